This design comes from an exercise in tuning for small area and a short achievable clock period on the open sky130 flow, not from production work. In this exercise RTL edits were held to simulation tests only and were not proved equivalent to the original. Runs are listed by start time; runs that overlapped did not see each other's results, and the first one shown may already differ from the original design. The series may have gaps, and a smaller design here may also do less where the tests do not look.

## flow/config.mk

```make
export PLATFORM = sky130hd
export DESIGN_NAME = chess_top
export DESIGN_NICKNAME = chess_top
export VERILOG_FILES = /design/flow/design.v
export SDC_FILE = /design/flow/constraint.sdc
export NUM_CORES = 4
export LEC_CHECK = 0
export CAP_MARGIN = 20
export CORE_MARGIN = 2
export CORE_UTILIZATION = 40
export SLEW_MARGIN = 20
```

## flow/design.v

```verilog
package chess_pkg;
    typedef logic [2:0]   coord_t;    
    typedef logic [7:0]   square_t;   
    typedef logic [511:0] board_t;    
    typedef logic [11:0]  disp_t;     
    typedef logic [2:0]   sound_t;
    typedef logic [2:0]   click_t;
    typedef enum logic [1:0] {
        st_play      = 2'b01,
        st_black_win = 2'b10,
        st_white_win = 2'b11
    } game_state_e;
    localparam logic color_white = 1'b0;
    localparam logic color_black = 1'b1;
    localparam logic [2:0] piece_king   = 3'd1;
    localparam logic [2:0] piece_queen  = 3'd2;
    localparam logic [2:0] piece_bishop = 3'd3;
    localparam logic [2:0] piece_knight = 3'd4;
    localparam logic [2:0] piece_rook   = 3'd5;
    localparam logic [2:0] piece_pawn   = 3'd6;
    localparam sound_t snd_select   = 3'd1;
    localparam sound_t snd_deselect = 3'd2;
    localparam sound_t snd_move     = 3'd3;
    localparam sound_t snd_capture  = 3'd4;
    localparam sound_t snd_illegal  = 3'd5;
    localparam sound_t snd_gameover = 3'd7;
    localparam click_t click_none     = 3'd0;
    localparam click_t click_select   = 3'd1;
    localparam click_t click_deselect = 3'd2;
    localparam click_t click_try_move = 3'd3;
    localparam click_t click_illegal  = 3'd4;
endpackage
import chess_pkg::*;
module click_decode (
    input  logic   clk,
    input  logic   rstn,
    input  logic   is_pressed,
    input  chess_pkg::coord_t cursor_x,
    input  chess_pkg::coord_t cursor_y,
    input  chess_pkg::board_t board,
    input  logic   turn,
    input  logic   has_selected,
    input  chess_pkg::coord_t sel_x,
    input  chess_pkg::coord_t sel_y,
    output chess_pkg::click_t click_kind
);
    logic    prev_pressed;
    logic    press_pulse;
    chess_pkg::square_t target;
    logic    own_piece;
    logic    on_selection;
    always_ff @(posedge clk or negedge rstn) begin
        if (!rstn) begin
            prev_pressed <= 1'b0;
        end else begin
            prev_pressed <= is_pressed;
        end
    end
    assign press_pulse = is_pressed & ~prev_pressed;
    assign target       = board[{cursor_y, cursor_x, 3'b000} +: 8];
    assign own_piece    = target[4] && (target[3] == turn);
    assign on_selection = has_selected && (cursor_x == sel_x) && (cursor_y == sel_y);
    always_comb begin
        click_kind = click_none;
        if (press_pulse) begin
            if (on_selection) begin
                click_kind = click_deselect;
            end else if (own_piece) begin
                click_kind = click_select;    
            end else if (has_selected) begin
                click_kind = click_try_move;  
            end else begin
                click_kind = click_illegal;
            end
        end
    end
endmodule
import chess_pkg::*;
module move_check (
    input  chess_pkg::board_t board,
    input  chess_pkg::coord_t sel_x,
    input  chess_pkg::coord_t sel_y,
    input  chess_pkg::coord_t cursor_x,
    input  chess_pkg::coord_t cursor_y,
    output logic   legal
);
    logic       sel_color;
    logic [2:0] sel_kind;
    chess_pkg::coord_t     dx;
    chess_pkg::coord_t     dy;
    chess_pkg::coord_t     span;
    chess_pkg::coord_t     step_x;
    chess_pkg::coord_t     step_y;
    chess_pkg::coord_t     mid_y;
    logic       target_full;
    logic       mid_full;
    logic       straight;
    logic       diagonal;
    logic       path_clear;
    logic       fwd_one;
    logic       fwd_two;
    logic       pawn_ok;
    logic       knight_ok;
    logic       king_ok;
    assign sel_kind  = board[{sel_y, sel_x, 3'b000} +: 3];
    assign sel_color = board[{sel_y, sel_x, 3'b011}];
    assign dx = (cursor_x > sel_x) ? cursor_x - sel_x : sel_x - cursor_x;
    assign dy = (cursor_y > sel_y) ? cursor_y - sel_y : sel_y - cursor_y;
    assign span = (dx > dy) ? dx : dy;
    assign step_x = (cursor_x > sel_x) ? 3'd1 : ((cursor_x < sel_x) ? 3'd7 : 3'd0);
    assign step_y = (cursor_y > sel_y) ? 3'd1 : ((cursor_y < sel_y) ? 3'd7 : 3'd0);
    assign target_full = board[{cursor_y, cursor_x, 3'b100}];
    assign straight = (dx == 3'd0) != (dy == 3'd0);
    assign diagonal = (dx == dy) && (dx != 3'd0);
    always_comb begin
        chess_pkg::coord_t px;
        chess_pkg::coord_t py;
        px         = sel_x;
        py         = sel_y;
        path_clear = 1'b1;
        for (int k = 1; k < 7; k++) begin
            px = px + step_x;
            py = py + step_y;
            if (k < int'(span) && board[{py, px, 3'b100}]) begin
                path_clear = 1'b0;
            end
        end
    end
    always_comb begin
        if (sel_color == color_white) begin
            fwd_one = ({1'b0, cursor_y} == {1'b0, sel_y} + 4'd1);
            fwd_two = (sel_y == 3'd1) && (cursor_y == 3'd3);
            mid_y   = 3'd2;
        end else begin
            fwd_one = ({1'b0, sel_y} == {1'b0, cursor_y} + 4'd1);
            fwd_two = (sel_y == 3'd6) && (cursor_y == 3'd4);
            mid_y   = 3'd5;
        end
    end
    assign mid_full = board[{mid_y, sel_x, 3'b100}];
    assign pawn_ok = ((dx == 3'd0) && fwd_one && !target_full)
                  || ((dx == 3'd0) && fwd_two && !mid_full && !target_full)
                  || ((dx == 3'd1) && fwd_one && target_full);    
    assign knight_ok = ((dx == 3'd1) && (dy == 3'd2)) || ((dx == 3'd2) && (dy == 3'd1));
    assign king_ok   = (dx <= 3'd1) && (dy <= 3'd1) && (span != 3'd0);
    always_comb begin
        case (sel_kind)
            piece_pawn:   legal = pawn_ok;
            piece_knight: legal = knight_ok;
            piece_king:   legal = king_ok;
            piece_rook:   legal = straight && path_clear;
            piece_bishop: legal = diagonal && path_clear;
            piece_queen:  legal = (straight || diagonal) && path_clear;
            default:      legal = 1'b0;
        endcase
    end
endmodule
import chess_pkg::*;
module game_control (
    input  logic         clk,
    input  logic         rstn,
    input  chess_pkg::click_t       click_kind,
    input  logic         legal,
    input  chess_pkg::coord_t       cursor_x,
    input  chess_pkg::coord_t       cursor_y,
    output chess_pkg::board_t       board,
    output logic         turn,
    output logic         has_selected,
    output chess_pkg::coord_t       sel_x,
    output chess_pkg::coord_t       sel_y,
    output chess_pkg::game_state_e  state,
    output chess_pkg::sound_t       sound_code,
    output logic         play_sound,
    output chess_pkg::disp_t [63:0] board_data
);
    chess_pkg::square_t src_sq;
    chess_pkg::square_t dst_sq;
    logic    king_taken;
    function automatic logic [511:0] opening_board();
        logic [511:0] b;
        logic [2:0] kind;
        b = '0;
        for (int f = 0; f < 8; f++) begin
            case (f)
                0, 7:    kind = piece_rook;
                1, 6:    kind = piece_knight;
                2, 5:    kind = piece_bishop;
                3:       kind = piece_queen;
                default: kind = piece_king;
            endcase
            b[(0 * 8 + f) * 8 +: 8] = {3'b000, 1'b1, color_white, kind};
            b[(1 * 8 + f) * 8 +: 8] = {3'b000, 1'b1, color_white, piece_pawn};
            b[(6 * 8 + f) * 8 +: 8] = {3'b000, 1'b1, color_black, piece_pawn};
            b[(7 * 8 + f) * 8 +: 8] = {3'b000, 1'b1, color_black, kind};
        end
        opening_board = b;
    endfunction
    assign src_sq     = board[{sel_y, sel_x, 3'b000} +: 8];
    assign dst_sq     = board[{cursor_y, cursor_x, 3'b000} +: 8];
    assign king_taken = dst_sq[4] && (dst_sq[2:0] == piece_king);
    always_ff @(posedge clk or negedge rstn) begin
        if (!rstn) begin
            board        <= opening_board();
            turn         <= color_white;
            has_selected <= 1'b0;
            sel_x        <= '0;
            sel_y        <= '0;
            state        <= st_play;
            sound_code   <= '0;
            play_sound   <= 1'b0;
        end else begin
            play_sound <= 1'b0;   
            if (state == st_play && click_kind != click_none) begin
                play_sound <= 1'b1;
                case (click_kind)
                    click_select: begin
                        has_selected <= 1'b1;
                        sel_x        <= cursor_x;
                        sel_y        <= cursor_y;
                        sound_code   <= snd_select;
                    end
                    click_deselect: begin
                        has_selected <= 1'b0;
                        sound_code   <= snd_deselect;
                    end
                    click_try_move: begin
                        if (legal) begin
                            board[{cursor_y, cursor_x, 3'b000} +: 8] <= src_sq;
                            board[{sel_y, sel_x, 3'b000} +: 8]       <= '0;
                            turn         <= ~turn;
                            has_selected <= 1'b0;
                            if (king_taken) begin
                                sound_code <= snd_gameover;
                                state <= (turn == color_white) ? st_white_win : st_black_win;
                            end else if (dst_sq[4]) begin
                                sound_code <= snd_capture;
                            end else begin
                                sound_code <= snd_move;
                            end
                        end else begin
                            sound_code <= snd_illegal;   
                        end
                    end
                    default: begin
                        sound_code <= snd_illegal;
                    end
                endcase
            end
        end
    end
    for (genvar i = 0; i < 64; i++) begin : g_disp
        logic is_cursor;
        logic is_sel;
        assign is_cursor = ({cursor_y, cursor_x} == 6'(i));
        assign is_sel    = has_selected && ({sel_y, sel_x} == 6'(i));
        assign board_data[i] = {2'b00, is_sel, is_cursor | is_sel, board[i * 8 +: 8]};
    end
endmodule
import chess_pkg::*;
module chess_top (
    input  logic         clk,
    input  logic         rstn,
    input  logic [2:0]   cursor_x,
    input  logic [2:0]   cursor_y,
    input  logic         is_pressed,
    output logic [1:0]   state,
    output logic [767:0] board_data,    
    output logic [2:0]   sound_code,
    output logic         play_sound
);
    chess_pkg::board_t board;
    logic   turn;
    logic   has_selected;
    chess_pkg::coord_t sel_x;
    chess_pkg::coord_t sel_y;
    chess_pkg::click_t click_kind;
    logic   legal;
    click_decode u_click_decode (
        .clk          (clk),
        .rstn         (rstn),
        .is_pressed   (is_pressed),
        .cursor_x     (cursor_x),
        .cursor_y     (cursor_y),
        .board        (board),
        .turn         (turn),
        .has_selected (has_selected),
        .sel_x        (sel_x),
        .sel_y        (sel_y),
        .click_kind   (click_kind)
    );
    move_check u_move_check (
        .board    (board),
        .sel_x    (sel_x),
        .sel_y    (sel_y),
        .cursor_x (cursor_x),
        .cursor_y (cursor_y),
        .legal    (legal)
    );
    game_control u_game_control (
        .clk          (clk),
        .rstn         (rstn),
        .click_kind   (click_kind),
        .legal        (legal),
        .cursor_x     (cursor_x),
        .cursor_y     (cursor_y),
        .board        (board),
        .turn         (turn),
        .has_selected (has_selected),
        .sel_x        (sel_x),
        .sel_y        (sel_y),
        .state        (state),
        .sound_code   (sound_code),
        .play_sound   (play_sound),
        .board_data   (board_data)
    );
endmodule
```

## flow/constraint.sdc

```tcl
create_clock -name core_clock -period 10.0 [get_ports {clk}]
set_input_delay 2.0000 -clock core_clock [delete_from_list [all_inputs] [get_ports {clk}]]
set_output_delay 2.0000 -clock core_clock [all_outputs]
set_load 0.01 [all_outputs]
```

## flow/run.sh

```bash
#!/bin/bash
# synth_recipe.tcl (not shown) runs the flow's synth.tcl, then flattens the netlist and writes it again
# the make line also repeats each setting of config.mk as NAME=value (left out here)
make -C /OpenROAD-flow-scripts/flow DESIGN_CONFIG=/design/flow/config.mk WORK_HOME=/design/flow/orfs CLKGATE_MAP_FILE= SYNTH_SCRIPT=/design/flow/synth_recipe.tcl finish
```

==> impl_results.md, run 1 <==
- EDFF count, synth: 0
- WHS Endpoint: u_game_control.board[2]
- Minimum clock period: 9292 ps
- Grt ovf: 0
- FF-to-FF End: u_game_control.sound_code[1]
- Drt first pass iters: 6
- Via count: 31.63k
- DR DRC count: 0
- Min-delay src: u_game_control.board[2]
- Min-delay worst type: flip-flop to flip-flop
- CTS Buffer Depth: 3
- Reg2reg start: u_game_control.sel_x[1]
- Row count: 107
- Post-Route Skew: 29.22 ps
- Hold buffers post-CTS: 0
- Share of layout cells above drive strength 1: 0.1943
- Met3 global-route usage: 0.1022
- # clock sinks: between 500 and 600
- Synthesis-to-finish area growth: 26.05%
- Final std cells w/o fill: 4716
- Die Area: 88770 sq um
- Hold-critical path depth: 1
- Kind of critical path: input pin to flip-flop
- Die height: 297.9 um
- Crit path arrival time: between 9000 and 10000 ps
- Status: no timing/DRC/antenna violations
- Final setup margin: 708.2 ps
- Finished Core Util: 0.5101
- Largest net degree at the start of global routing: 130
- Clock latency at the later pin of the worst-skew pair: 630 ps
- Yosys warnings: 3
- CTS Buf Count: 54
- IO Count: 783
- Synth Register Bits: approximately 530
- Overall track demand over capacity in global routing: 0.3696
- DRT Wirelength: 168300 um
- First-pass GRT wire length: 237800 um
- Post-DP HPWL: 123600 um
- Wirelength per Cell: 35.69 um
- Worst Path Required: between 10000 and 15000 ps
- Die width: 297.9 um
- Cells after synthesis: 2995
- Cell variety after synth: 80
- Slew Limit Fails: 0
- CTS tree: done
- Post-route clock period utilization: 0.9292
- Number of max-cap violations: 0
- Worst-path clk slew: ~60 ps
- Vias in the first global route: 30.26k
- FMAX: ~110 MHz
- Post-CTS Setup Inserts: 0
- R2R Setup Slk: ~940 ps
- RSZ-0062 raised after global routing: no
- N_diodes: 0
- Mapped Avg Cell Area: 11.54 sq um
- Global routing usage on met1: 0.4825
- CTS HTree Levels: 2
- Cells on worst reg2reg path: 25
- 1st-iter DRT viols: 3943
- Starting Density: 0.4046
- Root buf cell: clkbuf_16
- Worst Setup End Kind: flip-flop
- CP startpoint kind: input pin
- Slew headroom: 0.1949
- Vias per inst: 6.707
- Placed Cells: 4615
- Post-CTS sizing: 0
- Worst-Margin Slew: 1200 ps
- Net count, final: 3590
- Final-report hold violation count: 0
- Async set-or-reset flop fraction in the synthesized netlist: 1.000
- Final TNS setup: 0 ps
- Cell Area, Synth: 34560 sq um
- Gp weighted congestion: 1.002
- Core box area: 85410 sq um
- Worst slack, placed: 252.5 ps
- Crit Path Max Fanout: 17
- Setup violators final: 0
- Final ANT Viol Nets: 0
- Port Buffers: 654
- Met2 GRT Util: 0.5757
- Register area share after synthesis: 0.3854
- Initial antenna violation count: 10
- # fillers: between 7k and 8k
- Most crowded layer after global routing: met2
- Main flop type after synthesis: dfrtp_1
through the flow:
step                      hold slack [ps]  instance area [sq um]
after floorplan                     491.4                  35070
after global placement              489.0                  41670
after detailed placement            494.5                  41670
after CTS                           504.4                  43540
after global routing                512.0                  43570
final                               504.0                  43570
layout by cell type, fill, tap and decap left out, types with 17 or more instances in the layout:
| master | count |
|---|---|
| a211oi_1 | 28 |
| a21o_1 | 17 |
| a21oi_1 | 76 |
| a22oi_1 | 26 |
| buf_4 | 92 |
| clkbuf_16 | 55 |
| clkdlybuf4s50_1 | 649 |
| conb_1 | 128 |
| dfrtp_1 | 419 |
| dfstp_2 | 105 |
| ha_1 | 36 |
| inv_1 | 52 |
| mux2_2 | 27 |
| mux2i_1 | 71 |
| mux4_2 | 270 |
| nand2_1 | 163 |
| nand2b_1 | 18 |
| nand3_1 | 49 |
| nand3_2 | 55 |
| nor2_1 | 186 |
| nor3_1 | 66 |
| o21ai_0 | 57 |
| o21ai_1 | 20 |
| o22ai_1 | 85 |
| o2bb2ai_1 | 506 |
| xnor2_1 | 22 |
worst max path at each step:
stage	slack, ps	start	to	depth (start not counted)
finish	710	cursor_x[2]	u_game_control.sound_code[1]	25
global placement	370	cursor_y[1]	u_game_control.board[295]	23
global route	370	cursor_y[1]	u_game_control.sound_code[1]	22
CTS	870	cursor_y[1]	u_game_control.board[289]	23
detailed placement	250	cursor_y[1]	u_game_control.board[288]	23
floorplan	40	cursor_y[0]	u_game_control.board[344]	30
worst max-delay path, cell delays in order:
cell and delay (ps):
buf_2 130, ha_1 380, a21oi_1 240, nand2_1 100, nand2_1 150, ha_1 220, inv_1 70, fa_1 520
inv_1 110, fa_1 530, fa_1 620, fa_1 480, fa_1 530, fa_1 560, buf_4 250, mux4_2 230
mux2i_1 80, mux4_2 490, a211oi_1 240, o31ai_1 100, a21oi_1 310, o31a_1 790, nor2_1 150, buf_4 190
a221o_1 300
layer usage:
metal  wire length [um]  share of wire
met1              63140           0.38
met2              77150           0.46
met3              19190           0.11
met4               8739          0.052
met5                115        0.00068
cell type report:
| type | count | area [sq um] | share of cell area |
|---|---|---|---|
| clock inverter | 13 | 214.0 | 0.004911 |
| sequential | 527 | 13330 | 0.3059 |
| inverter | 58 | 217.7 | 0.004997 |
| clock buffer | 87 | 1657 | 0.03802 |
| multi-input combinational | 2126 | 19170 | 0.4401 |
| timing repair buffer | 761 | 7547 | 0.1732 |
| tap | 1144 | 1431 | 0.03285 |
flip-flops by register name (all words and copies together) (netlist names):
register and flops:
u_click_decode.prev_pressed 1, u_game_control.board 512, u_game_control.has_selected 1, u_game_control.play_sound 1, u_game_control.sel_x 3, u_game_control.sel_y 3, u_game_control.sound_code 3, u_game_control.state 2
u_game_control.turn 1
logic make-up (layout without fill, tap and decap cells):
family / after synthesis / count (layout) / share of synthesized area
fa+ha+maj: 53 / 53 / 0.02266
buf+inv: 469 / 919 / 0.07577
xor+xnor: 40 / 40 / 0.01347
flops: 527 / 527 / 0.3854
other cells: 1 / 128 / 0.0001085
simple gates: 635 / 635 / 0.09463
compound gates: 901 / 901 / 0.2024
mux: 369 / 369 / 0.2056
cells in the mapped netlist (7+ instances only):
cell | count | area share
a211oi_1 | 28 | 0.0061
a21o_1 | 17 | 0.0037
a21oi_1 | 77 | 0.011
a22oi_1 | 26 | 0.0056
a31oi_1 | 8 | 0.0014
and3_1 | 11 | 0.0020
buf_1 | 25 | 0.0027
buf_2 | 50 | 0.0072
buf_4 | 206 | 0.045
clkbuf_1 | 127 | 0.014
dfrtp_1 | 422 | 0.31
dfstp_2 | 105 | 0.080
fa_1 | 16 | 0.0093
ha_1 | 37 | 0.013
inv_1 | 52 | 0.0056
mux2_2 | 27 | 0.0088
mux2i_1 | 71 | 0.021
mux4_2 | 270 | 0.18
nand2_1 | 163 | 0.018
nand2b_1 | 18 | 0.0033
nand3_1 | 55 | 0.0080
nand3_2 | 49 | 0.014
nand3_4 | 10 | 0.0051
nand4_1 | 11 | 0.0020
nor2_1 | 189 | 0.021
nor2b_1 | 12 | 0.0022
nor3_1 | 66 | 0.0096
nor3b_1 | 7 | 0.0015
o211ai_1 | 9 | 0.0020
o21ai_0 | 57 | 0.0083
o21ai_1 | 21 | 0.0030
o22ai_1 | 85 | 0.015
o2bb2ai_1 | 506 | 0.13
or2_2 | 7 | 0.0013
or3_1 | 15 | 0.0027
xnor2_1 | 22 | 0.0056
xor2_1 | 9 | 0.0023
Power of run 1 is not shown: the default activity estimate is doubtful for this run.
==> run 2, diff against run 1 <==
==> flow/design.v (replaced) <==
package chess_pkg;
    typedef logic [2:0]   coord_t;    
    typedef logic [7:0]   square_t;   
    typedef logic [511:0] board_t;    
    typedef logic [11:0]  disp_t;     
    typedef logic [2:0]   sound_t;
    typedef logic [2:0]   click_t;
    typedef enum logic [1:0] {
        st_play      = 2'b01,
        st_black_win = 2'b10,
        st_white_win = 2'b11
    } game_state_e;
    localparam logic color_white = 1'b0;
    localparam logic color_black = 1'b1;
    localparam logic [2:0] piece_king   = 3'd1;
    localparam logic [2:0] piece_queen  = 3'd2;
    localparam logic [2:0] piece_bishop = 3'd3;
    localparam logic [2:0] piece_knight = 3'd4;
    localparam logic [2:0] piece_rook   = 3'd5;
    localparam logic [2:0] piece_pawn   = 3'd6;
    localparam sound_t snd_select   = 3'd1;
    localparam sound_t snd_deselect = 3'd2;
    localparam sound_t snd_move     = 3'd3;
    localparam sound_t snd_capture  = 3'd4;
    localparam sound_t snd_illegal  = 3'd5;
    localparam sound_t snd_gameover = 3'd7;
    localparam click_t click_none     = 3'd0;
    localparam click_t click_select   = 3'd1;
    localparam click_t click_deselect = 3'd2;
    localparam click_t click_try_move = 3'd3;
    localparam click_t click_illegal  = 3'd4;
endpackage
module chess_top (
    input  logic         clk,
    input  logic         rstn,
    input  logic [2:0]   cursor_x,
    input  logic [2:0]   cursor_y,
    input  logic         is_pressed,
    output logic [1:0]   state,
    output logic [767:0] board_data,
    output logic [2:0]   sound_code,
    output logic         play_sound
);
    logic         prev_pressed;
    logic         turn;           
    logic         has_sel;
    logic [2:0]   sx, sy;         
    logic [2:0]   skind;          
    logic [255:0] brd;            
    wire [2:0] cx = cursor_x;
    wire [2:0] cy = cursor_y;
    wire [5:0] cpos = {cy, cx};
    wire [5:0] spos = {sy, sx};
    logic [63:0] cur_oh, sel_oh, occ;
    for (genvar i = 0; i < 64; i++) begin : g_dec
        assign cur_oh[i] = (cpos == 6'(i));
        assign sel_oh[i] = has_sel && (spos == 6'(i));
        assign occ[i]    = |brd[i*4 +: 3];
    end
    wire [3:0] t      = brd[{cpos, 2'b00} +: 4];
    wire       t_occ  = |t[2:0];
    wire       t_king = (t[2:0] == 3'd1);
    wire       own    = t_occ && (t[3] == turn);
    wire       on_sel = has_sel && (cpos == spos);
    wire       click  = is_pressed && !prev_pressed && !state[1];
    wire [2:0] dx = (cx > sx) ? cx - sx : sx - cx;
    wire [2:0] dy = (cy > sy) ? cy - sy : sy - cy;
    wire same_rank = (cy == sy);
    wire same_file = (cx == sx);
    wire on_d1     = ({1'b0, cx} + {1'b0, sy}) == ({1'b0, sx} + {1'b0, cy});
    wire on_d2     = ({1'b0, cx} + {1'b0, cy}) == ({1'b0, sx} + {1'b0, sy});
    wire straight  = same_rank ^ same_file;
    wire diagonal  = (on_d1 || on_d2) && !same_rank;
    wire  [2:0] dsum  = sx + sy;
    wire  [2:0] ddiff = sy - sx;
    logic [7:0] o_line, o_file, bx, by;
    always_comb begin
        for (int k = 0; k < 8; k++) begin
            logic [2:0] ly;
            ly        = same_rank ? sy : on_d1 ? 3'(ddiff + 3'(k)) : 3'(dsum - 3'(k));
            o_line[k] = occ[{ly, 3'(k)}];
            o_file[k] = occ[{3'(k), sx}];
            bx[k]     = ((sx < 3'(k)) && (3'(k) < cx)) || ((cx < 3'(k)) && (3'(k) < sx));
            by[k]     = ((sy < 3'(k)) && (3'(k) < cy)) || ((cy < 3'(k)) && (3'(k) < sy));
        end
    end
    wire path_clear = same_file ? !(|(o_file & by)) : !(|(o_line & bx));
    wire fwd_one = turn ? ({1'b0, sy} == {1'b0, cy} + 4'd1) : ({1'b0, cy} == {1'b0, sy} + 4'd1);
    wire fwd_two = turn ? (sy == 3'd6 && cy == 3'd4) : (sy == 3'd1 && cy == 3'd3);
    wire pawn_ok   = ((dx == 3'd0) && fwd_one && !t_occ)
                  || ((dx == 3'd0) && fwd_two && path_clear && !t_occ)
                  || ((dx == 3'd1) && fwd_one && t_occ);
    wire knight_ok = ((dx == 3'd1) && (dy == 3'd2)) || ((dx == 3'd2) && (dy == 3'd1));
    wire king_ok   = (dx <= 3'd1) && (dy <= 3'd1);
    logic legal;
    always_comb begin
        case (skind)
            3'd6:    legal = pawn_ok;
            3'd4:    legal = knight_ok;
            3'd1:    legal = king_ok;
            3'd5:    legal = straight && path_clear;
            3'd3:    legal = diagonal && path_clear;
            3'd2:    legal = (straight || diagonal) && path_clear;
            default: legal = 1'b0;
        endcase
    end
    wire do_desel = click && on_sel;
    wire do_sel   = click && !on_sel && own;
    wire move     = click && !on_sel && !own && has_sel && legal;
    always_ff @(posedge clk or negedge rstn) begin
        if (!rstn) begin
            prev_pressed <= 1'b0;
            turn         <= 1'b0;
            has_sel      <= 1'b0;
            state        <= 2'b01;
            sound_code   <= 3'd0;
            play_sound   <= 1'b0;
        end else begin
            prev_pressed <= is_pressed;
            play_sound   <= click;
            if (click) begin
                if (on_sel) begin
                    has_sel    <= 1'b0;
                    sound_code <= 3'd2;
                end else if (own) begin
                    has_sel    <= 1'b1;
                    sound_code <= 3'd1;
                end else if (move) begin
                    has_sel    <= 1'b0;
                    turn       <= ~turn;
                    if (t_king) begin
                        sound_code <= 3'd7;
                        state      <= turn ? 2'b10 : 2'b11;
                    end else begin
                        sound_code <= t_occ ? 3'd4 : 3'd3;
                    end
                end else begin
                    sound_code <= 3'd5;
                end
            end
        end
    end
    always_ff @(posedge clk) begin
        if (do_sel) begin
            sx    <= cx;
            sy    <= cy;
            skind <= t[2:0];
        end
    end
    for (genvar i = 0; i < 64; i++) begin : g_sq
        localparam int X = i % 8;
        localparam int Y = i / 8;
        localparam logic [2:0] BACK = (X == 0 || X == 7) ? 3'd5 :
                                      (X == 1 || X == 6) ? 3'd4 :
                                      (X == 2 || X == 5) ? 3'd3 :
                                      (X == 3)           ? 3'd2 : 3'd1;
        localparam logic [3:0] INIT = (Y == 0) ? {1'b0, BACK} :
                                      (Y == 1) ? 4'b0110 :
                                      (Y == 6) ? 4'b1110 :
                                      (Y == 7) ? {1'b1, BACK} : 4'b0000;
        always_ff @(posedge clk or negedge rstn) begin
            if (!rstn) begin
                brd[i*4 +: 4] <= INIT;
            end else if (move && (cur_oh[i] || sel_oh[i])) begin
                brd[i*4 +: 4] <= cur_oh[i] ? {turn, skind} : 4'b0000;
            end
        end
        assign board_data[i*12 +: 12] = {2'b00, sel_oh[i], cur_oh[i] | sel_oh[i],
                                         3'b000, occ[i], brd[i*4 +: 4]};
    end
endmodule
==> flow/flow/run.sh (new file) <==
#!/bin/bash
# Standard ORFS layout with three changes: port buffers are the smallest
# buffer, constant output ports share tie cells with their neighbours on the
# die edge, and CTS uses no dummy loads.
set -euo pipefail
R=$PWD/orfs/results/sky130hd/chess_top/base
export BUFFER_PORTS_ARGS="-buffer_cell sky130_fd_sc_hd__buf_1"
export CTS_ARGS="-sink_clustering_enable -repair_clock_nets -dont_use_dummy_load -buf_list {sky130_fd_sc_hd__clkbuf_2 sky130_fd_sc_hd__clkbuf_4 sky130_fd_sc_hd__clkbuf_8}"
bash standard.sh synth > log_synth.txt 2>&1
bash standard.sh $R/3_2_place_iop.odb > log_floorplan_iop.txt 2>&1
REGROUP_ODB=$R/3_2_place_iop.odb openroad -no_init -exit flow/regroup.tcl > log_regroup.txt 2>&1
bash standard.sh > log_finish.txt 2>&1
==> flow/flow/regroup.tcl (new file) <==
# Share tie-low cells between constant output ports that sit next to each
# other on the die edge: each group of at most K neighbouring constant ports
# is driven by one tie cell. Any buffer between a tie and its port is dropped.
set odb $::env(REGROUP_ODB)
set K 8
set SPAN 12000
read_db $odb
set block [ord::get_db_block]
set die [$block getDieArea]
set W [$die xMax]; set H [$die yMax]
set entries {}
foreach inst [$block getInsts] {
  if {[[$inst getMaster] getName] ne "sky130_fd_sc_hd__conb_1"} continue
  set lo [$inst findITerm LO]
  set net [$lo getNet]
  if {$net eq "NULL"} continue
  set bufs {}
  set ports [$net getBTerms]
  foreach it [$net getITerms] {
    set i2 [$it getInst]
    if {$i2 eq $inst} continue
    set m [[$i2 getMaster] getName]
    if {![string match "sky130_fd_sc_hd__buf_*" $m]} { set ports {}; break }
    lappend bufs $i2
    set onet [[$i2 findITerm X] getNet]
    if {[llength [$onet getITerms]] != 1} { set ports {}; break }
    foreach b [$onet getBTerms] { lappend ports $b }
  }
  if {[llength $ports] != 1 || [llength $bufs] > 1} continue
  set p [lindex $ports 0]
  set bb [$p getBBox]
  set cx [expr {([$bb xMin] + [$bb xMax]) / 2}]
  set cy [expr {([$bb yMin] + [$bb yMax]) / 2}]
  if {$cy <= [$bb yMax] && [$bb yMin] <= 0} { set pos $cx } \
  elseif {[$bb xMax] >= $W} { set pos [expr {$W + $cy}] } \
  elseif {[$bb yMax] >= $H} { set pos [expr {$W + $H + $W - $cx}] } \
  else { set pos [expr {2 * $W + $H + $H - $cy}] }
  lappend entries [list $pos $inst $net $bufs $p]
}
set entries [lsort -integer -index 0 $entries]
set groups 0; set removed 0
set cur {}
proc flush {} {
  upvar cur cur groups groups removed removed
  if {[llength $cur] == 0} return
  incr groups
  set keep [lindex $cur 0]
  set knet [lindex $keep 2]
  foreach e $cur {
    lassign $e pos inst net bufs p
    set pnet [$p getNet]
    $p disconnect
    foreach b $bufs {
      set onet [[$b findITerm X] getNet]
      odb::dbInst_destroy $b
      if {$onet ne $knet && [llength [$onet getITerms]] == 0 && [llength [$onet getBTerms]] == 0} { odb::dbNet_destroy $onet }
    }
    if {$inst ne [lindex $keep 1]} {
      odb::dbInst_destroy $inst
      if {[llength [$net getITerms]] == 0 && [llength [$net getBTerms]] == 0} { odb::dbNet_destroy $net }
      incr removed
    }
    $p connect $knet
  }
  set cur {}
}
foreach e $entries {
  if {[llength $cur] >= $K || ([llength $cur] > 0 && [lindex $e 0] - [lindex [lindex $cur 0] 0] > $SPAN)} { flush }
  lappend cur $e
}
flush
puts "regroup: [llength $entries] constant ports, $groups tie cells kept, $removed removed"
write_db $odb
==> flow/standard.sh (new file) <==
#!/bin/bash
# synth_recipe.tcl (not shown) runs the flow's synth.tcl, then flattens the netlist and writes it again
# the make line also repeats each setting of config.mk as NAME=value (left out here)
make -C /OpenROAD-flow-scripts/flow DESIGN_CONFIG=/design/flow/config.mk WORK_HOME=/design/flow/orfs CLKGATE_MAP_FILE= SYNTH_SCRIPT=/design/flow/synth_recipe.tcl "${@:-finish}"
removed: flow/run.sh
==> impl_results.md, run 2 <==
- Mapped Avg Cell Area: 9.681 sq um (was 11.54 sq um)
- DR DRC count: 0 (unchanged)
- Net count, final: 2222 (was 3590)
- Largest cells by area after synthesis: dfrtp_1 25%, buf_4 13%, dfstp_2 9.9% (was dfrtp_1 31%, mux4_2 18%, o2bb2ai_1 13%)
- IO Count: 783 (unchanged)
- CP startpoint kind: input pin (unchanged)
- Most frequent cells in the layout: 459 x buf_1, 192 x dfrtp_1, 157 x o2bb2ai_1 (was 649 x clkdlybuf4s50_1, 506 x o2bb2ai_1, 419 x dfrtp_1)
- Min-delay src: state[0] (was u_game_control.board[2])
- Cell Area, Synth: 19400 sq um (was 34560 sq um)
- CTS tree: done (unchanged)
- Most common cell after layout, fill and taps aside: buf_1 (was clkdlybuf4s50_1)
- Hold buffers post-CTS: 0 (unchanged)
- Row count: 80 (was 107)
- Cell area after layout: 20100 sq um (was 43570 sq um)
- Setup violators final: 0 (unchanged)
- Grt ovf: 0 (unchanged)
- Hold-critical path depth: 2 (was 1)
- Post-Route Skew: 58.42 ps (was 29.22 ps)
- Area after DPL: 19410 sq um (was 41670 sq um)
- Core box area: 47850 sq um (was 85410 sq um)
- Kind of critical path: input pin to flip-flop (unchanged)
- Worst Path Buf+Inv: 2 (was 5)
- Crit Path Max Fanout: 40 (was 17)
- Post-CTS Setup Inserts: 0 (unchanged)
- Slew Limit Fails: 0 (unchanged)
- Number of max-cap violations: 0 (unchanged)
- Worst Path Required: 10470 ps (was 10500 ps)
- Drt first pass iters: 6 (unchanged)
- Most common cell in the netlist: buf_4 (was o2bb2ai_1)
- Min-delay worst type: flip-flop to flip-flop (unchanged)
- Cell taking the most area after synthesis: dfrtp_1 (unchanged)
- Final-report hold violation count: 0 (unchanged)
- Max incr delay on CP: 900 ps (was 790 ps)
- Critical path origin: cursor_x[0] (was cursor_x[2])
- # fillers: 4857 (was 7702)
- Gp weighted congestion: 1.003 (was 1.002)
- Cells after synthesis: 2004 (was 2995)
- Crit-path slowest cell: nand3_2 (was o31a_1)
- Worst-Margin Slew: 1189 ps (was 1200 ps)
- Largest register FFs: 256 (was 512)
- Post-CTS sizing: 0 (unchanged)
- Reg2reg start: sy[2] (was u_game_control.sel_x[1])
- Post-route clock period utilization: 0.7842 (was 0.9292)
- FF-to-FF End: brd[31] (was u_game_control.sound_code[1])
- Worst path cell trace: clkbuf_4, mux4_4, a22oi_1, a21oi_1, or4_4, nor3_4, a41oi_1, nor4_2, a22o_2, nand3_2, buf_4, o21ai_1
- Cells on worst reg2reg path: 14 (was 25)
- Cell variety after synth: 81 (was 80)
- WHS Endpoint: state[0] (was u_game_control.board[2])
- Synthesis-to-finish area growth: 3.586% (was 26.05%)
- FMAX: 127.5 MHz (was 107.6 MHz)
- Synth Register Bits: 274 (was 527)
- RSZ-0062 raised after global routing: no (unchanged)
- Via count: 18.48k (was 31.63k)
- # clock sinks: 274 (was 527)
- CP delay by family, top: simple AND/OR/NAND/NOR gates (was adder cells)
- Final TNS setup: 0 ps (unchanged)
- Crit path arrival time: 8310 ps (was 9800 ps)
- First-pass GRT wire length: 131900 um (was 237800 um)
- CTS HTree Levels: 2 (unchanged)
- Slew headroom: 0.2076 (was 0.1949)
- Port Buffers: 462 (was 654)
- Vias per inst: 6.648 (was 6.707)
- Share of layout cells above drive strength 1: 0.1234 (was 0.1943)
- DRT Wirelength: 94410 um (was 168300 um)
- Root buf cell: clkbuf_8 (was clkbuf_16)
- Main flop type after synthesis: dfrtp_1 (unchanged)
- Vias in the first global route: 17.70k (was 30.26k)
- Initial antenna violation count: 7 (was 10)
- Worst-path clk slew: 50 ps (was 60 ps)
- Top reg by flops: brd (was u_game_control.board)
- Die width: 224.2 um (was 297.9 um)
- 1st-iter DRT viols: 2678 (was 3943)
- Clock latency at the later pin of the worst-skew pair: 610 ps (was 630 ps)
- Status: no timing/DRC/antenna violations (unchanged)
- CTS Buffer Depth: 3 (unchanged)
- Overall track demand over capacity in global routing: 0.3652 (was 0.3696)
- Largest net degree at the start of global routing: 100 (was 130)
- Minimum clock period: 7842 ps (was 9292 ps)
- Die height: 224.2 um (was 297.9 um)
- EDFF count, synth: 9 (was 0)
- Wirelength per Cell: 33.96 um (was 35.69 um)
- Yosys top cell area share: 0.2476 (was 0.3055)
- Register area share after synthesis: 0.3604 (was 0.3854)
- Final ANT Viol Nets: 0 (unchanged)
- Die Area: 50280 sq um (was 88770 sq um)
- CTS Buf Count: 46 (was 54)
- Async set-or-reset flop fraction in the synthesized netlist: 0.9672 (was 1.000)
- Worst Setup End Kind: flip-flop (unchanged)
- Synth cell count leaders: 329 x buf_4, 192 x dfrtp_1, 157 x o2bb2ai_1, 129 x nand2_1, 127 x o21ai_0 (was 506 x o2bb2ai_1, 422 x dfrtp_1, 270 x mux4_2, 206 x buf_4, 189 x nor2_1)
- Starting Density: 0.4055 (was 0.4046)
- Yosys warnings: 1 (was 3)
- Post-DP HPWL: 70890 um (was 123600 um)
- R2R Setup Slk: 3440 ps (was 940 ps)
[run 2: through the flow]
step	cells	hold WS, ps	worst slack, ps	util
finish	2780	473.5	2158	0.4200
global route	2779	497.4	1857	0.4200
floorplan	2323	470.1	3958	-
CTS	2777	480.4	2222	0.4190
detailed placement	2731	471.9	1594	0.4058
global placement	2731	465.8	1808	0.4058
[run 2: metal layers]
layer  GRT usage  routed length, um
met1      0.4731              34950
met2      0.5492              40950
met3      0.1050              11720
met4      0.2064               6720
met5           0                 57
[run 2: layout make-up]
class / instances / area, sq um / share of cell area
Antenna cell: 1 / 2.502 / 0.0001245
Inverter: 67 / 251.5 / 0.01251
Clock buffer: 46 / 633.1 / 0.03150
Sequential cell: 274 / 6993 / 0.3480
Timing Repair Buffer: 505 / 2100 / 0.1045
Multi-Input combinational cell: 1272 / 9348 / 0.4651
Tap cell: 615 / 769.5 / 0.03829
[run 2: how the worst max path moves through the flow]
stage	end	slack (ps)	depth (start not counted)
after floorplan	brd[143]	3960	21
after global placement	brd[77]	1810	14
after detailed placement	brd[77]	1590	14
after CTS	brd[77]	2220	14
after global routing	brd[24]	1860	14
final	brd[31]	2160	12
[run 2: logic make-up after synthesis]
| kind of cell | Yosys count | share of synthesized area |
|---|---|---|
| AO/OA/AOI/OAI | 579 | 0.1998 |
| buffers and inverters | 508 | 0.1689 |
| AND/OR/NAND/NOR | 454 | 0.1112 |
| flip-flops | 274 | 0.3604 |
| multiplexers | 113 | 0.1131 |
| adder cells (fa/ha/maj) | 47 | 0.03379 |
| XOR/XNOR | 28 | 0.01264 |
| other | 1 | 0.0001933 |
[run 2: tightest hold or removal path: stages (launching register included)]
cell and delay (ps):
dfstp_2 360, inv_1 40, mux2i_1 60
Power of run 2 is not shown: the default activity estimate is doubtful for this run.
==> run 3, diff against run 2 <==
--- a/flow/design.v
+++ b/flow/design.v
@@ -63,6 +63,29 @@
     wire       own    = t_occ && (t[3] == turn);
     wire       on_sel = has_sel && (cpos == spos);
     wire       click  = is_pressed && !prev_pressed && !state[1];
+    function automatic logic [7:0] reach(input logic [7:0] o, input logic [2:0] p);
+        logic [7:0] up, dn;
+        up[0] = 1'b0;
+        for (int k = 1; k < 8; k++) up[k] = (p == 3'(k - 1)) || (up[k-1] && !o[k-1]);
+        dn[7] = 1'b0;
+        for (int k = 6; k >= 0; k--) dn[k] = (p == 3'(k + 1)) || (dn[k+1] && !o[k+1]);
+        reach = up | dn;
+    endfunction
+    logic [7:0] o_rank, o_file, o_d1, o_d2;
+    wire  [2:0] dsum  = sx + sy;
+    wire  [2:0] ddiff = sy - sx;
+    always_comb begin
+        for (int k = 0; k < 8; k++) begin
+            o_rank[k] = occ[{sy, 3'(k)}];
+            o_file[k] = occ[{3'(k), sx}];
+            o_d1[k]   = occ[{3'(ddiff + 3'(k)), 3'(k)}];
+            o_d2[k]   = occ[{3'(dsum - 3'(k)), 3'(k)}];
+        end
+    end
+    wire [7:0] r_rank = reach(o_rank, sx);
+    wire [7:0] r_file = reach(o_file, sy);
+    wire [7:0] r_d1   = reach(o_d1, sx);
+    wire [7:0] r_d2   = reach(o_d2, sx);
     wire [2:0] dx = (cx > sx) ? cx - sx : sx - cx;
     wire [2:0] dy = (cy > sy) ? cy - sy : sy - cy;
     wire same_rank = (cy == sy);
@@ -71,20 +94,9 @@
     wire on_d2     = ({1'b0, cx} + {1'b0, cy}) == ({1'b0, sx} + {1'b0, sy});
     wire straight  = same_rank ^ same_file;
     wire diagonal  = (on_d1 || on_d2) && !same_rank;
-    wire  [2:0] dsum  = sx + sy;
-    wire  [2:0] ddiff = sy - sx;
-    logic [7:0] o_line, o_file, bx, by;
-    always_comb begin
-        for (int k = 0; k < 8; k++) begin
-            logic [2:0] ly;
-            ly        = same_rank ? sy : on_d1 ? 3'(ddiff + 3'(k)) : 3'(dsum - 3'(k));
-            o_line[k] = occ[{ly, 3'(k)}];
-            o_file[k] = occ[{3'(k), sx}];
-            bx[k]     = ((sx < 3'(k)) && (3'(k) < cx)) || ((cx < 3'(k)) && (3'(k) < sx));
-            by[k]     = ((sy < 3'(k)) && (3'(k) < cy)) || ((cy < 3'(k)) && (3'(k) < sy));
-        end
-    end
-    wire path_clear = same_file ? !(|(o_file & by)) : !(|(o_line & bx));
+    wire path_clear = same_rank ? r_rank[cx] :
+                      same_file ? r_file[cy] :
+                      on_d1     ? r_d1[cx]   : r_d2[cx];
     wire fwd_one = turn ? ({1'b0, sy} == {1'b0, cy} + 4'd1) : ({1'b0, cy} == {1'b0, sy} + 4'd1);
     wire fwd_two = turn ? (sy == 3'd6 && cy == 3'd4) : (sy == 3'd1 && cy == 3'd3);
     wire pawn_ok   = ((dx == 3'd0) && fwd_one && !t_occ)
==> impl_results.md, run 3 <==
- Status: no timing/DRC/antenna violations (unchanged)
- CTS Buf Count: 47 (was 46)
- Final ANT Viol Nets: 0 (unchanged)
- CTS HTree Levels: 2 (unchanged)
- Crit path arrival time: 8210 ps (was 8310 ps)
- Cell Area, Synth: 20160 sq um (was 19400 sq um)
- Most common cell in the netlist: buf_4 (unchanged)
- Hold-critical path depth: 2 (unchanged)
- Max incr delay on CP: 830 ps (was 900 ps)
- Cell area after layout: 21160 sq um (was 20100 sq um)
- Synth Register Bits: 274 (unchanged)
- Die height: 228.5 um (was 224.2 um)
- 1st-iter DRT viols: 2962 (was 2678)
- Most common cell after layout, fill and taps aside: buf_1 (unchanged)
- Crit-path slowest cell: nand4_1 (was nand3_2)
- Critical path origin: cursor_x[0] (unchanged)
- Largest cells by area after synthesis: dfrtp_1 24%, buf_4 12%, o2bb2ai_1 11% (was dfrtp_1 25%, buf_4 13%, dfstp_2 9.9%)
- CTS tree: done (unchanged)
- Cell variety after synth: 77 (was 81)
- Row count: 82 (was 80)
- DR DRC count: 0 (unchanged)
- CTS Buffer Depth: 3 (unchanged)
- Async set-or-reset flop fraction in the synthesized netlist: 0.9672 (unchanged)
- WHS Endpoint: state[0] (unchanged)
- CP startpoint kind: input pin (unchanged)
- Share of layout cells above drive strength 1: 0.1387 (was 0.1234)
- Grt ovf: 0 (unchanged)
- Vias in the first global route: 18.95k (was 17.70k)
- Synth cell count leaders: 326 x buf_4, 259 x o2bb2ai_1, 192 x dfrtp_1, 96 x nand2_1, 96 x nor2_1 (was 329 x buf_4, 192 x dfrtp_1, 157 x o2bb2ai_1, 129 x nand2_1, 127 x o21ai_0)
- Cell taking the most area after synthesis: dfrtp_1 (unchanged)
- Worst Setup End Kind: flip-flop (unchanged)
- # clock sinks: 274 (unchanged)
- Gp weighted congestion: 0.9895 (was 1.003)
- Synthesis-to-finish area growth: 4.934% (was 3.586%)
- R2R Setup Slk: 2390 ps (was 3440 ps)
- Setup violators final: 0 (unchanged)
- Finished Core Util: 0.4234 (was 0.4200)
- Yosys warnings: 1 (unchanged)
- Slew Limit Fails: 0 (unchanged)
- Starting Density: 0.4035 (was 0.4055)
- IO Count: 783 (unchanged)
- Core box area: 49970 sq um (was 47850 sq um)
- Die Area: 52210 sq um (was 50280 sq um)
- Die width: 228.5 um (was 224.2 um)
- FMAX: 130.3 MHz (was 127.5 MHz)
- Initial antenna violation count: 6 (was 7)
- Area after DPL: 20430 sq um (was 19410 sq um)
- Yosys top cell area share: 0.2383 (was 0.2476)
- Crit path top cell by count: buf_4
- Post-CTS Setup Inserts: 0 (unchanged)
- Post-DP HPWL: 80600 um (was 70890 um)
- Final TNS setup: 0 ps (unchanged)
- Mapped Avg Cell Area: 9.926 sq um (was 9.681 sq um)
- Final-report hold violation count: 0 (unchanged)
- Main flop type after synthesis: dfrtp_1 (unchanged)
- Worst Path Required: 10540 ps (was 10470 ps)
- Clock latency at the later pin of the worst-skew pair: 650 ps (was 610 ps)
- Top reg by flops: brd (unchanged)
- Hold buffers post-CTS: 0 (unchanged)
- Port Buffers: 462 (unchanged)
- EDFF count, synth: 9 (unchanged)
- Min-delay worst type: flip-flop to flip-flop (unchanged)
- Hold WS: 475.1 ps (was 473.5 ps)
- Kind of critical path: input pin to flip-flop (unchanged)
- Minimum clock period: 7676 ps (was 7842 ps)
- Cells after synthesis: 2031 (was 2004)
- Post-route clock period utilization: 0.7676 (was 0.7842)
- Root buf cell: clkbuf_8 (unchanged)
- Number of max-cap violations: 0 (unchanged)
- Worst path cell trace: clkbuf_4, buf_4, mux4_2, a22oi_1, a21oi_1, or4_1, or3_1, o21ai_0, nand3_1, o31ai_4, buf_4, nand4_1, o2bb2ai_1 (was clkbuf_4, mux4_4, a22oi_1, a21oi_1, or4_4, nor3_4, a41oi_1, nor4_2, a22o_2, nand3_2, buf_4, o21ai_1)
- Register area share after synthesis: 0.3469 (was 0.3604)
- Post-Route Skew: 70.88 ps (was 58.42 ps)
- RSZ-0062 raised after global routing: no (unchanged)
- Slew headroom: 0.1725 (was 0.2076)
- Reg2reg start: sy[0] (was sy[2])
- DRT Wirelength: 108300 um (was 94410 um)
- Crit Path Max Fanout: 50 (was 40)
- Min-delay src: state[0] (unchanged)
- Most frequent cells in the layout: 459 x buf_1, 259 x o2bb2ai_1, 192 x dfrtp_1 (was 459 x buf_1, 192 x dfrtp_1, 157 x o2bb2ai_1)
- Post-CTS sizing: 0 (unchanged)
- FF-to-FF End: brd[28] (was brd[31])
- Vias per inst: 6.957 (was 6.648)
- Largest net degree at the start of global routing: 78 (was 100)
- # fillers: 5056 (was 4857)
- Worst-Margin Slew: 1232 ps (was 1189 ps)
- Cells on worst reg2reg path: 18 (was 14)
- Worst-path clk slew: 60 ps (was 50 ps)
- Net count, final: 2247 (was 2222)
- Overall track demand over capacity in global routing: 0.4022 (was 0.3652)
- Via count: 19.98k (was 18.48k)
- First-pass GRT wire length: 149500 um (was 131900 um)
- Wirelength per Cell: 37.72 um (was 33.96 um)
- Largest register FFs: 256 (unchanged)
- Drt first pass iters: 6 (unchanged)
-- run 3: layout make-up --
| cell class | instances | area (sq um) | share of cell area |
|---|---|---|---|
| diodes | 9 | 22.52 | 0.001065 |
| clock buffers | 47 | 646.9 | 0.03058 |
| inverters | 71 | 266.5 | 0.01260 |
| multi-input cells | 1279 | 10180 | 0.4813 |
| flip-flops and latches | 274 | 6993 | 0.3306 |
| well taps | 672 | 840.8 | 0.03974 |
| repair buffers | 520 | 2205 | 0.1042 |
-- run 3: critical path: cells and delay by family --
family          cells  cell delay [ps]
mux                 1              570
buf+inv             3             1720
compound gates      5             1690
simple gates        4             2110
-- run 3: layer usage --
layer,global-route usage,vias up,routed length (um)
met3,0.1341,454,14260
met2,0.5817,1894,45510
li1,-,7638,-
met1,0.5141,9991,40040
met4,0.2590,4,8491
met5,0,-,23
-- run 3: per-stage QoR --
stage                     cells  setup WS (ps)
after floorplan            2350           3344
after global placement     2813           2181
after detailed placement   2813           1913
after CTS                  2860           2528
after global routing       2863           2147
final                      2872           2324
-- run 3: cell families (layout without fill, tap and decap cells) --
kind of cell    after synthesis  after routing  share of synthesized area
compound gates              546            546                     0.2119
xor+xnor                     32             32                    0.01638
fa+ha+maj                    45             45                    0.03128
buf+inv                     527            638                     0.1612
flops                       274            274                     0.3469
mux                         108            108                    0.09998
other cells                   1             59                  0.0001860
simple gates                498            498                     0.1322
-- run 3: how the worst max path moves through the flow --
| stage | endpoint | slack, ps |
|---|---|---|
| 2_1_floorplan | brd[55] | 3340 |
| 3_3_place_gp | brd[28] | 2180 |
| 3_5_place_dp | brd[28] | 1910 |
| 4_1_cts | brd[28] | 2530 |
| 5_1_grt | brd[30] | 2150 |
| 6_report | brd[28] | 2320 |
Power of run 3 is not shown: the default activity estimate is doubtful for this run.
==> run 4, diff against run 3 <==
--- a/flow/design.v
+++ b/flow/design.v
@@ -57,53 +57,68 @@
         assign sel_oh[i] = has_sel && (spos == 6'(i));
         assign occ[i]    = |brd[i*4 +: 3];
     end
-    wire [3:0] t      = brd[{cpos, 2'b00} +: 4];
+    logic [31:0] t_rank;
+    logic [3:0] t;
+    always_comb begin
+        case (cy)
+            3'd0: t_rank = brd[0 +: 32];
+            3'd1: t_rank = brd[32 +: 32];
+            3'd2: t_rank = brd[64 +: 32];
+            3'd3: t_rank = brd[96 +: 32];
+            3'd4: t_rank = brd[128 +: 32];
+            3'd5: t_rank = brd[160 +: 32];
+            3'd6: t_rank = brd[192 +: 32];
+            default: t_rank = brd[224 +: 32];
+        endcase
+        case (cx)
+            3'd0: t = t_rank[0 +: 4];
+            3'd1: t = t_rank[4 +: 4];
+            3'd2: t = t_rank[8 +: 4];
+            3'd3: t = t_rank[12 +: 4];
+            3'd4: t = t_rank[16 +: 4];
+            3'd5: t = t_rank[20 +: 4];
+            3'd6: t = t_rank[24 +: 4];
+            default: t = t_rank[28 +: 4];
+        endcase
+    end
     wire       t_occ  = |t[2:0];
     wire       t_king = (t[2:0] == 3'd1);
     wire       own    = t_occ && (t[3] == turn);
     wire       on_sel = has_sel && (cpos == spos);
     wire       click  = is_pressed && !prev_pressed && !state[1];
-    function automatic logic [7:0] reach(input logic [7:0] o, input logic [2:0] p);
-        logic [7:0] up, dn;
-        up[0] = 1'b0;
-        for (int k = 1; k < 8; k++) up[k] = (p == 3'(k - 1)) || (up[k-1] && !o[k-1]);
-        dn[7] = 1'b0;
-        for (int k = 6; k >= 0; k--) dn[k] = (p == 3'(k + 1)) || (dn[k+1] && !o[k+1]);
-        reach = up | dn;
-    endfunction
-    logic [7:0] o_rank, o_file, o_d1, o_d2;
+    wire [3:0] ddx = {1'b0, cx} - {1'b0, sx};
+    wire [3:0] ddy = {1'b0, cy} - {1'b0, sy};
+    wire zx  = (cx == sx);
+    wire zy  = (cy == sy);
+    wire ax1 = (ddx == 4'd1) || (ddx == 4'hf);
+    wire ay1 = (ddy == 4'd1) || (ddy == 4'hf);
+    wire ax2 = (ddx == 4'd2) || (ddx == 4'he);
+    wire ay2 = (ddy == 4'd2) || (ddy == 4'he);
+    wire on_d1 = (ddx == ddy);
+    wire on_d2 = (4'(ddx + ddy) == 4'd0);
+    wire straight = zx ^ zy;
+    wire diagonal = (on_d1 || on_d2) && !zy;
     wire  [2:0] dsum  = sx + sy;
     wire  [2:0] ddiff = sy - sx;
+    logic [7:0] o_line, o_file, bx, by;
     always_comb begin
         for (int k = 0; k < 8; k++) begin
-            o_rank[k] = occ[{sy, 3'(k)}];
+            logic [2:0] ly;
+            ly        = zy ? sy : on_d1 ? 3'(ddiff + 3'(k)) : 3'(dsum - 3'(k));
+            o_line[k] = occ[{ly, 3'(k)}];
             o_file[k] = occ[{3'(k), sx}];
-            o_d1[k]   = occ[{3'(ddiff + 3'(k)), 3'(k)}];
-            o_d2[k]   = occ[{3'(dsum - 3'(k)), 3'(k)}];
+            bx[k]     = ((sx < 3'(k)) && (3'(k) < cx)) || ((cx < 3'(k)) && (3'(k) < sx));
+            by[k]     = ((sy < 3'(k)) && (3'(k) < cy)) || ((cy < 3'(k)) && (3'(k) < sy));
         end
     end
-    wire [7:0] r_rank = reach(o_rank, sx);
-    wire [7:0] r_file = reach(o_file, sy);
-    wire [7:0] r_d1   = reach(o_d1, sx);
-    wire [7:0] r_d2   = reach(o_d2, sx);
-    wire [2:0] dx = (cx > sx) ? cx - sx : sx - cx;
-    wire [2:0] dy = (cy > sy) ? cy - sy : sy - cy;
-    wire same_rank = (cy == sy);
-    wire same_file = (cx == sx);
-    wire on_d1     = ({1'b0, cx} + {1'b0, sy}) == ({1'b0, sx} + {1'b0, cy});
-    wire on_d2     = ({1'b0, cx} + {1'b0, cy}) == ({1'b0, sx} + {1'b0, sy});
-    wire straight  = same_rank ^ same_file;
-    wire diagonal  = (on_d1 || on_d2) && !same_rank;
-    wire path_clear = same_rank ? r_rank[cx] :
-                      same_file ? r_file[cy] :
-                      on_d1     ? r_d1[cx]   : r_d2[cx];
-    wire fwd_one = turn ? ({1'b0, sy} == {1'b0, cy} + 4'd1) : ({1'b0, cy} == {1'b0, sy} + 4'd1);
+    wire path_clear = zx ? !(|(o_file & by)) : !(|(o_line & bx));
+    wire fwd_one = turn ? (ddy == 4'hf) : (ddy == 4'd1);
     wire fwd_two = turn ? (sy == 3'd6 && cy == 3'd4) : (sy == 3'd1 && cy == 3'd3);
-    wire pawn_ok   = ((dx == 3'd0) && fwd_one && !t_occ)
-                  || ((dx == 3'd0) && fwd_two && path_clear && !t_occ)
-                  || ((dx == 3'd1) && fwd_one && t_occ);
-    wire knight_ok = ((dx == 3'd1) && (dy == 3'd2)) || ((dx == 3'd2) && (dy == 3'd1));
-    wire king_ok   = (dx <= 3'd1) && (dy <= 3'd1);
+    wire pawn_ok   = (zx && fwd_one && !t_occ)
+                  || (zx && fwd_two && path_clear && !t_occ)
+                  || (ax1 && fwd_one && t_occ);
+    wire knight_ok = (ax1 && ay2) || (ax2 && ay1);
+    wire king_ok   = (zx || ax1) && (zy || ay1);
     logic legal;
     always_comb begin
         case (skind)
--- a/flow/config.mk
+++ b/flow/config.mk
@@ -8,4 +8,5 @@
 export CAP_MARGIN = 20
 export CORE_MARGIN = 2
 export CORE_UTILIZATION = 40
+export SETUP_SLACK_MARGIN = 3
 export SLEW_MARGIN = 20
==> impl_results.md, run 4 <==
- Port Buffers: 462 (unchanged)
- FMAX: 139.6 MHz (was 130.3 MHz)
- Cells after synthesis: 1960 (was 2031)
- Most common cell after layout, fill and taps aside: buf_1 (unchanged)
- Crit path arrival time: 5160 ps (was 8210 ps)
- Largest cells by area after synthesis: dfrtp_1 26%, buf_4 13%, o2bb2ai_1 12% (was dfrtp_1 24%, buf_4 12%, o2bb2ai_1 11%)
- Post-DP HPWL: 73950 um (was 80600 um)
- Most common cell in the netlist: buf_4 (unchanged)
- Minimum clock period: 7164 ps (was 7676 ps)
- Largest register FFs: 256 (unchanged)
- Cells on worst reg2reg path: 18 (unchanged)
- Top reg by flops: brd (unchanged)
- CTS tree: done (unchanged)
- Final TNS setup: 0 ps (unchanged)
- Met2 GRT Util: 0.5842 (was 0.5817)
- EDFF count, synth: 9 (unchanged)
- CP startpoint kind: input pin (unchanged)
- Vias in the first global route: 17.48k (was 18.95k)
- Synthesis-to-finish area growth: 4.853% (was 4.934%)
- 1st-iter DRT viols: 2940 (was 2962)
- Kind of critical path: input pin to primary output (was input pin to flip-flop)
- Via count: 18.78k (was 19.98k)
- Met3 global-route usage: 0.1336 (was 0.1341)
- DR DRC count: 0 (unchanged)
- Vias per inst: 6.841 (was 6.957)
- Yosys warnings: 1 (unchanged)
- Slew Limit Fails: 0 (unchanged)
- Synth Register Bits: 274 (unchanged)
- Cell Area, Synth: 18720 sq um (was 20160 sq um)
- Yosys top cell area share: 0.2567 (was 0.2383)
- Most frequent cells in the layout: 458 x buf_1, 246 x o2bb2ai_1, 192 x dfrtp_1 (was 459 x buf_1, 259 x o2bb2ai_1, 192 x dfrtp_1)
- CTS HTree Levels: 2 (unchanged)
- Clock latency at the later pin of the worst-skew pair: 620 ps (was 650 ps)
- Synth cell count leaders: 327 x buf_4, 246 x o2bb2ai_1, 192 x dfrtp_1, 190 x nand2_1, 121 x nor2_1 (was 326 x buf_4, 259 x o2bb2ai_1, 192 x dfrtp_1, 96 x nand2_1, 96 x nor2_1)
- Root buf cell: clkbuf_8 (unchanged)
- Post-route clock period utilization: 0.7164 (was 0.7676)
- Cell variety after synth: 89 (was 77)
- Net count, final: 2166 (was 2247)
- Status: no timing/DRC/antenna violations (unchanged)
- Cell taking the most area after synthesis: dfrtp_1 (unchanged)
- Number of max-cap violations: 0 (unchanged)
- Initial antenna violation count: 5 (was 6)
- Largest net degree at the start of global routing: 163 (was 78)
- # fillers: 4641 (was 5056)
- IO Count: 783 (unchanged)
- Die width: 220.3 um (was 228.5 um)
- Starting Density: 0.4038 (was 0.4035)
- Worst-Margin Slew: 1199 ps (was 1232 ps)
- Drt first pass iters: 8 (was 6)
- Mapped Avg Cell Area: 9.551 sq um (was 9.926 sq um)
- Crit Path Max Fanout: 45 (was 50)
- RSZ-0062 raised after global routing: no (unchanged)
- DRT Wirelength: 99790 um (was 108300 um)
- Row count: 79 (was 82)
- Main flop type after synthesis: dfrtp_1 (unchanged)
- Slew headroom: 0.1977 (was 0.1725)
- Hold buffers post-CTS: 0 (unchanged)
- Die height: 220.3 um (was 228.5 um)
- Worst Setup End Kind: primary output (was flip-flop)
- Share of layout cells above drive strength 1: 0.1288 (was 0.1387)
- Global routing usage on met1: 0.5146 (was 0.5141)
- First-pass GRT wire length: 136600 um (was 149500 um)
- Final ANT Viol Nets: 0 (unchanged)
- Most crowded layer after global routing: met2 (unchanged)
- Worst-path clk slew: 40 ps (was 60 ps)
- Wirelength per Cell: 36.35 um (was 37.72 um)
- Die Area: 48550 sq um (was 52210 sq um)
- Grt ovf: 0 (unchanged)
- CTS Buf Count: 47 (unchanged)
- Register area share after synthesis: 0.3736 (was 0.3469)
- Final-report hold violation count: 0 (unchanged)
- Overall track demand over capacity in global routing: 0.3992 (was 0.4022)
- Worst Path Required: 8000 ps (was 10540 ps)
- CTS Buffer Depth: 3 (unchanged)
- Post-Route Skew: 43.43 ps (was 70.88 ps)
- Gp weighted congestion: 1.016 (was 0.9895)
- Core box area: 46360 sq um (was 49970 sq um)
- # clock sinks: 274 (unchanged)
- Setup violators final: 0 (unchanged)
- Min-delay worst type: flip-flop to flip-flop (unchanged)
- Hold-critical path depth: 2 (unchanged)
- Async set-or-reset flop fraction in the synthesized netlist: 0.9672 (unchanged)
[run 4: changes by cell type in the layout (fill, tap and decap cells not counted), moves of 34 or more]
cell / change
nand2_1: +91
nand3_1: -62
mux4_2: -55
nor3_1: -49
inv_1: -44
mux2_2: +36
or3_1: +34
[run 4: through the flow]
step / util / cell area, sq um / std cells / worst slack, ps / hold slack [ps]
finish: 0.4234 / 19630 / 2745 / 2836 / 480.3
global route: 0.4232 / 19620 / 2742 / 3010 / 504.5
CTS: 0.4222 / 19570 / 2742 / 3001 / 487.9
detailed placement: 0.4061 / 18830 / 2689 / 1740 / 480.4
global placement: 0.4061 / 18830 / 2689 / 1818 / 469.1
floorplan: - / 19920 / 2279 / 3216 / 473.9
[run 4: routing by layer]
metal / up-vias / wire length, um
li1: 7222 / -
met1: 9393 / 36510
met2: 1731 / 42840
met3: 425 / 13470
met4: 8 / 6836
met5: - / 139
[run 4: critical path, cell delays in order]
cell and delay (ps):
clkbuf_2 120, buf_4 540, nor2b_1 730, buf_4 320, nand2_1 490, o22ai_1 700, buf_1 220
[run 4: worst paths after layout]
check / from / endpoint / slack [ps]
worst max-delay path: cursor_y[0] / board_data[164] / 2840
worst min-delay path: state[0] / state[0] / 480
worst max register to register: sy[2] / brd[198] / 3880
worst min register to register: state[0] / state[0] / 480
max in group asynchronous: rstn / brd[85] / 6290
min in group asynchronous: rstn / brd[15] / 1480
[run 4: repair_timing]
action,in CTS,in global routing
gates cloned,1,0
endpoints found under the setup margin,244,249
gates resized for setup,11,10
setup buffers,5,0
[run 4: cell type report]
type                            instances  area [sq um]  area share
Timing Repair Buffer                  512          2145      0.1093
Antenna cell                            3         7.507   0.0003825
Clock buffer                           47         646.9     0.03296
Sequential cell                       274          6993      0.3563
Tap cell                              607         759.5     0.03869
Inverter                               31         121.4    0.006183
Multi-Input combinational cell       1271          8955      0.4562
[run 4: kinds of logic (layout without fill, tap and decap cells)]
family | count (synthesis) | after routing | synth area share
other | 1 | 59 | 0.0002003
DFF | 274 | 274 | 0.3736
AOI/OAI and AO/OA | 553 | 554 | 0.2296
muxes | 114 | 114 | 0.07693
xor gates and xnor gates | 20 | 20 | 0.009759
adders and majority gates | 20 | 20 | 0.01537
buffers and inverters | 471 | 590 | 0.1642
and+or+nand+nor | 507 | 507 | 0.1303
Power of run 4 is not shown: the default activity estimate is doubtful for this run.
==> run 5, diff against run 4 <==
--- a/flow/config.mk
+++ b/flow/config.mk
@@ -8,5 +8,5 @@
 export CAP_MARGIN = 20
 export CORE_MARGIN = 2
 export CORE_UTILIZATION = 40
-export SETUP_SLACK_MARGIN = 3
+export SETUP_SLACK_MARGIN = 5
 export SLEW_MARGIN = 20
==> impl_results.md, run 5 <==
- Status: failed layout checks (was no timing/DRC/antenna violations)
- SO Viols: capacitance limit, slew limit
- Via count: 20.97k (was 18.78k)
- DRT Wirelength: 118800 um (was 99790 um)
- Share of layout cells above drive strength 1: 0.4406 (was 0.1288)
- N_diodes: 0 (was 3)
- Vias per inst: 6.958 (was 6.841)
- Main flop type after synthesis: dfrtp_1 (unchanged)
- Final-report hold violation count: 0 (unchanged)
- Initial antenna violation count: 4 (was 5)
- DR DRC count: 0 (unchanged)
- Wirelength per Cell: 39.44 um (was 36.35 um)
- Top reg by flops: brd (unchanged)
- CTS Buf Count: 48 (was 47)
- Post-Route Skew: 85.22 ps (was 43.43 ps)
- # clock sinks: 274 (unchanged)
- Worst-path clk slew: 60 ps (was 40 ps)
- Cell variety after synth: 89 (unchanged)
- Grt ovf: 0 (unchanged)
- CP startpoint kind: input pin (unchanged)
- Setup violators final: 0 (unchanged)
- Most common cell after layout, fill and taps aside: buf_1 (unchanged)
- Port Buffers: 462 (unchanged)
- Mapped Avg Cell Area: 9.551 sq um (unchanged)
- Die width: 220.3 um (unchanged)
- FMAX: 149.2 MHz (was 139.6 MHz)
- Clock latency at the later pin of the worst-skew pair: 690 ps (was 620 ps)
- Cell taking the most area after synthesis: dfrtp_1 (unchanged)
- Net count, final: 2437 (was 2166)
- Core box area: 46360 sq um (unchanged)
- Yosys top cell area share: 0.2567 (unchanged)
- Async set-or-reset flop fraction in the synthesized netlist: 0.9672 (unchanged)
- Worst-Margin Slew: 1676 ps (was 1199 ps)
- RSZ-0062 raised after global routing: yes (was no)
- 1st-iter DRT viols: 3321 (was 2940)
- Slew headroom: -0.1290 (was 0.1977)
- Root buf cell: clkbuf_8 (unchanged)
- Cells after synthesis: 1960 (unchanged)
- Gp weighted congestion: 1.016 (about the same)
- Final TNS setup: 0 ps (unchanged)
- Yosys warnings: 1 (unchanged)
- Number of max-cap violations: 1 (was 0)
- Worst Setup End Kind: flip-flop (was primary output)
- Drt first pass iters: 9 (was 8)
- Synth cell count leaders: 327 x buf_4, 246 x o2bb2ai_1, 192 x dfrtp_1, 190 x nand2_1, 121 x nor2_1 (unchanged)
- First-pass GRT wire length: 155700 um (was 136600 um)
- Most common cell in the netlist: buf_4 (unchanged)
- Worst Path Required: 10510 ps (was 8000 ps)
- Kind of critical path: input pin to flip-flop (was input pin to primary output)
- Post-DP HPWL: 79010 um (was 73950 um)
- Final ANT Viol Nets: 0 (unchanged)
- Post-route clock period utilization: 0.6702 (was 0.7164)
- IO Count: 783 (unchanged)
- Most frequent cells in the layout: 394 x buf_1, 192 x dfrtp_1, 179 x buf_4 (was 458 x buf_1, 246 x o2bb2ai_1, 192 x dfrtp_1)
- Minimum clock period: 6702 ps (was 7164 ps)
- Crit path arrival time: 7210 ps (was 5160 ps)
- EDFF count, synth: 9 (unchanged)
- CTS Buffer Depth: 3 (unchanged)
- Starting Density: 0.4038 (unchanged)
- Largest cells by area after synthesis: dfrtp_1 26%, buf_4 13%, o2bb2ai_1 12% (unchanged)
- Synth Register Bits: 274 (unchanged)
- Overall track demand over capacity in global routing: 0.4619 (was 0.3992)
- Row count: 79 (unchanged)
- Crit Path Max Fanout: 23 (was 45)
- Synthesis-to-finish area growth: 51.99% (was 4.853%)
- Register area share after synthesis: 0.3736 (unchanged)
- Slew Limit Fails: 2 (was 0)
- Die height: 220.3 um (unchanged)
- Largest net degree at the start of global routing: 77 (was 163)
- Largest register FFs: 256 (unchanged)
- CTS HTree Levels: 2 (unchanged)
- Die Area: 48550 sq um (unchanged)
- Min-delay worst type: flip-flop to flip-flop (unchanged)
- Cell Area, Synth: 18720 sq um (unchanged)
- Vias in the first global route: 19.65k (was 17.48k)
- CTS tree: done (unchanged)
## run 5: changes by cell type in the layout (fill, tap and decap cells not counted), sizes merged
cell / previous run / this run
diode: 3 / 0
buf: 509 / 756
clkinvlp: 0 / 1
a31o: 4 / 5
nand2: 195 / 207
inv: 31 / 28
clkbuf: 50 / 57
bufbuf: 0 / 3
clkinv: 0 / 3
## run 5: timing repair
action | 4_1_cts | 5_1_grt
resized for setup | 524 | 342
endpoints found under the setup margin | 358 | 355
hold buffers | 0 | 0
gates cloned | 31 | 5
pin swaps | 135 | 123
setup buffers | 146 | 91
## run 5: final timing paths
path                              from        to  slack [ps]  cells past startpoint
setup / recovery           cursor_y[2]  brd[180]        3300                     17
max in group asynchronous         rstn  brd[149]        6510                      3
hold reg to reg               brd[223]  brd[223]         490                      1
hold / removal                brd[223]  brd[223]         490                      1
min in group asynchronous         rstn  brd[127]        1390                      1
setup reg to reg              brd[204]  brd[180]        4780                     15
## run 5: kinds of logic (layout without fill, tap and decap cells)
logic type / Yosys count / after routing / share of synthesized area
AOI/OAI and AO/OA: 553 / 555 / 0.2296
muxes: 114 / 114 / 0.07693
DFF: 274 / 274 / 0.3736
buffers and inverters: 471 / 848 / 0.1642
other: 1 / 56 / 0.0002003
adders and majority gates: 20 / 20 / 0.01537
xor gates and xnor gates: 20 / 20 / 0.009759
and+or+nand+nor: 507 / 519 / 0.1303
## run 5: per-layer routing
layer  global-route usage  routed length [um]
met2               0.6655               49890
met3               0.1891               17000
met4               0.3591               12520
met5              0.01313                  54
met1               0.5442               39370
## run 5: worst max-delay path, stage by stage
cell       delay, ps
clkbuf_16        220
buf_6            330
mux2_2           400
a22oi_1          210
nor2_1            90
o21ai_0         1270
and3_1           330
a22oi_1           90
buf_4            190
o21ai_1          380
nand2_1          230
nor2_4           350
a41o_4           380
buf_12           150
buf_12           140
nand2_2          180
o2bb2ai_4        180
## run 5: final cells by class
class,instances,area (sq um)
multi-input cells,1284,14100
fillers,3666,17910
clock buffers,48,660.6
well taps,607,759.5
flip-flops and latches,274,6993
repair buffers,768,5784
repair inverters,1,8.758
inverters,31,145.1
## run 5: metrics by stage
step	setup slack (ps)	std cells	cell area, sq um	hold WS, ps	utilization
2_1_floorplan	3848	2279	21400	473.9	-
3_3_place_gp	2220	2691	19990	466.8	0.4312
3_5_place_dp	2080	2691	19990	481.5	0.4312
4_1_cts	4224	2916	25320	490.9	0.5461
5_1_grt	3573	3013	28450	500.2	0.6137
6_report	3298	3013	28450	492.8	0.6137
Power of run 5 is not shown: the default activity estimate is doubtful for this run.
==> run 6, diff against run 5 <==
--- a/flow/design.v
+++ b/flow/design.v
@@ -57,30 +57,8 @@
         assign sel_oh[i] = has_sel && (spos == 6'(i));
         assign occ[i]    = |brd[i*4 +: 3];
     end
-    logic [31:0] t_rank;
-    logic [3:0] t;
-    always_comb begin
-        case (cy)
-            3'd0: t_rank = brd[0 +: 32];
-            3'd1: t_rank = brd[32 +: 32];
-            3'd2: t_rank = brd[64 +: 32];
-            3'd3: t_rank = brd[96 +: 32];
-            3'd4: t_rank = brd[128 +: 32];
-            3'd5: t_rank = brd[160 +: 32];
-            3'd6: t_rank = brd[192 +: 32];
-            default: t_rank = brd[224 +: 32];
-        endcase
-        case (cx)
-            3'd0: t = t_rank[0 +: 4];
-            3'd1: t = t_rank[4 +: 4];
-            3'd2: t = t_rank[8 +: 4];
-            3'd3: t = t_rank[12 +: 4];
-            3'd4: t = t_rank[16 +: 4];
-            3'd5: t = t_rank[20 +: 4];
-            3'd6: t = t_rank[24 +: 4];
-            default: t = t_rank[28 +: 4];
-        endcase
-    end
+    wire [31:0] t_rank = brd[{cy, 5'b00000} +: 32];
+    wire [3:0]  t      = t_rank[{cx, 2'b00} +: 4];
     wire       t_occ  = |t[2:0];
     wire       t_king = (t[2:0] == 3'd1);
     wire       own    = t_occ && (t[3] == turn);
--- a/flow/config.mk
+++ b/flow/config.mk
@@ -8,5 +8,6 @@
 export CAP_MARGIN = 20
 export CORE_MARGIN = 2
 export CORE_UTILIZATION = 40
-export SETUP_SLACK_MARGIN = 5
+export SETUP_SLACK_MARGIN = 4
 export SLEW_MARGIN = 20
+export TNS_END_PERCENT = 10
==> impl_results.md, run 6 <==
- Port Buffers: 462 (unchanged)
- Post-route clock period utilization: 0.6130 (was 0.6702)
- Max incr delay on CP: 420 ps (was 1270 ps)
- Cell variety after synth: 77 (was 89)
- Die width: 219.3 um (was 220.3 um)
- Final TNS setup: 0 ps (unchanged)
- Share of layout cells above drive strength 1: 0.2028 (was 0.4406)
- Most common cell after layout, fill and taps aside: buf_1 (unchanged)
- CP delay by family, top: buffers and inverters (was compound AO/OA/AOI/OAI gates)
- IO Count: 783 (unchanged)
- Gp weighted congestion: 1.028 (was 1.016)
- Overall track demand over capacity in global routing: 0.3740 (was 0.4619)
- Main flop type after synthesis: dfrtp_1 (unchanged)
- CP startpoint kind: input pin (unchanged)
- Kind of critical path: input pin to primary output (was input pin to flip-flop)
- Largest net degree at the start of global routing: 145 (was 77)
- # clock sinks: 274 (unchanged)
- CTS Buf Count: 45 (was 48)
- Top reg by flops: brd (unchanged)
- Worst slack, placed: 1994 ps (was 2080 ps)
- Cell taking the most area after synthesis: dfrtp_1 (unchanged)
- Crit Path Max Fanout: 25 (was 23)
- Synthesis-to-finish area growth: 10.05% (was 51.99%)
- Grt ovf: 0 (unchanged)
- Die height: 219.3 um (was 220.3 um)
- Worst-Margin Slew: 1324 ps (was 1676 ps)
- Hold buffers post-CTS: 0 (unchanged)
- Crit-path slowest cell: nor2b_4 (was o21ai_0)
- Worst Path Buf+Inv: 3 (was 5)
- Status: no timing/DRC/antenna violations (was failed layout checks)
- 1st-iter DRT viols: 2297 (was 3321)
- Final-report hold violation count: 0 (unchanged)
- Cell Area, Synth: 18530 sq um (was 18720 sq um)
- Cells after synthesis: 1866 (was 1960)
- Min-delay worst type: flip-flop to flip-flop (unchanged)
- Async set-or-reset flop fraction in the synthesized netlist: 0.9672 (unchanged)
- Area after DPL: 18760 sq um (was 19990 sq um)
- Largest register FFs: 256 (unchanged)
- Worst path cell trace: buf_2, buf_4, nor2b_4, nand3_1, o22ai_1, buf_1 (was clkbuf_16, buf_6, mux2_2, a22oi_1, nor2_1, o21ai_0, and3_1, a22oi_1, buf_4, o21ai_1, nand2_1, nor2_4, a41o_4, buf_12, buf_12, nand2_2, o2bb2ai_4)
- Yosys warnings: 1 (unchanged)
- Worst Path Required: 8000 ps (was 10510 ps)
- Final ANT Viol Nets: 0 (unchanged)
- Minimum clock period: 6130 ps (was 6702 ps)
- Synth Register Bits: 274 (unchanged)
- Largest cells by area after synthesis: dfrtp_1 26%, buf_4 13%, dfstp_2 10% (was dfrtp_1 26%, buf_4 13%, o2bb2ai_1 12%)
- Most common cell in the netlist: buf_4 (unchanged)
- R2R Setup Slk: 4410 ps (was 4780 ps)
- Core box area: 45580 sq um (was 46360 sq um)
- Initial antenna violation count: 3 (was 4)
- Slew Limit Fails: 0 (was 2)
- FMAX: 163.1 MHz (was 149.2 MHz)
- Via count: 17.74k (was 20.97k)
- Setup violators final: 0 (unchanged)
- Root buf cell: clkbuf_8 (unchanged)
- Slew headroom: 0.1152 (was -0.1290)
- Net count, final: 2087 (was 2437)
- RSZ-0062 raised after global routing: yes (unchanged)
- Number of max-cap violations: 0 (was 1)
- Worst-path clk slew: 50 ps (was 60 ps)
- Drt first pass iters: 5 (was 9)
- Synth cell count leaders: 332 x buf_4, 197 x o2bb2ai_1, 192 x dfrtp_1, 123 x o21ai_0, 112 x nand2_1 (was 327 x buf_4, 246 x o2bb2ai_1, 192 x dfrtp_1, 190 x nand2_1, 121 x nor2_1)
- EDFF count, synth: 9 (unchanged)
- Vias per inst: 6.676 (was 6.958)
- DR DRC count: 0 (unchanged)
- CTS tree: done (unchanged)
- CTS HTree Levels: 2 (unchanged)
- Row count: 78 (was 79)
- First-pass GRT wire length: 127600 um (was 155700 um)
- Post-Route Skew: 58.21 ps (was 85.22 ps)
- Clock latency at the later pin of the worst-skew pair: 600 ps (was 690 ps)
- Vias in the first global route: 16.90k (was 19.65k)
- Crit path arrival time: 4130 ps (was 7210 ps)
- Final setup margin: 3870 ps (was 3298 ps)
- Most frequent cells in the layout: 455 x buf_1, 192 x dfrtp_1, 187 x o2bb2ai_1 (was 394 x buf_1, 192 x dfrtp_1, 179 x buf_4)
- Die Area: 48070 sq um (was 48550 sq um)
- Mapped Avg Cell Area: 9.932 sq um (was 9.551 sq um)
- Post-DP HPWL: 67530 um (was 79010 um)
- Cell area after layout: 20400 sq um (was 28450 sq um)
- Starting Density: 0.4066 (was 0.4038)
- Yosys top cell area share: 0.2592 (was 0.2567)
- DRT Wirelength: 92910 um (was 118800 um)
- Worst Setup End Kind: primary output (was flip-flop)
- CTS Buffer Depth: 3 (unchanged)
- Register area share after synthesis: 0.3773 (was 0.3736)
- Wirelength per Cell: 34.97 um (was 39.44 um)
==> run 6: cell count changes in the layout (fill, tap and decap cells not counted), sizes merged, moves of 16 or more <==
cell     previous run  this run
o2bb2ai           246       197
buf               756       525
mux2i              49        24
nand3              25        49
a221oi             18         2
mux4               19        74
nand2             207       121
o21ai              55       139
mux2               46        15
==> run 6: per-layer routing <==
| metal | share of wire | wire, um | global-route usage |
|---|---|---|---|
| met3 | 0.13 | 12340 | 0.1199 |
| met1 | 0.37 | 34160 | 0.4845 |
| met2 | 0.44 | 40730 | 0.5617 |
| met5 | 0.000075 | 7 | 0 |
| met4 | 0.061 | 5674 | 0.1872 |
==> run 6: layout make-up <==
type                       instances  area [sq um]
multi-input combinational       1167          9329
tap                              600         750.7
clock buffer                      45         619.3
antenna                            1         2.502
timing repair buffer             531          2534
inverter                          39         167.7
sequential                       274          6993
fill                            4491         25180
==> run 6: logic make-up after synthesis <==
kind of cell / count (synthesis) / share of synthesized area
other: 1 / 0.0002023
AOI/OAI and AO/OA: 535 / 0.2035
muxes: 113 / 0.1127
DFF: 274 / 0.3773
xor gates and xnor gates: 19 / 0.01080
adders and majority gates: 20 / 0.01553
buffers and inverters: 480 / 0.1680
and+or+nand+nor: 424 / 0.1120
==> run 6: what timing repair did <==
| action | 4_1_cts | 5_1_grt |
|---|---|---|
| setup buffers | 16 | 14 |
| pin swaps | 6 | 5 |
| cloned | 5 | 4 |
| setup endpoints to repair | 321 | 300 |
| resized for setup | 66 | 72 |
==> run 6: worst paths after layout <==
| path | start | end | cells past startpoint |
|---|---|---|---|
| max | cursor_x[1] | board_data[752] | 6 |
| min | state[1] | state[1] | 1 |
| max reg2reg | sy[2] | brd[97] | 16 |
| min reg2reg | state[1] | state[1] | 1 |
| max in group asynchronous | rstn | brd[200] | 2 |
| min in group asynchronous | rstn | brd[63] | 1 |
==> run 6: stage by stage <==
step | cells | hold WS (ps) | utilization
6_report | 2657 | 497.7 | 0.4475
5_1_grt | 2656 | 503.4 | 0.4475
2_1_floorplan | 2185 | 490.5 | -
4_1_cts | 2636 | 497.6 | 0.4380
3_3_place_gp | 2568 | 478.7 | 0.4110
3_5_place_dp | 2570 | 485.0 | 0.4116
Power of run 6 is not shown: the default activity estimate is doubtful for this run.
==> run 7, diff against run 6 <==
--- a/flow/design.v
+++ b/flow/design.v
@@ -76,20 +76,32 @@
     wire on_d2 = (4'(ddx + ddy) == 4'd0);
     wire straight = zx ^ zy;
     wire diagonal = (on_d1 || on_d2) && !zy;
+    function automatic logic [7:0] reach(input logic [7:0] o, input logic [2:0] p);
+        logic [7:0] up, dn;
+        up[0] = 1'b0;
+        for (int k = 1; k < 8; k++) up[k] = (p == 3'(k - 1)) || (up[k-1] && !o[k-1]);
+        dn[7] = 1'b0;
+        for (int k = 6; k >= 0; k--) dn[k] = (p == 3'(k + 1)) || (dn[k+1] && !o[k+1]);
+        reach = up | dn;
+    endfunction
+    logic [7:0] o_rank, o_file, o_d1, o_d2;
     wire  [2:0] dsum  = sx + sy;
     wire  [2:0] ddiff = sy - sx;
-    logic [7:0] o_line, o_file, bx, by;
     always_comb begin
         for (int k = 0; k < 8; k++) begin
-            logic [2:0] ly;
-            ly        = zy ? sy : on_d1 ? 3'(ddiff + 3'(k)) : 3'(dsum - 3'(k));
-            o_line[k] = occ[{ly, 3'(k)}];
+            o_rank[k] = occ[{sy, 3'(k)}];
             o_file[k] = occ[{3'(k), sx}];
-            bx[k]     = ((sx < 3'(k)) && (3'(k) < cx)) || ((cx < 3'(k)) && (3'(k) < sx));
-            by[k]     = ((sy < 3'(k)) && (3'(k) < cy)) || ((cy < 3'(k)) && (3'(k) < sy));
+            o_d1[k]   = occ[{3'(ddiff + 3'(k)), 3'(k)}];
+            o_d2[k]   = occ[{3'(dsum - 3'(k)), 3'(k)}];
         end
     end
-    wire path_clear = zx ? !(|(o_file & by)) : !(|(o_line & bx));
+    wire [7:0] r_rank = reach(o_rank, sx);
+    wire [7:0] r_file = reach(o_file, sy);
+    wire [7:0] r_d1   = reach(o_d1, sx);
+    wire [7:0] r_d2   = reach(o_d2, sx);
+    wire path_clear = zy    ? r_rank[cx] :
+                      zx    ? r_file[cy] :
+                      on_d1 ? r_d1[cx]   : r_d2[cx];
     wire fwd_one = turn ? (ddy == 4'hf) : (ddy == 4'd1);
     wire fwd_two = turn ? (sy == 3'd6 && cy == 3'd4) : (sy == 3'd1 && cy == 3'd3);
     wire pawn_ok   = (zx && fwd_one && !t_occ)
==> impl_results.md, run 7 <==
- Status: no timing/DRC/antenna violations (unchanged)
- Yosys warnings: 1 (unchanged)
- Crit-path slowest cell: nor2_1 (was nor2b_4)
- Crit path arrival time: 4400 ps (was 4130 ps)
- Crit Path Max Fanout: 31 (was 25)
- Synthesis-to-finish area growth: 9.527% (was 10.05%)
- Largest register FFs: 256 (unchanged)
- Final TNS setup: 0 ps (unchanged)
- CP startpoint kind: flip-flop (was input pin)
- # clock sinks: 274 (unchanged)
- Die width: 236.1 um (was 219.3 um)
- Mapped Avg Cell Area: 8.648 sq um (was 9.932 sq um)
- Final ANT Viol Nets: 0 (unchanged)
- Root buf cell: clkbuf_8 (unchanged)
- CTS Buf Count: 45 (unchanged)
- Vias per inst: 7.139 (was 6.676)
- 1st-iter DRT viols: 4469 (was 2297)
- Row count: 85 (was 78)
- Crit path top cell by count: buf_4
- RSZ-0062 raised after global routing: yes (unchanged)
- Via count: 24.10k (was 17.74k)
- Worst-Margin Slew: 1336 ps (was 1324 ps)
- Minimum clock period: 6396 ps (was 6130 ps)
- Max incr delay on CP: 700 ps (was 420 ps)
- CTS tree: done (unchanged)
- Slew Limit Fails: 0 (unchanged)
- Share of layout cells above drive strength 1: 0.1586 (was 0.2028)
- Slew headroom: 0.1012 (was 0.1152)
- Net count, final: 2709 (was 2087)
- Post-route clock period utilization: 0.6396 (was 0.6130)
- DR DRC count: 0 (unchanged)
- Core box area: 53500 sq um (was 45580 sq um)
- Gp weighted congestion: 1.001 (was 1.028)
- Register area share after synthesis: 0.3245 (was 0.3773)
- Worst path cell trace: buf_4, inv_1, nor2_1, nand2_1, buf_4, nor3_1, a21o_1, buf_1 (was buf_2, buf_4, nor2b_4, nand3_1, o22ai_1, buf_1)
- Die height: 236.1 um (was 219.3 um)
- Min-delay worst type: flip-flop to flip-flop (unchanged)
- Number of max-cap violations: 0 (unchanged)
- Final std cells w/o fill: 3376 (was 2657)
- Largest cells by area after synthesis: dfrtp_1 22%, buf_4 12%, dfstp_2 8.9% (was dfrtp_1 26%, buf_4 13%, dfstp_2 10%)
- Kind of critical path: flip-flop to primary output (was input pin to primary output)
- CP delay by family, top: simple AND/OR/NAND/NOR gates (was buffers and inverters)
- Cells after synthesis: 2492 (was 1866)
- Post-Route Skew: 67.90 ps (was 58.21 ps)
- Main flop type after synthesis: dfrtp_1 (unchanged)
- Async set-or-reset flop fraction in the synthesized netlist: 0.9672 (unchanged)
- Port Buffers: 462 (unchanged)
- R2R Setup Slk: 4250 ps (was 4410 ps)
- CTS Buffer Depth: 3 (unchanged)
- FMAX: 156.4 MHz (was 163.1 MHz)
- Yosys top cell area share: 0.2229 (was 0.2592)
- Synth Register Bits: 274 (unchanged)
- Post-DP HPWL: 88660 um (was 67530 um)
- Overall track demand over capacity in global routing: 0.4319 (was 0.3740)
- Cell Area, Synth: 21550 sq um (was 18530 sq um)
- Clock latency at the later pin of the worst-skew pair: 630 ps (was 600 ps)
- Vias in the first global route: 22.60k (was 16.90k)
- Worst-path clk slew: 70 ps (was 50 ps)
- Starting Density: 0.4029 (was 0.4066)
- Synth cell count leaders: 332 x buf_4, 285 x nand3_1, 192 x dfrtp_1, 161 x o21ai_0, 118 x inv_1 (was 332 x buf_4, 197 x o2bb2ai_1, 192 x dfrtp_1, 123 x o21ai_0, 112 x nand2_1)
- Cell taking the most area after synthesis: dfrtp_1 (unchanged)
- Drt first pass iters: 8 (was 5)
- EDFF count, synth: 9 (unchanged)
- Wirelength per Cell: 37.61 um (was 34.97 um)
- Worst Path Buf+Inv: 4 (was 3)
- Most common cell in the netlist: buf_4 (unchanged)
- First-pass GRT wire length: 172100 um (was 127600 um)
- Worst Setup End Kind: primary output (unchanged)
- Most frequent cells in the layout: 458 x buf_1, 284 x nand3_1, 192 x dfrtp_1 (was 455 x buf_1, 192 x dfrtp_1, 187 x o2bb2ai_1)
- Worst Path Required: 8000 ps (about the same)
- Setup violators final: 0 (unchanged)
- CTS HTree Levels: 2 (unchanged)
- Largest net degree at the start of global routing: 82 (was 145)
- Die Area: 55750 sq um (was 48070 sq um)
- Top reg by flops: brd (unchanged)
- Final-report hold violation count: 0 (unchanged)
- Grt ovf: 0 (unchanged)
- Most common cell after layout, fill and taps aside: buf_1 (unchanged)
- Initial antenna violation count: 7 (was 3)
- DRT Wirelength: 127000 um (was 92910 um)
- Placed Cells: 3283 (was 2570)
- IO Count: 783 (unchanged)
- Cell variety after synth: 96 (was 77)
run 7: worst paths after layout:
| check | endpoint | from | depth (start not counted) |
|---|---|---|---|
| min reg2reg | brd[223] | brd[223] | 2 |
| min in group asynchronous | brd[162] | rstn | 1 |
| max reg2reg | brd[120] | sx[1] | 17 |
| max in group asynchronous | brd[15] | rstn | 3 |
| min | brd[223] | brd[223] | 2 |
| max | board_data[428] | sy[2] | 8 |
run 7: timing repair:
action,4_1_cts,5_1_grt
gates cloned,6,10
pin swaps,12,17
resized for setup,65,59
setup buffers,20,10
endpoints found under the setup margin,325,320
hold buffers,0,0
run 7: cell type report:
class	count	area (sq um)
clock buffers	45	619.3
diodes	1	2.502
multi-input cells	1654	11570
fillers	5424	29890
repair buffers	579	3065
inverters	127	486.7
well taps	696	870.8
flip-flops and latches	274	6993
run 7: metrics by stage:
step	hold WS (ps)	util	setup WS [ps]	instance area, sq um
finish	495.8	0.4412	3604	23600
global route	507.1	0.4412	3752	23600
CTS	490.7	0.4308	3778	23050
detailed placement	481.6	0.4078	2232	21810
global placement	470.1	0.4077	2289	21810
floorplan	470.1	-	4004	22800
run 7: kinds of logic (layout without fill, tap and decap cells):
family	after synthesis	in the layout	synth area share
mux	133	133	0.08790
flops	274	274	0.3245
fa+ha+maj	19	19	0.01277
buf+inv	625	751	0.1715
simple gates	720	721	0.1691
other cells	1	56	0.0001740
compound gates	705	711	0.2250
xor+xnor	15	15	0.009057
run 7: worst register-to-register path: cells and delay by family (launching register included):
kind / cells / cell delay [ps]
compound gates: 6 / 1720
fa+ha+maj: 2 / 1440
buf+inv: 5 / 1300
flops: 1 / 360
mux: 2 / 510
simple gates: 2 / 350
run 7: routing by layer:
| layer | wire, um | global-route usage | vias up |
|---|---|---|---|
| met5 | 67 | 0 | - |
| met2 | 52020 | 0.6196 | 2519 |
| met3 | 19970 | 0.1676 | 634 |
| li1 | - | - | 9231 |
| met1 | 44800 | 0.5421 | 11710 |
| met4 | 10130 | 0.2743 | 10 |
Power of run 7 is not shown: the default activity estimate is doubtful for this run.
==> run 8, diff against run 7 <==
--- a/flow/design.v
+++ b/flow/design.v
@@ -76,32 +76,20 @@
     wire on_d2 = (4'(ddx + ddy) == 4'd0);
     wire straight = zx ^ zy;
     wire diagonal = (on_d1 || on_d2) && !zy;
-    function automatic logic [7:0] reach(input logic [7:0] o, input logic [2:0] p);
-        logic [7:0] up, dn;
-        up[0] = 1'b0;
-        for (int k = 1; k < 8; k++) up[k] = (p == 3'(k - 1)) || (up[k-1] && !o[k-1]);
-        dn[7] = 1'b0;
-        for (int k = 6; k >= 0; k--) dn[k] = (p == 3'(k + 1)) || (dn[k+1] && !o[k+1]);
-        reach = up | dn;
-    endfunction
-    logic [7:0] o_rank, o_file, o_d1, o_d2;
     wire  [2:0] dsum  = sx + sy;
     wire  [2:0] ddiff = sy - sx;
+    logic [7:0] o_line, o_file, bx, by;
     always_comb begin
         for (int k = 0; k < 8; k++) begin
-            o_rank[k] = occ[{sy, 3'(k)}];
+            logic [2:0] ly;
+            ly        = zy ? sy : on_d1 ? 3'(ddiff + 3'(k)) : 3'(dsum - 3'(k));
+            o_line[k] = occ[{ly, 3'(k)}];
             o_file[k] = occ[{3'(k), sx}];
-            o_d1[k]   = occ[{3'(ddiff + 3'(k)), 3'(k)}];
-            o_d2[k]   = occ[{3'(dsum - 3'(k)), 3'(k)}];
+            bx[k]     = ((sx < 3'(k)) && (3'(k) < cx)) || ((cx < 3'(k)) && (3'(k) < sx));
+            by[k]     = ((sy < 3'(k)) && (3'(k) < cy)) || ((cy < 3'(k)) && (3'(k) < sy));
         end
     end
-    wire [7:0] r_rank = reach(o_rank, sx);
-    wire [7:0] r_file = reach(o_file, sy);
-    wire [7:0] r_d1   = reach(o_d1, sx);
-    wire [7:0] r_d2   = reach(o_d2, sx);
-    wire path_clear = zy    ? r_rank[cx] :
-                      zx    ? r_file[cy] :
-                      on_d1 ? r_d1[cx]   : r_d2[cx];
+    wire path_clear = zx ? !(|(o_file & by)) : !(|(o_line & bx));
     wire fwd_one = turn ? (ddy == 4'hf) : (ddy == 4'd1);
     wire fwd_two = turn ? (sy == 3'd6 && cy == 3'd4) : (sy == 3'd1 && cy == 3'd3);
     wire pawn_ok   = (zx && fwd_one && !t_occ)
--- a/flow/config.mk
+++ b/flow/config.mk
@@ -8,6 +8,6 @@
 export CAP_MARGIN = 20
 export CORE_MARGIN = 2
 export CORE_UTILIZATION = 40
-export SETUP_SLACK_MARGIN = 4
+export SETUP_SLACK_MARGIN = 4.6
 export SLEW_MARGIN = 20
 export TNS_END_PERCENT = 10
==> impl_results.md, run 8 <==
- Post-Route Skew: 73.19 ps (was 67.90 ps)
- IO Count: 783 (unchanged)
- Synthesis-to-finish area growth: 15.03% (was 9.527%)
- DRT Wirelength: 96260 um (was 127000 um)
- Crit-path slowest cell: nor2_2 (was nor2_1)
- Met3 global-route usage: 0.1119 (was 0.1676)
- Crit path arrival time: 3970 ps (was 4400 ps)
- Die height: 219.3 um (was 236.1 um)
- Yosys warnings: 1 (unchanged)
- Async set-or-reset flop fraction in the synthesized netlist: 0.9672 (unchanged)
- Share of layout cells above drive strength 1: 0.2454 (was 0.1586)
- Starting Density: 0.4066 (was 0.4029)
- Wirelength per Cell: 35.61 um (was 37.61 um)
- Worst path cell trace: buf_1, buf_8, clkinv_1, buf_4, nor2_2, buf_4, a21oi_1, inv_1, buf_1 (was buf_4, inv_1, nor2_1, nand2_1, buf_4, nor3_1, a21o_1, buf_1)
- Final ANT Viol Nets: 0 (unchanged)
- Net count, final: 2130 (was 2709)
- Kind of critical path: input pin to primary output (was flip-flop to primary output)
- First-pass GRT wire length: 130500 um (was 172100 um)
- Largest cells by area after synthesis: dfrtp_1 26%, buf_4 13%, dfstp_2 10% (was dfrtp_1 22%, buf_4 12%, dfstp_2 8.9%)
- Slew Limit Fails: 0 (unchanged)
- RSZ-0062 raised after global routing: yes (unchanged)
- Most common cell after layout, fill and taps aside: buf_1 (unchanged)
- # clock sinks: 274 (unchanged)
- Most common cell in the netlist: buf_4 (unchanged)
- Max incr delay on CP: 450 ps (was 700 ps)
- Main flop type after synthesis: dfrtp_1 (unchanged)
- Synth Register Bits: 274 (unchanged)
- Vias per inst: 6.695 (was 7.139)
- Global routing usage on met1: 0.4990 (was 0.5421)
- Root buf cell: clkbuf_8 (unchanged)
- Worst-Margin Slew: 1155 ps (was 1336 ps)
- Most crowded layer after global routing: met2 (unchanged)
- Die width: 219.3 um (was 236.1 um)
- Hold-critical path depth: 1 (was 2)
- CTS tree: done (unchanged)
- Yosys top cell area share: 0.2592 (was 0.2229)
- Top reg by flops: brd (unchanged)
- Clock latency at the later pin of the worst-skew pair: 610 ps (was 630 ps)
- Largest register FFs: 256 (unchanged)
- Minimum clock period: 5969 ps (was 6396 ps)
- Cell taking the most area after synthesis: dfrtp_1 (unchanged)
- CP startpoint kind: input pin (was flip-flop)
- Mapped Avg Cell Area: 9.932 sq um (was 8.648 sq um)
- DR DRC count: 0 (unchanged)
- Final TNS setup: 0 ps (unchanged)
- Worst-path clk slew: 40 ps (was 70 ps)
- Post-route clock period utilization: 0.5969 (was 0.6396)
- Number of max-cap violations: 0 (unchanged)
- CTS Buffer Depth: 3 (unchanged)
- Grt ovf: 0 (unchanged)
- Most frequent cells in the layout: 458 x buf_1, 192 x dfrtp_1, 154 x o2bb2ai_1 (was 458 x buf_1, 284 x nand3_1, 192 x dfrtp_1)
- Synth cell count leaders: 332 x buf_4, 197 x o2bb2ai_1, 192 x dfrtp_1, 123 x o21ai_0, 112 x nand2_1 (was 332 x buf_4, 285 x nand3_1, 192 x dfrtp_1, 161 x o21ai_0, 118 x inv_1)
- CP delay by family, top: buffers and inverters (was simple AND/OR/NAND/NOR gates)
- Via count: 18.10k (was 24.10k)
- Drt first pass iters: 6 (was 8)
- Worst Setup End Kind: primary output (unchanged)
- Setup violators final: 0 (unchanged)
- FF-to-FF End: brd[198] (was brd[120])
- Vias in the first global route: 17.02k (was 22.60k)
- Row count: 78 (was 85)
- EDFF count, synth: 9 (unchanged)
- Min-delay worst type: flip-flop to flip-flop (unchanged)
- CTS Buf Count: 46 (was 45)
- Crit Path Max Fanout: 29 (was 31)
- Worst Path Buf+Inv: 7 (was 4)
- Gp weighted congestion: 0.9876 (was 1.001)
- Die Area: 48070 sq um (was 55750 sq um)
- Hold buffers post-CTS: 0 (unchanged)
- Core box area: 45580 sq um (was 53500 sq um)
- Reg2reg start: sy[0] (was sx[1])
- R2R Setup Slk: 4760 ps (was 4250 ps)
- Port Buffers: 462 (unchanged)
- Overall track demand over capacity in global routing: 0.3844 (was 0.4319)
- Register area share after synthesis: 0.3773 (was 0.3245)
- Post-DP HPWL: 68090 um (was 88660 um)
- WHS Endpoint: sound_code[2] (was brd[223])
- CTS HTree Levels: 2 (unchanged)
- 1st-iter DRT viols: 2309 (was 4469)
- Met2 GRT Util: 0.5672 (was 0.6196)
- Cells on worst reg2reg path: 17 (unchanged)
- Status: no timing/DRC/antenna violations (unchanged)
- Final-report hold violation count: 0 (unchanged)
- Cells after synthesis: 1866 (was 2492)
- FMAX: 167.5 MHz (was 156.4 MHz)
- Cell variety after synth: 77 (was 96)
- Worst Path Required: 8000 ps (about the same)
- Largest net degree at the start of global routing: 152 (was 82)
- Cell Area, Synth: 18530 sq um (was 21550 sq um)
- Slew headroom: 0.2278 (was 0.1012)
- Initial antenna violation count: 1 (was 7)
- Min-delay src: sound_code[2] (was brd[223])
-- run 8: cell types whose count changed in the layout (fill, tap and decap cells not counted), sizes merged, moves of 32 or more --
| cell | before | now |
|---|---|---|
| nand3 | 286 | 51 |
| o2bb2ai | 4 | 197 |
| o21ai | 235 | 139 |
| inv | 120 | 35 |
| o2111ai | 54 | 1 |
| nor3 | 73 | 23 |
| o22ai | 107 | 57 |
| nor2b | 55 | 8 |
| or3 | 31 | 70 |
| mux2i | 61 | 24 |
| nand2 | 85 | 121 |
| mux4 | 42 | 74 |
-- run 8: layer usage --
metal	vias to the layer above	wire length, um	share of wire
met5	-	0	0
met3	366	12540	0.13
met4	0	7306	0.076
met1	9127	35160	0.37
met2	1598	41250	0.43
li1	7006	-	-
-- run 8: per-stage QoR --
step	cells	hold WS (ps)	setup slack, ps	util	area [sq um]
3_3_place_gp	2572	466.3	2122	0.4117	18760
3_5_place_dp	2574	468.2	2005	0.4125	18800
5_1_grt	2699	509.3	4027	0.4675	21310
6_report	2703	476.1	4031	0.4677	21320
2_1_floorplan	2185	490.5	3489	-	20020
4_1_cts	2664	478.0	4046	0.4527	20630
-- run 8: cell type report --
| type | instances | area, sq um |
|---|---|---|
| antenna | 4 | 10.01 |
| clock buffer | 46 | 633.1 |
| fill | 4389 | 24260 |
| inverter | 39 | 171.4 |
| multi-input combinational | 1169 | 9744 |
| sequential | 274 | 6993 |
| tap | 600 | 750.7 |
| timing repair buffer | 571 | 3015 |
-- run 8: worst register-to-register path: stages (launching register included) --
cell and delay, ps:
edfxtp_1 890, inv_1 300, ha_1 270, inv_1 70, fa_1 510, ha_1 330
or3_4 410, mux2_4 320, nand2_4 70, mux2_4 290, mux4_2 500, o21ai_4 100
a41o_4 270, buf_12 150, buf_16 130, buf_12 140, nand3_4 180, o2bb2ai_2 200
-- run 8: logic make-up (layout without fill, tap and decap cells) --
kind of cell,count (synthesis),after routing,share of synthesized area
compound gates,535,538,0.2035
simple gates,424,428,0.1120
xor+xnor,19,19,0.01080
other cells,1,55,0.0002023
mux,113,113,0.1127
fa+ha+maj,20,20,0.01553
flops,274,274,0.3773
buf+inv,480,656,0.1680
-- run 8: worst max-delay path by stage --
| stage | startpoint | to | slack [ps] | depth (start not counted) |
|---|---|---|---|---|
| 3_5_place_dp | cursor_y[0] | brd[133] | 2000 | 17 |
| 5_1_grt | cursor_x[0] | brd[198] | 4030 | 20 |
| 2_1_floorplan | cursor_y[0] | brd[135] | 3490 | 22 |
| 6_report | cursor_y[2] | board_data[680] | 4030 | 9 |
| 4_1_cts | cursor_x[0] | brd[44] | 4050 | 21 |
| 3_3_place_gp | cursor_y[0] | brd[14] | 2120 | 14 |
-- run 8: timing repair --
item | in CTS | in global routing
setup buffers | 35 | 26
resized for setup | 141 | 96
hold endpoints to repair | 0 | 0
pin swaps | 26 | 20
cloned | 9 | 8
endpoints found under the setup margin | 336 | 327
Power of run 8 is not shown: the default activity estimate is doubtful for this run.
==> run 9, diff against run 8 <==
==> flow/flow/run.sh (replaced) <==
#!/bin/bash
# Standard ORFS layout with three changes: port buffers are the smallest
# buffer, constant output ports share tie cells with their neighbours on the
# die edge, and CTS uses no dummy loads.
set -euo pipefail
R=$PWD/orfs/results/sky130hd/chess_top/base
cfg() { sed -n "s/^export $1 *= *//p" config.mk | tail -1; }
BUFS=$(cfg CTS_BUF_LIST)
[ -n "$BUFS" ] || BUFS="sky130_fd_sc_hd__clkbuf_2 sky130_fd_sc_hd__clkbuf_4 sky130_fd_sc_hd__clkbuf_8"
CTS="-sink_clustering_enable -repair_clock_nets -dont_use_dummy_load -buf_list {$BUFS}"
[ -z "$(cfg CTS_CLUSTER_SIZE)" ] || CTS="$CTS -sink_clustering_size $(cfg CTS_CLUSTER_SIZE)"
[ -z "$(cfg CTS_CLUSTER_DIAMETER)" ] || CTS="$CTS -sink_clustering_max_diameter $(cfg CTS_CLUSTER_DIAMETER)"
export CTS_ARGS="$CTS"
echo "CTS_ARGS=$CTS_ARGS" > log_cts_args.txt
export BUFFER_PORTS_ARGS="-buffer_cell sky130_fd_sc_hd__buf_1"
bash standard.sh synth > log_synth.txt 2>&1
bash standard.sh $R/3_2_place_iop.odb > log_floorplan_iop.txt 2>&1
REGROUP_ODB=$R/3_2_place_iop.odb openroad -no_init -exit flow/regroup.tcl > log_regroup.txt 2>&1
bash standard.sh > log_finish.txt 2>&1
--- a/flow/config.mk
+++ b/flow/config.mk
@@ -7,7 +7,7 @@
 export LEC_CHECK = 0
 export CAP_MARGIN = 20
 export CORE_MARGIN = 2
-export CORE_UTILIZATION = 40
-export SETUP_SLACK_MARGIN = 4.6
+export CORE_UTILIZATION = 55
+export SETUP_SLACK_MARGIN = 4
 export SLEW_MARGIN = 20
 export TNS_END_PERCENT = 10
==> impl_results.md, run 9 <==
- Starting Density: 0.5555 (was 0.4066)
- Register area share after synthesis: 0.3773 (unchanged)
- Cell variety after synth: 77 (unchanged)
- Largest cells by area after synthesis: dfrtp_1 26%, buf_4 13%, dfstp_2 10% (unchanged)
- Die width: 187.6 um (was 219.3 um)
- Yosys warnings: 1 (unchanged)
- Cells after synthesis: 1866 (unchanged)
- Synth cell count leaders: 332 x buf_4, 197 x o2bb2ai_1, 192 x dfrtp_1, 123 x o21ai_0, 112 x nand2_1 (unchanged)
- Mapped Avg Cell Area: 9.932 sq um (unchanged)
- Synth Register Bits: 274 (unchanged)
- Die height: 187.6 um (was 219.3 um)
- EDFF count, synth: 9 (unchanged)
- Cell Area, Synth: 18530 sq um (unchanged)
- Row count: 67 (was 78)
- Cell taking the most area after synthesis: dfrtp_1 (unchanged)
- Stop Error: [ERROR PPL-0024] Number of IO pins (783) exceeds maximum number of available positions (672). Increase the die perimeter from 750.26um to 1064.88um.
- Yosys top cell area share: 0.2592 (unchanged)
- Most common cell in the netlist: buf_4 (unchanged)
- Stopped at: I/O pin placement
- Main flop type after synthesis: dfrtp_1 (unchanged)
- Status: stopped before the end (was no timing/DRC/antenna violations)
- Async set-or-reset flop fraction in the synthesized netlist: 0.9672 (unchanged)
-- run 9: cell counts after synthesis --
Identical to the previous run, type by type.
-- run 9: logic make-up after synthesis --
logic type	count (synthesis)	synth area share
buffers and inverters	480	0.1680
AO/OA/AOI/OAI	535	0.2035
other	1	0.0002023
XOR/XNOR	19	0.01080
multiplexers	113	0.1127
adder cells (fa/ha/maj)	20	0.01553
flip-flops	274	0.3773
AND/OR/NAND/NOR	424	0.1120
==> run 10, diff against run 9 <==
--- a/flow/config.mk
+++ b/flow/config.mk
@@ -8,6 +8,7 @@
 export CAP_MARGIN = 20
 export CORE_MARGIN = 2
 export CORE_UTILIZATION = 55
+export PLACE_DENSITY = 0.75
 export SETUP_SLACK_MARGIN = 4
 export SLEW_MARGIN = 20
 export TNS_END_PERCENT = 10
==> impl_results.md, run 10 <==
- Status: stopped before the end (unchanged)
- Die height: 187.6 um (unchanged)
- EDFF count, synth: 9 (unchanged)
- Cell taking the most area after synthesis: dfrtp_1 (unchanged)
- Synth Register Bits: 274 (unchanged)
- Most common cell in the netlist: buf_4 (unchanged)
- Cells after synthesis: 1866 (unchanged)
- Yosys top cell area share: 0.2592 (unchanged)
- Synth cell count leaders: 332 x buf_4, 197 x o2bb2ai_1, 192 x dfrtp_1, 123 x o21ai_0, 112 x nand2_1 (unchanged)
- Stopped at: I/O pin placement (unchanged)
- Die width: 187.6 um (unchanged)
- Async set-or-reset flop fraction in the synthesized netlist: 0.9672 (unchanged)
- Main flop type after synthesis: dfrtp_1 (unchanged)
- Row count: 67 (unchanged)
- Cell Area, Synth: 18530 sq um (unchanged)
- Cell variety after synth: 77 (unchanged)
- Yosys warnings: 1 (unchanged)
- Stop Error: [ERROR PPL-0024] Number of IO pins (783) exceeds maximum number of available positions (672). Increase the die perimeter from 750.26um to 1064.88um. (unchanged)
- Starting Density: 0.5555 (unchanged)
- Largest cells by area after synthesis: dfrtp_1 26%, buf_4 13%, dfstp_2 10% (unchanged)
- Mapped Avg Cell Area: 9.932 sq um (unchanged)
- Register area share after synthesis: 0.3773 (unchanged)
[run 10: cell families after synthesis]
logic type / after synthesis / share of synthesized area
DFF: 274 / 0.3773
and+or+nand+nor: 424 / 0.1120
xor gates and xnor gates: 19 / 0.01080
AOI/OAI and AO/OA: 535 / 0.2035
buffers and inverters: 480 / 0.1680
other: 1 / 0.0002023
adders and majority gates: 20 / 0.01553
muxes: 113 / 0.1127
==> run 11, diff against run 10 <==
--- a/flow/config.mk
+++ b/flow/config.mk
@@ -7,8 +7,8 @@
 export LEC_CHECK = 0
 export CAP_MARGIN = 20
 export CORE_MARGIN = 2
-export CORE_UTILIZATION = 55
-export PLACE_DENSITY = 0.75
+export CORE_UTILIZATION = 40
+export CTS_BUF_LIST = sky130_fd_sc_hd__clkbuf_4
 export SETUP_SLACK_MARGIN = 4
 export SLEW_MARGIN = 20
 export TNS_END_PERCENT = 10
==> impl_results.md, run 11 <==
- Status: no timing/DRC/antenna violations (was stopped before the end)
- Port Buffers: around 460
- Most frequent cells in the layout: 457 x buf_1, 192 x dfrtp_1, 190 x o2bb2ai_1
- Cell variety after synth: 77 (unchanged)
- CTS Buf Count: 74
- Yosys warnings: 1 (unchanged)
- Largest cells by area after synthesis: dfrtp_1 26%, buf_4 13%, dfstp_2 10% (unchanged)
- Slew Limit Fails: 0
- Wirelength per Cell: 34.67 um
- Synth Register Bits: 274 (unchanged)
- FMAX: 159.3 MHz
- Slew headroom: 0.1285
- DRT Wirelength: approximately 93000 um
- Cells after synthesis: 1866 (unchanged)
- Minimum clock period: between 6000 and 7000 ps
- Crit Path Max Fanout: 32
- Main flop type after synthesis: dfrtp_1 (unchanged)
- Largest net degree at the start of global routing: 145
- Initial antenna violation count: 3
- Overall track demand over capacity in global routing: 0.3750
- WHS Endpoint: brd[207]
- Worst-Margin Slew: 1304 ps
- Cell taking the most area after synthesis: dfrtp_1 (unchanged)
- R2R Setup Slk: 4390 ps
- Drt first pass iters: 6
- # fillers: 4536
- IO Count: 783
- Cell Area, Synth: 18530 sq um (unchanged)
- Post-Route Skew: 60.03 ps
- Most common cell in the netlist: buf_4 (unchanged)
- DR DRC count: 0
- CTS Buffer Depth: 3
- Crit path arrival time: 4280 ps
- CTS tree: done
- FF/Latch Area: 6993 sq um
- Hold buffers post-CTS: 0
- Worst Path Required: 8000 ps
- Number of max-cap violations: 0
- Final ANT Viol Nets: 0
- Worst Setup End Kind: primary output
- Crit-path slowest cell: buf_1
- Die width: 219.3 um (was 187.6 um)
- Yosys top cell area share: 0.2592 (unchanged)
- Net count, final: between 2k and 2.5k
- Final TNS setup: 0 ps
- Clock latency at the later pin of the worst-skew pair: approximately 750 ps
- Grt ovf: 0
- Gp weighted congestion: 1.028
- Vias in the first global route: 16.95k
- Post-DP HPWL: ~68000 um
- Synth cell count leaders: 332 x buf_4, 197 x o2bb2ai_1, 192 x dfrtp_1, 123 x o21ai_0, 112 x nand2_1 (unchanged)
- Max incr delay on CP: 480 ps
- EDFF count, synth: 9 (unchanged)
- Hold-critical path depth: 1
- Core box area: ~46000 sq um
- Die height: 219.3 um (was 187.6 um)
- Share of layout cells above drive strength 1: 0.2110
- Reg2reg start: sy[2]
- FF-to-FF End: brd[63]
- Register area share after synthesis: 0.3773 (unchanged)
- Most common cell after layout, fill and taps aside: buf_1
- Vias per inst: roughly 6.7
- Area of the multi-input gates: ~9000 sq um
- Setup violators final: 0
- Min-delay worst type: flip-flop to flip-flop
- Crit path top cell by count: buf_1
- Starting Density: 0.4066 (was 0.5555)
- Root buf cell: clkbuf_4
- RSZ-0062 raised after global routing: yes
- Synthesis-to-finish area growth: 9.391%
- Final-report hold violation count: 0
- CTS HTree Levels: 3
- Kind of critical path: input pin to primary output
- Via count: 18.10k
- Top reg by flops: brd
- 1st-iter DRT viols: 2219
- First-pass GRT wire length: 127700 um
- Post-route clock period utilization: 0.6278
- Row count: 78 (was 67)
- Worst path cell trace: buf_1, buf_6, nor2b_2, nand2_1, o22ai_1, buf_1
- Cells on worst reg2reg path: 17
- CP startpoint kind: input pin
- Mapped Avg Cell Area: 9.932 sq um (unchanged)
- Largest register FFs: 256
- Async set-or-reset flop fraction in the synthesized netlist: 0.9672 (unchanged)
- Min-delay src: brd[207]
- Worst-path clk slew: 50 ps
- # clock sinks: 274
- Die Area: between 40000 and 50000 sq um
-- run 11: cell counts after synthesis --
Identical to the previous run, type by type.
-- run 11: cell families (layout without fill, tap and decap cells) --
| family | Yosys count | after routing | synth area share |
|---|---|---|---|
| simple gates | 424 | 426 | 0.1120 |
| fa+ha+maj | 20 | 20 | 0.01553 |
| other cells | 1 | 55 | 0.0002023 |
| compound gates | 535 | 537 | 0.2035 |
| flops | 274 | 274 | 0.3773 |
| mux | 113 | 113 | 0.1127 |
| xor+xnor | 19 | 19 | 0.01080 |
| buf+inv | 480 | 650 | 0.1680 |
-- run 11: timing repair --
| item | 4_1_cts | 5_1_grt |
|---|---|---|
| gates cloned | 3 | 4 |
| resized for setup | 53 | 47 |
| setup buffers | 17 | 22 |
| endpoints found under the setup margin | 322 | 298 |
| pin swaps | 7 | 8 |
-- run 11: layer usage --
layer | track usage | vias to the layer above | part of all wire | wire length [um]
li1 | - | 7018 | - | -
met1 | 0.4938 | 9252 | 0.37 | 34780
met2 | 0.5580 | 1562 | 0.44 | 41400
met3 | 0.1123 | 265 | 0.13 | 11970
met4 | 0.1919 | 0 | 0.056 | 5244
met5 | 0 | - | 0 | 0
-- run 11: worst max-delay path, delay by kind of cell --
kind / cells / cell delay (ps)
simple gates: 2 / 650
buf+inv: 3 / 1100
compound gates: 1 / 480
-- run 11: worst max-delay path by stage --
stage                 from              end  slack (ps)  depth (start not counted)
2_1_floorplan  cursor_y[0]         brd[135]        3490                         22
3_3_place_gp   cursor_x[0]         brd[116]        2120                         18
3_5_place_dp   cursor_x[0]         brd[246]        1990                         18
4_1_cts        cursor_x[2]  board_data[644]        3920                          6
5_1_grt        cursor_x[2]   board_data[68]        3800                          6
6_report       cursor_x[2]  board_data[644]        3720                          6
-- run 11: through the flow --
step	worst slack, ps	hold slack (ps)	util	cells	instance area [sq um]
after floorplan	3489	490.5	-	2185	20010
after global placement	2117	478.7	0.4110	2568	18730
after detailed placement	1994	485.0	0.4116	2570	18760
after CTS	3920	499.7	0.4343	2664	19790
after global routing	3797	505.4	0.4448	2693	20270
final	3722	502.9	0.4448	2694	20270
-- run 11: area by class of cell --
type / instances / share of cell area
diodes: 4 / 0.0004937
clock buffers: 74 / 0.02740
repair buffers: 537 / 0.1249
flip-flops and latches: 274 / 0.3449
multi-input cells: 1166 / 0.4570
inverters: 39 / 0.008270
well taps: 600 / 0.03703
Power of run 11 is not shown: the default activity estimate is doubtful for this run.
==> run 12, diff against run 11 <==
--- a/flow/design.v
+++ b/flow/design.v
@@ -64,16 +64,24 @@
     wire       own    = t_occ && (t[3] == turn);
     wire       on_sel = has_sel && (cpos == spos);
     wire       click  = is_pressed && !prev_pressed && !state[1];
-    wire [3:0] ddx = {1'b0, cx} - {1'b0, sx};
-    wire [3:0] ddy = {1'b0, cy} - {1'b0, sy};
-    wire zx  = (cx == sx);
-    wire zy  = (cy == sy);
-    wire ax1 = (ddx == 4'd1) || (ddx == 4'hf);
-    wire ay1 = (ddy == 4'd1) || (ddy == 4'hf);
-    wire ax2 = (ddx == 4'd2) || (ddx == 4'he);
-    wire ay2 = (ddy == 4'd2) || (ddy == 4'he);
-    wire on_d1 = (ddx == ddy);
-    wire on_d2 = (4'(ddx + ddy) == 4'd0);
+    logic [7:0] sxo, syo;
+    for (genvar k = 0; k < 8; k++) begin : g_oh
+        assign sxo[k] = (sx == 3'(k));
+        assign syo[k] = (sy == 3'(k));
+    end
+    wire [7:0] mx1 = (sxo << 1) | (sxo >> 1);
+    wire [7:0] my1 = (syo << 1) | (syo >> 1);
+    wire [7:0] mx2 = (sxo << 2) | (sxo >> 2);
+    wire [7:0] my2 = (syo << 2) | (syo >> 2);
+    wire [7:0] mfw = turn ? (syo >> 1) : (syo << 1);    
+    wire zx  = sxo[cx];
+    wire zy  = syo[cy];
+    wire ax1 = mx1[cx];
+    wire ay1 = my1[cy];
+    wire ax2 = mx2[cx];
+    wire ay2 = my2[cy];
+    wire on_d1 = ({1'b0, cx} + {1'b0, sy}) == ({1'b0, cy} + {1'b0, sx});
+    wire on_d2 = ({1'b0, cx} + {1'b0, cy}) == ({1'b0, sx} + {1'b0, sy});
     wire straight = zx ^ zy;
     wire diagonal = (on_d1 || on_d2) && !zy;
     wire  [2:0] dsum  = sx + sy;
@@ -90,7 +98,7 @@
         end
     end
     wire path_clear = zx ? !(|(o_file & by)) : !(|(o_line & bx));
-    wire fwd_one = turn ? (ddy == 4'hf) : (ddy == 4'd1);
+    wire fwd_one = mfw[cy];
     wire fwd_two = turn ? (sy == 3'd6 && cy == 3'd4) : (sy == 3'd1 && cy == 3'd3);
     wire pawn_ok   = (zx && fwd_one && !t_occ)
                   || (zx && fwd_two && path_clear && !t_occ)
--- a/flow/config.mk
+++ b/flow/config.mk
@@ -8,7 +8,6 @@
 export CAP_MARGIN = 20
 export CORE_MARGIN = 2
 export CORE_UTILIZATION = 40
-export CTS_BUF_LIST = sky130_fd_sc_hd__clkbuf_4
 export SETUP_SLACK_MARGIN = 4
 export SLEW_MARGIN = 20
 export TNS_END_PERCENT = 10
==> impl_results.md, run 12 <==
- Reg2reg start: sx[1] (was sy[2])
- Crit Path Max Fanout: 41 (was 32)
- Setup violators final: 0 (unchanged)
- Die height: 221.4 um (was 219.3 um)
- Worst-Margin Slew: 1239 ps (was 1304 ps)
- CTS Buf Count: 46 (was 74)
- Worst Path Buf+Inv: 5 (was 3)
- Drt first pass iters: 8 (was 6)
- Clock latency at the later pin of the worst-skew pair: 600 ps (was 750 ps)
- Core box area: 46560 sq um (was 45580 sq um)
- Top reg by flops: brd (unchanged)
- Hold buffers post-CTS: 0 (unchanged)
- Worst Path Required: 8000 ps (about the same)
- Gp weighted congestion: 0.9827 (was 1.028)
- Net count, final: 2227 (was 2121)
- Largest net degree at the start of global routing: 114 (was 145)
- Yosys top cell area share: 0.2541 (was 0.2592)
- Min-delay src: brd[255] (was brd[207])
- DRT Wirelength: 93180 um (was 93390 um)
- Min-delay worst type: flip-flop to flip-flop (unchanged)
- Yosys warnings: 1 (unchanged)
- Slew headroom: 0.1722 (was 0.1285)
- Cell taking the most area after synthesis: dfrtp_1 (unchanged)
- Share of layout cells above drive strength 1: 0.1596 (was 0.2110)
- IO Count: 783 (unchanged)
- RSZ-0062 raised after global routing: yes (unchanged)
- Die width: 221.4 um (was 219.3 um)
- Crit path arrival time: 4290 ps (was 4280 ps)
- CTS tree: done (unchanged)
- Final ANT Viol Nets: 0 (unchanged)
- Overall track demand over capacity in global routing: 0.3628 (was 0.3750)
- Worst path cell trace: clkbuf_2, buf_8, nor2_2, buf_4, a21oi_1, inv_1, buf_1 (was buf_1, buf_6, nor2b_2, nand2_1, o22ai_1, buf_1)
- Post-route clock period utilization: 0.6291 (was 0.6278)
- Register area share after synthesis: 0.3699 (was 0.3773)
- Most common cell after layout, fill and taps aside: buf_1 (unchanged)
- # clock sinks: 274 (unchanged)
- Minimum clock period: 6291 ps (was 6278 ps)
- Max incr delay on CP: 600 ps (was 480 ps)
- Starting Density: 0.4061 (was 0.4066)
- CTS HTree Levels: 2 (was 3)
- Via count: 18.47k (was 18.10k)
- Cells after synthesis: 2016 (was 1866)
- Cell variety after synth: 85 (was 77)
- Synth cell count leaders: 352 x o21ai_0, 329 x buf_4, 192 x dfrtp_1, 111 x nor2_1, 99 x inv_1 (was 332 x buf_4, 197 x o2bb2ai_1, 192 x dfrtp_1, 123 x o21ai_0, 112 x nand2_1)
- CP delay by family, top: buffers and inverters (unchanged)
- 1st-iter DRT viols: 2373 (was 2219)
- R2R Setup Slk: 4660 ps (was 4390 ps)
- Initial antenna violation count: 4 (was 3)
- Kind of critical path: input pin to primary output (unchanged)
- CTS Buffer Depth: 3 (unchanged)
- Crit-path slowest cell: nor2_2 (was buf_1)
- Main flop type after synthesis: dfrtp_1 (unchanged)
- Largest register FFs: 256 (unchanged)
- Post-Route Skew: 51.26 ps (was 60.03 ps)
- Grt ovf: 0 (unchanged)
- Final-report hold violation count: 0 (unchanged)
- Final TNS setup: 0 ps (unchanged)
- WHS Endpoint: brd[255] (was brd[207])
- Most common cell in the netlist: o21ai_0 (was buf_4)
- Worst-path clk slew: 50 ps (about the same)
- DR DRC count: 0 (unchanged)
- FMAX: 158.9 MHz (was 159.3 MHz)
- Async set-or-reset flop fraction in the synthesized netlist: 0.9672 (unchanged)
- First-pass GRT wire length: 129900 um (was 127700 um)
- Row count: 79 (was 78)
- Synth Register Bits: 274 (unchanged)
- Port Buffers: 462 (unchanged)
- Wirelength per Cell: 33.24 um (was 34.67 um)
- Number of max-cap violations: 0 (unchanged)
- Vias per inst: 6.588 (was 6.718)
- Post-DP HPWL: 66730 um (was 67530 um)
- Die Area: 49020 sq um (was 48070 sq um)
- FF-to-FF End: brd[170] (was brd[63])
- Vias in the first global route: 17.47k (was 16.95k)
- Root buf cell: clkbuf_8 (was clkbuf_4)
- Critical path origin: cursor_y[2] (was cursor_x[2])
- Mapped Avg Cell Area: 9.378 sq um (was 9.932 sq um)
- Hold-critical path depth: 2 (was 1)
- CP startpoint kind: input pin (unchanged)
- Worst Setup End Kind: primary output (unchanged)
- EDFF count, synth: 9 (unchanged)
- Most frequent cells in the layout: 457 x buf_1, 348 x o21ai_0, 192 x dfrtp_1 (was 457 x buf_1, 192 x dfrtp_1, 190 x o2bb2ai_1)
- Slew Limit Fails: 0 (unchanged)
- Cells on worst reg2reg path: 14 (was 17)
- Status: no timing/DRC/antenna violations (unchanged)
- Cell Area, Synth: 18910 sq um (was 18530 sq um)
- Synthesis-to-finish area growth: 6.261% (was 9.391%)
- Largest cells by area after synthesis: dfrtp_1 25%, buf_4 13%, dfstp_2 10% (was dfrtp_1 26%, buf_4 13%, dfstp_2 10%)
run 12: cell count changes after synthesis, moves of 8 or more:
cell	change
a21oi_1	+30
o21ai_1	-9
a21o_1	+10
nand2_2	-8
a22oi_1	-11
nand2_1	-44
or3_1	-19
o22ai_1	-16
a211oi_1	+15
nor3_1	+14
inv_1	+62
o2bb2ai_1	-141
o21ai_0	+229
run 12: kinds of logic after synthesis:
group,after synthesis,synth area share
AO/OA/AOI/OAI,638,0.2013
XOR/XNOR,27,0.01330
adder cells (fa/ha/maj),23,0.01721
buffers and inverters,549,0.1815
flip-flops,274,0.3699
multiplexers,109,0.1106
other,1,0.0001984
AND/OR/NAND/NOR,395,0.1060
run 12: final cells by class:
cell class                      count  area (sq um)
Antenna cell                        3         7.507
Clock buffer                       46         633.1
Fill cell                        4685         26470
Inverter                          105         397.9
Multi-Input combinational cell   1247          8970
Sequential cell                   274          6993
Tap cell                          607         759.5
Timing Repair Buffer              521          2328
run 12: worst max path at each step:
stage,endpoint,slack (ps),cells after the start
2_1_floorplan,board_data[416],4210,8
3_3_place_gp,brd[3],2440,12
3_5_place_dp,brd[67],2310,12
4_1_cts,board_data[104],3750,8
5_1_grt,board_data[440],3790,7
6_report,board_data[104],3710,7
run 12: layer usage:
metal / vias to the layer above / wire, um / global-route usage
met5: - / 26 / 0
met4: 4 / 6795 / 0.2284
met3: 347 / 11470 / 0.09255
met2: 1692 / 40710 / 0.5422
met1: 9197 / 34170 / 0.4698
li1: 7226 / - / -
run 12: tightest hold or removal path: stages (launching register included):
cell     delay (ps)
dfstp_2         380
inv_1            50
o22ai_1          60
run 12: stage by stage:
step	worst slack [ps]	instance area, sq um	utilization	hold WS (ps)	std cells
floorplan	4208	20100	-	474.9	2335
global placement	2443	18900	0.4061	473.2	2731
detailed placement	2307	18910	0.4062	485.9	2731
CTS	3751	19840	0.4261	493.0	2791
global route	3789	20080	0.4314	508.9	2801
finish	3709	20090	0.4315	494.8	2803
run 12: timing repair:
item / 4_1_cts / 5_1_grt
setup endpoints to repair: 320 / 306
gates cloned: 3 / 1
pin swaps: 3 / 5
setup buffers: 11 / 7
gates resized for setup: 33 / 31
endpoints found under the hold margin: 0 / 0
Power of run 12 is not shown: the default activity estimate is doubtful for this run.
==> run 13, diff against run 12 <==
--- a/flow/design.v
+++ b/flow/design.v
@@ -64,24 +64,16 @@
     wire       own    = t_occ && (t[3] == turn);
     wire       on_sel = has_sel && (cpos == spos);
     wire       click  = is_pressed && !prev_pressed && !state[1];
-    logic [7:0] sxo, syo;
-    for (genvar k = 0; k < 8; k++) begin : g_oh
-        assign sxo[k] = (sx == 3'(k));
-        assign syo[k] = (sy == 3'(k));
-    end
-    wire [7:0] mx1 = (sxo << 1) | (sxo >> 1);
-    wire [7:0] my1 = (syo << 1) | (syo >> 1);
-    wire [7:0] mx2 = (sxo << 2) | (sxo >> 2);
-    wire [7:0] my2 = (syo << 2) | (syo >> 2);
-    wire [7:0] mfw = turn ? (syo >> 1) : (syo << 1);    
-    wire zx  = sxo[cx];
-    wire zy  = syo[cy];
-    wire ax1 = mx1[cx];
-    wire ay1 = my1[cy];
-    wire ax2 = mx2[cx];
-    wire ay2 = my2[cy];
-    wire on_d1 = ({1'b0, cx} + {1'b0, sy}) == ({1'b0, cy} + {1'b0, sx});
-    wire on_d2 = ({1'b0, cx} + {1'b0, cy}) == ({1'b0, sx} + {1'b0, sy});
+    wire [3:0] ddx = {1'b0, cx} - {1'b0, sx};
+    wire [3:0] ddy = {1'b0, cy} - {1'b0, sy};
+    wire zx  = (cx == sx);
+    wire zy  = (cy == sy);
+    wire ax1 = (ddx == 4'd1) || (ddx == 4'hf);
+    wire ay1 = (ddy == 4'd1) || (ddy == 4'hf);
+    wire ax2 = (ddx == 4'd2) || (ddx == 4'he);
+    wire ay2 = (ddy == 4'd2) || (ddy == 4'he);
+    wire on_d1 = (ddx == ddy);
+    wire on_d2 = (4'(ddx + ddy) == 4'd0);
     wire straight = zx ^ zy;
     wire diagonal = (on_d1 || on_d2) && !zy;
     wire  [2:0] dsum  = sx + sy;
@@ -98,7 +90,7 @@
         end
     end
     wire path_clear = zx ? !(|(o_file & by)) : !(|(o_line & bx));
-    wire fwd_one = mfw[cy];
+    wire fwd_one = turn ? (ddy == 4'hf) : (ddy == 4'd1);
     wire fwd_two = turn ? (sy == 3'd6 && cy == 3'd4) : (sy == 3'd1 && cy == 3'd3);
     wire pawn_ok   = (zx && fwd_one && !t_occ)
                   || (zx && fwd_two && path_clear && !t_occ)
--- a/flow/config.mk
+++ b/flow/config.mk
@@ -8,6 +8,7 @@
 export CAP_MARGIN = 20
 export CORE_MARGIN = 2
 export CORE_UTILIZATION = 40
+export PLACE_DENSITY = 0.8
 export SETUP_SLACK_MARGIN = 4
 export SLEW_MARGIN = 20
 export TNS_END_PERCENT = 10
==> impl_results.md, run 13 <==
- Finished Core Util: 0.4390 (was 0.4315)
- Main flop type after synthesis: dfrtp_1 (unchanged)
- Synthesis-to-finish area growth: 7.967% (was 6.261%)
- RSZ-0062 raised after global routing: yes (unchanged)
- DR DRC count: 0 (unchanged)
- DRT Wirelength: 89080 um (was 93180 um)
- Slew headroom: 0.1682 (was 0.1722)
- Port Buffers: 462 (unchanged)
- Crit path capture: board_data[704] (was board_data[104])
- # clock sinks: 274 (unchanged)
- Die width: 219.3 um (was 221.4 um)
- Cell Area, Synth: 18530 sq um (was 18910 sq um)
- Largest cells by area after synthesis: dfrtp_1 26%, buf_4 13%, dfstp_2 10% (was dfrtp_1 25%, buf_4 13%, dfstp_2 10%)
- Most common cell in the netlist: buf_4 (was o21ai_0)
- Cell variety after synth: 77 (was 85)
- Worst-Margin Slew: 1245 ps (was 1239 ps)
- Core box area: 45580 sq um (was 46560 sq um)
- Final-report hold violation count: 0 (unchanged)
- Met2 GRT Util: 0.5304 (was 0.5422)
- Synth Register Bits: 274 (unchanged)
- R2R Setup Slk: 4480 ps (was 4660 ps)
- Vias per inst: 6.857 (was 6.588)
- Cells after synthesis: 1866 (was 2016)
- CTS tree: done (unchanged)
- CTS Buf Count: 41 (was 46)
- FMAX: 158.9 MHz (about the same)
- Crit Path Max Fanout: 29 (was 41)
- Critical path origin: cursor_x[2] (was cursor_y[2])
- Kind of critical path: input pin to primary output (unchanged)
- Post-DP HPWL: 64600 um (was 66730 um)
- Top reg by flops: brd (unchanged)
- Gp weighted congestion: 1.024 (was 0.9827)
- Register area share after synthesis: 0.3773 (was 0.3699)
- CTS HTree Levels: 2 (unchanged)
- Worst-path clk slew: 60 ps (was 50 ps)
- Via count: 18.06k (was 18.47k)
- CP startpoint kind: input pin (unchanged)
- Share of layout cells above drive strength 1: 0.1875 (was 0.1596)
- Die Area: 48070 sq um (was 49020 sq um)
- Yosys warnings: 1 (unchanged)
- Worst Path Required: 8000 ps (about the same)
- Mapped Avg Cell Area: 9.932 sq um (was 9.378 sq um)
- First-pass GRT wire length: 123900 um (was 129900 um)
- Setup violators final: 0 (unchanged)
- Slew Limit Fails: 0 (unchanged)
- Starting Density: 0.4066 (was 0.4061)
- Status: no timing/DRC/antenna violations (unchanged)
- Global routing usage on met1: 0.4058 (was 0.4698)
- FF-to-FF End: brd[216] (was brd[170])
- Die height: 219.3 um (was 221.4 um)
- IO Count: 783 (unchanged)
- Number of max-cap violations: 0 (unchanged)
- Cell taking the most area after synthesis: dfrtp_1 (unchanged)
- Overall track demand over capacity in global routing: 0.3592 (was 0.3628)
- Initial antenna violation count: 2 (was 4)
- Most frequent cells in the layout: 457 x buf_1, 192 x dfrtp_1, 189 x o2bb2ai_1 (was 457 x buf_1, 348 x o21ai_0, 192 x dfrtp_1)
- Final ANT Viol Nets: 0 (unchanged)
- Post-Route Skew: 31.20 ps (was 51.26 ps)
- Row count: 78 (was 79)
- Cells on worst reg2reg path: 16 (was 14)
- Min-delay worst type: flip-flop to flip-flop (unchanged)
- 1st-iter DRT viols: 2511 (was 2373)
- Met3 global-route usage: 0.1362 (was 0.09255)
- Largest register FFs: 256 (unchanged)
- CTS Buffer Depth: 3 (unchanged)
- Minimum clock period: 6294 ps (was 6291 ps)
- Most common cell after layout, fill and taps aside: buf_1 (unchanged)
- Cell area after layout: 20010 sq um (was 20090 sq um)
- EDFF count, synth: 9 (unchanged)
- Most crowded layer after global routing: met2 (unchanged)
- Yosys top cell area share: 0.2592 (was 0.2541)
- Synth cell count leaders: 332 x buf_4, 197 x o2bb2ai_1, 192 x dfrtp_1, 123 x o21ai_0, 112 x nand2_1 (was 352 x o21ai_0, 329 x buf_4, 192 x dfrtp_1, 111 x nor2_1, 99 x inv_1)
- Final TNS setup: 0 ps (unchanged)
- Reg2reg start: sy[2] (was sx[1])
- Worst Setup End Kind: primary output (unchanged)
- Vias in the first global route: 17.20k (was 17.47k)
- Drt first pass iters: 7 (was 8)
- Largest net degree at the start of global routing: 163 (was 114)
- Clock latency at the later pin of the worst-skew pair: 590 ps (was 600 ps)
- Area after DPL: 18740 sq um (was 18910 sq um)
- Post-route clock period utilization: 0.6294 (was 0.6291)
- Net count, final: 2063 (was 2227)
- Wirelength per Cell: 33.83 um (was 33.24 um)
- Crit path arrival time: 4290 ps (about the same)
- Grt ovf: 0 (unchanged)
- Async set-or-reset flop fraction in the synthesized netlist: 0.9672 (unchanged)
- Root buf cell: clkbuf_8 (unchanged)
[run 13: changes by cell type after synthesis, moves of 8 or more]
cell / before / now
a211oi_1: 22 / 7
a21o_1: 20 / 10
a21oi_1: 75 / 45
a22oi_1: 7 / 18
inv_1: 99 / 37
nand2_1: 68 / 112
nand2_2: 1 / 9
nor3_1: 36 / 22
o21ai_0: 352 / 123
o21ai_1: 7 / 16
o22ai_1: 41 / 57
o2bb2ai_1: 56 / 197
or3_1: 51 / 70
[run 13: metal layers]
layer	wire length [um]	vias to the layer above
met1	28120	8824
met3	12780	501
li1	-	6869
met4	10060	2
met2	38120	1859
met5	10	-
[run 13: worst max-delay path, stage by stage]
cell and delay [ps]:
buf_1 370, buf_4 490, nand2b_1 240, nor2_1 170, a21oi_1 750, inv_1 90
buf_1 160
[run 13: layout make-up]
| cell class | instances | area, sq um |
|---|---|---|
| Fill cell | 4356 | 25570 |
| Clock buffer | 41 | 564.3 |
| Sequential cell | 274 | 6993 |
| Tap cell | 600 | 750.7 |
| Antenna cell | 1 | 2.502 |
| Multi-Input combinational cell | 1160 | 9211 |
| Timing Repair Buffer | 518 | 2327 |
| Inverter | 39 | 160.2 |
[run 13: logic make-up after synthesis]
group,synth area share
mux,0.1127
other cells,0.0002023
compound gates,0.2035
flops,0.3773
fa+ha+maj,0.01553
buf+inv,0.1680
simple gates,0.1120
xor+xnor,0.01080
[run 13: repair_timing]
item | in CTS | in global routing
hold endpoints to repair | 0 | 0
hold buffers | 0 | 0
setup buffers | 11 | 10
setup endpoints to repair | 315 | 303
pin swaps | 7 | 2
gates resized for setup | 57 | 31
gates cloned | 3 | 3
[run 13: metrics by stage]
| stage | setup WS, ps | std cells | hold slack, ps |
|---|---|---|---|
| floorplan | 3489 | 2185 | 490.5 |
| global placement | 2318 | 2562 | 469.3 |
| detailed placement | 2056 | 2564 | 485.9 |
| CTS | 3823 | 2619 | 497.3 |
| global route | 3721 | 2632 | 501.7 |
| finish | 3706 | 2633 | 495.7 |
[run 13: worst min-delay path by stage]
stage | from | endpoint | slack, ps | depth (start not counted)
after detailed placement | state[1] | state[1] | 490 | 1
after floorplan | brd[227] | brd[227] | 490 | 2
after CTS | brd[195] | brd[195] | 500 | 1
after global placement | sound_code[2] | sound_code[2] | 470 | 1
final | state[1] | state[1] | 500 | 1
after global routing | brd[195] | brd[195] | 500 | 1
Power of run 13 is not shown: the default activity estimate is doubtful for this run.
==> run 14, diff against run 13 <==
--- a/flow/config.mk
+++ b/flow/config.mk
@@ -8,7 +8,7 @@
 export CAP_MARGIN = 20
 export CORE_MARGIN = 2
 export CORE_UTILIZATION = 40
-export PLACE_DENSITY = 0.8
+export PLACE_DENSITY = 0.45
 export SETUP_SLACK_MARGIN = 4
 export SLEW_MARGIN = 20
 export TNS_END_PERCENT = 10
==> impl_results.md, run 14 <==
- Cells after synthesis: 1866 (unchanged)
- Port Buffers: 462 (unchanged)
- RSZ-0062 raised after global routing: yes (unchanged)
- Cell Area, Synth: 18530 sq um (unchanged)
- DR DRC count: 0 (unchanged)
- Core box area: 45580 sq um (unchanged)
- Post-synthesis compound-gate area fraction: 0.2035 (unchanged)
- Min-delay worst type: flip-flop to flip-flop (unchanged)
- Grt ovf: 0 (unchanged)
- Root buf cell: clkbuf_8 (unchanged)
- Cell area after layout: 20540 sq um (was 20010 sq um)
- Main combinational cell family by area after synthesis: compound AO/OA/AOI/OAI gates (unchanged)
- Top reg by flops: brd (unchanged)
- Die height: 219.3 um (unchanged)
- Vias per inst: 6.724 (was 6.857)
- Vias in the first global route: 17.03k (was 17.20k)
- First-pass GRT wire length: 139000 um (was 123900 um)
- Most crowded layer after global routing: met2 (unchanged)
- Share of layout cells above drive strength 1: 0.2088 (was 0.1875)
- XOR/XNOR Fraction of Synth Area: 0.01080 (unchanged)
- Final std cells w/o fill: 2675 (was 2633)
- Initial antenna violation count: 4 (was 2)
- Crit path arrival time: 4140 ps (was 4290 ps)
- Wirelength per Cell: 38.67 um (was 33.83 um)
- Gp weighted congestion: 0.9395 (was 1.024)
- Met2 GRT Util: 0.6061 (was 0.5304)
- Simple logic cell fraction of the synthesized area: 0.1120 (unchanged)
- Global routing usage on met1: 0.5742 (was 0.4058)
- Mux cell area share after synthesis: 0.1127 (unchanged)
- CTS tree: done (unchanged)
- Starting Density: 0.4066 (unchanged)
- Placed Cells: 2578 (was 2564)
- Final-report hold violation count: 0 (unchanged)
- IO Count: 783 (unchanged)
- Post-route clock period utilization: 0.6136 (was 0.6294)
- FMAX: 163.0 MHz (was 158.9 MHz)
- Largest register FFs: 256 (unchanged)
- Final ANT Viol Nets: 0 (unchanged)
- Minimum clock period: 6136 ps (was 6294 ps)
- Met3 global-route usage: 0.1200 (was 0.1362)
- Yosys top cell area share: 0.2592 (unchanged)
- Worst Setup End Kind: primary output (unchanged)
- Row count: 78 (unchanged)
- Main flop type after synthesis: dfrtp_1 (unchanged)
- EDFF count, synth: 9 (unchanged)
- Post-DP HPWL: 73850 um (was 64600 um)
- Most common cell in the netlist: buf_4 (unchanged)
- Critical path origin: cursor_x[1] (was cursor_x[2])
- Die width: 219.3 um (unchanged)
- Net count, final: 2105 (was 2063)
- 1st-iter DRT viols: 2523 (was 2511)
- CTS Buf Count: 49 (was 41)
- Min-delay src: brd[223] (was state[1])
- Async set-or-reset flop fraction in the synthesized netlist: 0.9672 (unchanged)
- CP startpoint kind: input pin (unchanged)
- Post-Route Skew: 59.13 ps (was 31.20 ps)
- Cell variety after synth: 77 (unchanged)
- Area after DPL: 18820 sq um (was 18740 sq um)
- Register area share after synthesis: 0.3773 (unchanged)
- CTS Buffer Depth: 3 (unchanged)
- Largest cells by area after synthesis: dfrtp_1 26%, buf_4 13%, dfstp_2 10% (unchanged)
- Finished Core Util: 0.4508 (was 0.4390)
- DRT Wirelength: 103400 um (was 89080 um)
- Yosys warnings: 1 (unchanged)
- Adder-cell area share of the yosys netlist: 0.01553 (unchanged)
- Clock latency at the later pin of the worst-skew pair: 660 ps (was 590 ps)
- Worst-Margin Slew: 986.1 ps (was 1245 ps)
- Slew Limit Fails: 0 (unchanged)
- Overall track demand over capacity in global routing: 0.4179 (was 0.3592)
- Synthesis-to-finish area growth: 10.86% (was 7.967%)
- Most common cell after layout, fill and taps aside: buf_1 (unchanged)
- Via count: 17.99k (was 18.06k)
- Worst-path clk slew: 50 ps (was 60 ps)
- Number of max-cap violations: 0 (unchanged)
- Synth Register Bits: 274 (unchanged)
- Largest net degree at the start of global routing: 133 (was 163)
- Status: no timing/DRC/antenna violations (unchanged)
- Die Area: 48070 sq um (unchanged)
- Most frequent cells in the layout: 456 x buf_1, 192 x dfrtp_1, 185 x o2bb2ai_1 (was 457 x buf_1, 192 x dfrtp_1, 189 x o2bb2ai_1)
- Drt first pass iters: 5 (was 7)
- CTS HTree Levels: 2 (unchanged)
- Crit Path Max Fanout: 25 (was 29)
- # clock sinks: 274 (unchanged)
- Reg2reg start: sy[2] (unchanged)
- Mapped Avg Cell Area: 9.932 sq um (unchanged)
- Kind of critical path: input pin to primary output (unchanged)
- Cell taking the most area after synthesis: dfrtp_1 (unchanged)
- Worst Path Required: 8000 ps (about the same)
- Slew headroom: 0.3426 (was 0.1682)
- Final TNS setup: 0 ps (unchanged)
- Synth cell count leaders: 332 x buf_4, 197 x o2bb2ai_1, 192 x dfrtp_1, 123 x o21ai_0, 112 x nand2_1 (unchanged)
- Setup violators final: 0 (unchanged)
==> run 14: cell count changes in the layout (fill, tap and decap cells not counted), sizes merged <==
cell    previous run  this run
buf              512       539
clkbuf            47        54
conb              45        49
a41o               5         8
nand3             48        49
==> run 14: layout make-up <==
class | count | area (sq um)
flip-flops and latches | 274 | 6993
diodes | 1 | 2.502
inverters | 39 | 170.2
repair buffers | 544 | 2625
well taps | 600 | 750.7
clock buffers | 49 | 674.4
multi-input cells | 1168 | 9329
fillers | 4482 | 25030
==> run 14: critical path, stage by stage <==
cell and delay [ps]:
buf_2 260, buf_4 370, and2_2 510, nand3_1 260, o22ai_1 360, buf_1 350
==> run 14: final timing paths <==
path	endpoint	slack, ps	cells after the start
min in group asynchronous	brd[157]	1490	1
max	board_data[764]	3860	6
max reg2reg	brd[44]	4370	14
max in group asynchronous	has_sel	6970	2
min reg2reg	brd[223]	500	1
min	brd[223]	500	1
==> run 14: metrics by stage <==
stage                     setup WS [ps]  hold WS [ps]
after floorplan                    3489         490.5
after global placement             2122         484.8
after detailed placement           1958         487.5
after CTS                          3959         496.6
after global routing               3882         510.2
final                              3864         495.9
==> run 14: metal layers <==
metal / vias up / share of wire
li1: 6966 / -
met1: 9291 / 0.40
met2: 1450 / 0.43
met3: 277 / 0.12
met4: 2 / 0.050
met5: - / 0.00012
==> run 14: what timing repair did <==
action,in CTS,in global routing
pin swaps,9,16
endpoints found under the setup margin,318,273
resized for setup,66,46
cloned,7,6
setup buffers,19,15
hold buffers,0,0
==> run 14: logic make-up (layout without fill, tap and decap cells) <==
logic type | count (synthesis) | in the layout
AOI/OAI and AO/OA | 535 | 541
buffers and inverters | 480 | 632
and+or+nand+nor | 424 | 426
DFF | 274 | 274
muxes | 113 | 113
adders and majority gates | 20 | 20
xor gates and xnor gates | 19 | 19
other | 1 | 50
Power of run 14 is not shown: the default activity estimate is doubtful for this run.
==> run 15, diff against run 14 <==
--- a/flow/design.v
+++ b/flow/design.v
@@ -76,13 +76,14 @@
     wire on_d2 = (4'(ddx + ddy) == 4'd0);
     wire straight = zx ^ zy;
     wire diagonal = (on_d1 || on_d2) && !zy;
+    wire same_dir = (cx > sx) == (cy > sy);
     wire  [2:0] dsum  = sx + sy;
     wire  [2:0] ddiff = sy - sx;
     logic [7:0] o_line, o_file, bx, by;
     always_comb begin
         for (int k = 0; k < 8; k++) begin
             logic [2:0] ly;
-            ly        = zy ? sy : on_d1 ? 3'(ddiff + 3'(k)) : 3'(dsum - 3'(k));
+            ly        = zy ? sy : same_dir ? 3'(ddiff + 3'(k)) : 3'(dsum - 3'(k));
             o_line[k] = occ[{ly, 3'(k)}];
             o_file[k] = occ[{3'(k), sx}];
             bx[k]     = ((sx < 3'(k)) && (3'(k) < cx)) || ((cx < 3'(k)) && (3'(k) < sx));
--- a/flow/config.mk
+++ b/flow/config.mk
@@ -8,7 +8,6 @@
 export CAP_MARGIN = 20
 export CORE_MARGIN = 2
 export CORE_UTILIZATION = 40
-export PLACE_DENSITY = 0.45
 export SETUP_SLACK_MARGIN = 4
 export SLEW_MARGIN = 20
 export TNS_END_PERCENT = 10
==> impl_results.md, run 15 <==
- CTS HTree Levels: 2 (unchanged)
- Status: no timing/DRC/antenna violations (unchanged)
- EDFF count, synth: 9 (unchanged)
- Crit path arrival time: 4210 ps (was 4140 ps)
- Cell area after layout: 20070 sq um (was 20540 sq um)
- Mapped Avg Cell Area: 9.192 sq um (was 9.932 sq um)
- Cells after synthesis: 2041 (was 1866)
- Register area share after synthesis: 0.3727 (was 0.3773)
- Overall track demand over capacity in global routing: 0.3736 (was 0.4179)
- RSZ-0062 raised after global routing: yes (unchanged)
- Net count, final: 2239 (was 2105)
- Crit-path slowest cell: a21oi_1 (was and2_2)
- CTS tree: done (unchanged)
- Synth Register Bits: 274 (unchanged)
- Worst Setup End Kind: primary output (unchanged)
- M1 WL: 34300 um (was 41160 um)
- FMAX: 160.9 MHz (was 163.0 MHz)
- Largest net degree at the start of global routing: 124 (was 133)
- Vias per inst: 6.582 (was 6.724)
- Yosys warnings: 1 (unchanged)
- Worst path cell trace: buf_1, buf_4, inv_1, nand2_1, nor2_1, a21oi_1, inv_1, buf_1 (was buf_2, buf_4, and2_2, nand3_1, o22ai_1, buf_1)
- Number of max-cap violations: 0 (unchanged)
- Top reg by flops: brd (unchanged)
- WL met2: 41000 um (was 44960 um)
- Clock latency at the later pin of the worst-skew pair: 590 ps (was 660 ps)
- Row count: 79 (was 78)
- Critical path origin: cursor_x[2] (was cursor_x[1])
- Cell variety after synth: 81 (was 77)
- Via count: 18.53k (was 17.99k)
- Die Area: 48650 sq um (was 48070 sq um)
- Yosys top cell area share: 0.2561 (was 0.2592)
- Worst Path Required: 8000 ps (about the same)
- Most common cell in the netlist: buf_4 (unchanged)
- Minimum clock period: 6214 ps (was 6136 ps)
- # fillers: 4668 (was 4482)
- Worst-path clk slew: 60 ps (was 50 ps)
- Grt ovf: 0 (unchanged)
- Async set-or-reset flop fraction in the synthesized netlist: 0.9672 (unchanged)
- Drt first pass iters: 6 (was 5)
- CTS Buffer Depth: 3 (unchanged)
- Main flop type after synthesis: dfrtp_1 (unchanged)
- Core box area: 46460 sq um (was 45580 sq um)
- Largest register FFs: 256 (unchanged)
- Root buf cell: clkbuf_8 (unchanged)
- 1st-iter DRT viols: 2566 (was 2523)
- Min-delay worst type: flip-flop to flip-flop (unchanged)
- DRT Wirelength: 94010 um (was 103400 um)
- WL met3: 11250 um (was 12150 um)
- Post-route clock period utilization: 0.6214 (was 0.6136)
- Crit Path Max Fanout: 31 (was 25)
- Port Buffers: 462 (unchanged)
- Reg2reg start: sy[2] (unchanged)
- Wirelength per Cell: 33.40 um (was 38.67 um)
- Slew headroom: 0.1535 (was 0.3426)
- Synth cell count leaders: 329 x buf_4, 289 x o21ai_0, 192 x dfrtp_1, 118 x nor2_1, 96 x inv_1 (was 332 x buf_4, 197 x o2bb2ai_1, 192 x dfrtp_1, 123 x o21ai_0, 112 x nand2_1)
- Worst Path Buf+Inv: 5 (was 3)
- Max incr delay on CP: 640 ps (was 510 ps)
- Most frequent cells in the layout: 457 x buf_1, 248 x o21ai_0, 192 x dfrtp_1 (was 456 x buf_1, 192 x dfrtp_1, 185 x o2bb2ai_1)
- Worst-Margin Slew: 1267 ps (was 986.1 ps)
- First-pass GRT wire length: 129200 um (was 139000 um)
- Die width: 220.6 um (was 219.3 um)
- Initial antenna violation count: 2 (was 4)
- Final-report hold violation count: 0 (unchanged)
- Setup violators final: 0 (unchanged)
- Cell Area, Synth: 18760 sq um (was 18530 sq um)
- Most common cell after layout, fill and taps aside: buf_1 (unchanged)
- Final ANT Viol Nets: 0 (unchanged)
- Area after DPL: 18720 sq um (was 18820 sq um)
- Min-delay src: state[0] (was brd[223])
- CP startpoint kind: input pin (unchanged)
- Cell taking the most area after synthesis: dfrtp_1 (unchanged)
- Post-Route Skew: 28.83 ps (was 59.13 ps)
- Kind of critical path: input pin to primary output (unchanged)
- Largest cells by area after synthesis: dfrtp_1 26%, buf_4 13%, dfstp_2 10% (unchanged)
- Synthesis-to-finish area growth: 6.996% (was 10.86%)
- Highest metal used: met4 (was met5)
- Final TNS setup: 0 ps (unchanged)
- Share of layout cells above drive strength 1: 0.1455 (was 0.2088)
- Post-DP HPWL: 67510 um (was 73850 um)
- Die height: 220.6 um (was 219.3 um)
- IO Count: 783 (unchanged)
- Slew Limit Fails: 0 (unchanged)
- CP delay by family, top: buffers and inverters (unchanged)
- Starting Density: 0.4039 (was 0.4066)
- Vias in the first global route: 17.50k (was 17.03k)
- # clock sinks: 274 (unchanged)
- DR DRC count: 0 (unchanged)
- Gp weighted congestion: 1.061 (was 0.9395)
- CTS Buf Count: 45 (was 49)
run 15: stage by stage:
| step | std cells | util | hold WS [ps] | setup slack, ps |
|---|---|---|---|---|
| after floorplan | 2360 | - | 470.1 | 3661 |
| after global placement | 2738 | 0.4029 | 460.9 | 2528 |
| after detailed placement | 2739 | 0.4030 | 466.3 | 2242 |
| after CTS | 2807 | 0.4273 | 474.7 | 3874 |
| after global routing | 2813 | 0.4320 | 505.6 | 3820 |
| final | 2815 | 0.4321 | 476.5 | 3786 |
run 15: worst reg2reg max path, delay by kind of cell, from the launching register on:
kind	cells	cell delay [ps]
compound gates	4	1290
mux	2	670
buf+inv	4	1220
fa+ha+maj	1	520
flops	1	870
simple gates	3	1090
run 15: worst paths after layout:
path	to	slack [ps]	cells past startpoint
setup / recovery	board_data[128]	3790	8
hold / removal	state[0]	480	2
setup reg to reg	brd[238]	4270	14
hold reg to reg	state[0]	480	2
max in group asynchronous	prev_pressed	7110	2
min in group asynchronous	brd[87]	1600	1
run 15: layout make-up:
cell class	count	area, sq um	share of cell area
Sequential cell	274	6993	0.3484
Timing Repair Buffer	515	2455	0.1223
Tap cell	607	759.5	0.03783
Inverter	98	385.4	0.01920
Clock buffer	45	619.3	0.03085
Multi-Input combinational cell	1274	8857	0.4412
Antenna cell	2	5.005	0.0002493
run 15: layer usage:
metal	GRT usage	vias to the layer above
met5	0	-
met4	0.2533	0
met3	0.09031	411
met2	0.5576	1645
met1	0.4806	9224
li1	-	7247
run 15: kinds of logic after synthesis:
logic type | synth area share
fa+ha+maj | 0.01747
xor+xnor | 0.007536
buf+inv | 0.1815
other cells | 0.0001999
mux | 0.1079
flops | 0.3727
simple gates | 0.1075
compound gates | 0.2051
run 15: what timing repair did:
| action | CTS | global route |
|---|---|---|
| setup endpoints to repair | 319 | 279 |
| hold endpoints to repair | 0 | 0 |
| pin swaps | 9 | 11 |
| hold buffers | 0 | 0 |
| gates cloned | 9 | 3 |
| gates resized for setup | 49 | 74 |
| setup buffers | 14 | 2 |
Power of run 15 is not shown: the default activity estimate is doubtful for this run.
==> run 16, diff against run 15 <==
--- a/flow/design.v
+++ b/flow/design.v
@@ -72,25 +72,32 @@
     wire ay1 = (ddy == 4'd1) || (ddy == 4'hf);
     wire ax2 = (ddx == 4'd2) || (ddx == 4'he);
     wire ay2 = (ddy == 4'd2) || (ddy == 4'he);
-    wire on_d1 = (ddx == ddy);
-    wire on_d2 = (4'(ddx + ddy) == 4'd0);
+    wire [3:0] cdiff = {1'b0, cx} - {1'b0, cy};
+    wire [3:0] csum  = {1'b0, cx} + {1'b0, cy};
+    wire [3:0] sdiff = {1'b0, sx} - {1'b0, sy};
+    wire [3:0] ssum  = {1'b0, sx} + {1'b0, sy};
+    wire on_d1 = (cdiff == sdiff);
+    wire on_d2 = (csum == ssum);
     wire straight = zx ^ zy;
     wire diagonal = (on_d1 || on_d2) && !zy;
-    wire same_dir = (cx > sx) == (cy > sy);
     wire  [2:0] dsum  = sx + sy;
     wire  [2:0] ddiff = sy - sx;
-    logic [7:0] o_line, o_file, bx, by;
+    logic [7:0] oh, od1, od2, o_file, bx, by;
     always_comb begin
         for (int k = 0; k < 8; k++) begin
-            logic [2:0] ly;
-            ly        = zy ? sy : same_dir ? 3'(ddiff + 3'(k)) : 3'(dsum - 3'(k));
-            o_line[k] = occ[{ly, 3'(k)}];
+            oh[k]     = occ[{sy, 3'(k)}];
+            od1[k]    = occ[{3'(ddiff + 3'(k)), 3'(k)}];
+            od2[k]    = occ[{3'(dsum - 3'(k)), 3'(k)}];
             o_file[k] = occ[{3'(k), sx}];
             bx[k]     = ((sx < 3'(k)) && (3'(k) < cx)) || ((cx < 3'(k)) && (3'(k) < sx));
             by[k]     = ((sy < 3'(k)) && (3'(k) < cy)) || ((cy < 3'(k)) && (3'(k) < sy));
         end
     end
-    wire path_clear = zx ? !(|(o_file & by)) : !(|(o_line & bx));
+    wire clear_h  = !(|(oh & bx));
+    wire clear_d1 = !(|(od1 & bx));
+    wire clear_d2 = !(|(od2 & bx));
+    wire clear_f  = !(|(o_file & by));
+    wire path_clear = zx ? clear_f : zy ? clear_h : on_d1 ? clear_d1 : clear_d2;
     wire fwd_one = turn ? (ddy == 4'hf) : (ddy == 4'd1);
     wire fwd_two = turn ? (sy == 3'd6 && cy == 3'd4) : (sy == 3'd1 && cy == 3'd3);
     wire pawn_ok   = (zx && fwd_one && !t_occ)
==> impl_results.md, run 16 <==
- DRT Wirelength: 99140 um (was 94010 um)
- Core box area: 48850 sq um (was 46460 sq um)
- Number of max-cap violations: 0 (unchanged)
- Top reg by flops: brd (unchanged)
- Yosys warnings: 1 (unchanged)
- Cells on worst reg2reg path: 15 (was 14)
- Mapped Avg Cell Area: 10.05 sq um (was 9.192 sq um)
- CTS tree: done (unchanged)
- Crit path arrival time: 4040 ps (was 4210 ps)
- Most common cell after layout, fill and taps aside: buf_1 (unchanged)
- Min-delay src: sound_code[2] (was state[0])
- Gp weighted congestion: 0.9840 (was 1.061)
- Final TNS setup: 0 ps (unchanged)
- EDFF count, synth: 9 (unchanged)
- Most common cell in the netlist: buf_4 (unchanged)
- Synthesis-to-finish area growth: 4.366% (was 6.996%)
- Post-DP HPWL: 71250 um (was 67510 um)
- Vias per inst: 7.010 (was 6.582)
- IO Count: 783 (unchanged)
- Cells after synthesis: 1968 (was 2041)
- # clock sinks: 274 (unchanged)
- Post-Route Skew: 48.94 ps (was 28.83 ps)
- Largest register FFs: 256 (unchanged)
- Share of layout cells above drive strength 1: 0.1522 (was 0.1455)
- Hold-critical path depth: 1 (was 2)
- Net count, final: 2136 (was 2239)
- Grt ovf: 0 (unchanged)
- Kind of critical path: input pin to primary output (unchanged)
- Die height: 226.3 um (was 220.6 um)
- Hold WS: 477.4 ps (was 476.5 ps)
- First-pass GRT wire length: 136800 um (was 129200 um)
- Hold buffers post-CTS: 0 (unchanged)
- Cell taking the most area after synthesis: dfrtp_1 (unchanged)
- Reg2reg start: sy[0] (was sy[2])
- Minimum clock period: 6036 ps (was 6214 ps)
- Register area share after synthesis: 0.3537 (was 0.3727)
- Async set-or-reset flop fraction in the synthesized netlist: 0.9672 (unchanged)
- Row count: 81 (was 79)
- FF-to-FF End: brd[136] (was brd[238])
- Synth Register Bits: 274 (unchanged)
- Status: no timing/DRC/antenna violations (unchanged)
- Worst-path clk slew: 60 ps (about the same)
- Yosys top cell area share: 0.2430 (was 0.2561)
- R2R Setup Slk: 4220 ps (was 4270 ps)
- WHS Endpoint: sound_code[2] (was state[0])
- DR DRC count: 0 (unchanged)
- Largest cells by area after synthesis: dfrtp_1 24%, buf_4 13%, a32o_1 13% (was dfrtp_1 26%, buf_4 13%, dfstp_2 10%)
- Cell Area, Synth: 19770 sq um (was 18760 sq um)
- 1st-iter DRT viols: 3181 (was 2566)
- CTS Buffer Depth: 3 (unchanged)
- Placed Cells: 2709 (was 2739)
- Port Buffers: 462 (unchanged)
- Wirelength per Cell: 35.88 um (was 33.40 um)
- Largest net degree at the start of global routing: 155 (was 124)
- Worst Setup End Kind: primary output (unchanged)
- Overall track demand over capacity in global routing: 0.3736 (about the same)
- Initial antenna violation count: 4 (was 2)
- Via count: 19.37k (was 18.53k)
- Worst-Margin Slew: 1198 ps (was 1267 ps)
- Vias in the first global route: 18.07k (was 17.50k)
- Crit Path Max Fanout: 17 (was 31)
- Setup violators final: 0 (unchanged)
- Cell variety after synth: 78 (was 81)
- Starting Density: 0.4048 (was 0.4039)
- CTS Buf Count: 46 (was 45)
- Die width: 226.3 um (was 220.6 um)
- CTS HTree Levels: 2 (unchanged)
- Die Area: 51230 sq um (was 48650 sq um)
- Synth cell count leaders: 355 x buf_4, 257 x a32o_1, 192 x dfrtp_1, 122 x nor2_1, 90 x clkbuf_1 (was 329 x buf_4, 289 x o21ai_0, 192 x dfrtp_1, 118 x nor2_1, 96 x inv_1)
- Post-route clock period utilization: 0.6036 (was 0.6214)
- Main flop type after synthesis: dfrtp_1 (unchanged)
- Slew Limit Fails: 0 (unchanged)
- Worst Path Required: 8000 ps (about the same)
- Final-report hold violation count: 0 (unchanged)
- Min-delay worst type: flip-flop to flip-flop (unchanged)
- Critical path origin: cursor_x[0] (was cursor_x[2])
- FMAX: 165.7 MHz (was 160.9 MHz)
- Root buf cell: clkbuf_8 (unchanged)
- CP startpoint kind: input pin (unchanged)
- Drt first pass iters: 8 (was 6)
- Clock latency at the later pin of the worst-skew pair: 590 ps (about the same)
- Slew headroom: 0.1953 (was 0.1535)
- Final ANT Viol Nets: 0 (unchanged)
- RSZ-0062 raised after global routing: yes (unchanged)
- Most frequent cells in the layout: 457 x buf_1, 257 x a32o_1, 192 x dfrtp_1 (was 457 x buf_1, 248 x o21ai_0, 192 x dfrtp_1)
- Final std cells w/o fill: 2763 (was 2815)
run 16: per-stage QoR:
step / cell area (sq um) / utilization / setup slack [ps]
3_5_place_dp: 19830 / 0.4059 / 3287
4_1_cts: 20500 / 0.4197 / 3892
5_1_grt: 20630 / 0.4223 / 3997
3_3_place_gp: 19820 / 0.4058 / 3276
6_report: 20640 / 0.4224 / 3964
2_1_floorplan: 20970 / - / 4322
run 16: how the worst max path moves through the flow:
stage,end,slack (ps),cells after the start
global placement,board_data[224],3280,5
floorplan,board_data[200],4320,7
detailed placement,board_data[224],3290,5
CTS,board_data[608],3890,5
global route,brd[32],4000,13
finish,board_data[152],3960,6
run 16: area by class of cell:
type / instances / area [sq um]
diodes: 3 / 7.507
clock buffers: 46 / 633.1
fillers: 4919 / 28210
inverters: 61 / 239.0
multi-input cells: 1195 / 9664
flip-flops and latches: 274 / 6993
well taps: 664 / 830.8
repair buffers: 520 / 2268
run 16: kinds of logic (layout without fill, tap and decap cells):
family	Yosys count	count (layout)	synth area share
xor+xnor	23	23	0.01095
other cells	1	52	0.0001897
fa+ha+maj	29	29	0.02101
mux	127	127	0.1133
buf+inv	549	627	0.1738
simple gates	473	475	0.1161
flops	274	274	0.3537
compound gates	492	492	0.2109
run 16: critical path: stages:
cell,delay [ps]
buf_1,100
buf_4,220
nor2_1,680
nand3_1,310
o22ai_1,500
buf_1,210
run 16: repair_timing:
action / in CTS / in global routing
setup buffers: 0 / 2
gates cloned: 1 / 1
pin swaps: 1 / 1
resized for setup: 10 / 18
endpoints found under the setup margin: 316 / 297
run 16: metal layers:
layer | routed length [um] | track usage
met1 | 35720 | 0.4821
met2 | 42320 | 0.5458
met3 | 13730 | 0.1193
met4 | 7339 | 0.2260
met5 | 27 | 0
Power of run 16 is not shown: the default activity estimate is doubtful for this run.
==> run 17, diff against run 16 <==
--- a/flow/design.v
+++ b/flow/design.v
@@ -64,40 +64,57 @@
     wire       own    = t_occ && (t[3] == turn);
     wire       on_sel = has_sel && (cpos == spos);
     wire       click  = is_pressed && !prev_pressed && !state[1];
-    wire [3:0] ddx = {1'b0, cx} - {1'b0, sx};
-    wire [3:0] ddy = {1'b0, cy} - {1'b0, sy};
+    function automatic logic [3:0] sub3(input logic [2:0] a, input logic [2:0] b);
+        sub3 = 4'd0;
+        for (int i = 0; i < 8; i++)
+            for (int j = 0; j < 8; j++)
+                if (a == 3'(i) && b == 3'(j)) sub3 = 4'(i - j);
+    endfunction
+    function automatic logic [3:0] add3(input logic [2:0] a, input logic [2:0] b);
+        add3 = 4'd0;
+        for (int i = 0; i < 8; i++)
+            for (int j = 0; j < 8; j++)
+                if (a == 3'(i) && b == 3'(j)) add3 = 4'(i + j);
+    endfunction
+    function automatic logic [7:0] above(input logic [2:0] a);
+        above = 8'd0;
+        for (int i = 0; i < 8; i++)
+            if (a == 3'(i)) for (int k = 0; k < 8; k++) above[k] = (i > k);
+    endfunction
+    function automatic logic [7:0] below(input logic [2:0] a);
+        below = 8'd0;
+        for (int i = 0; i < 8; i++)
+            if (a == 3'(i)) for (int k = 0; k < 8; k++) below[k] = (i < k);
+    endfunction
+    wire [3:0] ddx = sub3(cx, sx);
+    wire [3:0] ddy = sub3(cy, sy);
     wire zx  = (cx == sx);
     wire zy  = (cy == sy);
     wire ax1 = (ddx == 4'd1) || (ddx == 4'hf);
     wire ay1 = (ddy == 4'd1) || (ddy == 4'hf);
     wire ax2 = (ddx == 4'd2) || (ddx == 4'he);
     wire ay2 = (ddy == 4'd2) || (ddy == 4'he);
-    wire [3:0] cdiff = {1'b0, cx} - {1'b0, cy};
-    wire [3:0] csum  = {1'b0, cx} + {1'b0, cy};
-    wire [3:0] sdiff = {1'b0, sx} - {1'b0, sy};
-    wire [3:0] ssum  = {1'b0, sx} + {1'b0, sy};
-    wire on_d1 = (cdiff == sdiff);
-    wire on_d2 = (csum == ssum);
+    wire on_d1 = (sub3(cx, cy) == sub3(sx, sy));
+    wire on_d2 = (add3(cx, cy) == add3(sx, sy));
     wire straight = zx ^ zy;
     wire diagonal = (on_d1 || on_d2) && !zy;
-    wire  [2:0] dsum  = sx + sy;
-    wire  [2:0] ddiff = sy - sx;
-    logic [7:0] oh, od1, od2, o_file, bx, by;
+    wire [7:0] sx_gt = above(sx), sx_lt = below(sx), sy_gt = above(sy), sy_lt = below(sy);
+    wire [7:0] cx_gt = above(cx), cx_lt = below(cx), cy_gt = above(cy), cy_lt = below(cy);
+    wire same_dir = sx_lt[cx] == sy_lt[cy];
+    wire  [2:0] dsum  = 3'(add3(sx, sy));
+    wire  [2:0] ddiff = 3'(sub3(sy, sx));
+    logic [7:0] o_line, o_file, bx, by;
     always_comb begin
         for (int k = 0; k < 8; k++) begin
-            oh[k]     = occ[{sy, 3'(k)}];
-            od1[k]    = occ[{3'(ddiff + 3'(k)), 3'(k)}];
-            od2[k]    = occ[{3'(dsum - 3'(k)), 3'(k)}];
+            logic [2:0] ly;
+            ly        = zy ? sy : same_dir ? 3'(add3(ddiff, 3'(k))) : 3'(sub3(dsum, 3'(k)));
+            o_line[k] = occ[{ly, 3'(k)}];
             o_file[k] = occ[{3'(k), sx}];
-            bx[k]     = ((sx < 3'(k)) && (3'(k) < cx)) || ((cx < 3'(k)) && (3'(k) < sx));
-            by[k]     = ((sy < 3'(k)) && (3'(k) < cy)) || ((cy < 3'(k)) && (3'(k) < sy));
-        end
-    end
-    wire clear_h  = !(|(oh & bx));
-    wire clear_d1 = !(|(od1 & bx));
-    wire clear_d2 = !(|(od2 & bx));
-    wire clear_f  = !(|(o_file & by));
-    wire path_clear = zx ? clear_f : zy ? clear_h : on_d1 ? clear_d1 : clear_d2;
+            bx[k]     = (sx_lt[k] && cx_gt[k]) || (cx_lt[k] && sx_gt[k]);
+            by[k]     = (sy_lt[k] && cy_gt[k]) || (cy_lt[k] && sy_gt[k]);
+        end
+    end
+    wire path_clear = zx ? !(|(o_file & by)) : !(|(o_line & bx));
     wire fwd_one = turn ? (ddy == 4'hf) : (ddy == 4'd1);
     wire fwd_two = turn ? (sy == 3'd6 && cy == 3'd4) : (sy == 3'd1 && cy == 3'd3);
     wire pawn_ok   = (zx && fwd_one && !t_occ)
--- a/flow/flow/regroup.tcl
+++ b/flow/flow/regroup.tcl
@@ -2,8 +2,8 @@
 # other on the die edge: each group of at most K neighbouring constant ports
 # is driven by one tie cell. Any buffer between a tie and its port is dropped.
 set odb $::env(REGROUP_ODB)
-set K 8
-set SPAN 12000
+set K 32
+set SPAN 40000
 read_db $odb
 set block [ord::get_db_block]
 set die [$block getDieArea]
==> impl_results.md, run 17 <==
- Cell taking the most area after synthesis: dfrtp_1 (unchanged)
- CP delay by family, top: buffers and inverters (was simple AND/OR/NAND/NOR gates)
- R2R Setup Slk: 4600 ps (was 4220 ps)
- Core box area: 46750 sq um (was 48850 sq um)
- Root buf cell: clkbuf_8 (unchanged)
- Post-Route Skew: 80.30 ps (was 48.94 ps)
- # clock sinks: 274 (unchanged)
- Register area share after synthesis: 0.3675 (was 0.3537)
- DRT Wirelength: 91140 um (was 99140 um)
- Status: no timing/DRC/antenna violations (unchanged)
- CTS Buffer Depth: 3 (unchanged)
- Final TNS setup: 0 ps (unchanged)
- RSZ-0062 raised after global routing: yes (unchanged)
- Cells after synthesis: 1892 (was 1968)
- Min-delay src: state[0] (was sound_code[2])
- Grt ovf: 0 (unchanged)
- Async set-or-reset flop fraction in the synthesized netlist: 0.9672 (unchanged)
- Mapped Avg Cell Area: 10.06 sq um (was 10.05 sq um)
- Crit path arrival time: 4080 ps (was 4040 ps)
- Initial antenna violation count: 0 (was 4)
- # fillers: 4587 (was 4919)
- Die width: 222.1 um (was 226.3 um)
- Top reg by flops: brd (unchanged)
- Worst Path Required: 8000 ps (about the same)
- CP startpoint kind: input pin (unchanged)
- FF/Latch Area: 6993 sq um (unchanged)
- Most common cell in the netlist: buf_4 (unchanged)
- Area of the multi-input gates: 9266 sq um (was 9664 sq um)
- Minimum clock period: 6077 ps (was 6036 ps)
- Final-report hold violation count: 0 (unchanged)
- Yosys warnings: 1 (unchanged)
- Vias in the first global route: 16.76k (was 18.07k)
- Synth Register Bits: 274 (unchanged)
- IO Count: 783 (unchanged)
- Slew Limit Fails: 0 (unchanged)
- First-pass GRT wire length: 128000 um (was 136800 um)
- Number of max-cap violations: 0 (unchanged)
- Overall track demand over capacity in global routing: 0.3560 (was 0.3736)
- Min-delay worst type: flip-flop to flip-flop (unchanged)
- CTS HTree Levels: 2 (unchanged)
- Cell variety after synth: 87 (was 78)
- Row count: 79 (was 81)
- Worst Setup End Kind: primary output (unchanged)
- Synthesis-to-finish area growth: 5.852% (was 4.366%)
- Most common cell after layout, fill and taps aside: buf_1 (unchanged)
- Net count, final: 2047 (was 2136)
- Clock latency at the later pin of the worst-skew pair: 610 ps (was 590 ps)
- Vias per inst: 6.736 (was 7.010)
- Wirelength per Cell: 34.54 um (was 35.88 um)
- WHS Endpoint: state[0] (was sound_code[2])
- CTS tree: done (unchanged)
- Final ANT Viol Nets: 0 (unchanged)
- Worst Path Buf+Inv: 5 (was 3)
- Port Buffers: 462 (unchanged)
- Yosys top cell area share: 0.2525 (was 0.2430)
- Most frequent cells in the layout: 458 x buf_1, 257 x o2bb2ai_1, 192 x dfrtp_1 (was 457 x buf_1, 257 x a32o_1, 192 x dfrtp_1)
- Crit Path Max Fanout: 22 (was 17)
- Crit path top cell by count: buf_4 (was buf_1)
- DR DRC count: 0 (unchanged)
- Gp weighted congestion: 0.9883 (was 0.9840)
- Worst-Margin Slew: 1151 ps (was 1198 ps)
- Largest cells by area after synthesis: dfrtp_1 25%, buf_4 13%, o2bb2ai_1 12% (was dfrtp_1 24%, buf_4 13%, a32o_1 13%)
- Max incr delay on CP: 390 ps (was 680 ps)
- Post-DP HPWL: 65300 um (was 71250 um)
- Via count: 17.78k (was 19.37k)
- Hold-critical path depth: 2 (was 1)
- Worst path cell trace: clkbuf_4, clkinvlp_4, buf_4, nor3_4, buf_4, nand2_1, o21ai_0, buf_1 (was buf_1, buf_4, nor2_1, nand3_1, o22ai_1, buf_1)
- Setup violators final: 0 (unchanged)
- N_diodes: 0 (was 3)
- Synth cell count leaders: 330 x buf_4, 257 x o2bb2ai_1, 192 x dfrtp_1, 134 x nand2_1, 126 x nor2_1 (was 355 x buf_4, 257 x a32o_1, 192 x dfrtp_1, 122 x nor2_1, 90 x clkbuf_1)
- Largest register FFs: 256 (unchanged)
- Worst-path clk slew: 60 ps (about the same)
- Share of layout cells above drive strength 1: 0.1555 (was 0.1522)
- EDFF count, synth: 9 (unchanged)
- Main flop type after synthesis: dfrtp_1 (unchanged)
- Die Area: 49340 sq um (was 51230 sq um)
- CTS Buf Count: 46 (unchanged)
- Slew headroom: 0.2254 (was 0.1953)
- Cells on worst reg2reg path: 20 (was 15)
- Largest net degree at the start of global routing: 189 (was 155)
- 1st-iter DRT viols: 2474 (was 3181)
- Cell Area, Synth: 19030 sq um (was 19770 sq um)
- Drt first pass iters: 6 (was 8)
- FMAX: 164.6 MHz (was 165.7 MHz)
- Crit-path slowest cell: nor3_4 (was nor2_1)
- Kind of critical path: input pin to primary output (unchanged)
- Post-route clock period utilization: 0.6077 (was 0.6036)
- Reg2reg start: sx[1] (was sy[0])
- FF-to-FF End: brd[248] (was brd[136])
- Hold buffers post-CTS: 0 (unchanged)
- Starting Density: 0.4070 (was 0.4048)
- Die height: 222.1 um (was 226.3 um)
## run 17: cell count changes after synthesis, moves of 41 or more
cell       change
a32o_1       -255
clkbuf_1      -41
inv_1         -41
nand2_1       +52
nand3_1       -63
o211ai_1      +64
o21ai_0       +58
o22ai_1       -67
o2bb2ai_1    +255
## run 17: worst min-delay path: cells and delay by family, from the launching register on
family	cells	cell delay, ps
buffers and inverters	1	50
muxes	1	60
DFF	1	370
## run 17: metal layers
| layer | vias to the layer above | share of wire | track usage |
|---|---|---|---|
| li1 | 7010 | - | - |
| met1 | 8956 | 0.38 | 0.4752 |
| met2 | 1523 | 0.44 | 0.5334 |
| met3 | 288 | 0.12 | 0.08508 |
| met4 | 0 | 0.065 | 0.1944 |
| met5 | - | 0 | 0 |
## run 17: cell type report
cell class / count / area share
multi-input combinational: 1179 / 0.4600
sequential: 274 / 0.3472
timing repair buffer: 518 / 0.1205
tap: 607 / 0.03770
clock buffer: 46 / 0.03143
inverter: 15 / 0.003168
## run 17: worst max-delay path by stage
| stage | startpoint | to | slack (ps) | cells after the start |
|---|---|---|---|---|
| 6_report | cursor_y[2] | board_data[476] | 3920 | 8 |
| 5_1_grt | cursor_y[2] | board_data[476] | 3890 | 8 |
| 4_1_cts | cursor_x[0] | board_data[332] | 3890 | 7 |
| 3_5_place_dp | cursor_y[0] | brd[10] | 2370 | 15 |
| 3_3_place_gp | cursor_y[0] | brd[116] | 2390 | 15 |
| 2_1_floorplan | cursor_y[2] | board_data[128] | 4040 | 9 |
## run 17: kinds of logic after synthesis
kind of cell               synth area share
buffers and inverters                0.1615
DFF                                  0.3675
xor gates and xnor gates            0.01775
muxes                                0.1149
other                             0.0001971
adders and majority gates          0.003682
AOI/OAI and AO/OA                    0.2178
and+or+nand+nor                      0.1167
## run 17: repair_timing
| action | in CTS | in global routing |
|---|---|---|
| endpoints found under the setup margin | 327 | 316 |
| pin swaps | 8 | 0 |
| gates cloned | 4 | 1 |
| resized for setup | 32 | 24 |
| setup buffers | 15 | 2 |
## run 17: stage by stage
stage | hold slack [ps] | area (sq um) | utilization | std cells | setup WS, ps
after floorplan | 473.9 | 20230 | - | 2211 | 4037
after global placement | 462.3 | 18920 | 0.4047 | 2568 | 2386
after detailed placement | 470.8 | 18970 | 0.4058 | 2570 | 2373
after CTS | 482.9 | 19960 | 0.4268 | 2635 | 3894
after global routing | 503.7 | 20140 | 0.4308 | 2639 | 3885
final | 480.4 | 20140 | 0.4308 | 2639 | 3923
Power of run 17 is not shown: the default activity estimate is doubtful for this run.
==> run 18, diff against run 17 <==
--- a/flow/config.mk
+++ b/flow/config.mk
@@ -8,6 +8,6 @@
 export CAP_MARGIN = 20
 export CORE_MARGIN = 2
 export CORE_UTILIZATION = 40
-export SETUP_SLACK_MARGIN = 4
+export SETUP_SLACK_MARGIN = 4.4
 export SLEW_MARGIN = 20
 export TNS_END_PERCENT = 10
==> impl_results.md, run 18 <==
- Status: no timing/DRC/antenna violations (unchanged)
- DRT Wirelength: 92940 um (was 91140 um)
- Minimum clock period: 5671 ps (was 6077 ps)
- Overall track demand over capacity in global routing: 0.3624 (was 0.3560)
- CTS HTree Levels: 2 (unchanged)
- Grt ovf: 0 (unchanged)
- Largest cells by area after synthesis: dfrtp_1 25%, buf_4 13%, o2bb2ai_1 12% (unchanged)
- Most common cell after layout, fill and taps aside: buf_1 (unchanged)
- CP startpoint kind: input pin (unchanged)
- Core box area: 46750 sq um (unchanged)
- Post-Route Skew: 79.26 ps (was 80.30 ps)
- Post-synthesis compound-gate area fraction: 0.2178 (unchanged)
- Net count, final: 2061 (was 2047)
- Crit-path slowest cell: bufbuf_16 (was nor3_4)
- Port Buffers: 462 (unchanged)
- Die height: 222.1 um (unchanged)
- Kind of critical path: input pin to primary output (unchanged)
- Gp weighted congestion: 1.076 (was 0.9883)
- Final TNS setup: 0 ps (unchanged)
- Critical path origin: cursor_y[0] (was cursor_y[2])
- Die width: 222.1 um (unchanged)
- Final-report hold violation count: 0 (unchanged)
- RSZ-0062 raised after global routing: yes (unchanged)
- FMAX: 176.3 MHz (was 164.6 MHz)
- Slew Limit Fails: 0 (unchanged)
- Synth Register Bits: 274 (unchanged)
- Mapped Avg Cell Area: 10.06 sq um (unchanged)
- Cells on worst reg2reg path: 21 (was 20)
- Most common cell in the netlist: buf_4 (unchanged)
- Yosys warnings: 1 (unchanged)
- DR DRC count: 0 (unchanged)
- Crit path capture: board_data[32] (was board_data[476])
- IO Count: 783 (unchanged)
- Initial antenna violation count: 9 (was 0)
- Worst path cell trace: clkbuf_16, bufbuf_16, nor3_2, buf_6, nand2_1, o21ai_0, buf_1 (was clkbuf_4, clkinvlp_4, buf_4, nor3_4, buf_4, nand2_1, o21ai_0, buf_1)
- Worst Setup End Kind: primary output (unchanged)
- 1st-iter DRT viols: 2404 (was 2474)
- Worst Path Required: 8000 ps (about the same)
- # clock sinks: 274 (unchanged)
- Starting Density: 0.4070 (unchanged)
- Min-delay worst type: flip-flop to flip-flop (unchanged)
- Share of layout cells above drive strength 1: 0.1813 (was 0.1555)
- Simple logic cell fraction of the synthesized area: 0.1167 (unchanged)
- Main flop type after synthesis: dfrtp_1 (unchanged)
- Worst-path clk slew: 60 ps (about the same)
- Main combinational cell family by area after synthesis: compound AO/OA/AOI/OAI gates (unchanged)
- FF-to-FF End: brd[217] (was brd[248])
- CTS Buf Count: 45 (was 46)
- Crit Path Max Fanout: 18 (was 22)
- XOR/XNOR Fraction of Synth Area: 0.01775 (unchanged)
- Post-route clock period utilization: 0.5671 (was 0.6077)
- Largest net degree at the start of global routing: 168 (was 189)
- CTS tree: done (unchanged)
- Cells after synthesis: 1892 (unchanged)
- R2R Setup Slk: 4860 ps (was 4600 ps)
- Register area share after synthesis: 0.3675 (unchanged)
- First-pass GRT wire length: 129800 um (was 128000 um)
- Yosys top cell area share: 0.2525 (unchanged)
- Async set-or-reset flop fraction in the synthesized netlist: 0.9672 (unchanged)
- Drt first pass iters: 6 (unchanged)
- Setup violators final: 0 (unchanged)
- Crit path arrival time: 3670 ps (was 4080 ps)
- Most frequent cells in the layout: 446 x buf_1, 257 x o2bb2ai_1, 192 x dfrtp_1 (was 458 x buf_1, 257 x o2bb2ai_1, 192 x dfrtp_1)
- Clock latency at the later pin of the worst-skew pair: 600 ps (was 610 ps)
- Cell taking the most area after synthesis: dfrtp_1 (unchanged)
- Max incr delay on CP: 350 ps (was 390 ps)
- Via count: 18.13k (was 17.78k)
- Synth cell count leaders: 330 x buf_4, 257 x o2bb2ai_1, 192 x dfrtp_1, 134 x nand2_1, 126 x nor2_1 (unchanged)
- Wirelength per Cell: 34.94 um (was 34.54 um)
- Cell variety after synth: 87 (unchanged)
- Die Area: 49340 sq um (unchanged)
- Synthesis-to-finish area growth: 7.660% (was 5.852%)
- Number of max-cap violations: 0 (unchanged)
- Cell Area, Synth: 19030 sq um (unchanged)
- CTS Buffer Depth: 3 (unchanged)
- Mux cell area share after synthesis: 0.1149 (unchanged)
- Post-DP HPWL: 66090 um (was 65300 um)
- Adder-cell area share of the yosys netlist: 0.003682 (unchanged)
- Root buf cell: clkbuf_8 (unchanged)
- Row count: 79 (unchanged)
- Vias per inst: 6.817 (was 6.736)
- Slew headroom: 0.1013 (was 0.2254)
- Final ANT Viol Nets: 0 (unchanged)
- Reg2reg start: sx[1] (unchanged)
- EDFF count, synth: 9 (unchanged)
- Largest register FFs: 256 (unchanged)
- Worst-Margin Slew: 1348 ps (was 1151 ps)
- Vias in the first global route: 17.14k (was 16.76k)
- Top reg by flops: brd (unchanged)
run 18: worst min path at each step:
stage                  start  endpoint  slack (ps)  depth (start not counted)
finish              brd[223]  brd[223]         490                          1
global route        brd[247]  brd[247]         500                          1
CTS                 brd[223]  brd[223]         490                          1
detailed placement  brd[223]  brd[223]         480                          1
global placement    brd[223]  brd[223]         480                          1
floorplan           state[0]  state[0]         470                          2
run 18: per-stage QoR:
stage               area (sq um)  std cells    util  hold WS [ps]  setup WS, ps
finish                     20490       2660  0.4382         491.5          4329
global route               20470       2654  0.4379         503.6          4326
CTS                        20190       2645  0.4319         491.0          4288
detailed placement         18960       2572  0.4056         481.2          2429
global placement           18940       2571  0.4050         483.2          2516
floorplan                  20240       2211       -         473.9          4209
run 18: per-layer routing:
layer	up-vias	wire, um	track usage
li1	7047	-	-
met1	9077	34400	0.4701
met2	1635	40280	0.5386
met3	369	11150	0.09170
met4	6	7073	0.2337
met5	-	35	0
run 18: cell type report:
| cell class | count | area, sq um |
|---|---|---|
| fillers | 4634 | 26270 |
| multi-input cells | 1180 | 9405 |
| flip-flops and latches | 274 | 6993 |
| repair buffers | 532 | 2626 |
| well taps | 607 | 759.5 |
| clock buffers | 45 | 619.3 |
| inverters | 15 | 66.31 |
| diodes | 7 | 17.52 |
run 18: critical path, delay by kind of cell:
| kind | cells | cell delay, ps |
|---|---|---|
| buf+inv | 4 | 990 |
| simple gates | 2 | 380 |
| compound gates | 1 | 230 |
run 18: cell families (layout without fill, tap and decap cells):
| kind of cell | Yosys count | in the layout |
|---|---|---|
| AOI/OAI and AO/OA | 531 | 534 |
| and+or+nand+nor | 462 | 462 |
| buffers and inverters | 457 | 592 |
| DFF | 274 | 274 |
| muxes | 128 | 128 |
| xor gates and xnor gates | 33 | 33 |
| adders and majority gates | 6 | 6 |
| other | 1 | 24 |
run 18: timing repair:
| action | CTS | global route |
|---|---|---|
| gates resized for setup | 60 | 78 |
| setup buffers | 20 | 8 |
| hold buffers | 0 | 0 |
| cloned | 8 | 0 |
| setup endpoints to repair | 327 | 323 |
| pin swaps | 7 | 3 |
Power of run 18 is not shown: the default activity estimate is doubtful for this run.
==> run 19, diff against run 18 <==
--- a/flow/design.v
+++ b/flow/design.v
@@ -57,8 +57,9 @@
         assign sel_oh[i] = has_sel && (spos == 6'(i));
         assign occ[i]    = |brd[i*4 +: 3];
     end
-    wire [31:0] t_rank = brd[{cy, 5'b00000} +: 32];
-    wire [3:0]  t      = t_rank[{cx, 2'b00} +: 4];
+    logic [31:0] t_rank;
+    logic [3:0]  t;
+    chess_read u_read (.brd(brd), .cx(cx), .cy(cy), .t_rank(t_rank), .t(t));
     wire       t_occ  = |t[2:0];
     wire       t_king = (t[2:0] == 3'd1);
     wire       own    = t_occ && (t[3] == turn);
@@ -102,19 +103,19 @@
     wire [7:0] cx_gt = above(cx), cx_lt = below(cx), cy_gt = above(cy), cy_lt = below(cy);
     wire same_dir = sx_lt[cx] == sy_lt[cy];
     wire  [2:0] dsum  = 3'(add3(sx, sy));
-    wire  [2:0] ddiff = 3'(sub3(sy, sx));
-    logic [7:0] o_line, o_file, bx, by;
+    wire  [2:0] ddiff = 3'(sub3(sx, sy));
+    logic [7:0] o_rank, o_col, bx, by;
     always_comb begin
         for (int k = 0; k < 8; k++) begin
-            logic [2:0] ly;
-            ly        = zy ? sy : same_dir ? 3'(add3(ddiff, 3'(k))) : 3'(sub3(dsum, 3'(k)));
-            o_line[k] = occ[{ly, 3'(k)}];
-            o_file[k] = occ[{3'(k), sx}];
+            logic [2:0] lx;
+            lx        = zx ? sx : same_dir ? 3'(add3(ddiff, 3'(k))) : 3'(sub3(dsum, 3'(k)));
+            o_rank[k] = |t_rank[4*k +: 3];
+            o_col[k]  = occ[{3'(k), lx}];
             bx[k]     = (sx_lt[k] && cx_gt[k]) || (cx_lt[k] && sx_gt[k]);
             by[k]     = (sy_lt[k] && cy_gt[k]) || (cy_lt[k] && sy_gt[k]);
         end
     end
-    wire path_clear = zx ? !(|(o_file & by)) : !(|(o_line & bx));
+    wire path_clear = zy ? !(|(o_rank & bx)) : !(|(o_col & by));
     wire fwd_one = turn ? (ddy == 4'hf) : (ddy == 4'd1);
     wire fwd_two = turn ? (sy == 3'd6 && cy == 3'd4) : (sy == 3'd1 && cy == 3'd3);
     wire pawn_ok   = (zx && fwd_one && !t_occ)
@@ -199,3 +200,13 @@
                                          3'b000, occ[i], brd[i*4 +: 4]};
     end
 endmodule
+module chess_read (
+    input  logic [255:0] brd,
+    input  logic [2:0]   cx,
+    input  logic [2:0]   cy,
+    output logic [31:0]  t_rank,
+    output logic [3:0]   t
+);
+    assign t_rank = brd[{cy, 5'b00000} +: 32];
+    assign t      = t_rank[{cx, 2'b00} +: 4];
+endmodule
--- a/flow/config.mk
+++ b/flow/config.mk
@@ -8,6 +8,8 @@
 export CAP_MARGIN = 20
 export CORE_MARGIN = 2
 export CORE_UTILIZATION = 40
-export SETUP_SLACK_MARGIN = 4.4
+export SETUP_SLACK_MARGIN = 4
 export SLEW_MARGIN = 20
+export SYNTH_HIERARCHICAL = 1
+export SYNTH_MINIMUM_KEEP_SIZE = 0
 export TNS_END_PERCENT = 10
==> impl_results.md, run 19 <==
- Net count, final: 2229 (was 2061)
- Vias per inst: 6.430 (was 6.817)
- FF-to-FF End: brd[2] (was brd[217])
- DRT Wirelength: 90750 um (was 92940 um)
- 1st-iter DRT viols: 2440 (was 2404)
- Initial antenna violation count: 5 (was 9)
- Critical path origin: cursor_x[1] (was cursor_y[0])
- RSZ-0062 raised after global routing: yes (unchanged)
- Worst Path Required: 8000 ps (about the same)
- Final setup margin: 3858 ps (was 4329 ps)
- Kind of critical path: input pin to primary output (unchanged)
- WHS Endpoint: sound_code[0] (was brd[223])
- # clock sinks: 274 (unchanged)
- Setup violators final: 0 (unchanged)
- Cell Area, Synth: 19090 sq um (was 19030 sq um)
- Port Buffers: 462 (unchanged)
- Final ANT Viol Nets: 0 (unchanged)
- Worst path cell trace: clkbuf_4, buf_4, nor2_1, and2_1, a21oi_1, inv_1, buf_1 (was clkbuf_16, bufbuf_16, nor3_2, buf_6, nand2_1, o21ai_0, buf_1)
- Most common cell after layout, fill and taps aside: buf_1 (unchanged)
- CTS Buf Count: 46 (was 45)
- Slew Limit Fails: 0 (unchanged)
- Post-route clock period utilization: 0.6142 (was 0.5671)
- Largest net degree at the start of global routing: 87 (was 168)
- Overall track demand over capacity in global routing: 0.3434 (was 0.3624)
- WL met2: 39660 um (was 40280 um)
- Die height: 222.4 um (was 222.1 um)
- CP delay by family, top: buffers and inverters (unchanged)
- CTS tree: done (unchanged)
- Crit-path slowest cell: and2_1 (was bufbuf_16)
- IO Count: 783 (unchanged)
- Starting Density: 0.4023 (was 0.4070)
- Number of max-cap violations: 0 (unchanged)
- Worst Setup End Kind: primary output (unchanged)
- Synthesis-to-finish area growth: 7.886% (was 7.660%)
- Crit path arrival time: 4140 ps (was 3670 ps)
- Root buf cell: clkbuf_8 (unchanged)
- Grt ovf: 0 (unchanged)
- Clock latency at the later pin of the worst-skew pair: 610 ps (was 600 ps)
- Most frequent cells in the layout: 456 x buf_1, 202 x o21ai_0, 192 x dfrtp_1 (was 446 x buf_1, 257 x o2bb2ai_1, 192 x dfrtp_1)
- DR DRC count: 0 (unchanged)
- Gp weighted congestion: 0.9526 (was 1.076)
- Final-report hold violation count: 0 (unchanged)
- R2R Setup Slk: 4460 ps (was 4860 ps)
- FMAX: 162.8 MHz (was 176.3 MHz)
- M1 WL: 33850 um (was 34400 um)
- CP startpoint kind: input pin (unchanged)
- Max incr delay on CP: 650 ps (was 350 ps)
- Mapped Avg Cell Area: 9.279 sq um (was 10.06 sq um)
- Row count: 80 (was 79)
- Largest register FFs: 256 (unchanged)
- Top reg by flops: brd (unchanged)
- Wirelength per Cell: 32.09 um (was 34.94 um)
- Die Area: 49480 sq um (was 49340 sq um)
- Reg2reg start: sy[1] (was sx[1])
- First-pass GRT wire length: 123900 um (was 129800 um)
- Core box area: 47450 sq um (was 46750 sq um)
- Die width: 222.4 um (was 222.1 um)
- Crit Path Max Fanout: 29 (was 18)
- Share of layout cells above drive strength 1: 0.1647 (was 0.1813)
- Yosys warnings: 7 (was 1)
- Min-delay src: sound_code[0] (was brd[223])
- Drt first pass iters: 6 (unchanged)
- Via count: 18.18k (was 18.13k)
- Worst-path clk slew: 60 ps (about the same)
- CTS Buffer Depth: 3 (unchanged)
- WL met3: 11420 um (was 11150 um)
- Final TNS setup: 0 ps (unchanged)
- CTS HTree Levels: 2 (unchanged)
- Min-delay worst type: flip-flop to flip-flop (unchanged)
- Worst-Margin Slew: 1184 ps (was 1348 ps)
- Cells after synthesis: 2057 (was 1892)
- Hold buffers post-CTS: 0 (unchanged)
- Highest metal used: met5 (unchanged)
- Cells on worst reg2reg path: 17 (was 21)
- Worst slack, placed: 1472 ps (was 2429 ps)
- Minimum clock period: 6142 ps (was 5671 ps)
- Post-Route Skew: 61.41 ps (was 79.26 ps)
- Status: no timing/DRC/antenna violations (unchanged)
- Vias in the first global route: 17.00k (was 17.14k)
- Hold-critical path depth: 2 (was 1)
- Worst Path Buf+Inv: 4 (unchanged)
- Slew headroom: 0.2087 (was 0.1013)
- Post-DP HPWL: 61920 um (was 66090 um)
-- run 19: through the flow --
stage / instances / area (sq um) / util / hold WS, ps
final: 2828 / 20590 / 0.4340 / 469.0
after global routing: 2825 / 20580 / 0.4339 / 502.3
after CTS: 2788 / 20020 / 0.4219 / 478.9
after detailed placement: 2724 / 18870 / 0.3977 / 465.0
after global placement: 2723 / 18850 / 0.3974 / 462.0
after floorplan: 2376 / 20280 / - / 470.1
-- run 19: worst max path at each step --
stage                     slack [ps]         endpoint  cells after the start
after floorplan                 4010         brd[225]                     21
after global placement          1250         brd[173]                     15
after detailed placement        1470         brd[105]                     16
after CTS                       3820  board_data[248]                      7
after global routing            3800  board_data[668]                      6
final                           3860  board_data[596]                      7
-- run 19: worst reg2reg max path, delay by kind of cell (launching register included) --
family                   cells  cell delay (ps)
multiplexers                 1              250
buffers and inverters        3              490
adder cells (fa/ha/maj)      1              230
XOR/XNOR                     2              720
AO/OA/AOI/OAI                6             1610
flip-flops                   1              990
AND/OR/NAND/NOR              4             1170
-- run 19: per-layer routing --
| metal | vias up | global-route usage |
|---|---|---|
| met4 | 4 | 0.1821 |
| met2 | 1484 | 0.5170 |
| met1 | 9090 | 0.4499 |
| met5 | - | 0 |
| met3 | 288 | 0.09587 |
| li1 | 7318 | - |
-- run 19: layout make-up --
cell class	instances	area [sq um]
tap	615	769.5
clock buffer	46	633.1
inverter	82	307.8
timing repair buffer	544	2834
fill	4835	26850
sequential	274	6993
multi-input combinational	1264	9047
antenna	3	7.507
-- run 19: timing repair --
| action | in CTS | in global routing |
|---|---|---|
| setup buffers | 9 | 28 |
| cloned | 9 | 9 |
| pin swaps | 2 | 6 |
| gates resized for setup | 49 | 33 |
| setup endpoints to repair | 324 | 295 |
Power of run 19 is not shown: the default activity estimate is doubtful for this run.
==> run 20, diff against run 19 <==
--- a/flow/design.v
+++ b/flow/design.v
@@ -57,9 +57,8 @@
         assign sel_oh[i] = has_sel && (spos == 6'(i));
         assign occ[i]    = |brd[i*4 +: 3];
     end
-    logic [31:0] t_rank;
-    logic [3:0]  t;
-    chess_read u_read (.brd(brd), .cx(cx), .cy(cy), .t_rank(t_rank), .t(t));
+    wire [31:0] t_rank = brd[{cy, 5'b00000} +: 32];
+    wire [3:0]  t      = t_rank[{cx, 2'b00} +: 4];
     wire       t_occ  = |t[2:0];
     wire       t_king = (t[2:0] == 3'd1);
     wire       own    = t_occ && (t[3] == turn);
@@ -103,19 +102,19 @@
     wire [7:0] cx_gt = above(cx), cx_lt = below(cx), cy_gt = above(cy), cy_lt = below(cy);
     wire same_dir = sx_lt[cx] == sy_lt[cy];
     wire  [2:0] dsum  = 3'(add3(sx, sy));
-    wire  [2:0] ddiff = 3'(sub3(sx, sy));
-    logic [7:0] o_rank, o_col, bx, by;
+    wire  [2:0] ddiff = 3'(sub3(sy, sx));
+    logic [7:0] o_line, o_file, bx, by;
     always_comb begin
         for (int k = 0; k < 8; k++) begin
-            logic [2:0] lx;
-            lx        = zx ? sx : same_dir ? 3'(add3(ddiff, 3'(k))) : 3'(sub3(dsum, 3'(k)));
-            o_rank[k] = |t_rank[4*k +: 3];
-            o_col[k]  = occ[{3'(k), lx}];
+            logic [2:0] ly;
+            ly        = zy ? sy : same_dir ? 3'(add3(ddiff, 3'(k))) : 3'(sub3(dsum, 3'(k)));
+            o_line[k] = occ[{ly, 3'(k)}];
+            o_file[k] = occ[{3'(k), sx}];
             bx[k]     = (sx_lt[k] && cx_gt[k]) || (cx_lt[k] && sx_gt[k]);
             by[k]     = (sy_lt[k] && cy_gt[k]) || (cy_lt[k] && sy_gt[k]);
         end
     end
-    wire path_clear = zy ? !(|(o_rank & bx)) : !(|(o_col & by));
+    wire path_clear = zx ? !(|(o_file & by)) : !(|(o_line & bx));
     wire fwd_one = turn ? (ddy == 4'hf) : (ddy == 4'd1);
     wire fwd_two = turn ? (sy == 3'd6 && cy == 3'd4) : (sy == 3'd1 && cy == 3'd3);
     wire pawn_ok   = (zx && fwd_one && !t_occ)
@@ -200,13 +199,3 @@
                                          3'b000, occ[i], brd[i*4 +: 4]};
     end
 endmodule
-module chess_read (
-    input  logic [255:0] brd,
-    input  logic [2:0]   cx,
-    input  logic [2:0]   cy,
-    output logic [31:0]  t_rank,
-    output logic [3:0]   t
-);
-    assign t_rank = brd[{cy, 5'b00000} +: 32];
-    assign t      = t_rank[{cx, 2'b00} +: 4];
-endmodule
--- a/flow/config.mk
+++ b/flow/config.mk
@@ -8,8 +8,6 @@
 export CAP_MARGIN = 20
 export CORE_MARGIN = 2
 export CORE_UTILIZATION = 40
-export SETUP_SLACK_MARGIN = 4
+export SETUP_SLACK_MARGIN = 4.8
 export SLEW_MARGIN = 20
-export SYNTH_HIERARCHICAL = 1
-export SYNTH_MINIMUM_KEEP_SIZE = 0
 export TNS_END_PERCENT = 10
==> impl_results.md, run 20 <==
- Met3 global-route usage: 0.1019 (was 0.09587)
- Die width: 222.1 um (was 222.4 um)
- Cells after synthesis: 1892 (was 2057)
- Largest cells by area after synthesis: dfrtp_1 25%, buf_4 13%, o2bb2ai_1 12%
- Crit path arrival time: 3540 ps (was 4140 ps)
- DR DRC count: 0 (unchanged)
- Overall track demand over capacity in global routing: 0.3770 (was 0.3434)
- Grt ovf: 0 (unchanged)
- Crit Path Max Fanout: 6 (was 29)
- Cell taking the most area after synthesis: dfrtp_1
- Mapped Avg Cell Area: 10.06 sq um (was 9.279 sq um)
- Final setup margin: 4455 ps (was 3858 ps)
- Max incr delay on CP: 290 ps (was 650 ps)
- Net count, final: 2138 (was 2229)
- Minimum clock period: 5545 ps (was 6142 ps)
- Root buf cell: clkbuf_8 (unchanged)
- Crit-path slowest cell: or2_4 (was and2_1)
- IO Count: 783 (unchanged)
- Most common cell after layout, fill and taps aside: buf_1 (unchanged)
- Post-route clock period utilization: 0.5545 (was 0.6142)
- Largest register FFs: 256 (unchanged)
- Most frequent cells in the layout: 428 x buf_1, 240 x o2bb2ai_1, 192 x dfrtp_1 (was 456 x buf_1, 202 x o21ai_0, 192 x dfrtp_1)
- Met2 GRT Util: 0.5609 (was 0.5170)
- Clock latency at the later pin of the worst-skew pair: 600 ps (was 610 ps)
- Top reg by flops: brd (unchanged)
- Worst-path clk slew: 50 ps (was 60 ps)
- 1st-iter DRT viols: 2683 (was 2440)
- Hold buffers post-CTS: 0 (unchanged)
- FMAX: 180.4 MHz (was 162.8 MHz)
- Cell variety after synth: 87
- Wirelength per Cell: 36.63 um (was 32.09 um)
- Worst slack, placed: 2164 ps (was 1472 ps)
- Status: no timing/DRC/antenna violations (unchanged)
- First-pass GRT wire length: 134700 um (was 123900 um)
- Number of max-cap violations: 0 (unchanged)
- Share of layout cells above drive strength 1: 0.2614 (was 0.1647)
- Largest net degree at the start of global routing: 82 (was 87)
- Via count: 18.88k (was 18.18k)
- Final ANT Viol Nets: 0 (unchanged)
- CP delay by family, top: simple AND/OR/NAND/NOR gates (was buffers and inverters)
- Synthesis-to-finish area growth: 17.31% (was 7.886%)
- Kind of critical path: input pin to primary output (unchanged)
- EDFF count, synth: 9
- Gp weighted congestion: 1.015 (was 0.9526)
- Synth Register Bits: ~270
- Finished Core Util: 0.4775 (was 0.4340)
- Slew headroom: 0.1889 (was 0.2087)
- Vias in the first global route: 17.79k (was 17.00k)
- Async set-or-reset flop fraction in the synthesized netlist: 0.9672
- Die Area: 49340 sq um (was 49480 sq um)
- R2R Setup Slk: 4720 ps (was 4460 ps)
- Die height: 222.1 um (was 222.4 um)
- Slew Limit Fails: 0 (unchanged)
- Post-Route Skew: 58.82 ps (was 61.41 ps)
- Cell Area, Synth: 19030 sq um (was 19090 sq um)
- Worst-Margin Slew: 1214 ps (was 1184 ps)
- Post-DP HPWL: 66670 um (was 61920 um)
- Most crowded layer after global routing: met2 (unchanged)
- Global routing usage on met1: 0.4813 (was 0.4499)
- Port Buffers: 462 (unchanged)
- Main flop type after synthesis: dfrtp_1
- CTS tree: done (unchanged)
- RSZ-0062 raised after global routing: yes (unchanged)
- Core box area: 46750 sq um (was 47450 sq um)
- Worst Path Required: 8000 ps (about the same)
- Final TNS setup: 0 ps (unchanged)
- Starting Density: 0.4070 (was 0.4023)
- CTS HTree Levels: 2 (unchanged)
- CTS Buffer Depth: 3 (unchanged)
- Row count: 79 (was 80)
- Yosys top cell area share: 0.2525
- CP startpoint kind: input pin (unchanged)
- Setup violators final: 0 (unchanged)
- # fillers: 4405 (was 4835)
- Register area share after synthesis: 0.3675
- Synth cell count leaders: 330 x buf_4, 257 x o2bb2ai_1, 192 x dfrtp_1, 134 x nand2_1, 126 x nor2_1
- Drt first pass iters: 5 (was 6)
- Min-delay worst type: flip-flop to flip-flop (unchanged)
- CTS Buf Count: 46 (unchanged)
- Worst path cell trace: clkbuf_4, buf_12, buf_4, or2_4, nor2_4, nand2_2, o21ai_0, buf_1 (was clkbuf_4, buf_4, nor2_1, and2_1, a21oi_1, inv_1, buf_1)
- Vias per inst: 6.914 (was 6.430)
- DRT Wirelength: 100000 um (was 90750 um)
- Final-report hold violation count: 0 (unchanged)
- Most common cell in the netlist: buf_4
- # clock sinks: 274 (unchanged)
- Worst Setup End Kind: primary output (unchanged)
- Yosys warnings: 1 (was 7)
- Initial antenna violation count: 2 (was 5)
- Worst Path Buf+Inv: 4 (unchanged)
[run 20: logic make-up (layout without fill, tap and decap cells)]
family,after synthesis,count (layout),share of synthesized area
adder cells (fa/ha/maj),6,6,0.003682
multiplexers,128,128,0.1149
XOR/XNOR,33,33,0.01775
other,1,18,0.0001971
flip-flops,274,274,0.3675
AO/OA/AOI/OAI,531,531,0.2178
AND/OR/NAND/NOR,462,464,0.1167
buffers and inverters,457,670,0.1615
[run 20: worst paths after layout]
kind	startpoint	to	depth (start not counted)
setup / recovery	cursor_x[1]	board_data[680]	8
hold / removal	state[0]	state[0]	2
setup reg to reg	sx[1]	brd[176]	21
hold reg to reg	state[0]	state[0]	2
max in group asynchronous	rstn	brd[186]	3
min in group asynchronous	rstn	brd[175]	1
[run 20: repair_timing]
item | 4_1_cts | 5_1_grt
endpoints found under the setup margin | 331 | 328
resized for setup | 202 | 66
endpoints found under the hold margin | 0 | 0
setup buffers | 62 | 18
gates cloned | 14 | 16
pin swaps | 21 | 25
[run 20: layout make-up]
type | count | area [sq um] | area share
antenna | 1 | 2.502 | 0.0001121
clock buffer | 46 | 633.1 | 0.02836
inverter | 15 | 85.08 | 0.003811
multi-input combinational | 1179 | 9905 | 0.4437
sequential | 274 | 6993 | 0.3132
tap | 607 | 759.5 | 0.03402
timing repair buffer | 609 | 3946 | 0.1768
[run 20: worst min-delay path, delay by kind of cell, from the launching register on]
kind | cells | cell delay [ps]
DFF | 1 | 360
muxes | 1 | 70
buffers and inverters | 1 | 40
[run 20: stage by stage]
stage               hold WS, ps  instances  instance area (sq um)
floorplan                 473.9       2211                  20530
detailed placement        471.4       2574                  19180
CTS                       484.0       2696                  21510
finish                    482.9       2731                  22320
global route              509.9       2730                  22320
global placement          467.3       2574                  19180
[run 20: metal layers]
metal / wire length (um) / part of all wire / vias to the layer above
met4: 8923 / 0.089 / 2
li1: - / - / 7222
met3: 12730 / 0.13 / 454
met2: 42500 / 0.42 / 1746
met1: 35860 / 0.36 / 9457
met5: 17 / 0.00017 / -
Power of run 20 is not shown: the default activity estimate is doubtful for this run.
==> run 21, diff against run 20 <==
--- a/flow/config.mk
+++ b/flow/config.mk
@@ -8,6 +8,6 @@
 export CAP_MARGIN = 20
 export CORE_MARGIN = 2
 export CORE_UTILIZATION = 40
-export SETUP_SLACK_MARGIN = 4.8
+export SETUP_SLACK_MARGIN = 4.6
 export SLEW_MARGIN = 20
 export TNS_END_PERCENT = 10
==> impl_results.md, run 21 <==
- Status: no timing/DRC/antenna violations (unchanged)
- Yosys top cell area share: 0.2525 (unchanged)
- Final ANT Viol Nets: 0 (unchanged)
- IO Count: 783 (unchanged)
- 1st-iter DRT viols: 2505 (was 2683)
- Synth Register Bits: 274 (unchanged)
- Most frequent cells in the layout: 440 x buf_1, 257 x o2bb2ai_1, 192 x dfrtp_1 (was 428 x buf_1, 240 x o2bb2ai_1, 192 x dfrtp_1)
- Top reg by flops: brd (unchanged)
- Wirelength per Cell: 35.72 um (was 36.63 um)
- Port Buffers: 462 (unchanged)
- CTS Buffer Depth: 3 (unchanged)
- Setup violators final: 0 (unchanged)
- Clock latency at the later pin of the worst-skew pair: 610 ps (was 600 ps)
- Crit path arrival time: 3470 ps (was 3540 ps)
- Vias per inst: 6.843 (was 6.914)
- Final-report hold violation count: 0 (unchanged)
- DRT Wirelength: 95730 um (was 100000 um)
- Most common cell in the netlist: buf_4 (unchanged)
- DR DRC count: 0 (unchanged)
- CP startpoint kind: input pin (unchanged)
- Overall track demand over capacity in global routing: 0.3705 (was 0.3770)
- Synthesis-to-finish area growth: 12.03% (was 17.31%)
- CTS Buf Count: 47 (was 46)
- Yosys warnings: 1 (unchanged)
- Cell taking the most area after synthesis: dfrtp_1 (unchanged)
- Final setup margin: 4534 ps (was 4455 ps)
- Post-Route Skew: 64.86 ps (was 58.82 ps)
- Most common cell after layout, fill and taps aside: buf_1 (unchanged)
- Largest register FFs: 256 (unchanged)
- CTS HTree Levels: 2 (unchanged)
- Mapped Avg Cell Area: 10.06 sq um (unchanged)
- Worst-Margin Slew: 1192 ps (was 1214 ps)
- Post-route clock period utilization: 0.5466 (was 0.5545)
- Final TNS setup: 0 ps (unchanged)
- Grt ovf: 0 (unchanged)
- Number of max-cap violations: 0 (unchanged)
- Slew Limit Fails: 0 (unchanged)
- Largest net degree at the start of global routing: 164 (was 82)
- RSZ-0062 raised after global routing: yes (unchanged)
- Hold buffers post-CTS: 0 (unchanged)
- Die Area: 49340 sq um (unchanged)
- Via count: 18.34k (was 18.88k)
- Worst Path Required: 8000 ps (about the same)
- Cells after synthesis: 1892 (unchanged)
- Slew headroom: 0.2028 (was 0.1889)
- Worst Setup End Kind: primary output (unchanged)
- Cell Area, Synth: 19030 sq um (unchanged)
- Worst-path clk slew: 50 ps (about the same)
- Die width: 222.1 um (unchanged)
- Cell variety after synth: 87 (unchanged)
- Largest cells by area after synthesis: dfrtp_1 25%, buf_4 13%, o2bb2ai_1 12% (unchanged)
- Starting Density: 0.4070 (unchanged)
- Initial antenna violation count: 4 (was 2)
- First-pass GRT wire length: 132400 um (was 134700 um)
- Crit Path Max Fanout: 21 (was 6)
- Net count, final: 2086 (was 2138)
- Gp weighted congestion: 1.029 (was 1.015)
- Root buf cell: clkbuf_8 (unchanged)
- Drt first pass iters: 7 (was 5)
- FMAX: 182.9 MHz (was 180.4 MHz)
- Kind of critical path: input pin to primary output (unchanged)
- Synth cell count leaders: 330 x buf_4, 257 x o2bb2ai_1, 192 x dfrtp_1, 134 x nand2_1, 126 x nor2_1 (unchanged)
- Row count: 79 (unchanged)
- Post-DP HPWL: 65410 um (was 66670 um)
- Worst slack, placed: 2226 ps (was 2164 ps)
- EDFF count, synth: 9 (unchanged)
- CTS tree: done (unchanged)
- Async set-or-reset flop fraction in the synthesized netlist: 0.9672 (unchanged)
- Die height: 222.1 um (unchanged)
- Core box area: 46750 sq um (unchanged)
- # clock sinks: 274 (unchanged)
- Main flop type after synthesis: dfrtp_1 (unchanged)
- Register area share after synthesis: 0.3675 (unchanged)
- Min-delay worst type: flip-flop to flip-flop (unchanged)
- Vias in the first global route: 17.31k (was 17.79k)
- Share of layout cells above drive strength 1: 0.2216 (was 0.2614)
- Minimum clock period: 5466 ps (was 5545 ps)
==> run 21: cell types whose count changed in the layout (fill, tap and decap cells not counted), moves of 8 or more <==
cell | previous run | this run
clkbuf_16 | 15 | 3
buf_2 | 23 | 9
buf_1 | 428 | 440
o2bb2ai_1 | 240 | 257
buf_4 | 76 | 48
buf_6 | 14 | 6
o2bb2ai_2 | 16 | 0
==> run 21: worst paths after layout <==
path                        startpoint        endpoint  slack [ps]  depth (start not counted)
setup / recovery           cursor_y[2]  board_data[80]        4530                          7
hold / removal                brd[207]        brd[207]         490                          1
setup reg to reg                 sx[1]         brd[94]        4760                         21
hold reg to reg               brd[207]        brd[207]         490                          1
max in group asynchronous         rstn   sound_code[0]        7210                          2
min in group asynchronous         rstn        brd[192]        1370                          1
==> run 21: stage by stage <==
step	area [sq um]	util	instances	hold slack [ps]
final	21320	0.4560	2680	492.1
after global routing	21310	0.4559	2678	509.6
after CTS	20780	0.4444	2656	496.4
after detailed placement	19070	0.4080	2565	488.1
after global placement	19070	0.4080	2565	488.1
after floorplan	20450	-	2211	473.9
==> run 21: critical path, stage by stage <==
cell,delay (ps)
clkbuf_8,200
buf_8,210
nor3_4,210
buf_4,240
nand2_1,170
o21ai_0,180
buf_1,220
==> run 21: area by class of cell <==
type	instances	area, sq um
sequential	274	6993
inverter	15	67.56
clock buffer	47	646.9
timing repair buffer	554	3136
multi-input combinational	1181	9711
tap	607	759.5
fill	4499	25440
antenna	2	5.005
==> run 21: cell families after synthesis <==
logic type,Yosys count,synth area share
AOI/OAI and AO/OA,531,0.2178
xor gates and xnor gates,33,0.01775
adders and majority gates,6,0.003682
buffers and inverters,457,0.1615
DFF,274,0.3675
muxes,128,0.1149
other,1,0.0001971
and+or+nand+nor,462,0.1167
==> run 21: timing repair <==
| action | CTS | global route |
|---|---|---|
| gates cloned | 11 | 4 |
| resized for setup | 109 | 82 |
| setup endpoints to repair | 328 | 327 |
| pin swaps | 19 | 15 |
| setup buffers | 33 | 18 |
==> run 21: per-layer routing <==
metal | track usage | part of all wire | up-vias
met5 | 0 | 0.00038 | -
met4 | 0.2398 | 0.082 | 6
met3 | 0.1084 | 0.13 | 389
met2 | 0.5459 | 0.43 | 1624
met1 | 0.4747 | 0.36 | 9210
li1 | - | - | 7110
Power of run 21 is not shown: the default activity estimate is doubtful for this run.
==> run 22, diff against run 21 <==
--- a/flow/config.mk
+++ b/flow/config.mk
@@ -8,6 +8,6 @@
 export CAP_MARGIN = 20
 export CORE_MARGIN = 2
 export CORE_UTILIZATION = 40
-export SETUP_SLACK_MARGIN = 4.6
+export SETUP_SLACK_MARGIN = 4.4
 export SLEW_MARGIN = 20
-export TNS_END_PERCENT = 10
+export TNS_END_PERCENT = 0
==> impl_results.md, run 22 <==
- Status: no timing/DRC/antenna violations (unchanged)
- Synth Register Bits: 274 (unchanged)
- Slew headroom: 0.1237 (was 0.2028)
- Wirelength per Cell: 34.79 um (was 35.72 um)
- Min-delay worst type: flip-flop to flip-flop (unchanged)
- Crit path arrival time: 3720 ps (was 3470 ps)
- Post-synthesis compound-gate area fraction: 0.2178 (unchanged)
- Min-delay src: state[0] (was brd[207])
- DRT Wirelength: 92130 um (was 95730 um)
- Clock latency at the later pin of the worst-skew pair: 590 ps (was 610 ps)
- Most frequent cells in the layout: 447 x buf_1, 257 x o2bb2ai_1, 192 x dfrtp_1 (was 440 x buf_1, 257 x o2bb2ai_1, 192 x dfrtp_1)
- Largest register FFs: 256 (unchanged)
- Setup violators final: 0 (unchanged)
- Worst-Margin Slew: 1311 ps (was 1192 ps)
- Slew Limit Fails: 0 (unchanged)
- Reg2reg start: sx[1] (unchanged)
- IO Count: 783 (unchanged)
- Most common cell in the netlist: buf_4 (unchanged)
- Register area share after synthesis: 0.3675 (unchanged)
- Die height: 222.1 um (unchanged)
- Overall track demand over capacity in global routing: 0.3577 (was 0.3705)
- Most common cell after layout, fill and taps aside: buf_1 (unchanged)
- Cell Area, Synth: 19030 sq um (unchanged)
- Adder-cell area share of the yosys netlist: 0.003682 (unchanged)
- Grt ovf: 0 (unchanged)
- Cells after synthesis: 1892 (unchanged)
- Largest net degree at the start of global routing: 190 (was 164)
- Initial antenna violation count: 3 (was 4)
- Cell variety after synth: 87 (unchanged)
- Post-DP HPWL: 65620 um (was 65410 um)
- DR DRC count: 0 (unchanged)
- Starting Density: 0.4070 (unchanged)
- Yosys top cell area share: 0.2525 (unchanged)
- Largest cells by area after synthesis: dfrtp_1 25%, buf_4 13%, o2bb2ai_1 12% (unchanged)
- Via count: 17.85k (was 18.34k)
- Worst Path Required: 8000 ps (about the same)
- 1st-iter DRT viols: 2221 (was 2505)
- Number of max-cap violations: 0 (unchanged)
- CTS Buffer Depth: 3 (unchanged)
- Final TNS setup: 0 ps (unchanged)
- Crit-path slowest cell: nor4_1 (was buf_4)
- Mux cell area share after synthesis: 0.1149 (unchanged)
- Gp weighted congestion: 1.014 (was 1.029)
- CTS HTree Levels: 2 (unchanged)
- Vias in the first global route: 16.99k (was 17.31k)
- Mapped Avg Cell Area: 10.06 sq um (unchanged)
- CTS tree: done (unchanged)
- Port Buffers: 462 (unchanged)
- Yosys warnings: 1 (unchanged)
- Minimum clock period: 5720 ps (was 5466 ps)
- Die Area: 49340 sq um (unchanged)
- Die width: 222.1 um (unchanged)
- Root buf cell: clkbuf_8 (unchanged)
- Critical path origin: sx[0] (was cursor_y[2])
- Main combinational cell family by area after synthesis: compound AO/OA/AOI/OAI gates (unchanged)
- Final ANT Viol Nets: 0 (unchanged)
- Synthesis-to-finish area growth: 7.949% (was 12.03%)
- XOR/XNOR Fraction of Synth Area: 0.01775 (unchanged)
- Post-route clock period utilization: 0.5720 (was 0.5466)
- N_diodes: 0 (was 2)
- Final setup margin: 4280 ps (was 4534 ps)
- Async set-or-reset flop fraction in the synthesized netlist: 0.9672 (unchanged)
- Worst slack, placed: 2569 ps (was 2226 ps)
- Crit Path Max Fanout: 29 (was 21)
- Share of layout cells above drive strength 1: 0.1813 (was 0.2216)
- Final-report hold violation count: 0 (unchanged)
- CTS Buf Count: 45 (was 47)
- Main flop type after synthesis: dfrtp_1 (unchanged)
- First-pass GRT wire length: 128400 um (was 132400 um)
- Kind of critical path: flip-flop to primary output (was input pin to primary output)
- Row count: 79 (unchanged)
- FMAX: 174.8 MHz (was 182.9 MHz)
- EDFF count, synth: 9 (unchanged)
- Cell taking the most area after synthesis: dfrtp_1 (unchanged)
- CP startpoint kind: flip-flop (was input pin)
- Vias per inst: 6.739 (was 6.843)
- Max incr delay on CP: 950 ps (was 240 ps)
- Post-Route Skew: 25.31 ps (was 64.86 ps)
- Worst Setup End Kind: primary output (unchanged)
- Hold buffers post-CTS: 0 (unchanged)
- RSZ-0062 raised after global routing: yes (unchanged)
- # fillers: 4593 (was 4499)
- Synth cell count leaders: 330 x buf_4, 257 x o2bb2ai_1, 192 x dfrtp_1, 134 x nand2_1, 126 x nor2_1 (unchanged)
- Drt first pass iters: 5 (was 7)
- Worst-path clk slew: 60 ps (was 50 ps)
- # clock sinks: 274 (unchanged)
- Top reg by flops: brd (unchanged)
- Net count, final: 2056 (was 2086)
- Worst path cell trace: buf_4, nor2_1, nand2_1, nor4_1, nand2b_1, buf_1 (was clkbuf_8, buf_8, nor3_4, buf_4, nand2_1, o21ai_0, buf_1)
- Simple logic cell fraction of the synthesized area: 0.1167 (unchanged)
- Core box area: 46750 sq um (unchanged)
run 22: cell counts after synthesis:
Identical to the previous run, type by type.
run 22: final timing paths:
kind	depth (start not counted)	slack, ps	endpoint
setup reg to reg	21	4540	brd[63]
hold reg to reg	2	480	state[0]
min in group asynchronous	2	1460	brd[175]
hold / removal	2	480	state[0]
setup / recovery	6	4280	board_data[392]
max in group asynchronous	4	6590	brd[127]
run 22: routing by layer:
| metal | routed length (um) | vias up | GRT usage |
|---|---|---|---|
| li1 | - | 7044 | - |
| met1 | 34400 | 9091 | 0.4659 |
| met2 | 40580 | 1387 | 0.5370 |
| met3 | 10080 | 322 | 0.08044 |
| met4 | 7050 | 2 | 0.2308 |
| met5 | 13 | - | 0 |
run 22: final cells by class:
cell class | count | area (sq um) | area share
timing repair buffer | 528 | 2671 | 0.1300
clock buffer | 45 | 619.3 | 0.03015
tap | 607 | 759.5 | 0.03697
multi-input combinational | 1179 | 9430 | 0.4591
inverter | 15 | 68.82 | 0.003350
sequential | 274 | 6993 | 0.3404
run 22: logic make-up after synthesis:
family | Yosys count
muxes | 128
DFF | 274
xor gates and xnor gates | 33
buffers and inverters | 457
adders and majority gates | 6
AOI/OAI and AO/OA | 531
other | 1
and+or+nand+nor | 462
run 22: per-stage QoR:
step	utilization	cells	hold slack [ps]	cell area, sq um
after floorplan	-	2211	473.9	20230
after global placement	0.4056	2568	458.3	18960
after detailed placement	0.4056	2568	468.8	18960
after CTS	0.4325	2635	476.3	20220
after global routing	0.4394	2648	507.7	20540
final	0.4394	2648	477.9	20540
run 22: repair_timing:
action                                 in CTS  in global routing
gates resized for setup                    81                 67
pin swaps                                   9                  5
endpoints found under the hold margin       0                  0
cloned                                      6                  3
setup endpoints to repair                 328                323
setup buffers                              16                  9
run 22: worst max-delay path: cells and delay by family, from the launching register on:
| kind | cells | cell delay (ps) |
|---|---|---|
| buffers and inverters | 2 | 440 |
| DFF | 1 | 360 |
| and+or+nand+nor | 4 | 2310 |
Power of run 22 is not shown: the default activity estimate is doubtful for this run.
==> run 23, diff against run 22 <==
--- a/flow/config.mk
+++ b/flow/config.mk
@@ -8,6 +8,7 @@
 export CAP_MARGIN = 20
 export CORE_MARGIN = 2
 export CORE_UTILIZATION = 40
+export CTS_BUF_LIST = sky130_fd_sc_hd__clkbuf_2 sky130_fd_sc_hd__clkbuf_4
 export SETUP_SLACK_MARGIN = 4.4
 export SLEW_MARGIN = 20
-export TNS_END_PERCENT = 0
+export TNS_END_PERCENT = 10
==> impl_results.md, run 23 <==
- Status: no timing/DRC/antenna violations (unchanged)
- Yosys warnings: 1 (unchanged)
- Gp weighted congestion: 1.076 (was 1.014)
- Area of the multi-input gates: 9400 sq um (was 9430 sq um)
- Post-DP HPWL: 66090 um (was 65620 um)
- Synthesis-to-finish area growth: 7.239% (was 7.949%)
- DR DRC count: 0 (unchanged)
- Starting Density: 0.4070 (unchanged)
- Most frequent cells in the layout: 447 x buf_1, 257 x o2bb2ai_1, 192 x dfrtp_1 (unchanged)
- IO Count: 783 (unchanged)
- Hold buffers post-CTS: 0 (unchanged)
- Post-Route Skew: 56.81 ps (was 25.31 ps)
- Share of layout cells above drive strength 1: 0.1958 (was 0.1813)
- FMAX: 173.8 MHz (was 174.8 MHz)
- DRT Wirelength: 93150 um (was 92130 um)
- RSZ-0062 raised after global routing: yes (unchanged)
- Vias in the first global route: 17.35k (was 16.99k)
- Port Buffers: 462 (unchanged)
- Crit Path Max Fanout: 14 (was 29)
- Post-route clock period utilization: 0.5753 (was 0.5720)
- Initial antenna violation count: 8 (was 3)
- Hold-critical path depth: 1 (was 2)
- Synth cell count leaders: 330 x buf_4, 257 x o2bb2ai_1, 192 x dfrtp_1, 134 x nand2_1, 126 x nor2_1 (unchanged)
- Worst-path clk slew: 60 ps (about the same)
- Cell taking the most area after synthesis: dfrtp_1 (unchanged)
- Die Area: 49340 sq um (unchanged)
- Largest cells by area after synthesis: dfrtp_1 25%, buf_4 13%, o2bb2ai_1 12% (unchanged)
- Mapped Avg Cell Area: 10.06 sq um (unchanged)
- Crit path arrival time: 3750 ps (was 3720 ps)
- Number of max-cap violations: 0 (unchanged)
- Setup violators final: 0 (unchanged)
- Slew headroom: 0.1106 (was 0.1237)
- # clock sinks: 274 (unchanged)
- EDFF count, synth: 9 (unchanged)
- Min-delay worst type: flip-flop to flip-flop (unchanged)
- CTS HTree Levels: 3 (was 2)
- Vias per inst: 6.789 (was 6.739)
- Final TNS setup: 0 ps (unchanged)
- Area after DPL: 18960 sq um (about the same)
- Cells on worst reg2reg path: 20 (was 21)
- Drt first pass iters: 5 (unchanged)
- Top reg by flops: brd (unchanged)
- Via count: 18.26k (was 17.85k)
- Final ANT Viol Nets: 0 (unchanged)
- Root buf cell: clkbuf_4 (was clkbuf_8)
- Final-report hold violation count: 0 (unchanged)
- Most common cell after layout, fill and taps aside: buf_1 (unchanged)
- # fillers: 4679 (was 4593)
- Clock latency at the later pin of the worst-skew pair: 750 ps (was 590 ps)
- Largest net degree at the start of global routing: 168 (was 190)
- Slew Limit Fails: 0 (unchanged)
- CTS Buffer Depth: 3 (unchanged)
- Cell area after layout: 20410 sq um (was 20540 sq um)
- Synth Register Bits: 274 (unchanged)
- Worst-Margin Slew: 1334 ps (was 1311 ps)
- CTS Buf Count: 73 (was 45)
- Grt ovf: 0 (unchanged)
- CP startpoint kind: flip-flop (unchanged)
- Die height: 222.1 um (unchanged)
- Minimum clock period: 5753 ps (was 5720 ps)
- Yosys top cell area share: 0.2525 (unchanged)
- Net count, final: 2094 (was 2056)
- Worst Setup End Kind: primary output (unchanged)
- Cell variety after synth: 87 (unchanged)
- Die width: 222.1 um (unchanged)
- CTS tree: done (unchanged)
- First-pass GRT wire length: 130100 um (was 128400 um)
- Worst Path Required: 8000 ps (about the same)
- Cells after synthesis: 1892 (unchanged)
- Register area share after synthesis: 0.3675 (unchanged)
- Core box area: 46750 sq um (unchanged)
- Row count: 79 (unchanged)
- Wirelength per Cell: 34.63 um (was 34.79 um)
- Kind of critical path: flip-flop to primary output (unchanged)
- Async set-or-reset flop fraction in the synthesized netlist: 0.9672 (unchanged)
- Most common cell in the netlist: buf_4 (unchanged)
- 1st-iter DRT viols: 2349 (was 2221)
- Overall track demand over capacity in global routing: 0.3638 (was 0.3577)
- Largest register FFs: 256 (unchanged)
- FF/Latch Area: 6993 sq um (unchanged)
- Cell Area, Synth: 19030 sq um (unchanged)
- Main flop type after synthesis: dfrtp_1 (unchanged)
## run 23: cell counts after synthesis
No cell type changed its count.
## run 23: per-stage QoR
| step | setup WS (ps) | hold WS, ps | util | std cells |
|---|---|---|---|---|
| final | 4247 | 489.2 | 0.4365 | 2690 |
| after global routing | 4294 | 501.7 | 0.4364 | 2688 |
| after CTS | 4298 | 490.5 | 0.4290 | 2672 |
| after detailed placement | 2429 | 481.2 | 0.4056 | 2572 |
| after global placement | 2516 | 483.2 | 0.4050 | 2571 |
| after floorplan | 4209 | 473.9 | - | 2211 |
## run 23: final cells by class
class | instances | share of cell area
Clock buffer | 73 | 0.02685
Antenna cell | 4 | 0.0004905
Sequential cell | 274 | 0.3427
Inverter | 15 | 0.003250
Multi-Input combinational cell | 1181 | 0.4606
Timing Repair Buffer | 536 | 0.1289
Tap cell | 607 | 0.03722
## run 23: path summary, 6_finish.rpt
kind / end / start / slack [ps]
max: board_data[536] / sy[0] / 4250
min: brd[223] / brd[223] / 490
max reg2reg: brd[56] / sx[1] / 4860
min reg2reg: brd[223] / brd[223] / 490
max in group asynchronous: brd[19] / rstn / 7500
min in group asynchronous: brd[64] / rstn / 1170
## run 23: cells by family (layout without fill, tap and decap cells)
kind of cell,count (synthesis),in the layout,share of synthesized area
muxes,128,128,0.1149
adders and majority gates,6,6,0.003682
xor gates and xnor gates,33,33,0.01775
other,1,21,0.0001971
DFF,274,274,0.3675
AOI/OAI and AO/OA,531,534,0.2178
buffers and inverters,457,624,0.1615
and+or+nand+nor,462,463,0.1167
## run 23: critical path, stage by stage (launching register included)
cell      delay (ps)
edfxtp_1         890
nor2b_1          440
nand2_1          740
o21ai_0          740
buf_1            230
## run 23: per-layer routing
layer / global-route usage / routed length [um] / up-vias
li1: - / - / 7151
met1: 0.4672 / 34160 / 9188
met2: 0.5353 / 40150 / 1563
met3: 0.1020 / 11590 / 356
met4: 0.2415 / 7225 / 4
met5: 0 / 20 / -
## run 23: repair_timing
| action | 4_1_cts | 5_1_grt |
|---|---|---|
| setup buffers | 19 | 13 |
| resized for setup | 57 | 75 |
| pin swaps | 6 | 4 |
| cloned | 8 | 1 |
| endpoints found under the setup margin | 328 | 324 |
Power of run 23 is not shown: the default activity estimate is doubtful for this run.
==> run 24, diff against run 23 <==
--- a/flow/config.mk
+++ b/flow/config.mk
@@ -8,7 +8,7 @@
 export CAP_MARGIN = 20
 export CORE_MARGIN = 2
 export CORE_UTILIZATION = 40
-export CTS_BUF_LIST = sky130_fd_sc_hd__clkbuf_2 sky130_fd_sc_hd__clkbuf_4
+export PLACE_DENSITY = 0.7
 export SETUP_SLACK_MARGIN = 4.4
 export SLEW_MARGIN = 20
 export TNS_END_PERCENT = 10
==> impl_results.md, run 24 <==
- Status: no timing/DRC/antenna violations (unchanged)
- Number of max-cap violations: 0 (unchanged)
- Hold buffers post-CTS: 0 (unchanged)
- FMAX: 173.1 MHz (was 173.8 MHz)
- Most common cell in the netlist: buf_4 (unchanged)
- # clock sinks: 274 (unchanged)
- Slew Limit Fails: 0 (unchanged)
- IO Count: 783 (unchanged)
- Largest register FFs: 256 (unchanged)
- Core box area: 46750 sq um (unchanged)
- Final-report hold violation count: 0 (unchanged)
- Cells after synthesis: 1892 (unchanged)
- Worst Setup End Kind: flip-flop (was primary output)
- Mapped Avg Cell Area: 10.06 sq um (unchanged)
- 1st-iter DRT viols: 2587 (was 2349)
- Largest cells by area after synthesis: dfrtp_1 25%, buf_4 13%, o2bb2ai_1 12% (unchanged)
- Kind of critical path: input pin to flip-flop (was flip-flop to primary output)
- Die height: 222.1 um (unchanged)
- Min-delay worst type: flip-flop to flip-flop (unchanged)
- Vias per inst: 6.798 (was 6.789)
- Post-DP HPWL: 62830 um (was 66090 um)
- Root buf cell: clkbuf_8 (was clkbuf_4)
- Initial antenna violation count: 1 (was 8)
- Die width: 222.1 um (unchanged)
- Synthesis-to-finish area growth: 7.877% (was 7.239%)
- Yosys warnings: 1 (unchanged)
- Largest net degree at the start of global routing: 154 (was 168)
- Register area share after synthesis: 0.3675 (unchanged)
- Async set-or-reset flop fraction in the synthesized netlist: 0.9672 (unchanged)
- Min-delay src: state[0] (was brd[223])
- Finished Core Util: 0.4391 (was 0.4365)
- CTS Buffer Depth: 3 (unchanged)
- Port Buffers: 462 (unchanged)
- Crit Path Max Fanout: 29 (was 14)
- Worst Path Required: 10450 ps (was 8000 ps)
- EDFF count, synth: 9 (unchanged)
- Gp weighted congestion: 1.067 (was 1.076)
- # fillers: 4510 (was 4679)
- Yosys top cell area share: 0.2525 (unchanged)
- Die Area: 49340 sq um (unchanged)
- Setup violators final: 0 (unchanged)
- CTS tree: done (unchanged)
- Reg2reg start: sx[1] (unchanged)
- Most common cell after layout, fill and taps aside: buf_1 (unchanged)
- Cell Area, Synth: 19030 sq um (unchanged)
- Clock latency at the later pin of the worst-skew pair: 580 ps (was 750 ps)
- DRT Wirelength: 92030 um (was 93150 um)
- Post-Route Skew: 55.52 ps (was 56.81 ps)
- Critical path origin: cursor_y[0] (was sy[0])
- Synth Register Bits: 274 (unchanged)
- Net count, final: 2063 (was 2094)
- Synth cell count leaders: 330 x buf_4, 257 x o2bb2ai_1, 192 x dfrtp_1, 134 x nand2_1, 126 x nor2_1 (unchanged)
- CTS HTree Levels: 2 (was 3)
- Main flop type after synthesis: dfrtp_1 (unchanged)
- Row count: 79 (unchanged)
- RSZ-0062 raised after global routing: yes (unchanged)
- CP startpoint kind: input pin (was flip-flop)
- Overall track demand over capacity in global routing: 0.3540 (was 0.3638)
- Top reg by flops: brd (unchanged)
- DR DRC count: 0 (unchanged)
- Most frequent cells in the layout: 452 x buf_1, 257 x o2bb2ai_1, 192 x dfrtp_1 (was 447 x buf_1, 257 x o2bb2ai_1, 192 x dfrtp_1)
- Drt first pass iters: 5 (unchanged)
- Minimum clock period: 5775 ps (was 5753 ps)
- Slew headroom: 0.2086 (was 0.1106)
- Crit path arrival time: 6220 ps (was 3750 ps)
- Worst-path clk slew: 60 ps (about the same)
- Post-route clock period utilization: 0.5775 (was 0.5753)
- Final ANT Viol Nets: 0 (unchanged)
- Grt ovf: 0 (unchanged)
- Starting Density: 0.4070 (unchanged)
- Final TNS setup: 0 ps (unchanged)
- Wirelength per Cell: 34.64 um (was 34.63 um)
- CTS Buf Count: 43 (was 73)
- Share of layout cells above drive strength 1: 0.1714 (was 0.1958)
- Via count: 18.06k (was 18.26k)
- First-pass GRT wire length: 127400 um (was 130100 um)
- Cell variety after synth: 87 (unchanged)
- Worst-Margin Slew: 1187 ps (was 1334 ps)
- Vias in the first global route: 17.21k (was 17.35k)
- Cell taking the most area after synthesis: dfrtp_1 (unchanged)
run 24: cell counts after synthesis:
Identical to the previous run, type by type.
run 24: final cells by class:
class | count | area [sq um] | area share
clock buffer | 43 | 591.8 | 0.02883
timing repair buffer | 537 | 2764 | 0.1346
multi-input combinational | 1178 | 9339 | 0.4549
timing repair inverter | 1 | 7.507 | 0.0003657
inverter | 15 | 68.82 | 0.003352
sequential | 274 | 6993 | 0.3406
tap | 607 | 759.5 | 0.03700
antenna | 2 | 5.005 | 0.0002438
run 24: cell families (layout without fill, tap and decap cells):
family | after synthesis | in the layout | share of synthesized area
AO/OA/AOI/OAI | 531 | 533 | 0.2178
AND/OR/NAND/NOR | 462 | 462 | 0.1167
buffers and inverters | 457 | 596 | 0.1615
flip-flops | 274 | 274 | 0.3675
multiplexers | 128 | 128 | 0.1149
XOR/XNOR | 33 | 33 | 0.01775
adder cells (fa/ha/maj) | 6 | 6 | 0.003682
other | 1 | 18 | 0.0001971
run 24: critical path, cell delays in order:
cell       delay (ps)
clkbuf_16         210
buf_16            250
mux4_2            580
mux2i_1           450
o22ai_1           160
a221o_1           330
nand3b_1          170
nand2_1           140
nand2b_1          220
nor3_2            290
nor4_4             70
buf_4             150
buf_4             150
buf_4             180
o211ai_4          650
o2bb2ai_1         160
run 24: final timing paths:
path	slack (ps)	cells after the start	to
hold reg to reg	470	2	state[0]
setup / recovery	4220	16	brd[244]
hold / removal	470	2	state[0]
max in group asynchronous	6250	3	brd[18]
setup reg to reg	4760	21	brd[97]
min in group asynchronous	1540	1	brd[192]
run 24: metrics by stage:
step | instances | area, sq um | setup slack, ps | hold slack [ps]
floorplan | 2211 | 20240 | 4209 | 473.9
global placement | 2568 | 18920 | 2661 | 463.6
detailed placement | 2568 | 18920 | 2617 | 462.7
CTS | 2643 | 20300 | 4324 | 472.0
global route | 2656 | 20530 | 4197 | 502.6
finish | 2657 | 20530 | 4225 | 467.9
run 24: per-layer routing:
layer	up-vias	GRT usage	wire [um]
li1	7056	-	-
met1	8915	0.4307	31160
met2	1689	0.5386	40410
met3	401	0.09714	12190
met4	0	0.2616	8273
met5	-	0	0
run 24: what timing repair did:
| action | CTS | global route |
|---|---|---|
| pin swaps | 12 | 2 |
| gates cloned | 9 | 3 |
| setup buffers | 23 | 9 |
| resized for setup | 85 | 31 |
| endpoints found under the setup margin | 327 | 322 |
Power of run 24 is not shown: the default activity estimate is doubtful for this run.
==> run 25, diff against run 24 <==
--- a/flow/design.v
+++ b/flow/design.v
@@ -51,7 +51,13 @@
     wire [2:0] cy = cursor_y;
     wire [5:0] cpos = {cy, cx};
     wire [5:0] spos = {sy, sx};
-    logic [63:0] cur_oh, sel_oh, occ;
+    logic [63:0] cur_oh, sel_oh, occ, mark;
+    logic [7:0]  cxo, cyo;
+    for (genvar k = 0; k < 8; k++) begin : g_cdec
+        assign cxo[k] = (cx == 3'(k));
+        assign cyo[k] = (cy == 3'(k));
+    end
+    chess_mark u_mark (.cxo(cxo), .cyo(cyo), .sel_oh(sel_oh), .mark(mark));
     for (genvar i = 0; i < 64; i++) begin : g_dec
         assign cur_oh[i] = (cpos == 6'(i));
         assign sel_oh[i] = has_sel && (spos == 6'(i));
@@ -195,7 +201,17 @@
                 brd[i*4 +: 4] <= cur_oh[i] ? {turn, skind} : 4'b0000;
             end
         end
-        assign board_data[i*12 +: 12] = {2'b00, sel_oh[i], cur_oh[i] | sel_oh[i],
+        assign board_data[i*12 +: 12] = {2'b00, sel_oh[i], mark[i],
                                          3'b000, occ[i], brd[i*4 +: 4]};
     end
 endmodule
+module chess_mark (
+    input  logic [7:0]  cxo,
+    input  logic [7:0]  cyo,
+    input  logic [63:0] sel_oh,
+    output logic [63:0] mark
+);
+    for (genvar i = 0; i < 64; i++) begin : g_m
+        assign mark[i] = (cxo[i % 8] && cyo[i / 8]) || sel_oh[i];
+    end
+endmodule
--- a/flow/config.mk
+++ b/flow/config.mk
@@ -8,7 +8,8 @@
 export CAP_MARGIN = 20
 export CORE_MARGIN = 2
 export CORE_UTILIZATION = 40
-export PLACE_DENSITY = 0.7
 export SETUP_SLACK_MARGIN = 4.4
 export SLEW_MARGIN = 20
+export SYNTH_HIERARCHICAL = 1
+export SYNTH_MINIMUM_KEEP_SIZE = 0
 export TNS_END_PERCENT = 10
==> impl_results.md, run 25 <==
- EDFF count, synth: 9 (unchanged)
- Number of cells on the critical path: 8 (was 16)
- Largest net degree at the start of global routing: 152 (was 154)
- Most common cell after layout, fill and taps aside: buf_1 (unchanged)
- Setup violators final: 0 (unchanged)
- Initial antenna violation count: 2 (was 1)
- Grt ovf: 0 (unchanged)
- Slew Limit Fails: 0 (unchanged)
- Net count, final: 2367 (was 2063)
- Row count: 81 (was 79)
- FF/Latch Area: 6993 sq um (unchanged)
- Minimum clock period: 5753 ps (was 5775 ps)
- Hold-critical path depth: 2 (unchanged)
- Cell Area, Synth: 19570 sq um (was 19030 sq um)
- Most common cell in the netlist: o21ai_0 (was buf_4)
- Synth Register Bits: 274 (unchanged)
- Crit Path Max Fanout: 15 (was 29)
- Overall track demand over capacity in global routing: 0.4019 (was 0.3540)
- Via count: 20.06k (was 18.06k)
- Worst Path Required: 8000 ps (was 10450 ps)
- Gp weighted congestion: 0.9977 (was 1.067)
- IO Count: 783 (unchanged)
- Core box area: 48650 sq um (was 46750 sq um)
- Final setup margin: 4247 ps (was 4225 ps)
- Largest register FFs: 256 (unchanged)
- Worst-Margin Slew: 1164 ps (was 1187 ps)
- Wirelength per Cell: 35.70 um (was 34.64 um)
- Register area share after synthesis: 0.3574 (was 0.3675)
- Post-route clock period utilization: 0.5753 (was 0.5775)
- Worst-path clk slew: 50 ps (was 60 ps)
- Global routing usage on met1: 0.5134 (was 0.4307)
- Starting Density: 0.4022 (was 0.4070)
- Clock latency at the later pin of the worst-skew pair: 640 ps (was 580 ps)
- Cell taking the most area after synthesis: dfrtp_1 (unchanged)
- Post-Route Skew: 81.75 ps (was 55.52 ps)
- Mapped Avg Cell Area: 8.934 sq um (was 10.06 sq um)
- Final TNS setup: 0 ps (unchanged)
- N_diodes: 0 (was 2)
- RSZ-0062 raised after global routing: yes (unchanged)
- Async set-or-reset flop fraction in the synthesized netlist: 0.9672 (unchanged)
- Synth cell count leaders: 403 x o21ai_0, 327 x buf_4, 192 x dfrtp_1, 156 x nand2_1, 124 x nor2_1 (was 330 x buf_4, 257 x o2bb2ai_1, 192 x dfrtp_1, 134 x nand2_1, 126 x nor2_1)
- Crit path arrival time: 3750 ps (was 6220 ps)
- Number of max-cap violations: 0 (unchanged)
- Crit-path slowest cell: nor2_2 (was o211ai_4)
- Cells after synthesis: 2190 (was 1892)
- Vias per inst: 6.745 (was 6.798)
- DRT Wirelength: 106200 um (was 92030 um)
- Most frequent cells in the layout: 455 x buf_1, 400 x o21ai_0, 192 x dfrtp_1 (was 452 x buf_1, 257 x o2bb2ai_1, 192 x dfrtp_1)
- Port Buffers: 462 (unchanged)
- Die Area: 50700 sq um (was 49340 sq um)
- Cells on worst reg2reg path: 17 (was 21)
- Worst Setup End Kind: primary output (was flip-flop)
- Area of the multi-input gates: 9658 sq um (was 9339 sq um)
- Met3 global-route usage: 0.1300 (was 0.09714)
- Cell variety after synth: 80 (was 87)
- FMAX: 173.8 MHz (was 173.1 MHz)
- CTS HTree Levels: 2 (unchanged)
- Share of layout cells above drive strength 1: 0.1662 (was 0.1714)
- CP delay by family, top: buffers and inverters (was compound AO/OA/AOI/OAI gates)
- Yosys warnings: 7 (was 1)
- CTS Buf Count: 47 (was 43)
- Kind of critical path: input pin to primary output (was input pin to flip-flop)
- CP startpoint kind: input pin (unchanged)
- Final ANT Viol Nets: 0 (unchanged)
- DR DRC count: 0 (unchanged)
- Top reg by flops: brd (unchanged)
- Final-report hold violation count: 0 (unchanged)
- Root buf cell: clkbuf_8 (unchanged)
- Largest cells by area after synthesis: dfrtp_1 25%, buf_4 13%, o21ai_0 10% (was dfrtp_1 25%, buf_4 13%, o2bb2ai_1 12%)
- Worst Path Buf+Inv: 5 (unchanged)
- Max incr delay on CP: 330 ps (was 650 ps)
- CTS Buffer Depth: 3 (unchanged)
- CTS tree: done (unchanged)
- Main flop type after synthesis: dfrtp_1 (unchanged)
- Most crowded layer after global routing: met2 (unchanged)
- # fillers: 4846 (was 4510)
- Min-delay worst type: flip-flop to flip-flop (unchanged)
- Die width: 225.2 um (was 222.1 um)
- Met2 GRT Util: 0.6061 (was 0.5386)
- First-pass GRT wire length: 143700 um (was 127400 um)
- Drt first pass iters: 8 (was 5)
- 1st-iter DRT viols: 2816 (was 2587)
- Synthesis-to-finish area growth: 8.908% (was 7.877%)
- Crit path top cell by count: buf_12 (was buf_4)
- Status: no timing/DRC/antenna violations (unchanged)
- Yosys top cell area share: 0.2456 (was 0.2525)
- Worst path cell trace: clkbuf_4, buf_12, nor2_2, nand2_2, clkinvlp_4, buf_12, a21o_1, buf_1 (was clkbuf_16, buf_16, mux4_2, mux2i_1, o22ai_1, a221o_1, nand3b_1, nand2_1, nand2b_1, nor3_2, nor4_4, buf_4, buf_4, buf_4, o211ai_4, o2bb2ai_1)
- Hold buffers post-CTS: 0 (unchanged)
- Vias in the first global route: 18.48k (was 17.21k)
- Die height: 225.2 um (was 222.1 um)
- Worst slack, placed: 2371 ps (was 2617 ps)
- Slew headroom: 0.2224 (was 0.2086)
- # clock sinks: 274 (unchanged)
- Post-DP HPWL: 76770 um (was 62830 um)
-- run 25: per-layer routing --
metal | up-vias | wire [um]
met1 | 9989 | 38400
met3 | 369 | 14370
met5 | - | 13
li1 | 7894 | -
met2 | 1807 | 46140
met4 | 2 | 7244
-- run 25: path summary, 6_finish.rpt --
kind | from | to | slack (ps)
min in group asynchronous | rstn | brd[63] | 1470
worst min-delay path | state[0] | state[0] | 490
worst max-delay path | cursor_x[1] | board_data[200] | 4250
worst max register to register | sy[0] | brd[19] | 4640
worst min register to register | state[0] | state[0] | 490
max in group asynchronous | rstn | brd[74] | 7090
-- run 25: repair_timing --
action | CTS | global route
gates resized for setup | 92 | 57
hold endpoints to repair | 0 | 0
setup buffers | 39 | 10
gates cloned | 0 | 3
pin swaps | 3 | 6
setup endpoints to repair | 334 | 306
-- run 25: kinds of logic after synthesis --
family	Yosys count	share of synthesized area
compound gates	742	0.2300
xor+xnor	31	0.01522
fa+ha+maj	7	0.004157
buf+inv	521	0.1709
flops	274	0.3574
mux	114	0.1017
other cells	1	0.0001917
simple gates	500	0.1205
-- run 25: cell type report --
class | count | area share
multi-input combinational | 1412 | 0.4532
sequential | 274 | 0.3282
timing repair buffer | 563 | 0.1387
tap | 622 | 0.03652
clock buffer | 47 | 0.03036
inverter | 56 | 0.01298
-- run 25: stage by stage --
stage	instance area, sq um	util	hold slack [ps]	std cells
floorplan	20790	-	470.1	2509
global placement	19440	0.3996	482.3	2875
detailed placement	19440	0.3996	482.5	2875
CTS	20900	0.4297	494.7	2961
global route	21310	0.4380	515.0	2974
finish	21310	0.4380	492.8	2974
-- run 25: Yosys stat by module, one instance, submodules excluded --
module	area, sq um	copies in the design	cells	flops+latches
chess_mark	656.9	1	80	0
chess_top	18910	1	2110	274
-- run 25: tightest hold or removal path, cell delays in order (launching register included) --
cell and delay (ps):
dfstp_2 380, inv_1 50, mux2i_1 60
Power of run 25 is not shown: the default activity estimate is doubtful for this run.
==> run 26, diff against run 25 <==
--- a/flow/design.v
+++ b/flow/design.v
@@ -51,13 +51,7 @@
     wire [2:0] cy = cursor_y;
     wire [5:0] cpos = {cy, cx};
     wire [5:0] spos = {sy, sx};
-    logic [63:0] cur_oh, sel_oh, occ, mark;
-    logic [7:0]  cxo, cyo;
-    for (genvar k = 0; k < 8; k++) begin : g_cdec
-        assign cxo[k] = (cx == 3'(k));
-        assign cyo[k] = (cy == 3'(k));
-    end
-    chess_mark u_mark (.cxo(cxo), .cyo(cyo), .sel_oh(sel_oh), .mark(mark));
+    logic [63:0] cur_oh, sel_oh, occ;
     for (genvar i = 0; i < 64; i++) begin : g_dec
         assign cur_oh[i] = (cpos == 6'(i));
         assign sel_oh[i] = has_sel && (spos == 6'(i));
@@ -201,17 +195,7 @@
                 brd[i*4 +: 4] <= cur_oh[i] ? {turn, skind} : 4'b0000;
             end
         end
-        assign board_data[i*12 +: 12] = {2'b00, sel_oh[i], mark[i],
+        assign board_data[i*12 +: 12] = {2'b00, sel_oh[i], cur_oh[i] | sel_oh[i],
                                          3'b000, occ[i], brd[i*4 +: 4]};
     end
 endmodule
-module chess_mark (
-    input  logic [7:0]  cxo,
-    input  logic [7:0]  cyo,
-    input  logic [63:0] sel_oh,
-    output logic [63:0] mark
-);
-    for (genvar i = 0; i < 64; i++) begin : g_m
-        assign mark[i] = (cxo[i % 8] && cyo[i / 8]) || sel_oh[i];
-    end
-endmodule
--- a/flow/config.mk
+++ b/flow/config.mk
@@ -8,8 +8,6 @@
 export CAP_MARGIN = 20
 export CORE_MARGIN = 2
 export CORE_UTILIZATION = 40
-export SETUP_SLACK_MARGIN = 4.4
+export SETUP_SLACK_MARGIN = 4.5
 export SLEW_MARGIN = 20
-export SYNTH_HIERARCHICAL = 1
-export SYNTH_MINIMUM_KEEP_SIZE = 0
 export TNS_END_PERCENT = 10
==> impl_results.md, run 26 <==
- Status: no timing/DRC/antenna violations (unchanged)
- CTS Buffer Depth: 3 (unchanged)
- DR DRC count: 0 (unchanged)
- FMAX: 180.1 MHz (was 173.8 MHz)
- Worst Setup End Kind: primary output (unchanged)
- Post-DP HPWL: 66040 um (was 76770 um)
- Net count, final: 2092 (was 2367)
- Kind of critical path: input pin to primary output (unchanged)
- Min-delay worst type: flip-flop to flip-flop (unchanged)
- Synthesis-to-finish area growth: 11.39% (was 8.908%)
- Slew Limit Fails: 0 (unchanged)
- Finished Core Util: 0.4534 (was 0.4380)
- CP startpoint kind: input pin (unchanged)
- First-pass GRT wire length: 129100 um (was 143700 um)
- Cell Area, Synth: 19030 sq um (was 19570 sq um)
- Synth Register Bits: 274 (unchanged)
- Most common cell after layout, fill and taps aside: buf_1 (unchanged)
- Hold WS: 467.0 ps (was 492.8 ps)
- Post-Route Skew: 63.53 ps (was 81.75 ps)
- Min-delay src: state[0] (unchanged)
- Crit path arrival time: 3550 ps (was 3750 ps)
- Drt first pass iters: 5 (was 8)
- Number of max-cap violations: 0 (unchanged)
- Minimum clock period: 5554 ps (was 5753 ps)
- EDFF count, synth: 9 (unchanged)
- Post-route clock period utilization: 0.5554 (was 0.5753)
- Mapped Avg Cell Area: 10.06 sq um (was 8.934 sq um)
- DRT Wirelength: 94500 um (was 106200 um)
- CTS HTree Levels: 2 (unchanged)
- Worst-Margin Slew: 996.2 ps (was 1164 ps)
- Initial antenna violation count: 2 (unchanged)
- Overall track demand over capacity in global routing: 0.3588 (was 0.4019)
- Slew headroom: 0.3343 (was 0.2224)
- Main flop type after synthesis: dfrtp_1 (unchanged)
- Largest cells by area after synthesis: dfrtp_1 25%, buf_4 13%, o2bb2ai_1 12% (was dfrtp_1 25%, buf_4 13%, o21ai_0 10%)
- CTS Buf Count: 45 (was 47)
- Crit Path Max Fanout: 18 (was 15)
- Async set-or-reset flop fraction in the synthesized netlist: 0.9672 (unchanged)
- Largest register FFs: 256 (unchanged)
- Cell variety after synth: 87 (was 80)
- Most frequent cells in the layout: 444 x buf_1, 255 x o2bb2ai_1, 192 x dfrtp_1 (was 455 x buf_1, 400 x o21ai_0, 192 x dfrtp_1)
- Wirelength per Cell: 35.18 um (was 35.70 um)
- Yosys warnings: 1 (was 7)
- Final-report hold violation count: 0 (unchanged)
- Die width: 222.1 um (was 225.2 um)
- Via count: 18.18k (was 20.06k)
- Grt ovf: 0 (unchanged)
- Cell taking the most area after synthesis: dfrtp_1 (unchanged)
- Core box area: 46750 sq um (was 48650 sq um)
- Die Area: 49340 sq um (was 50700 sq um)
- Starting Density: 0.4070 (was 0.4022)
- Port Buffers: 462 (unchanged)
- 1st-iter DRT viols: 2379 (was 2816)
- Clock latency at the later pin of the worst-skew pair: 610 ps (was 640 ps)
- Top reg by flops: brd (unchanged)
- Most common cell in the netlist: buf_4 (was o21ai_0)
- Final setup margin: 4446 ps (was 4247 ps)
- Critical path origin: cursor_y[2] (was cursor_x[1])
- Vias per inst: 6.770 (was 6.745)
- Root buf cell: clkbuf_8 (unchanged)
- Row count: 79 (was 81)
- Final TNS setup: 0 ps (unchanged)
- Synth cell count leaders: 330 x buf_4, 257 x o2bb2ai_1, 192 x dfrtp_1, 134 x nand2_1, 126 x nor2_1 (was 403 x o21ai_0, 327 x buf_4, 192 x dfrtp_1, 156 x nand2_1, 124 x nor2_1)
- Register area share after synthesis: 0.3675 (was 0.3574)
- RSZ-0062 raised after global routing: yes (unchanged)
- Gp weighted congestion: 1.027 (was 0.9977)
- Largest net degree at the start of global routing: 193 (was 152)
- Share of layout cells above drive strength 1: 0.2109 (was 0.1662)
- Setup violators final: 0 (unchanged)
- # clock sinks: 274 (unchanged)
- Cells after synthesis: 1892 (was 2190)
- CTS tree: done (unchanged)
- Worst-path clk slew: 60 ps (was 50 ps)
- Yosys top cell area share: 0.2525 (was 0.2456)
- Hold buffers post-CTS: 0 (unchanged)
- IO Count: 783 (unchanged)
- Vias in the first global route: 17.21k (was 18.48k)
- Reg2reg start: sx[1] (was sy[0])
- Final ANT Viol Nets: 0 (unchanged)
- Worst Path Required: 8000 ps (about the same)
- Die height: 222.1 um (was 225.2 um)
- Worst slack, placed: 2392 ps (was 2371 ps)
run 26: changes by cell type after synthesis, moves of 43 or more:
cell | before | now
o21ai_0 | 403 | 76
a21o_1 | 68 | 2
o2bb2ai_1 | 65 | 257
o211ai_1 | 6 | 68
o22ai_1 | 78 | 11
inv_1 | 55 | 12
run 26: cell families after synthesis:
| family | synth area share |
|---|---|
| AOI/OAI and AO/OA | 0.2178 |
| and+or+nand+nor | 0.1167 |
| buffers and inverters | 0.1615 |
| DFF | 0.3675 |
| muxes | 0.1149 |
| xor gates and xnor gates | 0.01775 |
| adders and majority gates | 0.003682 |
| other | 0.0001971 |
run 26: final cells by class:
type / instances / area [sq um]
Timing Repair Buffer: 561 / 3119
Clock buffer: 45 / 619.3
Fill cell: 4535 / 25560
Tap cell: 607 / 759.5
Sequential cell: 274 / 6993
Inverter: 15 / 75.07
Multi-Input combinational cell: 1182 / 9627
Antenna cell: 2 / 5.005
run 26: per-layer routing:
metal,track usage,part of all wire,wire (um),vias up
met4,0.1999,0.070,6619,4
li1,-,-,-,7100
met1,0.4814,0.38,35480,9197
met2,0.5384,0.44,41210,1552
met5,0,0.00023,22,-
met3,0.07832,0.12,11160,330
run 26: stage by stage:
stage | instance area (sq um) | instances
after floorplan | 20330 | 2211
after global placement | 19030 | 2571
after detailed placement | 19060 | 2572
after CTS | 20440 | 2650
after global routing | 21190 | 2684
final | 21200 | 2686
run 26: worst paths after layout:
kind / endpoint / cells after the start / slack (ps)
max in group asynchronous: brd[4] / 4 / 6550
setup / recovery: board_data[128] / 7 / 4450
hold / removal: state[0] / 2 / 470
setup reg to reg: brd[65] / 21 / 4930
min in group asynchronous: brd[163] / 2 / 1450
hold reg to reg: state[0] / 2 / 470
run 26: repair_timing:
item | CTS | global route
setup endpoints to repair | 327 | 327
resized for setup | 102 | 89
cloned | 4 | 10
setup buffers | 29 | 23
pin swaps | 13 | 13
run 26: critical path: stages:
cell      delay (ps)
clkbuf_8         190
inv_8            140
buf_16           210
and3_4           370
nand2_1          180
o21ai_2          160
buf_1            260
Power of run 26 is not shown: the default activity estimate is doubtful for this run.

## separate check: timing with driven ports
The results above use ideal ports. As a check the final layouts listed here were re-extracted and re-timed, cells and wires unchanged. Step 1 assumes that a clkbuf_16 drives the clock port and a buf_2 every other input. Step 2, shift: input delay + t, output delay - t, t = (earliest + latest rising clock arrival at the registers) / 2. This alone moves slack from input paths to output paths. a / b / c = no drivers / after step 1 / after step 2; a / b = the first two.
| run | shift t [ns] | setup WS [ns] | latest minus earliest clock arrival (ns) | slew at the worst register clock pin (ns) |
|---|---|---|---|---|
| run 1 | 0.685 | 0.708 / 0.751 / 0.065 | 0.030 / 0.029 | 0.07 / 0.07 |
| run 2 | 0.627 | 2.158 / 2.184 / 1.557 | 0.058 / 0.059 | 0.07 / 0.07 |
| run 3 | 0.680 | 2.324 / 2.355 / 1.675 | 0.071 / 0.070 | 0.07 / 0.07 |
| run 4 | 0.653 | 2.836 / 2.809 / 2.388 | 0.043 / 0.044 | 0.07 / 0.07 |
| run 5 | 0.708 | 3.298 / 3.151 / 2.443 | 0.085 / 0.085 | 0.07 / 0.07 |
| run 6 | 0.616 | 3.870 / 3.842 / 3.351 | 0.058 / 0.058 | 0.06 / 0.06 |
| run 7 | 0.649 | 3.604 / 3.548 / 3.275 | 0.068 / 0.068 | 0.07 / 0.07 |
| run 8 | 0.623 | 4.031 / 3.890 / 3.304 | 0.073 / 0.073 | 0.07 / 0.07 |
| run 11 | 0.774 | 3.722 / 3.684 / 3.211 | 0.060 / 0.060 | 0.08 / 0.08 |
| run 12 | 0.627 | 3.709 / 3.652 / 3.488 | 0.052 / 0.051 | 0.07 / 0.07 |
| run 13 | 0.627 | 3.706 / 3.681 / 3.283 | 0.031 / 0.031 | 0.07 / 0.07 |
| run 14 | 0.685 | 3.864 / 3.840 / 3.291 | 0.059 / 0.059 | 0.07 / 0.07 |
| run 15 | 0.629 | 3.786 / 3.762 / 3.314 | 0.029 / 0.029 | 0.07 / 0.07 |
| run 16 | 0.625 | 3.964 / 3.887 / 3.439 | 0.049 / 0.049 | 0.07 / 0.07 |
| run 17 | 0.631 | 3.923 / 3.900 / 3.459 | 0.080 / 0.081 | 0.06 / 0.06 |
| run 18 | 0.619 | 4.329 / 4.216 / 3.737 | 0.079 / 0.079 | 0.07 / 0.07 |
| run 19 | 0.635 | 3.858 / 3.806 / 3.248 | 0.062 / 0.061 | 0.07 / 0.07 |
| run 20 | 0.624 | 4.455 / 4.348 / 3.818 | 0.059 / 0.058 | 0.07 / 0.07 |
| run 21 | 0.629 | 4.534 / 4.258 / 3.788 | 0.065 / 0.065 | 0.07 / 0.07 |
| run 22 | 0.629 | 4.280 / 4.226 / 3.630 | 0.025 / 0.025 | 0.07 / 0.07 |
| run 23 | 0.772 | 4.247 / 4.177 / 3.681 | 0.057 / 0.057 | 0.07 / 0.07 |
| run 24 | 0.611 | 4.225 / 4.126 / 3.597 | 0.055 / 0.055 | 0.07 / 0.07 |
| run 25 | 0.653 | 4.247 / 4.227 / 3.753 | 0.082 / 0.081 | 0.06 / 0.06 |
| run 26 | 0.627 | 4.446 / 4.331 / 3.729 | 0.064 / 0.063 | 0.07 / 0.07 |
The setup slack of run 5, which loses most, moves by -0.147 ns with the drivers and by -0.855 ns with both steps.
